Context: an optimization exercise on an open-source flow, tuned for small area, a short achievable clock period and few clock cycles per item. The choices shown serve that exercise and are no tape-out recipe.
At most, simulation tests tie the RTL to the original design; equivalence was not proved.
Order is by start time. A run may have started before the one above it ended, and the first run may already hold edits.
The series may have gaps, and a smaller design here may also do less where the tests do not look.
No functional check of the RTL was part of runs 7, 10, 11, 13, 16 to 18, 22 and 23.
Power and IR drop assume default switching activity.

File: flow/config.mk
export PLATFORM = sky130hd
export DESIGN_NAME = edge_period_tachometer
export DESIGN_NICKNAME = edge_period_tachometer
export VERILOG_FILES = /design/flow/design.v
export SDC_FILE = /design/flow/constraint.sdc
export NUM_CORES = 4
export LEC_CHECK = 0
export CAP_MARGIN = 20
export CORE_MARGIN = 2
export CORE_UTILIZATION = 40
export SLEW_MARGIN = 20
File: flow/constraint.sdc
create_clock -name core_clock -period 7.0 [get_ports {clk}]
set_input_delay 1.4000 -clock core_clock [delete_from_list [all_inputs] [get_ports {clk}]]
set_output_delay 1.4000 -clock core_clock [all_outputs]
set_load 0.01 [all_outputs]
File: flow/design.v
`default_nettype none
package etach_pkg;
	localparam int SPAN_W      = 17;
	localparam int RATE_W      = 20;
	localparam int REV_W       = 20;
	localparam int ELAPSED_W   = 24;
	localparam int DIV_CNT_W   = $clog2(RATE_W + 1);
	localparam int PADDR_W     = 3;
	localparam int PDATA_W     = 32;
	localparam int QUEUE_DEPTH = 2;
	localparam logic [SPAN_W-1:0]    SPAN_RESET  = 17'd65535;
	localparam logic [RATE_W-1:0]    RATE_RESET  = 20'd62500;
	localparam logic [REV_W-1:0]     REV_MAX     = 20'd1000000;
	localparam logic [ELAPSED_W-1:0] ELAPSED_MAX = 24'hFFFFFF;
	localparam logic REG_SPAN = 1'b0;
	localparam logic REG_RATE = 1'b1;
	localparam logic OP_OVERFLOW = 1'b0;
	localparam logic OP_EDGE     = 1'b1;
	typedef struct packed {
		logic channel;
		logic ovf_sat;
	} meas_tag_t;
endpackage
`default_nettype wire
`default_nettype none
module etach_fifo #(
	parameter int WIDTH = 8,
	parameter int DEPTH = 2
) (
	input  wire              clk,
	input  wire              arst_n,
	input  wire              push,
	input  wire  [WIDTH-1:0] wdata,
	input  wire              pop,
	output logic [WIDTH-1:0] rdata,
	output logic             full,
	output logic             empty
);
	localparam int PTR_W = (DEPTH > 1) ? $clog2(DEPTH) : 1;
	localparam int CNT_W = $clog2(DEPTH + 1);
	logic [WIDTH-1:0] mem_q [DEPTH];
	logic [PTR_W-1:0] wr_ptr_q;
	logic [PTR_W-1:0] rd_ptr_q;
	logic [CNT_W-1:0] count_q;
	assign full  = (count_q == CNT_W'(DEPTH));
	assign empty = (count_q == '0);
	assign rdata = mem_q[rd_ptr_q];
	always_ff @(posedge clk) begin
		if (push) begin
			mem_q[wr_ptr_q] <= wdata;
		end
	end
	always_ff @(posedge clk or negedge arst_n) begin
		if (!arst_n) begin
			wr_ptr_q <= '0;
			rd_ptr_q <= '0;
			count_q  <= '0;
		end else begin
			if (push) begin
				wr_ptr_q <= (wr_ptr_q == PTR_W'(DEPTH - 1)) ? '0 : wr_ptr_q + 1'b1;
			end
			if (pop) begin
				rd_ptr_q <= (rd_ptr_q == PTR_W'(DEPTH - 1)) ? '0 : rd_ptr_q + 1'b1;
			end
			if (push && !pop) begin
				count_q <= count_q + 1'b1;
			end else if (pop && !push) begin
				count_q <= count_q - 1'b1;
			end
		end
	end
endmodule
`default_nettype wire
`default_nettype none
import etach_pkg::*;
module etach_front #(
	parameter int CHANNELS      = 2,
	parameter int CAPTURE_BITS  = 16,
	parameter int OVERFLOW_BITS = 8
) (
	input  wire                      clk,
	input  wire                      arst_n,
	input  wire                      in_valid,
	output logic                     in_ready,
	input  wire                      operation,
	input  wire                      channel,
	input  wire  [CAPTURE_BITS-1:0]  capture,
	input  wire                      q_full,
	output logic                     push,
	output etach_pkg::meas_tag_t     push_tag,
	output logic [OVERFLOW_BITS-1:0] push_ovf,
	output logic [CAPTURE_BITS-1:0]  push_last,
	output logic [CAPTURE_BITS-1:0]  push_cap
);
	localparam logic [OVERFLOW_BITS-1:0] OVF_MAX = {OVERFLOW_BITS{1'b1}};
	logic [CAPTURE_BITS-1:0]  last_q [CHANNELS];
	logic [OVERFLOW_BITS-1:0] ovf_q  [CHANNELS];
	logic [CHANNELS-1:0]      seen_q;
	logic [CHANNELS-1:0]      hit;
	logic                     accept;
	logic                     is_edge;
	logic [CAPTURE_BITS-1:0]  sel_last;
	logic [OVERFLOW_BITS-1:0] sel_ovf;
	logic                     sel_seen;
	assign in_ready = !q_full;
	assign accept   = in_valid && in_ready;
	assign is_edge  = (operation == OP_EDGE);
	always_comb begin
		hit      = '0;
		sel_last = '0;
		sel_ovf  = '0;
		sel_seen = 1'b0;
		for (int c = 0; c < CHANNELS; c++) begin
			if (32'(channel) == c) begin
				hit[c]   = 1'b1;
				sel_last = last_q[c];
				sel_ovf  = ovf_q[c];
				sel_seen = seen_q[c];
			end
		end
	end
	assign push              = accept && is_edge && sel_seen;
	assign push_tag.channel  = channel;
	assign push_tag.ovf_sat  = (sel_ovf == OVF_MAX);
	assign push_ovf          = sel_ovf;
	assign push_last         = sel_last;
	assign push_cap          = capture;
	always_ff @(posedge clk or negedge arst_n) begin
		if (!arst_n) begin
			seen_q <= '0;
			for (int c = 0; c < CHANNELS; c++) begin
				ovf_q[c]  <= '0;
				last_q[c] <= '0;
			end
		end else if (accept) begin
			for (int c = 0; c < CHANNELS; c++) begin
				if (!is_edge) begin
					if (ovf_q[c] != OVF_MAX) begin
						ovf_q[c] <= ovf_q[c] + 1'b1;
					end
				end else if (hit[c]) begin
					seen_q[c] <= 1'b1;
					last_q[c] <= capture;
					ovf_q[c]  <= '0;
				end
			end
		end
	end
endmodule
`default_nettype wire
`default_nettype none
import etach_pkg::*;
module etach_back #(
	parameter int CAPTURE_BITS  = 16,
	parameter int OVERFLOW_BITS = 8
) (
	input  wire                                 clk,
	input  wire                                 arst_n,
	input  wire  [etach_pkg::SPAN_W-1:0]        counter_span,
	input  wire  [etach_pkg::RATE_W-1:0]        rate_numerator,
	input  wire                                 q_empty,
	output logic                                pop,
	input  wire  etach_pkg::meas_tag_t          pop_tag,
	input  wire  [OVERFLOW_BITS-1:0]            pop_ovf,
	input  wire  [CAPTURE_BITS-1:0]             pop_last,
	input  wire  [CAPTURE_BITS-1:0]             pop_cap,
	output logic                                out_valid,
	input  wire                                 out_ready,
	output logic                                result_channel,
	output logic [etach_pkg::REV_W-1:0]         revolutions,
	output logic [etach_pkg::ELAPSED_W-1:0]     elapsed_ticks,
	output logic                                saturated
);
	localparam int PROD_W = OVERFLOW_BITS + SPAN_W;
	localparam int MAX_AB = (PROD_W > CAPTURE_BITS) ? PROD_W : CAPTURE_BITS;
	localparam int TOT_W  = ((MAX_AB > ELAPSED_W) ? MAX_AB : ELAPSED_W) + 1;
	localparam logic [2:0] ST_IDLE = 3'd0;
	localparam logic [2:0] ST_MUL  = 3'd1;
	localparam logic [2:0] ST_SUB  = 3'd2;
	localparam logic [2:0] ST_DIV  = 3'd3;
	localparam logic [2:0] ST_RND  = 3'd4;
	localparam logic [2:0] ST_HOLD = 3'd5;
	logic [2:0]               state_q;
	logic                     ch_q;
	logic                     sat_q;
	logic [OVERFLOW_BITS-1:0] ovf_q;
	logic [CAPTURE_BITS-1:0]  last_q;
	logic [CAPTURE_BITS-1:0]  cap_q;
	logic [PROD_W-1:0]        prod_q;
	logic [ELAPSED_W-1:0]     elapsed_q;
	logic [ELAPSED_W-1:0]     rem_q;
	logic [RATE_W-1:0]        quo_q;
	logic [DIV_CNT_W-1:0]     div_cnt_q;
	logic [REV_W-1:0]         rev_q;
	logic                     out_valid_q;
	logic                     out_ch_q;
	logic [REV_W-1:0]         out_rev_q;
	logic [ELAPSED_W-1:0]     out_elapsed_q;
	logic                     out_sat_q;
	logic [TOT_W-1:0]         total;
	logic [TOT_W-1:0]         diff;
	logic                     behind;
	logic                     too_big;
	logic [ELAPSED_W:0]       rem_sh;
	logic [ELAPSED_W:0]       rem_sub;
	logic                     rem_ge;
	logic [REV_W:0]           quo_up;
	logic                     load_out;
	assign pop = (state_q == ST_IDLE) && !q_empty;
	assign total   = TOT_W'(prod_q) + TOT_W'(cap_q);
	assign behind  = total < TOT_W'(last_q);
	assign diff    = total - TOT_W'(last_q);
	assign too_big = diff > TOT_W'(ELAPSED_MAX);
	assign rem_sh  = {rem_q, quo_q[RATE_W-1]};
	assign rem_ge  = rem_sh >= {1'b0, elapsed_q};
	assign rem_sub = rem_sh - {1'b0, elapsed_q};
	assign quo_up  = {1'b0, quo_q} + (REV_W + 1)'(rem_q != '0);
	assign load_out = (state_q == ST_HOLD) && (!out_valid_q || out_ready);
	always_ff @(posedge clk) begin
		case (state_q)
			ST_IDLE: begin
				ch_q   <= pop_tag.channel;
				sat_q  <= pop_tag.ovf_sat;
				ovf_q  <= pop_ovf;
				last_q <= pop_last;
				cap_q  <= pop_cap;
			end
			ST_MUL: begin
				prod_q <= PROD_W'(ovf_q * counter_span);
			end
			ST_SUB: begin
				rem_q <= '0;
				quo_q <= rate_numerator;
				if (behind) begin
					elapsed_q <= '0;
				end else if (too_big) begin
					elapsed_q <= ELAPSED_MAX;
				end else begin
					elapsed_q <= diff[ELAPSED_W-1:0];
				end
				if (behind || diff == '0) begin
					rev_q <= REV_MAX;
					sat_q <= 1'b1;
				end else if (too_big) begin
					sat_q <= 1'b1;
				end
			end
			ST_DIV: begin
				rem_q <= rem_ge ? rem_sub[ELAPSED_W-1:0] : rem_sh[ELAPSED_W-1:0];
				quo_q <= {quo_q[RATE_W-2:0], rem_ge};
			end
			ST_RND: begin
				if (quo_up > (REV_W + 1)'(REV_MAX)) begin
					rev_q <= REV_MAX;
					sat_q <= 1'b1;
				end else begin
					rev_q <= quo_up[REV_W-1:0];
				end
			end
			default: begin
			end
		endcase
		if (load_out) begin
			out_ch_q      <= ch_q;
			out_rev_q     <= rev_q;
			out_elapsed_q <= elapsed_q;
			out_sat_q     <= sat_q;
		end
	end
	always_ff @(posedge clk or negedge arst_n) begin
		if (!arst_n) begin
			state_q     <= ST_IDLE;
			div_cnt_q   <= '0;
			out_valid_q <= 1'b0;
		end else begin
			case (state_q)
				ST_IDLE: begin
					if (!q_empty) begin
						state_q <= ST_MUL;
					end
				end
				ST_MUL: begin
					state_q <= ST_SUB;
				end
				ST_SUB: begin
					div_cnt_q <= DIV_CNT_W'(RATE_W);
					if (behind || diff == '0) begin
						state_q <= ST_HOLD;
					end else begin
						state_q <= ST_DIV;
					end
				end
				ST_DIV: begin
					div_cnt_q <= div_cnt_q - 1'b1;
					if (div_cnt_q == DIV_CNT_W'(1)) begin
						state_q <= ST_RND;
					end
				end
				ST_RND: begin
					state_q <= ST_HOLD;
				end
				ST_HOLD: begin
					if (load_out) begin
						state_q <= ST_IDLE;
					end
				end
				default: begin
					state_q <= ST_IDLE;
				end
			endcase
			if (load_out) begin
				out_valid_q <= 1'b1;
			end else if (out_ready) begin
				out_valid_q <= 1'b0;
			end
		end
	end
	assign out_valid      = out_valid_q;
	assign result_channel = out_ch_q;
	assign revolutions    = out_rev_q;
	assign elapsed_ticks  = out_elapsed_q;
	assign saturated      = out_sat_q;
endmodule
`default_nettype wire
`default_nettype none
import etach_pkg::*;
module edge_period_tachometer #(
	parameter int CHANNELS      = 2,
	parameter int CAPTURE_BITS  = 16,
	parameter int OVERFLOW_BITS = 8
) (
	input  wire                                 clk,
	input  wire                                 arst_n,
	input  wire                                 psel,
	input  wire                                 penable,
	input  wire                                 pwrite,
	input  wire  [etach_pkg::PADDR_W-1:0]       paddr,
	input  wire  [etach_pkg::PDATA_W-1:0]       pwdata,
	output logic [etach_pkg::PDATA_W-1:0]       prdata,
	output logic                                pready,
	input  wire                                 in_valid,
	output logic                                in_ready,
	input  wire                                 operation,
	input  wire                                 channel,
	input  wire  [CAPTURE_BITS-1:0]             capture,
	output logic                                out_valid,
	input  wire                                 out_ready,
	output logic                                result_channel,
	output logic [etach_pkg::REV_W-1:0]         revolutions,
	output logic [etach_pkg::ELAPSED_W-1:0]     elapsed_ticks,
	output logic                                saturated
);
	localparam int Q_W = 2   + OVERFLOW_BITS + 2 * CAPTURE_BITS;
	logic [SPAN_W-1:0]        span_q;
	logic [RATE_W-1:0]        rate_q;
	logic                     cfg_wr;
	logic                     q_full;
	logic                     q_empty;
	logic                     push;
	logic                     pop;
	etach_pkg::meas_tag_t                push_tag;
	logic [OVERFLOW_BITS-1:0] push_ovf;
	logic [CAPTURE_BITS-1:0]  push_last;
	logic [CAPTURE_BITS-1:0]  push_cap;
	logic [Q_W-1:0]           q_wdata;
	logic [Q_W-1:0]           q_rdata;
	etach_pkg::meas_tag_t                pop_tag;
	logic [OVERFLOW_BITS-1:0] pop_ovf;
	logic [CAPTURE_BITS-1:0]  pop_last;
	logic [CAPTURE_BITS-1:0]  pop_cap;
	assign pready = 1'b1;
	assign cfg_wr = psel && penable && pwrite && pready;
	always_ff @(posedge clk or negedge arst_n) begin
		if (!arst_n) begin
			span_q <= SPAN_RESET;
			rate_q <= RATE_RESET;
		end else if (cfg_wr) begin
			case (paddr[2])
				REG_SPAN: span_q <= pwdata[SPAN_W-1:0];
				REG_RATE: rate_q <= pwdata[RATE_W-1:0];
				default: begin
				end
			endcase
		end
	end
	always_comb begin
		case (paddr[2])
			REG_SPAN: prdata = PDATA_W'(span_q);
			REG_RATE: prdata = PDATA_W'(rate_q);
			default:  prdata = '0;
		endcase
	end
	etach_front #(
		.CHANNELS      (CHANNELS),
		.CAPTURE_BITS  (CAPTURE_BITS),
		.OVERFLOW_BITS (OVERFLOW_BITS)
	) u_front (
		.clk       (clk),
		.arst_n    (arst_n),
		.in_valid  (in_valid),
		.in_ready  (in_ready),
		.operation (operation),
		.channel   (channel),
		.capture   (capture),
		.q_full    (q_full),
		.push      (push),
		.push_tag  (push_tag),
		.push_ovf  (push_ovf),
		.push_last (push_last),
		.push_cap  (push_cap)
	);
	assign q_wdata = {push_tag, push_ovf, push_last, push_cap};
	etach_fifo #(
		.WIDTH (Q_W),
		.DEPTH (QUEUE_DEPTH)
	) u_queue (
		.clk    (clk),
		.arst_n (arst_n),
		.push   (push),
		.wdata  (q_wdata),
		.pop    (pop),
		.rdata  (q_rdata),
		.full   (q_full),
		.empty  (q_empty)
	);
	assign {pop_tag, pop_ovf, pop_last, pop_cap} = q_rdata;
	etach_back #(
		.CAPTURE_BITS  (CAPTURE_BITS),
		.OVERFLOW_BITS (OVERFLOW_BITS)
	) u_back (
		.clk            (clk),
		.arst_n         (arst_n),
		.counter_span   (span_q),
		.rate_numerator (rate_q),
		.q_empty        (q_empty),
		.pop            (pop),
		.pop_tag        (pop_tag),
		.pop_ovf        (pop_ovf),
		.pop_last       (pop_last),
		.pop_cap        (pop_cap),
		.out_valid      (out_valid),
		.out_ready      (out_ready),
		.result_channel (result_channel),
		.revolutions    (revolutions),
		.elapsed_ticks  (elapsed_ticks),
		.saturated      (saturated)
	);
endmodule
`default_nettype wire
File: flow/run.sh
#!/bin/bash
# synth_recipe.tcl (not shown) runs the flow's synth.tcl, then flattens the netlist and writes it again
# the make line also repeats each setting of config.mk as NAME=value (left out here)
make -C /OpenROAD-flow-scripts/flow DESIGN_CONFIG=/design/flow/config.mk WORK_HOME=/design/flow/orfs CLKGATE_MAP_FILE= SYNTH_SCRIPT=/design/flow/synth_recipe.tcl finish
==> flow_metrics.tcl, run 1 <==
set metrics [dict create \
    wl_per_cell_um 17.1 \
    root_buffer "clkbuf_16" \
    start_util 0.406 \
    netlist_top_cells_area "edfxtp_1 37%, dfrtp_1 8.4%, fa_1 8.1%" \
    drt_iter0_drc 925 \
    hold_violations 0 \
    min_delay_path_depth 0 \
    dr.pass1.iters 5 \
    synth_edf_count 285 \
    ys_seq_elements 385 \
    max_slew_margin 0.301 \
    grt_start_max_net_pins 55 \
    syn_inst 2021 \
    coreArea_um2 56600 \
    cp_common_cell "fa_1" \
    fin_skew_ns 0.0179 \
    grt_util_met2 0.282 \
    final-setup-viol-count 0 \
    antenna_found_initial 1 \
    rsz0062_at_grt "no" \
    numCtsBuffers 45 \
    cp-end-kind "register" \
    yosysTopAreaCell "edfxtp_1" \
    yosys_most_used_dff "edfxtp_1" \
    syn2layout_area_growth_pct 14.7 \
    drt_wl_total_um 49700 \
    clock_sinks 385 \
    via_count 15000 \
    cp_cell_sequence "nand2_1 > fa_1 > fa_1 > inv_1 > fa_1 > fa_1 > ha_1 > o21ai_0 > nand2b_1 > a21oi_1 > o31ai_1 > a41o_1 > or4_1 > a31oi_1 > nor2b_1 > o21ai_0 > a21oi_1 > xnor2_1" \
    hold_path.class "register to register" \
    fillCellCount 5192 \
    gr-max-usage-layer "met2" \
    status "finished clean" \
    layout-drive-gt1-share 0.132 \
    netlist_area_um2 23000 \
    maxSlewViolCount 0 \
    io_pins 141 \
    rows 87 \
    worstPathRequired_ns 7.32 \
    portBuffers 113 \
    yosysWarnings 6 \
    cp_max_fo 17 \
    grt_pass1_wl_um 80000 \
    dpl.hpwl_um 36500 \
    cp_num_buf_inv 1 \
    r2r_slack_ns 1.11 \
    synth_common_cells "285 x edfxtp_1, 245 x nand2_1, 166 x inv_1" \
    fin_nets 2380 \
    postCtsSetupRepairBufs 0 \
    ys_seq_area_frac 0.483 \
    cts_tree "built" \
    hp-start "u_back.rev_q[5]$_SDFFCE_PN0P_" \
    hold_buffers 0 \
    tns_ns 0 \
    cpPeakStageDelay_ns 0.84 \
    grt_pass1_vias 15000 \
    cts_buffer_depth 3 \
    dieArea_um2 59400 \
    worstMarginPinSlew_ns 1.05 \
    die_h_um 244 \
    synth_most_common_cell "edfxtp_1" \
    reg2reg_depth 18 \
    period_share 0.842 \
    antenna_cells 0 \
    startpoint_type "register" \
    ys_async_sr_fraction 0.260 \
    clkTransAtPathRegs_ns 0.06 \
    timing.rr.end "u_back.prod_q[24]$_DFFE_PP_" \
    use_met3 0.0262 \
    finalCriticalPeriod_ns 5.89 \
    synthDistinctLibCells 76 \
    critPathArrivalTime_ns 6.21 \
    cts-resized-gates 0 \
    slowest_stage "edfxtp_1" \
    grt_util_met1 0.224 \
    overflow 0 \
    grt_use_total 0.167 \
    min_to "u_back.out_rev_q[5]$_DFFE_PP_" \
    clk_latency_ns 0.57 \
    antenna_left 0 \
    drv_cap 0 \
    htree_levels 2 \
    syn_avg_cell_area_um2 11.4 \
    max_freq_mhz 170 \
    synth_top_area_frac 0.373 \
    post_drt_via_cell_ratio 5.14 \
    path_class "register to register" \
    cp_top_family "adder cells" \
    r2r-start "u_back.ovf_q[6]$_DFFE_PP_" \
    route.detailed.drc 0 \
    die_w_um 244 \
    place_congestion 0.869 \
]
-- through the flow --
stage | hold slack [ns] | instance area (um2) | utilization | cells | worst slack [ns]
after floorplan | 0.400 | 23000 | - | 2032 | 1.71
after global placement | 0.404 | 24900 | 0.439 | 2828 | 1.18
after detailed placement | 0.405 | 24900 | 0.439 | 2828 | 1.07
after CTS | 0.419 | 26300 | 0.465 | 2912 | 1.08
after global routing | 0.426 | 26300 | 0.465 | 2912 | 0.809
final | 0.418 | 26300 | 0.465 | 2912 | 1.11
-- area by class of cell --
class	count	area (um2)	share of cell area
inverters	166	623	0.0237
clock buffers	57	1220	0.0465
well taps	756	946	0.0359
repair buffers	129	1240	0.0472
multi-input cells	1392	11000	0.416
flip-flops and latches	385	11100	0.421
clock inverters	27	265	0.0101
-- registers in the layout, summed over array words and instances, names as in the netlist, 16 cells and up --
register / flops
u_back.last_q: 16
rate_q: 20
u_back.out_rev_q: 20
u_front.ovf_q: 16
u_back.cap_q: 16
u_back.out_elapsed_q: 24
u_queue.mem_q: 84
u_back.elapsed_q: 24
span_q: 17
u_back.rev_q: 20
u_back.rem_q: 24
u_back.prod_q: 25
u_front.last_q: 32
u_back.quo_q: 20
-- logic make-up after synthesis --
group	share of synthesized area
buf+inv	0.0443
compound gates	0.0842
other cells	0.000327
flops	0.483
simple gates	0.129
xor+xnor	0.0408
fa+ha+maj	0.140
mux	0.0781
-- worst max-delay path by stage --
stage | from | end | slack (ns) | depth (start not counted)
6_report | u_back.ovf_q[6]$_DFFE_PP_ | u_back.prod_q[24]$_DFFE_PP_ | 1.11 | 18
5_1_grt | u_back.prod_q[0]$_DFFE_PP_ | u_back.rev_q[14]$_SDFFCE_PN1P_ | 0.81 | 19
4_1_cts | u_back.ovf_q[7]$_DFFE_PP_ | u_back.prod_q[24]$_DFFE_PP_ | 1.08 | 18
3_5_place_dp | u_back.ovf_q[7]$_DFFE_PP_ | u_back.prod_q[22]$_DFFE_PP_ | 1.07 | 18
3_3_place_gp | u_back.ovf_q[7]$_DFFE_PP_ | u_back.prod_q[22]$_DFFE_PP_ | 1.18 | 18
2_1_floorplan | u_back.prod_q[0]$_DFFE_PP_ | u_back.rev_q[0]$_SDFFCE_PN0P_ | 1.71 | 19
-- routing by layer --
metal | wire, um | vias up
li1 | - | 7257
met1 | 22500 | 7387
met2 | 24300 | 270
met3 | 1840 | 65
met4 | 1060 | 2
met5 | 7 | -
-- cell usage in the layout, fill, tap and decap left out, drive strengths merged, types with 6 or more instances in the layout --
cell           netlist  layout
a211o                6       6
a211oi               9       9
a21o                30      30
a21oi               90      90
a31oi               13      13
and2                74      74
and3                15      15
buf                 26      18
clkbuf              63      57
clkdlybuf4s50        0     111
clkinv               0      14
conb                 2      13
dfrtp               77      77
dfstp               23      23
edfxtp             285     285
fa                  93      93
ha                 108     108
inv                166     170
mux2               138     138
mux2i               24      24
nand2              246     246
nand2b              19      19
nand3               42      42
nand4               23      23
nor2               102     102
nor2b               19      19
nor3                29      29
nor4                14      14
o211ai              10      10
o21a                18      18
o21ai               58      58
o21bai               9       9
or2                  7       7
or3                  7       7
xnor2               68      68
xor2                39      39
Testbench counts, summed over its fixed seeds: cycles 199,522, items 8,529.
Power of run 1 is not shown: default switching activity piles up to over one toggle a cycle in this logic, so the estimate is an artifact.
==> run 2: changes to the inputs <==
==> flow/design.v (replaced) <==
`default_nettype none
package etach_pkg;
	localparam int SPAN_W      = 17;
	localparam int RATE_W      = 20;
	localparam int REV_W       = 20;
	localparam int ELAPSED_W   = 24;
	localparam int PADDR_W     = 3;
	localparam int PDATA_W     = 32;
	localparam logic [SPAN_W-1:0]    SPAN_RESET  = 17'd65535;
	localparam logic [RATE_W-1:0]    RATE_RESET  = 20'd62500;
	localparam logic [REV_W-1:0]     REV_MAX     = 20'd1000000;
	localparam logic [ELAPSED_W-1:0] ELAPSED_MAX = 24'hFFFFFF;
	localparam logic REG_SPAN = 1'b0;
	localparam logic REG_RATE = 1'b1;
	localparam logic OP_OVERFLOW = 1'b0;
	localparam logic OP_EDGE     = 1'b1;
	typedef struct packed {
		logic channel;
		logic ovf_sat;
	} meas_tag_t;
endpackage
`default_nettype wire
`default_nettype none
module etach_fifo #(
	parameter int WIDTH = 8,
	parameter int DEPTH = 2
) (
	input  wire              clk,
	input  wire              arst_n,
	input  wire              push,
	input  wire  [WIDTH-1:0] wdata,
	input  wire              pop,
	output logic [WIDTH-1:0] rdata,
	output logic             full,
	output logic             empty
);
	localparam int PTR_W = (DEPTH > 1) ? $clog2(DEPTH) : 1;
	localparam int CNT_W = $clog2(DEPTH + 1);
	logic [WIDTH-1:0] mem_q [DEPTH];
	logic [PTR_W-1:0] wr_ptr_q;
	logic [PTR_W-1:0] rd_ptr_q;
	logic [CNT_W-1:0] count_q;
	assign full  = (count_q == CNT_W'(DEPTH));
	assign empty = (count_q == '0);
	assign rdata = mem_q[rd_ptr_q];
	always_ff @(posedge clk) begin
		if (push) begin
			mem_q[wr_ptr_q] <= wdata;
		end
	end
	always_ff @(posedge clk or negedge arst_n) begin
		if (!arst_n) begin
			wr_ptr_q <= '0;
			rd_ptr_q <= '0;
			count_q  <= '0;
		end else begin
			if (push) begin
				wr_ptr_q <= (wr_ptr_q == PTR_W'(DEPTH - 1)) ? '0 : wr_ptr_q + 1'b1;
			end
			if (pop) begin
				rd_ptr_q <= (rd_ptr_q == PTR_W'(DEPTH - 1)) ? '0 : rd_ptr_q + 1'b1;
			end
			if (push && !pop) begin
				count_q <= count_q + 1'b1;
			end else if (pop && !push) begin
				count_q <= count_q - 1'b1;
			end
		end
	end
endmodule
`default_nettype wire
`default_nettype none
import etach_pkg::*;
module etach_front #(
	parameter int CAPTURE_BITS  = 16,
	parameter int OVERFLOW_BITS = 8
) (
	input  wire                      clk,
	input  wire                      arst_n,
	input  wire                      in_valid,
	output logic                     in_ready,
	input  wire                      operation,
	input  wire                      channel,
	input  wire  [CAPTURE_BITS-1:0]  capture,
	input  wire                      p_take,       
	input  wire                      p_idle_next,  
	output logic                     f_meas,
	output logic                     m_channel,
	output logic                     m_ovf_sat,
	output logic [OVERFLOW_BITS-1:0] m_ovf,
	output logic [CAPTURE_BITS:0]    m_diff        
);
	localparam logic [OVERFLOW_BITS-1:0] OVF_MAX = {OVERFLOW_BITS{1'b1}};
	logic                     f_valid_q;
	logic                     f_op_q;
	logic                     f_ch_q;
	logic [CAPTURE_BITS-1:0]  f_cap_q;
	logic                     in_ready_q;
	logic [CAPTURE_BITS-1:0]  last_q [2];
	logic [OVERFLOW_BITS-1:0] ovf_q  [2];
	logic [1:0]               seen_q;
	logic [1:0]               seen_next;
	logic                     f_go;
	logic                     f_meas_next;
	assign in_ready = in_ready_q;
	assign f_meas    = f_valid_q && f_op_q && seen_q[f_ch_q];
	assign f_go      = f_valid_q && (!f_meas || p_take);
	assign m_channel = f_ch_q;
	assign m_ovf     = ovf_q[f_ch_q];
	assign m_ovf_sat = (ovf_q[f_ch_q] == OVF_MAX);
	assign m_diff    = {1'b0, f_cap_q} - {1'b0, last_q[f_ch_q]};
	always_comb begin
		seen_next = seen_q;
		if (f_go && f_op_q) begin
			seen_next[f_ch_q] = 1'b1;
		end
	end
	assign f_meas_next = in_ready_q ? (in_valid && operation && seen_next[channel])
	                                : (f_meas && !p_take);
	always_ff @(posedge clk or negedge arst_n) begin
		if (!arst_n) begin
			f_valid_q  <= 1'b0;
			in_ready_q <= 1'b1;
			seen_q     <= '0;
		end else begin
			if (in_ready_q) begin
				f_valid_q <= in_valid;
			end else if (f_go) begin
				f_valid_q <= 1'b0;
			end
			in_ready_q <= !f_meas_next || p_idle_next;
			seen_q     <= seen_next;
		end
	end
	always_ff @(posedge clk) begin
		if (in_ready_q) begin
			f_op_q  <= operation;
			f_ch_q  <= channel;
			f_cap_q <= capture;
		end
		if (f_go) begin
			for (int c = 0; c < 2; c++) begin
				if (!f_op_q) begin
					if (ovf_q[c] != OVF_MAX) begin
						ovf_q[c] <= ovf_q[c] + 1'b1;
					end
				end else if (f_ch_q == c[0]) begin
					last_q[c] <= f_cap_q;
					ovf_q[c]  <= '0;
				end
			end
		end
	end
endmodule
`default_nettype wire
`default_nettype none
import etach_pkg::*;
module etach_back #(
	parameter int CAPTURE_BITS  = 16,
	parameter int OVERFLOW_BITS = 8
) (
	input  wire                                 clk,
	input  wire                                 arst_n,
	input  wire  [etach_pkg::SPAN_W-1:0]        counter_span,
	input  wire  [etach_pkg::RATE_W-1:0]        rate_numerator,
	input  wire                                 f_meas,
	input  wire                                 m_channel,
	input  wire                                 m_ovf_sat,
	input  wire  [OVERFLOW_BITS-1:0]            m_ovf,
	input  wire  [CAPTURE_BITS:0]               m_diff,
	output logic                                p_take,
	output logic                                p_idle_next,
	output logic                                out_valid,
	input  wire                                 out_ready,
	output logic                                result_channel,
	output logic [etach_pkg::REV_W-1:0]         revolutions,
	output logic [etach_pkg::ELAPSED_W-1:0]     elapsed_ticks,
	output logic                                saturated
);
	localparam int ACC_W = 26;   
	localparam int SP_W  = SPAN_W + OVERFLOW_BITS - 1;
	localparam int BL_W  = 5;
	function automatic logic [BL_W-1:0] bitlen24(input logic [23:0] v);
		bitlen24 = '0;
		for (int i = 0; i < 24; i++) begin
			if (v[i]) bitlen24 = BL_W'(i + 1);
		end
	endfunction
	logic [RATE_W-1:0] rm1;
	logic [BL_W-1:0]   blr_q;      
	logic              rnz_q;      
	logic              rbig_q;     
	assign rm1 = rate_numerator - 1'b1;
	always_ff @(posedge clk) begin
		blr_q  <= bitlen24(24'(rm1));
		rnz_q  <= (rate_numerator != '0);
		rbig_q <= (rate_numerator > REV_MAX);
	end
	logic                     p_idle_q, p_mul_q, p_rdy_q;
	logic                     p_ch_q, p_sat_q;
	logic signed [ACC_W-1:0]  p_acc_q;
	logic [SP_W-1:0]          p_sp_q;
	logic [OVERFLOW_BITS-1:0] p_ovf_q;
	logic [3:0]               p_m_q;
	logic                     p_zero_q, p_one_q;
	logic                     p_load;
	logic                     p_norm;
	logic                     d_take;
	assign p_take = p_idle_q || (p_rdy_q && d_take);
	assign p_load = f_meas && p_take;
	assign p_norm = p_mul_q && (p_ovf_q == '0);
	assign p_idle_next = !p_load && (p_idle_q || (p_rdy_q && d_take));
	logic             n_neg, n_big, n_zero, n_one, n_div;
	logic [23:0]      n_t;
	logic [BL_W-1:0]  n_blt;
	logic [BL_W:0]    n_diffbl;
	logic [3:0]       n_m;
	always_comb begin
		n_neg    = p_acc_q[ACC_W-1];
		n_big    = !n_neg && (p_acc_q[ACC_W-2:24] != '0);
		n_zero   = n_neg || (p_acc_q == '0);
		n_t      = n_zero ? 24'd0 : (n_big ? ELAPSED_MAX : p_acc_q[23:0]);
		n_one    = (n_t == 24'd1);
		n_blt    = bitlen24(n_t);
		n_diffbl = {1'b0, blr_q} - {1'b0, n_blt};
		n_div    = !n_zero && !n_one && rnz_q && !n_diffbl[BL_W];
		n_m      = n_div ? 4'((n_diffbl + 2) >> 1) : 4'd0;
	end
	always_ff @(posedge clk or negedge arst_n) begin
		if (!arst_n) begin
			p_idle_q <= 1'b1;
			p_mul_q  <= 1'b0;
			p_rdy_q  <= 1'b0;
		end else begin
			if (p_load) begin
				p_idle_q <= 1'b0;
				p_mul_q  <= 1'b1;
				p_rdy_q  <= 1'b0;
			end else if (p_rdy_q && d_take) begin
				p_idle_q <= 1'b1;
				p_rdy_q  <= 1'b0;
			end else if (p_norm) begin
				p_mul_q  <= 1'b0;
				p_rdy_q  <= 1'b1;
			end
		end
	end
	always_ff @(posedge clk) begin
		if (p_load) begin
			p_ch_q  <= m_channel;
			p_sat_q <= m_ovf_sat;
			p_acc_q <= {{(ACC_W-CAPTURE_BITS-1){m_diff[CAPTURE_BITS]}}, m_diff};
			p_sp_q  <= SP_W'(counter_span);
			p_ovf_q <= m_ovf;
		end else if (p_mul_q) begin
			if (p_ovf_q != '0) begin
				if (p_ovf_q[0]) begin
					p_acc_q <= p_acc_q + ACC_W'(p_sp_q);
				end
				p_sp_q  <= p_sp_q << 1;
				p_ovf_q <= p_ovf_q >> 1;
			end else begin
				p_acc_q  <= ACC_W'(n_t);
				p_sat_q  <= p_sat_q || n_big || n_zero || (n_one && rbig_q);
				p_m_q    <= n_m;
				p_zero_q <= n_zero;
				p_one_q  <= n_one;
			end
		end
	end
	logic              d_idle_q, d_run_q, d_done_q;
	logic              d_ch_q, d_sat_q;
	logic [23:0]       d_t_q;
	logic [21:0]       d_t3_q;
	logic [RATE_W-1:0] d_rem_q;
	logic [RATE_W-1:0] d_q_q;
	logic [RATE_W-1:0] d_qp_q;
	logic [3:0]        d_j_q;
	logic [1:0]        d_nb_q;
	logic              out_free;
	logic              d_last;
	logic              d_xfer;
	logic [RATE_W-1:0] h_rem;
	logic [RATE_W-1:0] h_qp;
	logic [1:0]        h_nb;
	logic [3:0]        h_mm1;
	assign h_mm1 = p_m_q - 4'd1;
	assign h_rem = rm1 >> {p_m_q, 1'b0};
	assign h_nb  = 2'(rm1 >> {h_mm1, 1'b0});
	always_comb begin
		if (p_zero_q) begin
			h_qp = REV_MAX;
		end else if (p_one_q) begin
			h_qp = rbig_q ? REV_MAX : rate_numerator;
		end else begin
			h_qp = RATE_W'(rnz_q);
		end
	end
	logic [22:0] s_sh, s_1, s_2, s_3;
	logic [1:0]  s_dig;
	logic [RATE_W-1:0] s_rem;
	logic [RATE_W-1:0] s_q, s_qp;
	always_comb begin
		s_sh = {1'b0, d_rem_q, d_nb_q};
		s_1  = s_sh - {3'b0, d_t_q[19:0]};
		s_2  = s_sh - {2'b0, d_t_q[19:0], 1'b0};
		s_3  = s_sh - {1'b0, d_t3_q};
		if (!s_3[22]) begin
			s_dig = 2'd3;
			s_rem = s_3[RATE_W-1:0];
		end else if (!s_2[22]) begin
			s_dig = 2'd2;
			s_rem = s_2[RATE_W-1:0];
		end else if (!s_1[22]) begin
			s_dig = 2'd1;
			s_rem = s_1[RATE_W-1:0];
		end else begin
			s_dig = 2'd0;
			s_rem = s_sh[RATE_W-1:0];
		end
		s_q  = {d_q_q[RATE_W-3:0], s_dig};
		s_qp = (s_dig == 2'd3) ? {d_qp_q[RATE_W-3:0], 2'b00}
		                       : {d_q_q[RATE_W-3:0], s_dig + 2'd1};
	end
	logic              out_valid_q;
	logic              out_ch_q;
	logic [REV_W-1:0]  out_rev_q;
	logic [23:0]       out_el_q;
	logic              out_sat_q;
	assign out_free = !out_valid_q || out_ready;
	assign d_last   = d_run_q && (d_j_q == 4'd0);
	assign d_xfer   = (d_last || d_done_q) && out_free;
	assign d_take   = d_idle_q || d_xfer;
	logic d_load;
	assign d_load = p_rdy_q && d_take;
	always_ff @(posedge clk or negedge arst_n) begin
		if (!arst_n) begin
			d_idle_q    <= 1'b1;
			d_run_q     <= 1'b0;
			d_done_q    <= 1'b0;
			out_valid_q <= 1'b0;
		end else begin
			if (d_load) begin
				d_idle_q <= 1'b0;
				d_run_q  <= (p_m_q != 4'd0);
				d_done_q <= (p_m_q == 4'd0);
			end else if (d_xfer) begin
				d_idle_q <= 1'b1;
				d_run_q  <= 1'b0;
				d_done_q <= 1'b0;
			end else if (d_last) begin
				d_run_q  <= 1'b0;
				d_done_q <= 1'b1;
			end
			if (d_xfer) begin
				out_valid_q <= 1'b1;
			end else if (out_ready) begin
				out_valid_q <= 1'b0;
			end
		end
	end
	always_ff @(posedge clk) begin
		if (d_load) begin
			d_ch_q  <= p_ch_q;
			d_sat_q <= p_sat_q;
			d_t_q   <= p_acc_q[23:0];
			d_t3_q  <= 22'(p_acc_q[19:0]) + {1'b0, p_acc_q[19:0], 1'b0};
			d_rem_q <= h_rem;
			d_q_q   <= '0;
			d_qp_q  <= h_qp;
			d_j_q   <= h_mm1;
			d_nb_q  <= h_nb;
		end else if (d_run_q) begin
			d_rem_q <= s_rem;
			d_q_q   <= s_q;
			d_qp_q  <= s_qp;
			d_j_q   <= d_j_q - 4'd1;
			d_nb_q  <= 2'(rm1 >> {d_j_q - 4'd1, 1'b0});
		end
		if (d_xfer) begin
			out_ch_q  <= d_ch_q;
			out_rev_q <= d_run_q ? s_qp : d_qp_q;
			out_el_q  <= d_t_q;
			out_sat_q <= d_sat_q;
		end
	end
	assign out_valid      = out_valid_q;
	assign result_channel = out_ch_q;
	assign revolutions    = out_rev_q;
	assign elapsed_ticks  = out_el_q;
	assign saturated      = out_sat_q;
endmodule
`default_nettype wire
`default_nettype none
import etach_pkg::*;
module edge_period_tachometer #(
	parameter int CHANNELS      = 2,
	parameter int CAPTURE_BITS  = 16,
	parameter int OVERFLOW_BITS = 8
) (
	input  wire                                 clk,
	input  wire                                 arst_n,
	input  wire                                 psel,
	input  wire                                 penable,
	input  wire                                 pwrite,
	input  wire  [etach_pkg::PADDR_W-1:0]       paddr,
	input  wire  [etach_pkg::PDATA_W-1:0]       pwdata,
	output logic [etach_pkg::PDATA_W-1:0]       prdata,
	output logic                                pready,
	input  wire                                 in_valid,
	output logic                                in_ready,
	input  wire                                 operation,
	input  wire                                 channel,
	input  wire  [CAPTURE_BITS-1:0]             capture,
	output logic                                out_valid,
	input  wire                                 out_ready,
	output logic                                result_channel,
	output logic [etach_pkg::REV_W-1:0]         revolutions,
	output logic [etach_pkg::ELAPSED_W-1:0]     elapsed_ticks,
	output logic                                saturated
);
	logic [SPAN_W-1:0]        span_q;
	logic [RATE_W-1:0]        rate_q;
	logic [RATE_W-1:0]        rdata_q;
	logic                     cfg_wr;
	logic                     p_take;
	logic                     p_idle_next;
	logic                     f_meas;
	logic                     m_channel;
	logic                     m_ovf_sat;
	logic [OVERFLOW_BITS-1:0] m_ovf;
	logic [CAPTURE_BITS:0]    m_diff;
	assign pready = 1'b1;
	assign cfg_wr = psel && penable && pwrite;
	always_ff @(posedge clk or negedge arst_n) begin
		if (!arst_n) begin
			span_q <= SPAN_RESET;
			rate_q <= RATE_RESET;
		end else if (cfg_wr) begin
			case (paddr[2])
				REG_SPAN: span_q <= pwdata[SPAN_W-1:0];
				REG_RATE: rate_q <= pwdata[RATE_W-1:0];
				default: begin
				end
			endcase
		end
	end
	always_ff @(posedge clk) begin
		case (paddr[2])
			REG_SPAN: rdata_q <= RATE_W'(span_q);
			default:  rdata_q <= rate_q;
		endcase
	end
	assign prdata = PDATA_W'(rdata_q);
	etach_front #(
		.CAPTURE_BITS  (CAPTURE_BITS),
		.OVERFLOW_BITS (OVERFLOW_BITS)
	) u_front (
		.clk         (clk),
		.arst_n      (arst_n),
		.in_valid    (in_valid),
		.in_ready    (in_ready),
		.operation   (operation),
		.channel     (channel),
		.capture     (capture),
		.p_take      (p_take),
		.p_idle_next (p_idle_next),
		.f_meas      (f_meas),
		.m_channel   (m_channel),
		.m_ovf_sat   (m_ovf_sat),
		.m_ovf       (m_ovf),
		.m_diff      (m_diff)
	);
	etach_back #(
		.CAPTURE_BITS  (CAPTURE_BITS),
		.OVERFLOW_BITS (OVERFLOW_BITS)
	) u_back (
		.clk            (clk),
		.arst_n         (arst_n),
		.counter_span   (span_q),
		.rate_numerator (rate_q),
		.f_meas         (f_meas),
		.m_channel      (m_channel),
		.m_ovf_sat      (m_ovf_sat),
		.m_ovf          (m_ovf),
		.m_diff         (m_diff),
		.p_take         (p_take),
		.p_idle_next    (p_idle_next),
		.out_valid      (out_valid),
		.out_ready      (out_ready),
		.result_channel (result_channel),
		.revolutions    (revolutions),
		.elapsed_ticks  (elapsed_ticks),
		.saturated      (saturated)
	);
endmodule
`default_nettype wire
==> run 2 against run 1 <==
Against the previous run:
- final area shrank 4.1%
- die area shrank 3.9%
- synthesized cell count grew 8.4%
- non-clock buffer count grew 10
- worst hold slack gained 0.0024 ns
- cell count grew 3.4%
- highest routed layer is now met4
==> flow_metrics.tcl, run 2 <==
set metrics [dict create \
    slowest_stage "clkinv_1" \
    regMostFlops "u_front.last_q" \
    synth_most_common_cell "edfxtp_1" \
    drt_wl_total_um 57100 \
    antenna_found_initial 0 \
    finalCriticalPeriod_ns 4.40 \
    via_count 16900 \
    cp_cell_sequence "clkdlybuf4s50_1 > nand2b_1 > nor2b_4 > o21ai_2 > inv_4 > o21bai_4 > clkinv_1 > buf_4 > or4_1 > o211ai_1" \
    grt_start_max_net_pins 63 \
    yosysTopAreaCell "edfxtp_1" \
    dieArea_um2 57100 \
    path_class "input port to register" \
    hp-start "u_back.p_ch_q$_DFFE_PP_" \
    io_pins 141 \
    postCtsSetupRepairBufs 0 \
    final_cell_mix "244 x edfxtp_1, 211 x nand2_1, 189 x nor2_1, 143 x ha_1, 129 x a21oi_1" \
    antenna_left 0 \
    syn_avg_cell_area_um2 10.1 \
    p_leak_nw 9.78 \
    drv_cap 0 \
    worstMarginPinSlew_ns 1.10 \
    synth_top_area_frac 0.332 \
    dpl.hpwl_um 42000 \
    cts_buffer_depth 3 \
    syn_inst 2190 \
    yosysWarnings 5 \
    root_buffer "clkbuf_16" \
    htree_levels 2 \
    max_freq_mhz 228 \
    clk_latency_ns 0.57 \
    fillCellCount 5077 \
    power-per-cell-area_nw_per_um2 508 \
    startpoint_type "input port" \
    coreArea_um2 54800 \
    drt_iter0_drc 1003 \
    overflow 0 \
    r2r_slack_ns 2.75 \
    fin_skew_ns 0.0233 \
    ir_drop_mv 0.175 \
    numCtsBuffers 42 \
    layout-drive-gt1-share 0.103 \
    r2r-start "u_back.d_t3_q[0]$_DFFE_PP_" \
    synth_edf_count 244 \
    reg_top3 "u_front.last_q x32, u_back.p_acc_q x26" \
    cp-end-kind "register" \
    start_util 0.403 \
    hold_slack_ns 0.420 \
    netlist_top_cells_area "edfxtp_1 33%, ha_1 8.1%, dfxtp_1 6.5%" \
    die_h_um 239 \
    grt_pass1_vias 16800 \
    syn2layout_area_growth_pct 14.5 \
    critPathArrivalTime_ns 4.81 \
    rows 86 \
    place_congestion 0.936 \
    wl_per_cell_um 19.0 \
    dr.pass1.iters 5 \
    fin_nets 2488 \
    synthDistinctLibCells 90 \
    grt_pass1_wl_um 90700 \
    hold_buffers 0 \
    die_w_um 239 \
    grt_use_total 0.200 \
    post_drt_via_cell_ratio 5.61 \
    ys_seq_area_frac 0.453 \
    cp_num_buf_inv 4 \
    clock_sinks 364 \
    maxSlewViolCount 0 \
    max_slew_margin 0.269 \
    cp_top_family "buffers and inverters" \
    hold_violations 0 \
    netlist_area_um2 22100 \
    route.detailed.drc 0 \
    cpPeakStageDelay_ns 0.65 \
    ys_async_sr_fraction 0.132 \
    cts-resized-gates 0 \
    worstPathRequired_ns 7.42 \
    cts_tree "built" \
    ys_seq_elements 364 \
    layout_commonest_cell "edfxtp_1" \
    hold_path.class "register to register" \
    clkTransAtPathRegs_ns 0.06 \
    tns_ns 0 \
    period_share 0.628 \
    cp_max_fo 46 \
    synth_common_cells "244 x edfxtp_1, 211 x nand2_1, 189 x nor2_1" \
    yosys_most_used_dff "edfxtp_1" \
    rsz0062_at_grt "no" \
    cp-startpoint "out_ready" \
    antenna_cells 0 \
    largest_reg_flops 32 \
    status "finished clean" \
    portBuffers 113 \
    final-setup-viol-count 0 \
]
[run 2: worst paths after layout]
path / to / depth (start not counted)
max: u_back.p_acc_q[19]$_DFFE_PP_ / 10
min in group asynchronous: rate_q[11]$_DFFE_PN0P_ / 2
max reg2reg: u_back.d_rem_q[16]$_DFFE_PP_ / 11
min: u_back.d_ch_q$_DFFE_PP_ / 0
max in group asynchronous: u_back.d_run_q$_DFFE_PN0P_ / 2
min reg2reg: u_back.d_ch_q$_DFFE_PP_ / 0
[run 2: routing by layer]
layer | up-vias | GRT usage | part of all wire
met1 | 8169 | 0.266 | 0.45
met3 | 116 | 0.0261 | 0.042
li1 | 8228 | - | -
met4 | 0 | 0.0744 | 0.032
met2 | 382 | 0.335 | 0.47
met5 | - | 0 | 0
[run 2: cell type report]
class                   count  area, um2  share of cell area
flip-flops and latches    364      10000               0.396
inverters                 101        382              0.0151
clock inverters            21        198             0.00782
repair buffers            139       1330              0.0527
clock buffers              53       1160              0.0459
well taps                 704        881              0.0349
multi-input cells        1630      11300               0.448
[run 2: where the power goes]
| group | switching (mW) | internal [mW] |
|---|---|---|
| logic | 3.67 | 2.90 |
| clock network | 0.901 | 1.29 |
| registers | 0.728 | 3.35 |
[run 2: cell families (layout without fill, tap and decap cells)]
kind of cell	after synthesis	in the layout	synth area share
mux	131	131	0.0670
simple gates	661	661	0.140
buf+inv	207	314	0.0385
other cells	2	13	0.000340
compound gates	556	556	0.166
xor+xnor	119	119	0.0476
fa+ha+maj	150	150	0.0874
flops	364	364	0.453
[run 2: worst register-to-register path: cells and delay by family, from the launching register on]
family,cells,cell delay (ns)
fa+ha+maj,2,0.74
simple gates,2,0.36
compound gates,7,2.47
flops,1,0.51
[run 2: through the flow]
step | total power, mW | worst slack (ns) | std cells | util | cell area, um2
finish | 12.8 | 2.60 | 3012 | 0.461 | 25300
global route | 13.9 | 2.29 | 3012 | 0.461 | 25300
CTS | 12.9 | 2.61 | 3011 | 0.461 | 25300
detailed placement | 10.6 | 2.02 | 2937 | 0.436 | 23900
global placement | 10.5 | 2.06 | 2936 | 0.436 | 23900
floorplan | 8.91 | 1.01 | 2201 | - | 22100
Testbench counts for the RTL of run 2, summed over its fixed seeds: cycles 39,140, items 8,529.
==> run 3: changes to the inputs <==
--- a/flow/config.mk
+++ b/flow/config.mk
@@ -9,3 +9,4 @@
 export CORE_MARGIN = 2
 export CORE_UTILIZATION = 40
+export SETUP_SLACK_MARGIN = 3.5
 export SLEW_MARGIN = 20
==> run 3 against run 2 <==
Against the previous run:
- routed wire length up 6.4%
- die area is the same
- clock power down 3%
- global-route usage rose by 0.69 points
- synthesized area is the same
- worst setup slack improved by 0.91 ns
- via count increased by 2.8%
- critical path type unchanged
- largest cell class unchanged
- largest power group unchanged
==> flow_metrics.tcl, run 3 <==
set metrics [dict create \
    status "finished clean" \
    clock_sinks 364 \
    yosys_most_used_dff "edfxtp_1" \
    synthMuxAreaShare 0.0670 \
    wl_per_cell_um 19.6 \
    numCtsBuffers 41 \
    path_class "input port to register" \
    drt_wl_total_um 60800 \
    cp_cell_sequence "clkdlybuf4s50_1 > nand2b_4 > nor2b_4 > o21ai_4 > buf_4 > nor2_1 > nand2_1 > o22ai_2 > a2111oi_4 > nor3_1" \
    dr.pass1.iters 5 \
    clkTransAtPathRegs_ns 0.06 \
    power-per-cell-area_nw_per_um2 518 \
    drt_iter0_drc 1165 \
    cts_tree "built" \
    clk_latency_ns 0.57 \
    synth-compound-area-share 0.166 \
    coreArea_um2 54800 \
    antenna_cells 0 \
    cpPeakStageDelay_ns 0.48 \
    tns_ns 0 \
    final_area_um2 26800 \
    pwr-share-clk 0.153 \
    synth_top_area_frac 0.332 \
    largest_reg_flops 32 \
    syn2layout_area_growth_pct 21.4 \
    grt_pass1_vias 17100 \
    yosys.area_share.adder 0.0874 \
    power_switching_mw 5.78 \
    hold_slack_ns 0.416 \
    post_drt_via_cell_ratio 5.59 \
    reg_top3 "u_front.last_q x32, u_back.p_acc_q x26" \
    layout_commonest_cell "edfxtp_1" \
    cts_buffer_depth 3 \
    critPathArrivalTime_ns 3.77 \
    antenna_found_initial 0 \
    ys_seq_area_frac 0.453 \
    cp_top_family "buffers and inverters" \
    cp-end-kind "register" \
    rows 86 \
    final_cell_mix "244 x edfxtp_1, 206 x nand2_1, 180 x nor2_1, 135 x ha_1, 118 x a21oi_1" \
    synth_edf_count 244 \
    cp_max_fo 35 \
    maxSlewViolCount 0 \
    grt_start_max_net_pins 62 \
    layout-drive-gt1-share 0.178 \
    netlist_area_um2 22100 \
    synth_common_cells "244 x edfxtp_1, 211 x nand2_1, 189 x nor2_1" \
    dpl.hpwl_um 42100 \
    netlist_top_cells_area "edfxtp_1 33%, ha_1 8.1%, dfxtp_1 6.5%" \
    grt_pass1_wl_um 93500 \
    antenna_left 0 \
    place_congestion 0.907 \
    hold_violations 0 \
    overflow 0 \
    drv_cap 0 \
    hold_path.class "register to register" \
    grt_use_total 0.207 \
    max_slew_margin 0.351 \
    die_w_um 239 \
    io_pins 141 \
    cp_num_buf_inv 2 \
    synth_xor_area_frac 0.0476 \
    ys_seq_elements 364 \
    period_share 0.498 \
    yosysWarnings 5 \
    hold_buffers 0 \
    ys_async_sr_fraction 0.132 \
    start_util 0.403 \
    combPwrFrac 0.555 \
    switching_share 0.417 \
    rsz0062_at_grt "yes" \
    synth_comb_area_leader "compound AO/OA/AOI/OAI gates" \
    post-route-util 0.489 \
    fin_skew_ns 0.0207 \
    syn_inst 2190 \
    synthDistinctLibCells 90 \
    finalCriticalPeriod_ns 3.49 \
    fin_nets 2583 \
    startpoint_type "input port" \
    route.detailed.drc 0 \
    worst_slack_ns 3.51 \
    p_leak_nw 10.3 \
    via_count 17400 \
    htree_levels 2 \
    ir_drop_mv 0.187 \
    regMostFlops "u_front.last_q" \
    dieArea_um2 57100 \
    portBuffers 113 \
    synth_most_common_cell "edfxtp_1" \
    p_int_mw 8.08 \
    slowest_stage "buf_4" \
    dpl_worst_slack_ns 2.37 \
    placed_cell_area_um2 24000 \
    worstPathRequired_ns 7.29 \
    synthSimpleGateAreaFrac 0.140 \
    yosysTopAreaCell "edfxtp_1" \
    p_seq_frac 0.292 \
    final-setup-viol-count 0 \
    die_h_um 239 \
    syn_avg_cell_area_um2 10.1 \
    worstMarginPinSlew_ns 0.970 \
    max_freq_mhz 287 \
    root_buffer "clkbuf_16" \
]
run 3: cell counts after synthesis:
Identical to the previous run, type by type.
run 3: power by group through the flow:
stage | registers, mW | clock network, mW | logic [mW]
finish | 4.05 | 2.12 | 7.70
global route | 4.12 | 2.25 | 8.47
CTS | 4.02 | 2.16 | 7.08
detailed placement | 4.15 | 0 | 6.48
global placement | 4.13 | 0 | 6.35
floorplan | 3.74 | 0 | 5.23
run 3: worst paths after layout:
path / from / end / slack [ns] / cells past startpoint
max in group asynchronous: arst_n / u_back.d_run_q$_DFFE_PN0P_ / 5.48 / 2
min in group asynchronous: arst_n / rate_q[7]$_DFFE_PN0P_ / 0.98 / 2
worst min register to register: u_back.d_sat_q$_DFFE_PP_ / u_back.out_sat_q$_DFFE_PP_ / 0.42 / 0
worst max-delay path: out_ready / u_back.d_rem_q[8]$_DFFE_PP_ / 3.51 / 10
worst min-delay path: u_back.d_sat_q$_DFFE_PP_ / u_back.out_sat_q$_DFFE_PP_ / 0.42 / 0
worst max register to register: u_back.p_acc_q[1]$_DFFE_PP_ / u_back.p_m_q[2]$_SDFFCE_PN0P_ / 3.52 / 16
run 3: cell families (layout without fill, tap and decap cells):
kind of cell             count (synthesis)  in the layout
flip-flops                             364            364
buffers and inverters                  207            409
XOR/XNOR                               119            119
multiplexers                           131            131
AO/OA/AOI/OAI                          556            557
other                                    2             13
AND/OR/NAND/NOR                        661            661
adder cells (fa/ha/maj)                150            150
run 3: area by class of cell:
cell class                      instances  area, um2
Inverter                              101        399
Sequential cell                       364      10000
Clock inverter                         25        208
Fill cell                            4945      28000
Clock buffer                           49       1110
Multi-Input combinational cell       1631      12000
Tap cell                              704        881
Timing Repair inverter                  2       17.5
Timing Repair Buffer                  232       2180
run 3: per-stage QoR:
stage / std cells / total power, mW
global route: 3108 / 14.8
finish: 3108 / 13.9
detailed placement: 2931 / 10.6
floorplan: 2201 / 8.97
global placement: 2931 / 10.5
CTS: 3061 / 13.3
run 3: repair_timing:
action | in CTS | in global routing
pin swaps | 12 | 29
endpoints found under the hold margin | 0 | 0
resized for setup | 49 | 78
gates cloned | 3 | 3
setup buffers | 53 | 44
setup endpoints to repair | 202 | 74
run 3: metal layers:
metal  vias to the layer above  share of wire  track usage
li1                       8420              -            -
met1                      8342           0.43        0.271
met2                       489           0.48        0.350
met3                       119          0.056       0.0262
met4                         0          0.036       0.0809
met5                         -              0            0
==> run 4: changes to the inputs <==
--- a/flow/config.mk
+++ b/flow/config.mk
@@ -9,4 +9,4 @@
 export CORE_MARGIN = 2
 export CORE_UTILIZATION = 40
-export SETUP_SLACK_MARGIN = 3.5
+export SETUP_SLACK_MARGIN = 4.0
 export SLEW_MARGIN = 20
==> run 4 against run 3 <==
Against the previous run:
- sequential share of layout area down 2.9 points
- still clean
- final area increased by 8.5%
- synthesized cell count stayed put
- worst hold slack got worse by 0.00092 ns
- worst setup slack worse by 0.019 ns
- critical endpoint is now u_back.p_m_q[3]$_SDFFCE_PN0P_
- clock-buffer cell count increased by 4
- core utilization rose by 4.2 points
- critical path depth is 5 higher
==> flow_metrics.tcl, run 4 <==
set metrics [dict create \
    synthDistinctLibCells 90 \
    netlist_top_cells_area "edfxtp_1 33%, ha_1 8.1%, dfxtp_1 6.5%" \
    netlist_area_um2 22100 \
    reg_top3 "u_front.last_q x32, u_back.p_acc_q x26" \
    synth_most_common_cell "edfxtp_1" \
    final-setup-viol-count 0 \
    place_congestion 0.918 \
    max_freq_mhz 285 \
    drv_cap 0 \
    startpoint_type "register" \
    post_drt_via_cell_ratio 5.69 \
    die_w_um 239 \
    wl_per_cell_um 20.4 \
    layout-drive-gt1-share 0.258 \
    dpl.hpwl_um 41900 \
    yosys_most_used_dff "edfxtp_1" \
    r2r_slack_ns 3.50 \
    status "finished clean" \
    antenna_cells 0 \
    layout_commonest_cell "edfxtp_1" \
    endpoint "u_back.p_m_q[3]$_SDFFCE_PN0P_" \
    critPathArrivalTime_ns 3.81 \
    regMostFlops "u_front.last_q" \
    via_count 18200 \
    drt_wl_total_um 65100 \
    antenna_found_initial 1 \
    hp-start "u_back.d_sat_q$_DFFE_PP_" \
    cts_tree "built" \
    grt_util_met2 0.377 \
    clk_latency_ns 0.59 \
    syn_inst 2190 \
    final_cell_mix "244 x edfxtp_1, 178 x nand2_1, 173 x nor2_1, 130 x buf_4, 128 x ha_1" \
    syn2layout_area_growth_pct 31.7 \
    rows 86 \
    fin_skew_ns 0.0337 \
    final_area_um2 29100 \
    hold_violations 0 \
    numCtsBuffers 42 \
    hold_path.class "register to register" \
    rsz0062_at_grt "yes" \
    grt_use_total 0.220 \
    fillCellCount 4741 \
    synth_edf_count 244 \
    cts_buffer_depth 3 \
    route.detailed.drc 0 \
    placed_cell_area_um2 24000 \
    antenna_left 0 \
    fin_nets 2667 \
    coreArea_um2 54800 \
    synth_top_area_frac 0.332 \
    cp-end-kind "register" \
    htree_levels 2 \
    portBuffers 113 \
    ys_async_sr_fraction 0.132 \
    grt_pass1_vias 17800 \
    finalCriticalPeriod_ns 3.50 \
    cp-startpoint "u_back.p_acc_q[24]$_DFFE_PP_" \
    timing.rr.end "u_back.p_m_q[3]$_SDFFCE_PN0P_" \
    overflow 0 \
    yosysTopAreaCell "edfxtp_1" \
    worstMarginPinSlew_ns 1.04 \
    drt_iter0_drc 1435 \
    io_pins 141 \
    start_util 0.403 \
    hold_buffers 0 \
    dieArea_um2 57100 \
    grt_util_met1 0.285 \
    path_class "register to register" \
    largest_reg_flops 32 \
    syn_avg_cell_area_um2 10.1 \
    max_slew_margin 0.309 \
    worstPathRequired_ns 7.31 \
    cp_max_fo 11 \
    reg2reg_depth 15 \
    post-route-util 0.530 \
    dr.pass1.iters 5 \
    grt_start_max_net_pins 62 \
    ys_seq_area_frac 0.453 \
    use_met3 0.0328 \
    r2r-start "u_back.p_acc_q[24]$_DFFE_PP_" \
    grt_pass1_wl_um 98600 \
    die_h_um 239 \
    yosysWarnings 5 \
    root_buffer "clkbuf_16" \
    tns_ns 0 \
    maxSlewViolCount 0 \
    clock_sinks 364 \
    clkTransAtPathRegs_ns 0.06 \
    hold_slack_ns 0.415 \
    ys_seq_elements 364 \
    synth_common_cells "244 x edfxtp_1, 211 x nand2_1, 189 x nor2_1" \
    gr-max-usage-layer "met2" \
    period_share 0.501 \
]
-- run 4: cell types whose count changed in the layout (fill, tap and decap cells not counted), moves of 16 or more --
cell / before / now
a31oi_1: 33 / 17
a31oi_4: 0 / 18
buf_4: 105 / 130
buf_6: 2 / 42
nand2_1: 206 / 178
nand2_4: 1 / 21
-- run 4: how the worst min path moves through the flow --
| stage | slack [ns] | end | cells after the start |
|---|---|---|---|
| after global placement | 0.41 | u_back.out_sat_q$_DFFE_PP_ | 0 |
| after CTS | 0.42 | u_back.out_sat_q$_DFFE_PP_ | 0 |
| after global routing | 0.42 | u_back.out_ch_q$_DFFE_PP_ | 0 |
| final | 0.41 | u_back.out_sat_q$_DFFE_PP_ | 0 |
| after floorplan | 0.40 | u_back.d_ch_q$_DFFE_PP_ | 0 |
| after detailed placement | 0.40 | u_back.out_sat_q$_DFFE_PP_ | 0 |
-- run 4: worst max-delay path, stage by stage, from the launching register on --
cell and delay [ns]:
edfxtp_1 0.43, buf_12 0.17, or3_4 0.36, o41ai_4 0.40, buf_6 0.18, nor4b_2 0.05
o31ai_2 0.19, buf_4 0.18, ha_4 0.15, nor2_4 0.04, nand3_2 0.09, o31ai_4 0.10
or4_4 0.51, a21oi_2 0.17, xnor2_1 0.14, nor2_1 0.07
-- run 4: logic make-up (layout without fill, tap and decap cells) --
kind of cell,count (synthesis),count (layout),synth area share
compound gates,556,560,0.166
xor+xnor,119,119,0.0476
fa+ha+maj,150,150,0.0874
buf+inv,207,493,0.0385
flops,364,364,0.453
mux,131,131,0.0670
other cells,2,13,0.000340
simple gates,661,661,0.140
-- run 4: timing repair --
action	4_1_cts	5_1_grt
cloned	11	4
setup endpoints to repair	300	104
gates resized for setup	239	177
setup buffers	137	34
pin swaps	92	120
-- run 4: final cells by class --
type	instances	area, um2	area share
Clock buffer	53	1180	0.0407
Inverter	101	417	0.0143
Tap cell	704	881	0.0303
Multi-Input combinational cell	1634	13100	0.450
Timing Repair Buffer	312	3160	0.109
Clock inverter	25	318	0.0109
Sequential cell	364	10000	0.344
Timing Repair inverter	2	17.5	0.000603
-- run 4: stage by stage --
step,cells,setup WS (ns)
floorplan,2201,2.75
global placement,2931,2.47
detailed placement,2931,2.46
CTS,3157,3.55
global route,3195,3.42
finish,3195,3.50
-- run 4: layer usage --
layer / routed length [um] / part of all wire / vias to the layer above
li1: - / - / 8616
met1: 27700 / 0.42 / 8856
met2: 31900 / 0.49 / 583
met3: 3520 / 0.054 / 122
met4: 1990 / 0.031 / 2
met5: 13 / 0.00020 / -
Power of run 4 is not shown: the default activity estimate is doubtful for this run.
==> run 5: changes to the inputs <==
--- a/flow/design.v
+++ b/flow/design.v
@@ -203,14 +203,14 @@
 	logic [OVERFLOW_BITS-1:0] p_ovf_q;
 	logic [3:0]               p_m_q;
-	logic                     p_zero_q, p_one_q;
+	logic                     p_zero_q, p_one_q, p_big_q;
 	logic                     p_load;
 	logic                     p_norm;
 	logic                     d_take;
-	assign p_take = p_idle_q || (p_rdy_q && d_take);
+	logic d_take_c;
+	assign p_take = p_idle_q || (p_rdy_q && d_take_c);
 	assign p_load = f_meas && p_take;
 	assign p_norm = p_mul_q && (p_ovf_q == '0);
-	assign p_idle_next = !p_load && (p_idle_q || (p_rdy_q && d_take));
+	assign p_idle_next = !p_load && p_take;
 	logic             n_neg, n_big, n_zero, n_one, n_div;
-	logic [23:0]      n_t;
 	logic [BL_W-1:0]  n_blt;
 	logic [BL_W:0]    n_diffbl;
@@ -220,9 +220,8 @@
 		n_big    = !n_neg && (p_acc_q[ACC_W-2:24] != '0);
 		n_zero   = n_neg || (p_acc_q == '0);
-		n_t      = n_zero ? 24'd0 : (n_big ? ELAPSED_MAX : p_acc_q[23:0]);
-		n_one    = (n_t == 24'd1);
-		n_blt    = bitlen24(n_t);
+		n_one    = (p_acc_q == ACC_W'(1));
+		n_blt    = bitlen24(p_acc_q[23:0]);
 		n_diffbl = {1'b0, blr_q} - {1'b0, n_blt};
-		n_div    = !n_zero && !n_one && rnz_q && !n_diffbl[BL_W];
+		n_div    = !n_neg && !n_big && !n_one && rnz_q && !n_diffbl[BL_W] && (p_acc_q[23:0] != '0);
 		n_m      = n_div ? 4'((n_diffbl + 2) >> 1) : 4'd0;
 	end
@@ -253,19 +252,13 @@
 			p_sp_q  <= SP_W'(counter_span);
 			p_ovf_q <= m_ovf;
-		end else if (p_mul_q) begin
-			if (p_ovf_q != '0) begin
-				if (p_ovf_q[0]) begin
-					p_acc_q <= p_acc_q + ACC_W'(p_sp_q);
-				end
-				p_sp_q  <= p_sp_q << 1;
-				p_ovf_q <= p_ovf_q >> 1;
-			end else begin
-				p_acc_q  <= ACC_W'(n_t);
-				p_sat_q  <= p_sat_q || n_big || n_zero || (n_one && rbig_q);
-				p_m_q    <= n_m;
-				p_zero_q <= n_zero;
-				p_one_q  <= n_one;
-			end
+		end else begin
+			p_acc_q <= p_acc_q + (p_ovf_q[0] ? ACC_W'(p_sp_q) : ACC_W'(0));
+			p_sp_q  <= p_sp_q << 1;
+			p_ovf_q <= p_ovf_q >> 1;
 		end
+		p_m_q    <= n_m;
+		p_zero_q <= n_zero;
+		p_one_q  <= n_one;
+		p_big_q  <= n_big;
 	end
 	logic              d_idle_q, d_run_q, d_done_q;
@@ -285,4 +278,6 @@
 	logic [1:0]        h_nb;
 	logic [3:0]        h_mm1;
+	logic [23:0]       h_t;
+	assign h_t   = p_zero_q ? 24'd0 : (p_big_q ? ELAPSED_MAX : p_acc_q[23:0]);
 	assign h_mm1 = p_m_q - 4'd1;
 	assign h_rem = rm1 >> {p_m_q, 1'b0};
@@ -332,4 +327,7 @@
 	assign d_xfer   = (d_last || d_done_q) && out_free;
 	assign d_take   = d_idle_q || d_xfer;
+	assign d_take_c = d_idle_q || ((d_last || d_done_q) && !out_valid_q);
+	logic d_load_s;
+	assign d_load_s = p_rdy_q && (d_idle_q || d_last || d_done_q);
 	logic d_load;
 	assign d_load = p_rdy_q && d_take;
@@ -363,16 +361,19 @@
 		if (d_load) begin
 			d_ch_q  <= p_ch_q;
-			d_sat_q <= p_sat_q;
-			d_t_q   <= p_acc_q[23:0];
+			d_sat_q <= p_sat_q || p_big_q || p_zero_q || (p_one_q && rbig_q);
+			d_t_q   <= h_t;
 			d_t3_q  <= 22'(p_acc_q[19:0]) + {1'b0, p_acc_q[19:0], 1'b0};
+			d_qp_q  <= h_qp;
+		end else if (d_run_q) begin
+			d_qp_q  <= s_qp;
+		end
+		if (d_load_s) begin
 			d_rem_q <= h_rem;
 			d_q_q   <= '0;
-			d_qp_q  <= h_qp;
 			d_j_q   <= h_mm1;
 			d_nb_q  <= h_nb;
-		end else if (d_run_q) begin
+		end else begin
 			d_rem_q <= s_rem;
 			d_q_q   <= s_q;
-			d_qp_q  <= s_qp;
 			d_j_q   <= d_j_q - 4'd1;
 			d_nb_q  <= 2'(rm1 >> {d_j_q - 4'd1, 1'b0});
--- a/flow/config.mk
+++ b/flow/config.mk
@@ -9,4 +9,4 @@
 export CORE_MARGIN = 2
 export CORE_UTILIZATION = 40
-export SETUP_SLACK_MARGIN = 4.0
+export SETUP_SLACK_MARGIN = 4.5
 export SLEW_MARGIN = 20
==> run 5 against run 4 <==
Against the previous run:
- critical path type unchanged
- flip-flop and latch count rose by 2
- final area shrank 6.2%
- die area decreased by 4.3%
- register-to-register slack better by 0.41 ns
- worst hold slack better by 0.0068 ns
- clock-buffer cell count unchanged
- still clean on timing, DRC and antenna
- via count fell by 7.3%
==> flow_metrics.tcl, run 5 <==
set metrics [dict create \
    status "finished clean" \
    synthSimpleGateAreaFrac 0.147 \
    cp_max_fo 6 \
    ir_drop_mv 0.183 \
    post_drt_via_cell_ratio 5.48 \
    largest_reg_flops 32 \
    hold_path.class "register to register" \
    yosysTopAreaCell "edfxtp_1" \
    antenna_found_initial 0 \
    cpPeakStageDelay_ns 0.41 \
    ys_seq_area_frac 0.437 \
    numCtsBuffers 44 \
    route.detailed.drc 0 \
    place_congestion 0.909 \
    power-per-cell-area_nw_per_um2 353 \
    cp_top_family "compound AO/OA/AOI/OAI gates" \
    netlist_area_um2 21100 \
    clock_sinks 366 \
    synth_edf_count 162 \
    cp_num_buf_inv 3 \
    antenna_left 0 \
    cp-end-kind "register" \
    r2r_slack_ns 3.91 \
    synth_xor_area_frac 0.0513 \
    tns_ns 0 \
    worst_slack_ns 3.91 \
    maxSlewViolCount 0 \
    synthDistinctLibCells 96 \
    synthMuxAreaShare 0.0719 \
    path_class "register to register" \
    rows 84 \
    timing.rr.end "u_back.d_qp_q[18]$_DFF_P_" \
    cp_cell_sequence "ha_4 > fa_2 > nor2b_4 > o31ai_4 > a221oi_4 > a211o_1 > o21ai_2 > o21ai_4 > buf_12 > buf_12 > buf_16 > mux2i_2 > a21oi_2 > o21a_1" \
    dpl_worst_slack_ns 2.17 \
    coreArea_um2 52300 \
    dpl.hpwl_um 40400 \
    ys_seq_elements 366 \
    final-setup-viol-count 0 \
    overflow 0 \
    layout-drive-gt1-share 0.286 \
    cts_buffer_depth 3 \
    dieArea_um2 54600 \
    syn_avg_cell_area_um2 10.0 \
    grt_use_total 0.222 \
    min_delay_path_depth 0 \
    hp-start "u_back.d_t_q[20]$_SDFFCE_PP0P_" \
    yosys.area_share.adder 0.0950 \
    regArea_um2 9280 \
    antenna_cells 0 \
    portBuffers 113 \
    root_buffer "clkbuf_16" \
    critPathArrivalTime_ns 3.58 \
    start_util 0.403 \
    reg2reg_depth 14 \
    die_h_um 234 \
    drv_cap 0 \
    netlist_top_cells_area "edfxtp_1 23%, dfxtp_1 15%, ha_1 8.8%" \
    drt_iter0_drc 1154 \
    wl_per_cell_um 19.8 \
    hold_violations 0 \
    max_freq_mhz 323 \
    fin_skew_ns 0.0177 \
    synth_comb_area_leader "compound AO/OA/AOI/OAI gates" \
    worstMarginPinSlew_ns 1.05 \
    layout_commonest_cell "nor2_1" \
    io_pins 141 \
    dr.pass1.iters 5 \
    max_slew_margin 0.293 \
    via_count 16900 \
    period_share 0.442 \
    cts_tree "built" \
    regMostFlops "u_front.last_q" \
    synth_common_cells "213 x nor2_1, 162 x edfxtp_1, 156 x dfxtp_1" \
    min_to "u_back.out_el_q[20]$_DFFE_PP_" \
    multiInputGateArea_um2 12800 \
    synth_most_common_cell "nor2_1" \
    final_cell_mix "202 x nor2_1, 162 x edfxtp_1, 138 x dfxtp_1, 134 x nand2_1, 123 x ha_1" \
    die_w_um 234 \
    startpoint_type "register" \
    syn2layout_area_growth_pct 29.2 \
    drt_wl_total_um 60900 \
    worstPathRequired_ns 7.49 \
    cp_common_cell "buf_12" \
    yosysWarnings 5 \
    cp-startpoint "u_back.d_t3_q[0]$_DFFE_PP_" \
    post-route-util 0.521 \
    finalCriticalPeriod_ns 3.09 \
    clkTransAtPathRegs_ns 0.06 \
    fillCellCount 4701 \
    rsz0062_at_grt "yes" \
    r2r-start "u_back.d_t3_q[0]$_DFFE_PP_" \
    grt_pass1_wl_um 94400 \
    yosys_most_used_dff "edfxtp_1" \
    clk_latency_ns 0.60 \
    hold_buffers 0 \
    fin_nets 2572 \
    synth_top_area_frac 0.230 \
    power.total_mw 9.62 \
    p_leak_nw 11.1 \
    synth-compound-area-share 0.160 \
    reg_top3 "u_front.last_q x32, u_back.p_acc_q x26" \
    htree_levels 2 \
    syn_inst 2107 \
    grt_start_max_net_pins 66 \
    grt_pass1_vias 16800 \
    slowest_stage "edfxtp_1" \
    ys_async_sr_fraction 0.131 \
]
==> run 5: changes by cell type after synthesis, moves of 24 or more <==
cell      change
nand2_1      -74
edfxtp_1     -82
dfxtp_1      +84
nor2_1       +24
and2_1       +50
o21ai_0      -25
==> run 5: metrics by stage <==
stage / cells / instance area [um2] / hold slack (ns)
finish: 3079 / 27300 / 0.421
global route: 3079 / 27300 / 0.435
CTS: 3039 / 26400 / 0.426
floorplan: 2118 / 21800 / 0.400
global placement: 2855 / 23400 / 0.411
detailed placement: 2856 / 23400 / 0.407
==> run 5: what timing repair did <==
action / 4_1_cts / 5_1_grt
gates cloned: 14 / 1
setup buffers: 88 / 39
resized for setup: 443 / 110
pin swaps: 84 / 71
endpoints found under the setup margin: 321 / 194
==> run 5: how the worst max path moves through the flow <==
stage | end | depth (start not counted) | slack, ns
after CTS | u_back.d_qp_q[16]$_DFF_P_ | 14 | 3.92
after global placement | u_back.d_t3_q[10]$_DFFE_PP_ | 6 | 2.25
final | u_back.d_qp_q[18]$_DFF_P_ | 14 | 3.91
after detailed placement | u_back.d_t_q[10]$_SDFFCE_PP0P_ | 6 | 2.17
after global routing | u_back.d_qp_q[18]$_DFF_P_ | 14 | 3.79
after floorplan | u_back.p_acc_q[21]$_DFF_P_ | 13 | 4.14
==> run 5: area by class of cell <==
class,count,share of cell area
clock buffers,53,0.0439
clock inverters,28,0.0120
inverters,101,0.0152
multi-input cells,1572,0.468
flip-flops and latches,366,0.341
well taps,688,0.0316
repair buffers,269,0.0879
repair inverters,2,0.000643
==> run 5: layer usage <==
metal | global-route usage | up-vias | routed length [um]
met4 | 0.0765 | 0 | 1840
met2 | 0.386 | 441 | 30100
li1 | - | 8116 | -
met3 | 0.0330 | 111 | 3040
met5 | 0 | - | 0
met1 | 0.281 | 8192 | 25800
==> run 5: cells by family (layout without fill, tap and decap cells) <==
kind of cell    Yosys count  count (layout)
simple gates            630             634
compound gates          510             511
other cells               2              13
fa+ha+maj               156             156
flops                   366             366
xor+xnor                122             122
buf+inv                 185             453
mux                     136             136
==> run 5: power breakdown <==
part	internal (mW)	switching (mW)
Clock	1.42	0.955
Combinational	2.19	2.20
Sequential	2.51	0.333
Testbench counts for the RTL of run 5, summed over its fixed seeds: cycles 39,140, items 8,529.
==> run 6: changes to the inputs <==
--- a/flow/config.mk
+++ b/flow/config.mk
@@ -9,4 +9,4 @@
 export CORE_MARGIN = 2
 export CORE_UTILIZATION = 40
-export SETUP_SLACK_MARGIN = 4.5
+export SETUP_SLACK_MARGIN = 4.0
 export SLEW_MARGIN = 20
==> run 6 against run 5 <==
Against the previous run:
- cell count shrank 1.8%
- first-iteration DRC count decreased by 8.1%
- worst setup slack worse by 0.019 ns
- final area down 3.1%
- clock-buffer cell count up 5
- critical path depth stayed put
- combinational power decreased by 9.1%
- core utilization is 1.6 points lower
- via count decreased by 2.4%
- die area unchanged
- largest cell class unchanged
- global-route usage is 0.97 points lower
==> flow_metrics.tcl, run 6 <==
set metrics [dict create \
    status "finished clean" \
    ys_async_sr_fraction 0.131 \
    synthDistinctLibCells 96 \
    syn_avg_cell_area_um2 10.0 \
    fin_nets 2515 \
    grt_util_met2 0.364 \
    cts_tree "built" \
    reg_top3 "u_front.last_q x32, u_back.p_acc_q x26" \
    reg2reg_depth 14 \
    max_freq_mhz 321 \
    route.detailed.drc 0 \
    tns_ns 0 \
    start_util 0.403 \
    clk_latency_ns 0.59 \
    worstMarginPinSlew_ns 1.12 \
    dieArea_um2 54600 \
    worst_slack_ns 3.89 \
    netlist_area_um2 21100 \
    hold_path.class "register to register" \
    post-route-util 0.505 \
    clock_sinks 366 \
    synth_edf_count 162 \
    use_met3 0.0295 \
    rows 84 \
    yosysTopAreaCell "edfxtp_1" \
    rsz0062_at_grt "yes" \
    cts_buffer_depth 3 \
    place_congestion 0.909 \
    drv_cap 0 \
    cp-end-kind "register" \
    grt_pass1_vias 16800 \
    htree_levels 2 \
    clkTransAtPathRegs_ns 0.06 \
    antenna_found_initial 0 \
    die_w_um 234 \
    grt_pass1_wl_um 91300 \
    gr-max-usage-layer "met2" \
    r2r_slack_ns 3.89 \
    worstPathRequired_ns 7.47 \
    die_h_um 234 \
    io_pins 141 \
    layout-drive-gt1-share 0.197 \
    post_drt_via_cell_ratio 5.44 \
    hold_slack_ns 0.410 \
    power.total_mw 9.34 \
    dpl_worst_slack_ns 2.54 \
    antenna_cells 0 \
    final-setup-viol-count 0 \
    grt_util_met1 0.272 \
    dr.pass1.iters 5 \
    synth_most_common_cell "nor2_1" \
    finalCriticalPeriod_ns 3.11 \
    numCtsBuffers 45 \
    cp-startpoint "u_back.d_t3_q[0]$_DFFE_PP_" \
    power-per-cell-area_nw_per_um2 354 \
    drt_iter0_drc 1061 \
    syn2layout_area_growth_pct 25.2 \
    grt_use_total 0.212 \
    startpoint_type "register" \
    hold_violations 0 \
    wl_per_cell_um 19.1 \
    via_count 16500 \
    yosysWarnings 5 \
    synth_common_cells "213 x nor2_1, 162 x edfxtp_1, 156 x dfxtp_1" \
    cp_max_fo 8 \
    netlist_top_cells_area "edfxtp_1 23%, dfxtp_1 15%, ha_1 8.8%" \
    max_slew_margin 0.254 \
    root_buffer "clkbuf_16" \
    coreArea_um2 52300 \
    yosys_most_used_dff "edfxtp_1" \
    dpl.hpwl_um 40300 \
    hp-start "u_back.d_t_q[22]$_SDFFCE_PP0P_" \
    ys_seq_elements 366 \
    overflow 0 \
    period_share 0.445 \
    largest_reg_flops 32 \
    p_leak_nw 10.6 \
    timing.rr.end "u_back.d_qp_q[5]$_DFF_P_" \
    ys_seq_area_frac 0.437 \
    antenna_left 0 \
    drt_wl_total_um 57600 \
    maxSlewViolCount 0 \
    portBuffers 113 \
    critPathArrivalTime_ns 3.58 \
    final_cell_mix "208 x nor2_1, 162 x edfxtp_1, 144 x dfxtp_1, 135 x ha_1, 133 x nand2_1" \
    regMostFlops "u_front.last_q" \
    ir_drop_mv 0.180 \
    grt_start_max_net_pins 67 \
    syn_inst 2107 \
    min_to "u_back.out_el_q[22]$_DFFE_PP_" \
    layout_commonest_cell "nor2_1" \
    fillCellCount 4802 \
    synth_top_area_frac 0.230 \
    r2r-start "u_back.d_t3_q[0]$_DFFE_PP_" \
    hold_buffers 0 \
    fin_skew_ns 0.0294 \
    path_class "register to register" \
    min_delay_path_depth 0 \
]
run 6: cell counts after synthesis:
Identical to the previous run, type by type.
run 6: routing by layer:
layer | vias up | wire length [um]
li1 | 8006 | -
met1 | 7961 | 25000
met2 | 394 | 27900
met3 | 98 | 2770
met4 | 0 | 1970
met5 | - | 0
run 6: cells by family (layout without fill, tap and decap cells):
kind of cell / Yosys count / count (layout) / synth area share
mux: 136 / 136 / 0.0719
compound gates: 510 / 510 / 0.160
other cells: 2 / 13 / 0.000356
fa+ha+maj: 156 / 156 / 0.0950
xor+xnor: 122 / 122 / 0.0513
buf+inv: 185 / 399 / 0.0374
simple gates: 630 / 633 / 0.147
flops: 366 / 366 / 0.437
run 6: per-stage QoR:
| stage | instance area (um2) | instances |
|---|---|---|
| floorplan | 21200 | 2118 |
| global placement | 22900 | 2857 |
| detailed placement | 22900 | 2857 |
| CTS | 25900 | 2998 |
| global route | 26400 | 3023 |
| finish | 26400 | 3023 |
run 6: worst max-delay path by stage:
stage                                           endpoint  slack (ns)  cells past startpoint
after floorplan               u_back.d_run_q$_DFFE_PN0P_        3.92                      6
after CTS                       u_back.d_qp_q[4]$_DFF_P_        3.87                     15
final                           u_back.d_qp_q[5]$_DFF_P_        3.89                     14
after global placement    u_back.d_t_q[23]$_SDFFCE_PP0P_        2.65                      7
after detailed placement       u_back.d_qp_q[19]$_DFF_P_        2.54                      9
after global routing          u_back.d_rem_q[16]$_DFF_P_        3.77                     14
run 6: layout make-up:
type	count	area, um2	share of cell area
clock buffer	58	1260	0.0476
inverter	101	389	0.0147
sequential	366	9260	0.350
multi-input combinational	1570	12000	0.456
clock inverter	25	364	0.0138
timing repair buffer	215	2240	0.0849
tap	688	861	0.0326
run 6: worst max-delay path: stages, from the launching register on:
cell      delay (ns)
edfxtp_1        0.41
ha_4            0.18
fa_2            0.36
nor2b_4         0.15
o31ai_4         0.08
a221oi_2        0.30
a211o_1         0.26
o21ai_2         0.10
o21ai_4         0.20
buf_12          0.15
buf_6           0.10
buf_12          0.15
mux2i_1         0.23
a21oi_2         0.10
a22o_1          0.22
run 6: what timing repair did:
item / CTS / global route
setup buffers: 49 / 25
resized for setup: 155 / 86
cloned: 9 / 0
endpoints found under the setup margin: 164 / 89
pin swaps: 53 / 60
run 6: power by group:
part	switching [mW]	leakage [nW]	total, mW	internal, mW
clock	0.947	0.788	2.52	1.57
combinational	2.04	6.30	4.00	1.96
sequential	0.314	3.51	2.83	2.51
total	3.30	10.6	9.34	6.04
==> run 7: changes to the inputs <==
--- a/flow/design.v
+++ b/flow/design.v
@@ -93,29 +93,24 @@
 	localparam logic [OVERFLOW_BITS-1:0] OVF_MAX = {OVERFLOW_BITS{1'b1}};
 	logic                     f_valid_q;
-	logic                     f_op_q;
 	logic                     f_ch_q;
-	logic [CAPTURE_BITS-1:0]  f_cap_q;
+	logic                     f_sat_q;
+	logic [OVERFLOW_BITS-1:0] f_ovf_q;
+	logic [CAPTURE_BITS:0]    f_diff_q;
 	logic                     in_ready_q;
 	logic [CAPTURE_BITS-1:0]  last_q [2];
 	logic [OVERFLOW_BITS-1:0] ovf_q  [2];
 	logic [1:0]               seen_q;
-	logic [1:0]               seen_next;
-	logic                     f_go;
-	logic                     f_meas_next;
-	assign in_ready = in_ready_q;
-	assign f_meas    = f_valid_q && f_op_q && seen_q[f_ch_q];
-	assign f_go      = f_valid_q && (!f_meas || p_take);
+	logic                     accept;
+	logic                     acc_meas;
+	logic                     f_valid_next;
+	assign in_ready  = in_ready_q;
+	assign accept    = in_valid && in_ready_q;
+	assign acc_meas  = accept && (operation == OP_EDGE) && seen_q[channel];
+	assign f_meas    = f_valid_q;
 	assign m_channel = f_ch_q;
-	assign m_ovf     = ovf_q[f_ch_q];
-	assign m_ovf_sat = (ovf_q[f_ch_q] == OVF_MAX);
-	assign m_diff    = {1'b0, f_cap_q} - {1'b0, last_q[f_ch_q]};
-	always_comb begin
-		seen_next = seen_q;
-		if (f_go && f_op_q) begin
-			seen_next[f_ch_q] = 1'b1;
-		end
-	end
-	assign f_meas_next = in_ready_q ? (in_valid && operation && seen_next[channel])
-	                                : (f_meas && !p_take);
+	assign m_ovf     = f_ovf_q;
+	assign m_ovf_sat = f_sat_q;
+	assign m_diff    = f_diff_q;
+	assign f_valid_next = acc_meas || (f_valid_q && !p_take);
 	always_ff @(posedge clk or negedge arst_n) begin
 		if (!arst_n) begin
@@ -124,27 +119,26 @@
 			seen_q     <= '0;
 		end else begin
-			if (in_ready_q) begin
-				f_valid_q <= in_valid;
-			end else if (f_go) begin
-				f_valid_q <= 1'b0;
+			f_valid_q  <= f_valid_next;
+			in_ready_q <= !f_valid_next || p_idle_next;
+			if (accept && (operation == OP_EDGE)) begin
+				seen_q[channel] <= 1'b1;
 			end
-			in_ready_q <= !f_meas_next || p_idle_next;
-			seen_q     <= seen_next;
 		end
 	end
 	always_ff @(posedge clk) begin
-		if (in_ready_q) begin
-			f_op_q  <= operation;
-			f_ch_q  <= channel;
-			f_cap_q <= capture;
+		if (acc_meas) begin
+			f_ch_q   <= channel;
+			f_sat_q  <= (ovf_q[channel] == OVF_MAX);
+			f_ovf_q  <= ovf_q[channel];
+			f_diff_q <= {1'b0, capture} - {1'b0, last_q[channel]};
 		end
-		if (f_go) begin
+		if (accept) begin
 			for (int c = 0; c < 2; c++) begin
-				if (!f_op_q) begin
+				if (operation == OP_OVERFLOW) begin
 					if (ovf_q[c] != OVF_MAX) begin
 						ovf_q[c] <= ovf_q[c] + 1'b1;
 					end
-				end else if (f_ch_q == c[0]) begin
-					last_q[c] <= f_cap_q;
+				end else if (channel == c[0]) begin
+					last_q[c] <= capture;
 					ovf_q[c]  <= '0;
 				end
@@ -181,17 +175,32 @@
 	localparam int SP_W  = SPAN_W + OVERFLOW_BITS - 1;
 	localparam int BL_W  = 5;
-	function automatic logic [BL_W-1:0] bitlen24(input logic [23:0] v);
-		bitlen24 = '0;
-		for (int i = 0; i < 24; i++) begin
-			if (v[i]) bitlen24 = BL_W'(i + 1);
-		end
+	function automatic logic [BL_W-1:0] msb24(input logic [23:0] v);
+		logic [31:0] w;
+		logic [15:0] a;
+		logic [7:0]  b;
+		logic [3:0]  c;
+		logic [1:0]  d;
+		logic [4:0]  p;
+		w    = {8'd0, v};
+		p[4] = |w[31:16];
+		a    = p[4] ? w[31:16] : w[15:0];
+		p[3] = |a[15:8];
+		b    = p[3] ? a[15:8] : a[7:0];
+		p[2] = |b[7:4];
+		c    = p[2] ? b[7:4] : b[3:0];
+		p[1] = |c[3:2];
+		d    = p[1] ? c[3:2] : c[1:0];
+		p[0] = d[1];
+		msb24 = p;
 	endfunction
 	logic [RATE_W-1:0] rm1;
 	logic [BL_W-1:0]   blr_q;      
+	logic [BL_W-1:0]   blr1_q;     
 	logic              rnz_q;      
 	logic              rbig_q;     
 	assign rm1 = rate_numerator - 1'b1;
 	always_ff @(posedge clk) begin
-		blr_q  <= bitlen24(24'(rm1));
+		blr_q  <= (rm1 == '0) ? BL_W'(0) : msb24(24'(rm1)) + 1'b1;
+		blr1_q <= (rm1 == '0) ? BL_W'(1) : msb24(24'(rm1)) + 2'd2;
 		rnz_q  <= (rate_numerator != '0);
 		rbig_q <= (rate_numerator > REV_MAX);
@@ -199,5 +208,5 @@
 	logic                     p_idle_q, p_mul_q, p_rdy_q;
 	logic                     p_ch_q, p_sat_q;
-	logic signed [ACC_W-1:0]  p_acc_q;
+	logic [ACC_W-1:0]         p_acc_q;
 	logic [SP_W-1:0]          p_sp_q;
 	logic [OVERFLOW_BITS-1:0] p_ovf_q;
@@ -207,22 +216,26 @@
 	logic                     p_norm;
 	logic                     d_take;
-	logic d_take_c;
+	logic                     d_take_c;
+	logic [ACC_W-1:0]         m_acc;
+	assign m_acc  = {{(ACC_W-CAPTURE_BITS-1){m_diff[CAPTURE_BITS]}}, m_diff};
 	assign p_take = p_idle_q || (p_rdy_q && d_take_c);
 	assign p_load = f_meas && p_take;
 	assign p_norm = p_mul_q && (p_ovf_q == '0);
 	assign p_idle_next = !p_load && p_take;
+	logic [ACC_W-1:0] n_v;
 	logic             n_neg, n_big, n_zero, n_one, n_div;
-	logic [BL_W-1:0]  n_blt;
-	logic [BL_W:0]    n_diffbl;
+	logic [BL_W-1:0]  n_p;
+	logic [BL_W:0]    n_dd;
 	logic [3:0]       n_m;
 	always_comb begin
-		n_neg    = p_acc_q[ACC_W-1];
-		n_big    = !n_neg && (p_acc_q[ACC_W-2:24] != '0);
-		n_zero   = n_neg || (p_acc_q == '0);
-		n_one    = (p_acc_q == ACC_W'(1));
-		n_blt    = bitlen24(p_acc_q[23:0]);
-		n_diffbl = {1'b0, blr_q} - {1'b0, n_blt};
-		n_div    = !n_neg && !n_big && !n_one && rnz_q && !n_diffbl[BL_W] && (p_acc_q[23:0] != '0);
-		n_m      = n_div ? 4'((n_diffbl + 2) >> 1) : 4'd0;
+		n_v    = p_load ? m_acc : p_acc_q;
+		n_neg  = n_v[ACC_W-1];
+		n_big  = !n_neg && n_v[ACC_W-2];
+		n_p    = msb24(n_v[23:0]);
+		n_zero = n_neg || (!n_big && (n_v[23:0] == '0));
+		n_one  = !n_neg && !n_big && (n_v[23:0] == 24'd1);
+		n_dd   = {1'b0, blr1_q} - {1'b0, n_p};
+		n_div  = !n_neg && !n_big && rnz_q && (n_p != '0) && ({1'b0, n_p} < {1'b0, blr_q});
+		n_m    = n_div ? n_dd[4:1] : 4'd0;
 	end
 	always_ff @(posedge clk or negedge arst_n) begin
@@ -234,6 +247,6 @@
 			if (p_load) begin
 				p_idle_q <= 1'b0;
-				p_mul_q  <= 1'b1;
-				p_rdy_q  <= 1'b0;
+				p_mul_q  <= (m_ovf != '0);
+				p_rdy_q  <= (m_ovf == '0);
 			end else if (p_rdy_q && d_take) begin
 				p_idle_q <= 1'b1;
@@ -249,11 +262,12 @@
 			p_ch_q  <= m_channel;
 			p_sat_q <= m_ovf_sat;
-			p_acc_q <= {{(ACC_W-CAPTURE_BITS-1){m_diff[CAPTURE_BITS]}}, m_diff};
+			p_acc_q <= m_acc;
 			p_sp_q  <= SP_W'(counter_span);
 			p_ovf_q <= m_ovf;
 		end else begin
-			p_acc_q <= p_acc_q + (p_ovf_q[0] ? ACC_W'(p_sp_q) : ACC_W'(0));
-			p_sp_q  <= p_sp_q << 1;
-			p_ovf_q <= p_ovf_q >> 1;
+			p_acc_q <= p_acc_q + (p_ovf_q[0] ? ACC_W'(p_sp_q) : ACC_W'(0))
+			                   + (p_ovf_q[1] ? ACC_W'({p_sp_q, 1'b0}) : ACC_W'(0));
+			p_sp_q  <= p_sp_q << 2;
+			p_ovf_q <= p_ovf_q >> 2;
 		end
 		p_m_q    <= n_m;
@@ -274,13 +288,14 @@
 	logic              d_last;
 	logic              d_xfer;
+	logic              d_load;
+	logic              d_load_s;
+	logic [23:0]       h_t;
 	logic [RATE_W-1:0] h_rem;
 	logic [RATE_W-1:0] h_qp;
-	logic [1:0]        h_nb;
 	logic [3:0]        h_mm1;
-	logic [23:0]       h_t;
+	logic [3:0]        nb_idx;
 	assign h_t   = p_zero_q ? 24'd0 : (p_big_q ? ELAPSED_MAX : p_acc_q[23:0]);
 	assign h_mm1 = p_m_q - 4'd1;
 	assign h_rem = rm1 >> {p_m_q, 1'b0};
-	assign h_nb  = 2'(rm1 >> {h_mm1, 1'b0});
 	always_comb begin
 		if (p_zero_q) begin
@@ -292,6 +307,6 @@
 		end
 	end
-	logic [22:0] s_sh, s_1, s_2, s_3;
-	logic [1:0]  s_dig;
+	logic [22:0]       s_sh, s_1, s_2, s_3;
+	logic [1:0]        s_dig;
 	logic [RATE_W-1:0] s_rem;
 	logic [RATE_W-1:0] s_q, s_qp;
@@ -328,8 +343,7 @@
 	assign d_take   = d_idle_q || d_xfer;
 	assign d_take_c = d_idle_q || ((d_last || d_done_q) && !out_valid_q);
-	logic d_load_s;
+	assign d_load   = p_rdy_q && d_take;
 	assign d_load_s = p_rdy_q && (d_idle_q || d_last || d_done_q);
-	logic d_load;
-	assign d_load = p_rdy_q && d_take;
+	assign nb_idx   = d_load_s ? h_mm1 : d_j_q - 4'd1;
 	always_ff @(posedge clk or negedge arst_n) begin
 		if (!arst_n) begin
@@ -372,11 +386,10 @@
 			d_q_q   <= '0;
 			d_j_q   <= h_mm1;
-			d_nb_q  <= h_nb;
 		end else begin
 			d_rem_q <= s_rem;
 			d_q_q   <= s_q;
 			d_j_q   <= d_j_q - 4'd1;
-			d_nb_q  <= 2'(rm1 >> {d_j_q - 4'd1, 1'b0});
 		end
+		d_nb_q <= 2'(rm1 >> {nb_idx, 1'b0});
 		if (d_xfer) begin
 			out_ch_q  <= d_ch_q;
==> run 7 against run 6 <==
Against the previous run:
- total power up 14%
- sequential power rose by 12%
- non-clock buffer count is 109 higher
- flip-flop and latch count is 14 higher
- core utilization increased by 3.6 points
- synthesized cell count rose by 9.5%
- clock power fell by 2%
- clock-buffer cell count is 4 higher
- largest cell class unchanged
==> flow_metrics.tcl, run 7 <==
set metrics [dict create \
    maxSlewViolCount 0 \
    grt_use_total 0.223 \
    clkTransAtPathRegs_ns 0.06 \
    cp_num_buf_inv 3 \
    finalCriticalPeriod_ns 3.54 \
    netlist_area_um2 22400 \
    power_switching_mw 3.97 \
    clock_sinks 380 \
    syn_inst 2308 \
    numCtsBuffers 44 \
    layout-drive-gt1-share 0.286 \
    fin_nets 2824 \
    final_cell_mix "203 x nand2_1, 195 x nor2_1, 171 x edfxtp_1, 143 x dfxtp_1, 140 x buf_4" \
    grt_start_max_net_pins 53 \
    ys_async_sr_fraction 0.126 \
    slowest_stage "fa_1" \
    rows 86 \
    root_buffer "clkbuf_16" \
    coreArea_um2 55300 \
    period_share 0.506 \
    reg_top3 "u_front.last_q x32, u_back.p_acc_q x26" \
    worstPathRequired_ns 7.46 \
    cts_tree "built" \
    max_slew_margin 0.330 \
    status "finished clean" \
    wl_per_cell_um 19.5 \
    post_drt_via_cell_ratio 5.44 \
    placed_cell_area_um2 24500 \
    ys_seq_elements 380 \
    dieArea_um2 58000 \
    synth_common_cells "222 x nand2_1, 204 x nor2_1, 171 x edfxtp_1" \
    via_count 18400 \
    drt_iter0_drc 1147 \
    place_congestion 0.932 \
    htree_levels 2 \
    worst_slack_ns 3.46 \
    p_seq_frac 0.299 \
    startpoint_type "register" \
    syn_avg_cell_area_um2 9.72 \
    dpl_worst_slack_ns 1.75 \
    die_w_um 241 \
    power-per-cell-area_nw_per_um2 355 \
    cp_max_fo 6 \
    hold_violations 0 \
    switching_share 0.374 \
    clk_latency_ns 0.59 \
    cp_cell_sequence "buf_6 > buf_6 > nand2_4 > fa_1 > inv_2 > ha_4 > or3_4 > or3_1 > o31a_1 > a21oi_2 > a211o_1 > o21ai_2 > a21oi_2 > mux2i_1 > a21oi_1" \
    final-setup-viol-count 0 \
    cts_buffer_depth 3 \
    io_pins 141 \
    layout_commonest_cell "nand2_1" \
    critPathArrivalTime_ns 4.00 \
    grt_pass1_vias 18300 \
    route.detailed.drc 0 \
    antenna_found_initial 0 \
    syn2layout_area_growth_pct 33.3 \
    rsz0062_at_grt "yes" \
    netlist_top_cells_area "edfxtp_1 23%, dfxtp_1 14%, ha_1 7.6%" \
    fin_skew_ns 0.0182 \
    tns_ns 0 \
    cpPeakStageDelay_ns 0.53 \
    final_area_um2 29900 \
    yosysWarnings 5 \
    synthDistinctLibCells 95 \
    dr.pass1.iters 6 \
    max_freq_mhz 282 \
    drt_wl_total_um 66100 \
    combPwrFrac 0.469 \
    largest_reg_flops 32 \
    yosys_most_used_dff "edfxtp_1" \
    synth_top_area_frac 0.229 \
    start_util 0.406 \
    synth_most_common_cell "nand2_1" \
    hold_path.class "register to register" \
    pwr-share-clk 0.232 \
    yosysTopAreaCell "edfxtp_1" \
    synth_edf_count 171 \
    regMostFlops "u_front.last_q" \
    ir_drop_mv 0.194 \
    worstMarginPinSlew_ns 1.00 \
    ys_seq_area_frac 0.428 \
    dpl.hpwl_um 44300 \
    portBuffers 113 \
    die_h_um 241 \
    drv_cap 0 \
    cp-end-kind "register" \
    grt_pass1_wl_um 101000 \
    antenna_left 0 \
    cp_top_family "compound AO/OA/AOI/OAI gates" \
    p_int_mw 6.65 \
    overflow 0 \
    path_class "register to register" \
    p_leak_nw 12.2 \
]
-- run 7: cell count changes after synthesis, moves of 10 or more --
cell	before	now
and2_1	61	46
clkbuf_1	48	68
fa_1	7	29
ha_1	149	137
inv_1	98	162
mux2i_1	66	56
nand2_1	137	222
nor2b_1	16	30
nor3_1	32	42
o211ai_1	28	15
o21ai_0	98	114
-- run 7: cell families after synthesis --
kind of cell	Yosys count	synth area share
AO/OA/AOI/OAI	512	0.148
XOR/XNOR	115	0.0449
adder cells (fa/ha/maj)	167	0.103
buffers and inverters	260	0.0467
flip-flops	380	0.428
multiplexers	135	0.0688
other	2	0.000335
AND/OR/NAND/NOR	737	0.161
-- run 7: stage by stage --
stage,hold WS [ns],util,std cells,power (mW)
after floorplan,0.400,-,2319,5.74
final,0.421,0.541,3383,10.6
after CTS,0.426,0.513,3310,10.1
after global placement,0.404,0.443,3097,6.59
after global routing,0.438,0.541,3382,11.2
after detailed placement,0.406,0.444,3097,6.66
-- run 7: power by group through the flow --
stage | combinational (mW) | clock (mW) | sequential (mW)
floorplan | 2.79 | 0 | 2.94
detailed placement | 3.50 | 0 | 3.15
global placement | 3.44 | 0 | 3.15
CTS | 4.45 | 2.50 | 3.14
global route | 5.38 | 2.60 | 3.21
finish | 4.98 | 2.46 | 3.18
-- run 7: area by class of cell --
type,instances,area (um2)
diodes,1,2.50
clock buffers,62,1240
well taps,748,936
inverters,163,623
clock inverters,20,323
multi-input cells,1684,13800
fillers,4754,25400
repair inverters,1,7.51
flip-flops and latches,380,9640
repair buffers,324,3300
-- run 7: repair_timing --
item | in CTS | in global routing
pin swaps | 119 | 117
resized for setup | 281 | 205
hold buffers | 0 | 0
endpoints found under the setup margin | 220 | 191
setup buffers | 118 | 69
gates cloned | 13 | 3
-- run 7: layer usage --
metal / up-vias / global-route usage / share of wire
met5: - / 0 / 0
met2: 454 / 0.391 / 0.49
met1: 9009 / 0.280 / 0.43
met3: 132 / 0.0280 / 0.043
met4: 0 / 0.0857 / 0.037
li1: 8820 / - / -
-- run 7: path summary, 6_finish.rpt --
path,startpoint,to,slack (ns),depth (start not counted)
hold / removal,u_front.f_ch_q$_DFFE_PP_,u_back.p_ch_q$_DFFE_PN_,0.42,0
min in group asynchronous,arst_n,rate_q[8]$_DFFE_PN0P_,0.93,2
hold reg to reg,u_front.f_ch_q$_DFFE_PP_,u_back.p_ch_q$_DFFE_PN_,0.42,0
max in group asynchronous,arst_n,u_back.p_rdy_q$_DFFE_PN0P_,5.57,2
setup reg to reg,u_back.p_ovf_q[1]$_DFF_P_,u_back.p_acc_q[25]$_DFF_P_,3.46,15
setup / recovery,u_back.p_ovf_q[1]$_DFF_P_,u_back.p_acc_q[25]$_DFF_P_,3.46,15
==> run 8: changes to the inputs <==
==> flow/design.v: back to that of run 5 <==
--- a/flow/config.mk
+++ b/flow/config.mk
@@ -9,4 +9,6 @@
 export CORE_MARGIN = 2
 export CORE_UTILIZATION = 40
+export CTS_BUF_LIST = sky130_fd_sc_hd__clkbuf_8
+export CTS_CLUSTER_SIZE = 30
 export SETUP_SLACK_MARGIN = 4.0
 export SLEW_MARGIN = 20
==> run 8 against run 7 <==
Against the previous run:
- first-iteration DRC count increased by 6.1%
- die area shrank 5.8%
- synthesized area shrank 5.9%
- largest cell class unchanged
- cell count is 9.3% lower
- clock skew increased by 0.0082 ns
- flip-flop and latch count is 14 lower
==> flow_metrics.tcl, run 8 <==
set metrics [dict create \
    grt_pass1_wl_um 91000 \
    dr.pass1.iters 5 \
    clock_sinks 366 \
    via_count 16600 \
    synth_most_common_cell "nor2_1" \
    max_freq_mhz 323 \
    hold_path.class "register to register" \
    layout_commonest_cell "nor2_1" \
    p_leak_nw 10.7 \
    clk_latency_ns 0.64 \
    die_w_um 234 \
    layout-drive-gt1-share 0.216 \
    antenna_left 0 \
    final-setup-viol-count 0 \
    die_h_um 234 \
    clkTransAtPathRegs_ns 0.06 \
    power-per-cell-area_nw_per_um2 343 \
    syn2layout_area_growth_pct 25.0 \
    fin_skew_ns 0.0264 \
    route.detailed.drc 0 \
    ys_seq_area_frac 0.437 \
    cp-end-kind "register" \
    status "finished clean" \
    ys_seq_elements 366 \
    start_util 0.403 \
    cts_buffer_depth 3 \
    cp_max_fo 7 \
    portBuffers 113 \
    maxSlewViolCount 0 \
    dieArea_um2 54600 \
    multiInputGateArea_um2 12200 \
    synth_edf_count 162 \
    yosysTopAreaCell "edfxtp_1" \
    worstPathRequired_ns 7.53 \
    synthDistinctLibCells 96 \
    post-route-util 0.504 \
    largest_reg_flops 32 \
    critPathArrivalTime_ns 3.63 \
    synth_common_cells "213 x nor2_1, 162 x edfxtp_1, 156 x dfxtp_1" \
    worstMarginPinSlew_ns 1.06 \
    rsz0062_at_grt "yes" \
    coreArea_um2 52300 \
    numCtsBuffers 66 \
    ys_async_sr_fraction 0.131 \
    post_drt_via_cell_ratio 5.42 \
    netlist_area_um2 21100 \
    drt_wl_total_um 58100 \
    cts_tree "built" \
    reg_top3 "u_front.last_q x32, u_back.p_acc_q x26" \
    period_share 0.443 \
    dpl.hpwl_um 40300 \
    htree_levels 3 \
    syn_inst 2107 \
    io_pins 141 \
    netlist_top_cells_area "edfxtp_1 23%, dfxtp_1 15%, ha_1 8.8%" \
    root_buffer "clkbuf_8" \
    regMostFlops "u_front.last_q" \
    yosys_most_used_dff "edfxtp_1" \
    final_cell_mix "210 x nor2_1, 162 x edfxtp_1, 142 x dfxtp_1, 136 x nand2_1, 134 x ha_1" \
    grt_start_max_net_pins 67 \
    tns_ns 0 \
    place_congestion 0.909 \
    regArea_um2 9260 \
    startpoint_type "register" \
    max_slew_margin 0.290 \
    synth_top_area_frac 0.230 \
    path_class "register to register" \
    finalCriticalPeriod_ns 3.10 \
    ir_drop_mv 0.193 \
    overflow 0 \
    fin_nets 2545 \
    rows 84 \
    wl_per_cell_um 18.9 \
    fillCellCount 4832 \
    antenna_found_initial 1 \
    grt_pass1_vias 16900 \
    hold_violations 0 \
    drt_iter0_drc 1217 \
    hold_buffers 0 \
    grt_use_total 0.212 \
    syn_avg_cell_area_um2 10.0 \
    yosysWarnings 5 \
    drv_cap 0 \
]
[run 8: cell types whose count changed in the layout (fill, tap and decap cells not counted), moves of 23 or more]
cell and change:
buf_4 -54, clkbuf_8 +80, nand2_1 -67, inv_1 -31, ha_1 +35, buf_6 -40
fa_1 -23, clkbuf_16 -50
[run 8: per-layer routing]
| metal | vias to the layer above | global-route usage | share of wire |
|---|---|---|---|
| met5 | - | 0 | 0 |
| met4 | 0 | 0.0852 | 0.036 |
| met3 | 123 | 0.0391 | 0.052 |
| met2 | 447 | 0.357 | 0.48 |
| met1 | 7987 | 0.269 | 0.43 |
| li1 | 8076 | - | - |
[run 8: critical path: stages, from the launching register on]
cell,delay (ns)
edfxtp_1,0.37
ha_2,0.21
fa_2,0.37
nor2b_4,0.16
o31ai_4,0.08
a221oi_2,0.29
a211o_1,0.25
o21ai_2,0.10
o21ai_4,0.22
buf_12,0.18
buf_12,0.11
buf_16,0.14
mux2i_4,0.23
a21oi_2,0.08
o21a_1,0.18
[run 8: cells by family after synthesis]
group / Yosys count / share of synthesized area
simple gates: 630 / 0.147
compound gates: 510 / 0.160
flops: 366 / 0.437
buf+inv: 185 / 0.0374
fa+ha+maj: 156 / 0.0950
mux: 136 / 0.0719
xor+xnor: 122 / 0.0513
other cells: 2 / 0.000356
[run 8: path summary, 6_finish.rpt]
kind | start | end | slack [ns] | cells after the start
max in group asynchronous | arst_n | rate_q[8]$_DFFE_PN0P_ | 5.65 | 2
worst min register to register | u_back.d_t_q[23]$_SDFFCE_PP0P_ | u_back.out_el_q[23]$_DFFE_PP_ | 0.43 | 0
worst max register to register | u_back.d_t3_q[0]$_DFFE_PP_ | u_back.d_qp_q[17]$_DFF_P_ | 3.90 | 14
min in group asynchronous | arst_n | rate_q[0]$_DFFE_PN0P_ | 0.88 | 2
worst max-delay path | u_back.d_t3_q[0]$_DFFE_PP_ | u_back.d_qp_q[17]$_DFF_P_ | 3.90 | 14
worst min-delay path | u_back.d_t_q[23]$_SDFFCE_PP0P_ | u_back.out_el_q[23]$_DFFE_PP_ | 0.43 | 0
[run 8: power breakdown]
part	internal (mW)	total (mW)	leakage (nW)	switching [mW]
logic	2.00	4.06	6.35	2.06
registers	2.52	2.83	3.50	0.314
clock network	1.23	2.16	0.800	0.936
[run 8: what timing repair did]
item / CTS / global route
setup endpoints to repair: 166 / 88
setup buffers: 42 / 42
gates resized for setup: 142 / 127
gates cloned: 8 / 0
pin swaps: 53 / 58
[run 8: final cells by class]
class                           instances  share of cell area
Clock inverter                         40              0.0120
Timing Repair Buffer                  224              0.0867
Multi-Input combinational cell       1570               0.461
Tap cell                              688              0.0326
Inverter                              101              0.0148
Sequential cell                       366               0.351
Clock buffer                           80              0.0417
Antenna cell                            1           0.0000949
[run 8: metrics by stage]
stage | cells | hold slack, ns | total power, mW | instance area (um2) | setup WS [ns]
after global routing | 3070 | 0.436 | 9.57 | 26400 | 3.76
after global placement | 2857 | 0.406 | 5.80 | 22900 | 2.65
after floorplan | 2118 | 0.400 | 5.07 | 21200 | 3.92
final | 3070 | 0.429 | 9.05 | 26400 | 3.90
after detailed placement | 2857 | 0.413 | 5.84 | 22900 | 2.54
after CTS | 3027 | 0.428 | 8.67 | 25500 | 3.86
Testbench counts for the RTL of run 8, summed over its fixed seeds: cycles 39,140, items 8,529.
==> run 9: changes to the inputs <==
==> flow/flow/run.sh (new file) <==
#!/bin/bash
# The standard layout, with plain buffers on the ports instead of the
# delay buffers buffer_ports picks by default.
set -euo pipefail
export BUFFER_PORTS_ARGS="-buffer_cell sky130_fd_sc_hd__buf_1"
bash standard.sh > standard_flow.log 2>&1
==> flow/standard.sh (new file) <==
#!/bin/bash
# synth_recipe.tcl (not shown) runs the flow's synth.tcl, then flattens the netlist and writes it again
# the make line also repeats each setting of config.mk as NAME=value (left out here)
make -C /OpenROAD-flow-scripts/flow DESIGN_CONFIG=/design/flow/config.mk WORK_HOME=/design/flow/orfs CLKGATE_MAP_FILE= SYNTH_SCRIPT=/design/flow/synth_recipe.tcl "${@:-finish}"
--- a/flow/config.mk
+++ b/flow/config.mk
@@ -9,6 +9,4 @@
 export CORE_MARGIN = 2
 export CORE_UTILIZATION = 40
-export CTS_BUF_LIST = sky130_fd_sc_hd__clkbuf_8
-export CTS_CLUSTER_SIZE = 30
 export SETUP_SLACK_MARGIN = 4.0
 export SLEW_MARGIN = 20
removed: flow/run.sh
==> run 9 against run 8 <==
Against the previous run:
- core utilization down 1.1 points
- synthesized area unchanged
- cell count down 1.4%
- clock skew down 0.0053 ns
- clock power up 2%
- first-iteration DRC count up 3.3%
- critical endpoint is now u_back.d_qp_q[4]$_DFF_P_
- largest power group unchanged
- highest routed layer unchanged
==> flow_metrics.tcl, run 9 <==
set metrics [dict create \
    ys_seq_elements 366 \
    final_cell_mix "211 x nor2_1, 162 x edfxtp_1, 140 x dfxtp_1, 136 x ha_1, 132 x nand2_1" \
    status "finished clean" \
    pwr-share-clk 0.236 \
    start_util 0.403 \
    syn2layout_area_growth_pct 22.3 \
    multiInputGateArea_um2 12300 \
    cts_tree "built" \
    regMostFlops "u_front.last_q" \
    fillCellCount 4718 \
    synth_top_area_frac 0.230 \
    die_w_um 234 \
    netlist_top_cells_area "edfxtp_1 23%, dfxtp_1 15%, ha_1 8.8%" \
    cp_max_fo 5 \
    synth_common_cells "213 x nor2_1, 162 x edfxtp_1, 156 x dfxtp_1" \
    max_slew_margin 0.360 \
    grt_pass1_vias 16400 \
    route.detailed.drc 0 \
    maxSlewViolCount 0 \
    post_drt_via_cell_ratio 5.46 \
    dpl.hpwl_um 39700 \
    p_int_mw 5.89 \
    worstPathRequired_ns 7.47 \
    drt_iter0_drc 1257 \
    yosysWarnings 5 \
    combPwrFrac 0.459 \
    regArea_um2 9270 \
    synth_edf_count 162 \
    rows 84 \
    drv_cap 0 \
    clk_latency_ns 0.58 \
    hold_violations 0 \
    numCtsBuffers 42 \
    hold_buffers 0 \
    antenna_cells 0 \
    tns_ns 0 \
    cp_num_buf_inv 3 \
    synth_most_common_cell "nor2_1" \
    via_count 16500 \
    htree_levels 2 \
    yosys_most_used_dff "edfxtp_1" \
    wl_per_cell_um 19.3 \
    switching_share 0.369 \
    cp_cell_sequence "ha_4 > fa_2 > nor2b_4 > o31ai_4 > a221oi_4 > a211o_1 > o21ai_2 > o21ai_4 > buf_6 > buf_12 > buf_16 > mux2i_2 > a21oi_2 > a22o_1" \
    p_leak_nw 10.3 \
    final-setup-viol-count 0 \
    synthDistinctLibCells 96 \
    cpPeakStageDelay_ns 0.43 \
    ir_drop_mv 0.180 \
    period_share 0.457 \
    path_class "register to register" \
    dr.pass1.iters 5 \
    power_switching_mw 3.44 \
    layout-drive-gt1-share 0.212 \
    drt_wl_total_um 58400 \
    yosysTopAreaCell "edfxtp_1" \
    rsz0062_at_grt "yes" \
    die_h_um 234 \
    clock_sinks 366 \
    ys_async_sr_fraction 0.131 \
    cp-end-kind "register" \
    cts_buffer_depth 3 \
    syn_avg_cell_area_um2 10.0 \
    netlist_area_um2 21100 \
    dieArea_um2 54600 \
    root_buffer "clkbuf_16" \
    portBuffers 113 \
    hold_slack_ns 0.425 \
    critPathArrivalTime_ns 3.67 \
    power-per-cell-area_nw_per_um2 361 \
    hold_path.class "register to register" \
    layout_commonest_cell "nor2_1" \
    grt_pass1_wl_um 90700 \
    largest_reg_flops 32 \
    cp_top_family "compound AO/OA/AOI/OAI gates" \
    startpoint_type "register" \
    grt_start_max_net_pins 66 \
    antenna_left 0 \
    fin_nets 2521 \
    finalCriticalPeriod_ns 3.20 \
    worstMarginPinSlew_ns 0.959 \
    clkTransAtPathRegs_ns 0.06 \
    overflow 0 \
    fin_skew_ns 0.0211 \
    p_seq_frac 0.305 \
    reg_top3 "u_front.last_q x32, u_back.p_acc_q x26" \
    ys_seq_area_frac 0.437 \
    place_congestion 0.898 \
    grt_use_total 0.211 \
    coreArea_um2 52300 \
    syn_inst 2107 \
    antenna_found_initial 0 \
    slowest_stage "edfxtp_1" \
    max_freq_mhz 313 \
    io_pins 141 \
]
[run 9: cell counts after synthesis]
Identical to the previous run, type by type.
[run 9: through the flow]
| stage | power [mW] | worst slack [ns] | area [um2] | utilization | std cells |
|---|---|---|---|---|---|
| floorplan | 5.07 | 3.92 | 21200 | - | 2118 |
| global placement | 5.73 | 2.74 | 22200 | 0.424 | 2854 |
| detailed placement | 5.78 | 2.72 | 22200 | 0.424 | 2854 |
| CTS | 8.84 | 3.80 | 24900 | 0.476 | 2994 |
| global route | 9.82 | 3.70 | 25800 | 0.493 | 3027 |
| finish | 9.33 | 3.80 | 25800 | 0.493 | 3027 |
[run 9: path summary, 6_finish.rpt]
| kind | startpoint | endpoint | slack, ns | cells after the start |
|---|---|---|---|---|
| max in group asynchronous | arst_n | rate_q[7]$_DFFE_PN0P_ | 5.62 | 2 |
| setup / recovery | u_back.d_t3_q[0]$_DFFE_PP_ | u_back.d_qp_q[4]$_DFF_P_ | 3.80 | 14 |
| hold reg to reg | u_back.d_ch_q$_DFFE_PP_ | u_back.out_ch_q$_DFFE_PP_ | 0.42 | 0 |
| setup reg to reg | u_back.d_t3_q[0]$_DFFE_PP_ | u_back.d_qp_q[4]$_DFF_P_ | 3.80 | 14 |
| hold / removal | u_back.d_ch_q$_DFFE_PP_ | u_back.out_ch_q$_DFFE_PP_ | 0.42 | 0 |
| min in group asynchronous | arst_n | rate_q[4]$_DFFE_PN0P_ | 0.93 | 2 |
[run 9: cell families after synthesis]
kind of cell / Yosys count / share of synthesized area
compound gates: 510 / 0.160
xor+xnor: 122 / 0.0513
fa+ha+maj: 156 / 0.0950
buf+inv: 185 / 0.0374
flops: 366 / 0.437
mux: 136 / 0.0719
other cells: 2 / 0.000356
simple gates: 630 / 0.147
[run 9: layout make-up]
class,count,share of cell area
multi-input cells,1573,0.475
flip-flops and latches,366,0.359
repair buffers,221,0.0635
clock buffers,56,0.0467
well taps,688,0.0333
inverters,101,0.0152
clock inverters,22,0.00713
[run 9: timing repair]
| item | CTS | global route |
|---|---|---|
| endpoints found under the hold margin | 0 | 0 |
| gates resized for setup | 162 | 135 |
| setup endpoints to repair | 179 | 126 |
| pin swaps | 61 | 61 |
| setup buffers | 48 | 31 |
| cloned | 14 | 2 |
[run 9: per-layer routing]
layer / vias to the layer above / share of wire / GRT usage / wire (um)
met2: 438 / 0.48 / 0.352 / 28200
met5: - / 0 / 0 / 0
met4: 0 / 0.033 / 0.0827 / 1900
met3: 110 / 0.048 / 0.0302 / 2800
met1: 7966 / 0.44 / 0.275 / 25500
li1: 8013 / - / - / -
[run 9: power by group through the flow]
stage | Combinational [mW] | Clock, mW | Sequential [mW]
6_report | 4.28 | 2.20 | 2.84
5_1_grt | 4.60 | 2.35 | 2.87
4_1_cts | 3.77 | 2.26 | 2.81
3_5_place_dp | 2.94 | 0 | 2.84
3_3_place_gp | 2.89 | 0 | 2.84
2_1_floorplan | 2.37 | 0 | 2.70
==> run 10: changes to the inputs <==
--- a/flow/design.v
+++ b/flow/design.v
@@ -181,17 +181,32 @@
 	localparam int SP_W  = SPAN_W + OVERFLOW_BITS - 1;
 	localparam int BL_W  = 5;
-	function automatic logic [BL_W-1:0] bitlen24(input logic [23:0] v);
-		bitlen24 = '0;
-		for (int i = 0; i < 24; i++) begin
-			if (v[i]) bitlen24 = BL_W'(i + 1);
-		end
+	function automatic logic [BL_W-1:0] msb24(input logic [23:0] v);
+		logic [31:0] w;
+		logic [15:0] a;
+		logic [7:0]  b;
+		logic [3:0]  c;
+		logic [1:0]  d;
+		logic [4:0]  p;
+		w    = {8'd0, v};
+		p[4] = |w[31:16];
+		a    = p[4] ? w[31:16] : w[15:0];
+		p[3] = |a[15:8];
+		b    = p[3] ? a[15:8] : a[7:0];
+		p[2] = |b[7:4];
+		c    = p[2] ? b[7:4] : b[3:0];
+		p[1] = |c[3:2];
+		d    = p[1] ? c[3:2] : c[1:0];
+		p[0] = d[1];
+		msb24 = p;
 	endfunction
 	logic [RATE_W-1:0] rm1;
 	logic [BL_W-1:0]   blr_q;      
+	logic [BL_W-1:0]   blr1_q;     
 	logic              rnz_q;      
 	logic              rbig_q;     
 	assign rm1 = rate_numerator - 1'b1;
 	always_ff @(posedge clk) begin
-		blr_q  <= bitlen24(24'(rm1));
+		blr_q  <= (rm1 == '0) ? BL_W'(0) : msb24(24'(rm1)) + 1'b1;
+		blr1_q <= (rm1 == '0) ? BL_W'(1) : msb24(24'(rm1)) + 2'd2;
 		rnz_q  <= (rate_numerator != '0);
 		rbig_q <= (rate_numerator > REV_MAX);
@@ -213,16 +228,16 @@
 	assign p_idle_next = !p_load && p_take;
 	logic             n_neg, n_big, n_zero, n_one, n_div;
-	logic [BL_W-1:0]  n_blt;
-	logic [BL_W:0]    n_diffbl;
+	logic [BL_W-1:0]  n_p;
+	logic [BL_W:0]    n_dd;
 	logic [3:0]       n_m;
 	always_comb begin
 		n_neg    = p_acc_q[ACC_W-1];
-		n_big    = !n_neg && (p_acc_q[ACC_W-2:24] != '0);
-		n_zero   = n_neg || (p_acc_q == '0);
-		n_one    = (p_acc_q == ACC_W'(1));
-		n_blt    = bitlen24(p_acc_q[23:0]);
-		n_diffbl = {1'b0, blr_q} - {1'b0, n_blt};
-		n_div    = !n_neg && !n_big && !n_one && rnz_q && !n_diffbl[BL_W] && (p_acc_q[23:0] != '0);
-		n_m      = n_div ? 4'((n_diffbl + 2) >> 1) : 4'd0;
+		n_big    = !n_neg && p_acc_q[ACC_W-2];
+		n_p      = msb24(p_acc_q[23:0]);
+		n_zero   = n_neg || (!n_big && (p_acc_q[23:0] == '0));
+		n_one    = !n_neg && !n_big && (p_acc_q[23:0] == 24'd1);
+		n_dd     = {1'b0, blr1_q} - {1'b0, n_p};
+		n_div    = !n_neg && !n_big && rnz_q && (n_p != '0) && ({1'b0, n_p} < {1'b0, blr_q});
+		n_m      = n_div ? n_dd[4:1] : 4'd0;
 	end
 	always_ff @(posedge clk or negedge arst_n) begin
@@ -301,20 +316,10 @@
 		s_2  = s_sh - {2'b0, d_t_q[19:0], 1'b0};
 		s_3  = s_sh - {1'b0, d_t3_q};
-		if (!s_3[22]) begin
-			s_dig = 2'd3;
-			s_rem = s_3[RATE_W-1:0];
-		end else if (!s_2[22]) begin
-			s_dig = 2'd2;
-			s_rem = s_2[RATE_W-1:0];
-		end else if (!s_1[22]) begin
-			s_dig = 2'd1;
-			s_rem = s_1[RATE_W-1:0];
-		end else begin
-			s_dig = 2'd0;
-			s_rem = s_sh[RATE_W-1:0];
-		end
+		s_rem = !s_2[22] ? (!s_3[22] ? s_3[RATE_W-1:0] : s_2[RATE_W-1:0])
+		                 : (!s_1[22] ? s_1[RATE_W-1:0] : s_sh[RATE_W-1:0]);
+		s_dig = {!s_2[22], !s_3[22] || (!s_1[22] && s_2[22])};
 		s_q  = {d_q_q[RATE_W-3:0], s_dig};
-		s_qp = (s_dig == 2'd3) ? {d_qp_q[RATE_W-3:0], 2'b00}
-		                       : {d_q_q[RATE_W-3:0], s_dig + 2'd1};
+		s_qp = !s_3[22] ? {d_qp_q[RATE_W-3:0], 2'b00}
+		                : {d_q_q[RATE_W-3:0], s_dig + 2'd1};
 	end
 	logic              out_valid_q;
==> flow/run.sh (new file) <==
#!/bin/bash
# synth_recipe.tcl (not shown) runs the flow's synth.tcl, then flattens the netlist and writes it again
# the make line also repeats each setting of config.mk as NAME=value (left out here)
make -C /OpenROAD-flow-scripts/flow DESIGN_CONFIG=/design/flow/config.mk WORK_HOME=/design/flow/orfs CLKGATE_MAP_FILE= SYNTH_SCRIPT=/design/flow/synth_recipe.tcl finish
removed: flow/flow/run.sh
removed: flow/standard.sh
==> run 10 against run 9 <==
Against the previous run:
- total power decreased by 4.0%
- non-clock buffer count rose by 57
- register-to-register slack lost 0.05 ns
- final area rose by 6.6%
==> flow_metrics.tcl, run 10 <==
set metrics [dict create \
    tns_ns 0 \
    grt_use_total 0.213 \
    antenna_found_initial 0 \
    dieArea_um2 55400 \
    die_h_um 235 \
    drt_iter0_drc 945 \
    dpl.hpwl_um 41200 \
    cpPeakStageDelay_ns 0.49 \
    die_w_um 235 \
    path_class "register to register" \
    power_switching_mw 3.17 \
    synth_most_common_cell "nor2_1" \
    htree_levels 2 \
    final_area_um2 27500 \
    wl_per_cell_um 19.9 \
    ir_drop_mv 0.169 \
    largest_reg_flops 32 \
    fin_nets 2594 \
    final-setup-viol-count 0 \
    rsz0062_at_grt "yes" \
    numCtsBuffers 43 \
    syn2layout_area_growth_pct 28.4 \
    ys_async_sr_fraction 0.129 \
    finalCriticalPeriod_ns 3.25 \
    route.detailed.drc 0 \
    yosysTopAreaCell "edfxtp_1" \
    rows 84 \
    slowest_stage "or4_4" \
    cp_num_buf_inv 0 \
    status "finished clean" \
    syn_inst 2136 \
    antenna_cells 0 \
    period_share 0.464 \
    cp_max_fo 6 \
    reg_top3 "u_front.last_q x32, u_back.p_acc_q x26" \
    grt_pass1_wl_um 93600 \
    netlist_top_cells_area "edfxtp_1 23%, dfxtp_1 15%, ha_1 8.6%" \
    layout-drive-gt1-share 0.254 \
    io_pins 141 \
    critPathArrivalTime_ns 3.70 \
    grt_start_max_net_pins 49 \
    hold_path.class "register to register" \
    endpoint "u_back.blr1_q[3]$_SDFF_PN0_" \
    synth_top_area_frac 0.227 \
    cp-startpoint "rate_q[11]$_DFFE_PN0P_" \
    r2r_slack_ns 3.75 \
    stdcell_count 3097 \
    p_leak_nw 10.9 \
    dr.pass1.iters 5 \
    path_depth 12 \
    syn_avg_cell_area_um2 10.0 \
    final_cell_mix "168 x nor2_1, 162 x edfxtp_1, 161 x nand2_1, 144 x dfxtp_1, 131 x ha_1" \
    netlist_area_um2 21400 \
    r2r-start "rate_q[11]$_DFFE_PN0P_" \
    dpl_worst_slack_ns 2.52 \
    grt_pass1_vias 16600 \
    clock_sinks 371 \
    power-per-cell-area_nw_per_um2 326 \
    yosysWarnings 5 \
    dp_cells 2869 \
    start_util 0.406 \
    cp_top_family "simple AND/OR/NAND/NOR gates" \
    startpoint_type "register" \
    drv_cap 0 \
    layout_commonest_cell "nor2_1" \
    coreArea_um2 52800 \
    max_slew_margin 0.278 \
    timing.rr.end "u_back.blr1_q[3]$_SDFF_PN0_" \
    cts_tree "built" \
    p_int_mw 5.79 \
    reg2reg_depth 12 \
    worstPathRequired_ns 7.46 \
    ys_seq_area_frac 0.435 \
    synthDistinctLibCells 99 \
    root_buffer "clkbuf_16" \
    via_count 17100 \
    switching_share 0.354 \
    regMostFlops "u_front.last_q" \
    maxSlewViolCount 0 \
    fin_skew_ns 0.0229 \
    pwr-share-clk 0.249 \
    hold_buffers 0 \
    synth_common_cells "181 x nor2_1, 173 x nand2_1, 162 x edfxtp_1" \
    clk_latency_ns 0.58 \
    combPwrFrac 0.434 \
    cp_cell_sequence "or4_4 > or3_4 > nor4_4 > xnor2_2 > nand4_4 > or2b_4 > a2bb2oi_4 > a21oi_1 > nand2_2 > ha_4 > xor2_1 > nor2_1" \
    max_freq_mhz 308 \
    worst_slack_ns 3.75 \
    yosys_most_used_dff "edfxtp_1" \
    clkTransAtPathRegs_ns 0.06 \
    drt_wl_total_um 61700 \
    overflow 0 \
    cp-end-kind "register" \
    p_seq_frac 0.317 \
    synth_edf_count 162 \
    place_congestion 0.905 \
    antenna_left 0 \
    cts_buffer_depth 3 \
    worstMarginPinSlew_ns 1.08 \
    placed_cell_area_um2 23200 \
    ys_seq_elements 371 \
    hold_violations 0 \
    post_drt_via_cell_ratio 5.53 \
    portBuffers 113 \
]
[run 10: cell count changes after synthesis, moves of 14 or more]
cell / previous run / this run
clkbuf_1: 48 / 65
nand2_1: 137 / 173
nor2_1: 213 / 181
a21o_1: 42 / 28
a21oi_1: 142 / 120
inv_1: 98 / 115
[run 10: cell type report]
| cell class | count | area, um2 |
|---|---|---|
| fill | 4732 | 25300 |
| multi-input combinational | 1569 | 12700 |
| sequential | 371 | 9380 |
| timing repair buffer | 278 | 2720 |
| clock buffer | 50 | 1110 |
| tap | 688 | 861 |
| inverter | 116 | 454 |
| clock inverter | 25 | 260 |
[run 10: how the worst min path moves through the flow]
stage	startpoint	endpoint	slack (ns)	depth (start not counted)
final	u_back.d_t_q[23]$_SDFFCE_PP0P_	u_back.out_el_q[23]$_DFFE_PP_	0.42	0
after global routing	u_back.d_t_q[23]$_SDFFCE_PP0P_	u_back.out_el_q[23]$_DFFE_PP_	0.43	0
after CTS	u_back.d_t_q[23]$_SDFFCE_PP0P_	u_back.out_el_q[23]$_DFFE_PP_	0.42	0
after detailed placement	u_back.d_t_q[20]$_SDFFCE_PP0P_	u_back.out_el_q[20]$_DFFE_PP_	0.41	0
after global placement	u_back.d_ch_q$_DFFE_PP_	u_back.out_ch_q$_DFFE_PP_	0.41	0
after floorplan	u_back.p_ch_q$_DFFE_PP_	u_back.d_ch_q$_DFFE_PP_	0.40	0
[run 10: logic make-up (layout without fill, tap and decap cells)]
group,count (synthesis),count (layout),synth area share
flops,371,371,0.435
xor+xnor,123,123,0.0503
compound gates,483,484,0.149
buf+inv,212,469,0.0425
simple gates,654,658,0.153
mux,136,136,0.0762
other cells,2,13,0.000351
fa+ha+maj,155,155,0.0930
[run 10: timing repair]
item                                    CTS  global route
resized for setup                       200           171
pin swaps                                45            86
setup buffers                            84            54
cloned                                   11             4
endpoints found under the setup margin  268           104
[run 10: layer usage]
layer | vias to the layer above | routed length (um) | global-route usage
met4 | 0 | 2070 | 0.0660
met3 | 117 | 3050 | 0.0310
met2 | 471 | 29200 | 0.356
met1 | 8326 | 27400 | 0.285
li1 | 8205 | - | -
met5 | - | 0 | 0
[run 10: power groups by stage]
stage	registers (mW)	clock network [mW]	logic [mW]
after floorplan	2.72	0	2.15
after global placement	2.86	0	2.67
after detailed placement	2.86	0	2.72
after CTS	2.82	2.28	3.34
after global routing	2.86	2.37	4.18
final	2.84	2.23	3.88
[run 10: stage by stage]
stage / hold slack [ns] / power, mW / utilization
final: 0.423 / 8.95 / 0.521
after global routing: 0.427 / 9.41 / 0.521
after CTS: 0.424 / 8.44 / 0.498
after detailed placement: 0.406 / 5.59 / 0.440
after global placement: 0.405 / 5.53 / 0.440
after floorplan: 0.400 / 4.88 / -
==> run 11: changes to the inputs <==
--- a/flow/design.v
+++ b/flow/design.v
@@ -217,6 +217,6 @@
 	logic [SP_W-1:0]          p_sp_q;
 	logic [OVERFLOW_BITS-1:0] p_ovf_q;
-	logic [3:0]               p_m_q;
-	logic                     p_zero_q, p_one_q, p_big_q;
+	logic [3:0]               p_m;
+	logic                     p_zero, p_one, p_big;       
 	logic                     p_load;
 	logic                     p_norm;
@@ -225,5 +225,5 @@
 	assign p_take = p_idle_q || (p_rdy_q && d_take_c);
 	assign p_load = f_meas && p_take;
-	assign p_norm = p_mul_q && (p_ovf_q == '0);
+	assign p_norm = p_mul_q && (p_ovf_q[OVERFLOW_BITS-1:1] == '0);
 	assign p_idle_next = !p_load && p_take;
 	logic             n_neg, n_big, n_zero, n_one, n_div;
@@ -249,6 +249,6 @@
 			if (p_load) begin
 				p_idle_q <= 1'b0;
-				p_mul_q  <= 1'b1;
-				p_rdy_q  <= 1'b0;
+				p_mul_q  <= (m_ovf != '0);
+				p_rdy_q  <= (m_ovf == '0);
 			end else if (p_rdy_q && d_take) begin
 				p_idle_q <= 1'b1;
@@ -260,4 +260,8 @@
 		end
 	end
+	assign p_m    = n_m;
+	assign p_zero = n_zero;
+	assign p_one  = n_one;
+	assign p_big  = n_big;
 	always_ff @(posedge clk) begin
 		if (p_load) begin
@@ -272,8 +276,4 @@
 			p_ovf_q <= p_ovf_q >> 1;
 		end
-		p_m_q    <= n_m;
-		p_zero_q <= n_zero;
-		p_one_q  <= n_one;
-		p_big_q  <= n_big;
 	end
 	logic              d_idle_q, d_run_q, d_done_q;
@@ -294,12 +294,12 @@
 	logic [3:0]        h_mm1;
 	logic [23:0]       h_t;
-	assign h_t   = p_zero_q ? 24'd0 : (p_big_q ? ELAPSED_MAX : p_acc_q[23:0]);
-	assign h_mm1 = p_m_q - 4'd1;
-	assign h_rem = rm1 >> {p_m_q, 1'b0};
+	assign h_t   = p_zero ? 24'd0 : (p_big ? ELAPSED_MAX : p_acc_q[23:0]);
+	assign h_mm1 = p_m - 4'd1;
+	assign h_rem = rm1 >> {p_m, 1'b0};
 	assign h_nb  = 2'(rm1 >> {h_mm1, 1'b0});
 	always_comb begin
-		if (p_zero_q) begin
+		if (p_zero) begin
 			h_qp = REV_MAX;
-		end else if (p_one_q) begin
+		end else if (p_one) begin
 			h_qp = rbig_q ? REV_MAX : rate_numerator;
 		end else begin
@@ -346,6 +346,6 @@
 			if (d_load) begin
 				d_idle_q <= 1'b0;
-				d_run_q  <= (p_m_q != 4'd0);
-				d_done_q <= (p_m_q == 4'd0);
+				d_run_q  <= (p_m != 4'd0);
+				d_done_q <= (p_m == 4'd0);
 			end else if (d_xfer) begin
 				d_idle_q <= 1'b1;
@@ -366,5 +366,5 @@
 		if (d_load) begin
 			d_ch_q  <= p_ch_q;
-			d_sat_q <= p_sat_q || p_big_q || p_zero_q || (p_one_q && rbig_q);
+			d_sat_q <= p_sat_q || p_big || p_zero || (p_one && rbig_q);
 			d_t_q   <= h_t;
 			d_t3_q  <= 22'(p_acc_q[19:0]) + {1'b0, p_acc_q[19:0], 1'b0};
==> run 11 against run 10 <==
Against the previous run:
- critical path depth unchanged
- synthesized cell count increased by 0.28%
- worst setup slack got worse by 0.93 ns
- first-iteration DRC count increased by 25%
- final area increased by 1.5%
- clock skew decreased by 0.0014 ns
- routed wire length increased by 0.67%
- synthesized area decreased by 1.0%
- highest routed layer unchanged
==> flow_metrics.tcl, run 11 <==
set metrics [dict create \
    status "finished clean" \
    final-setup-viol-count 0 \
    path_class "register to register" \
    antenna_cells 0 \
    reg2reg_depth 12 \
    via_count 17400 \
    period_share 0.597 \
    min_delay_path_depth 0 \
    fillCellCount 4547 \
    drv_cap 0 \
    regMostFlops "u_front.last_q" \
    max_freq_mhz 239 \
    clock_sinks 364 \
    ys_seq_area_frac 0.433 \
    route.detailed.drc 0 \
    ys_seq_elements 364 \
    antenna_left 0 \
    layout-drive-gt1-share 0.269 \
    tns_ns 0 \
    wl_per_cell_um 19.9 \
    synth_common_cells "189 x nand2_1, 162 x edfxtp_1, 162 x nor2_1" \
    multiInputGateArea_um2 13100 \
    synth_top_area_frac 0.230 \
    antenna_found_initial 0 \
    cp_max_fo 5 \
    dieArea_um2 54800 \
    yosys_most_used_dff "edfxtp_1" \
    drt_iter0_drc 1181 \
    dpl.hpwl_um 42100 \
    dr_wl_met3_um 2890 \
    root_buffer "clkbuf_16" \
    syn2layout_area_growth_pct 31.8 \
    layout_commonest_cell "edfxtp_1" \
    fin_nets 2619 \
    grt_use_total 0.218 \
    drt_wl_total_um 62100 \
    netlist_area_um2 21200 \
    clk_latency_ns 0.59 \
    slowest_stage "mux4_2" \
    worstMarginPinSlew_ns 1.03 \
    synth_edf_count 162 \
    reg_top3 "u_front.last_q x32, u_back.p_acc_q x26" \
    rsz0062_at_grt "yes" \
    coreArea_um2 52400 \
    die_w_um 234 \
    grt_start_max_net_pins 64 \
    die_h_um 234 \
    regArea_um2 9240 \
    yosysWarnings 5 \
    place_congestion 0.939 \
    synth_most_common_cell "nand2_1" \
    fin_skew_ns 0.0214 \
    cpPeakStageDelay_ns 0.57 \
    netlist_top_cells_area "edfxtp_1 23%, dfxtp_1 15%, ha_1 8.6%" \
    max_slew_margin 0.314 \
    finalCriticalPeriod_ns 4.18 \
    drt-met1-wl_um 27300 \
    maxSlewViolCount 0 \
    worstPathRequired_ns 7.49 \
    cp-end-kind "register" \
    ys_async_sr_fraction 0.132 \
    htree_levels 2 \
    final_cell_mix "162 x edfxtp_1, 161 x nand2_1, 146 x nor2_1, 136 x dfxtp_1, 134 x ha_1" \
    largest_reg_flops 32 \
    grt_pass1_vias 16900 \
    rows 84 \
    hold_path.class "register to register" \
    io_pins 141 \
    top_layer "met4" \
    dr.pass1.iters 5 \
    cts_buffer_depth 3 \
    numCtsBuffers 41 \
    cts_tree "built" \
    portBuffers 113 \
    hold_violations 0 \
    overflow 0 \
    grt_pass1_wl_um 93800 \
    clkTransAtPathRegs_ns 0.06 \
    hold_buffers 0 \
    startpoint_type "register" \
    synthDistinctLibCells 97 \
    critPathArrivalTime_ns 4.67 \
    start_util 0.404 \
    syn_avg_cell_area_um2 9.90 \
    wl_met2_um 29800 \
    post_drt_via_cell_ratio 5.55 \
    cp_cell_sequence "or4_4 > o211ai_4 > inv_2 > a221oi_4 > a311oi_2 > a211oi_2 > fa_2 > nor3_4 > mux4_2 > nor2b_1 > o221a_1 > nor4_2" \
    yosysTopAreaCell "edfxtp_1" \
    syn_inst 2142 \
]
## run 11: cell count changes after synthesis, moves of 7 or more
cell / before / now
nand3_1: 35 / 43
dfxtp_1: 161 / 154
o211ai_1: 31 / 21
mux2i_1: 58 / 73
mux4_2: 14 / 2
a21oi_1: 120 / 105
a22o_1: 11 / 19
nand3b_1: 13 / 3
nor3_1: 30 / 39
nor2_1: 181 / 162
nand2_1: 173 / 189
xor2_1: 53 / 44
a31oi_1: 23 / 32
## run 11: cell families after synthesis
| family | after synthesis | synth area share |
|---|---|---|
| XOR/XNOR | 120 | 0.0499 |
| other | 2 | 0.000354 |
| buffers and inverters | 211 | 0.0405 |
| adder cells (fa/ha/maj) | 153 | 0.0928 |
| flip-flops | 364 | 0.433 |
| multiplexers | 143 | 0.0727 |
| AO/OA/AOI/OAI | 496 | 0.160 |
| AND/OR/NAND/NOR | 653 | 0.151 |
## run 11: final timing paths
check / slack, ns / start / to
min in group asynchronous: 0.93 / arst_n / span_q[16]$_DFFE_PN0P_
worst min-delay path: 0.42 / u_back.d_t_q[23]$_SDFFCE_PN0P_ / u_back.out_el_q[23]$_DFFE_PP_
max in group asynchronous: 5.60 / arst_n / rate_q[8]$_DFFE_PN0P_
worst max-delay path: 2.82 / u_back.p_acc_q[11]$_DFF_P_ / u_back.d_rem_q[2]$_DFF_P_
worst min register to register: 0.42 / u_back.d_t_q[23]$_SDFFCE_PN0P_ / u_back.out_el_q[23]$_DFFE_PP_
worst max register to register: 2.82 / u_back.p_acc_q[11]$_DFF_P_ / u_back.d_rem_q[2]$_DFF_P_
## run 11: through the flow
stage          setup WS, ns  cell area (um2)  cells  hold WS, ns  utilization
2_1_floorplan          3.12            21600   2153        0.400            -
3_3_place_gp           1.95            23300   2881        0.416        0.444
3_5_place_dp           1.89            23300   2881        0.410        0.444
4_1_cts                2.90            27000   3081        0.424        0.514
5_1_grt                2.70            27900   3127        0.441        0.533
6_report               2.82            27900   3127        0.421        0.533
## run 11: timing repair
action | in CTS | in global routing
cloned | 10 | 1
resized for setup | 279 | 132
setup endpoints to repair | 232 | 120
pin swaps | 122 | 96
setup buffers | 114 | 45
## run 11: metal layers
metal  vias to the layer above  GRT usage
met5                         -          0
met4                         0     0.0819
met1                      8432      0.288
li1                       8286          -
met2                       499      0.365
met3                       137     0.0289
## run 11: layout make-up
type                       instances  area share
multi-input combinational       1584       0.470
tap                              688      0.0308
inverter                         124      0.0172
sequential                       364       0.331
timing repair buffer             291       0.102
clock buffer                      57      0.0407
clock inverter                    19     0.00856
## run 11: worst max-delay path, delay by kind of cell, from the launching register on
| kind | cells | cell delay, ns |
|---|---|---|
| AOI/OAI and AO/OA | 5 | 1.28 |
| and+or+nand+nor | 4 | 1.23 |
| muxes | 1 | 0.57 |
| adders and majority gates | 1 | 0.54 |
| DFF | 1 | 0.34 |
| buffers and inverters | 1 | 0.12 |
Power of run 11 is not shown: the default activity estimate is doubtful for this run.
==> run 12: changes to the inputs <==
==> flow/design.v: back to that of run 5 <==
==> flow/flow/run.sh (new file) <==
#!/bin/bash
# The standard layout, with plain buffers on the ports instead of the
# delay buffers buffer_ports picks by default.
set -euo pipefail
export BUFFER_PORTS_ARGS="-buffer_cell sky130_fd_sc_hd__buf_1"
bash standard.sh > standard_flow.log 2>&1
==> flow/standard.sh (new file) <==
#!/bin/bash
# synth_recipe.tcl (not shown) runs the flow's synth.tcl, then flattens the netlist and writes it again
# the make line also repeats each setting of config.mk as NAME=value (left out here)
make -C /OpenROAD-flow-scripts/flow DESIGN_CONFIG=/design/flow/config.mk WORK_HOME=/design/flow/orfs CLKGATE_MAP_FILE= SYNTH_SCRIPT=/design/flow/synth_recipe.tcl "${@:-finish}"
--- a/flow/config.mk
+++ b/flow/config.mk
@@ -8,5 +8,7 @@
 export CAP_MARGIN = 20
 export CORE_MARGIN = 2
-export CORE_UTILIZATION = 40
+export CORE_UTILIZATION = 55
+export CTS_BUF_LIST = sky130_fd_sc_hd__clkbuf_8
+export CTS_CLUSTER_SIZE = 30
 export SETUP_SLACK_MARGIN = 4.0
 export SLEW_MARGIN = 20
removed: flow/run.sh
==> run 12 against run 11 <==
Against the previous run:
- cell count shrank 7.3%
- sequential share of layout area grew 3.6 points
- final area shrank 9.7%
- register-to-register slack gained 1.1 ns
- worst setup slack gained 1.1 ns
- worst hold slack lost 0.0029 ns
- critical path depth grew 2
==> flow_metrics.tcl, run 12 <==
set metrics [dict create \
    status "finished clean" \
    hp-start "u_back.d_t_q[22]$_SDFFCE_PP0P_" \
    fin_skew_ns 0.0231 \
    grt_pass1_wl_um 84900 \
    cpPeakStageDelay_ns 0.43 \
    ys_seq_area_frac 0.437 \
    hold_slack_ns 0.418 \
    regMostFlops "u_front.last_q" \
    largest_reg_flops 32 \
    die_h_um 200 \
    drt-met1-wl_um 24000 \
    grt_start_max_net_pins 67 \
    power.total_mw 8.81 \
    drt_iter0_drc 942 \
    coreArea_um2 37800 \
    synth_common_cells "213 x nor2_1, 162 x edfxtp_1, 156 x dfxtp_1" \
    cp_cell_sequence "ha_4 > fa_2 > nor2b_4 > o31ai_4 > a221oi_2 > a211o_1 > o21ai_2 > o21ai_4 > buf_12 > buf_8 > buf_16 > mux2i_2 > a21oi_2 > a22o_1" \
    top_layer "met4" \
    r2r-start "u_back.d_t3_q[0]$_DFFE_PP_" \
    path_depth 14 \
    syn2layout_area_growth_pct 19.6 \
    rows 71 \
    layout_commonest_cell "nor2_1" \
    antenna_cells 0 \
    r2r_slack_ns 3.94 \
    cp-end-kind "register" \
    die_w_um 200 \
    htree_levels 3 \
    clock_sinks 366 \
    start_util 0.559 \
    synth_top_area_frac 0.230 \
    post_drt_via_cell_ratio 5.73 \
    stdcell_count 2900 \
    yosys_most_used_dff "edfxtp_1" \
    rsz0062_at_grt "yes" \
    dr_wl_met3_um 2620 \
    wl_per_cell_um 19.1 \
    ys_async_sr_fraction 0.131 \
    finalCriticalPeriod_ns 3.06 \
    reg2reg_depth 14 \
    fillCellCount 3025 \
    drv_cap 0 \
    yosysTopAreaCell "edfxtp_1" \
    grt_use_total 0.273 \
    antenna_left 0 \
    dpl.hpwl_um 38200 \
    clkTransAtPathRegs_ns 0.06 \
    reg_top3 "u_front.last_q x32, u_back.p_acc_q x26" \
    p_leak_nw 10.3 \
    dieArea_um2 40000 \
    max_slew_margin 0.274 \
    clk_latency_ns 0.63 \
    cts_buffer_depth 3 \
    cts_tree "built" \
    antenna_found_initial 1 \
    synthDistinctLibCells 96 \
    dr.pass1.iters 7 \
    worstPathRequired_ns 7.51 \
    grt_pass1_vias 16000 \
    hold_buffers 0 \
    worstMarginPinSlew_ns 1.09 \
    ir_drop_mv 0.242 \
    path_class "register to register" \
    cp_top_family "compound AO/OA/AOI/OAI gates" \
    synth_edf_count 162 \
    layout-drive-gt1-share 0.209 \
    power-per-cell-area_nw_per_um2 349 \
    portBuffers 113 \
    hold_path.class "register to register" \
    hold_violations 0 \
    timing.rr.end "u_back.d_qp_q[3]$_DFF_P_" \
    overflow 0 \
    numCtsBuffers 66 \
    io_pins 141 \
    slowest_stage "edfxtp_1" \
    dp_cells 2680 \
    worst_slack_ns 3.94 \
    period_share 0.437 \
    tns_ns 0 \
    final_cell_mix "210 x nor2_1, 162 x edfxtp_1, 143 x dfxtp_1, 139 x ha_1, 136 x nand2_1" \
    cp-startpoint "u_back.d_t3_q[0]$_DFFE_PP_" \
    maxSlewViolCount 0 \
    dpl_worst_slack_ns 2.71 \
    syn_avg_cell_area_um2 10.0 \
    fin_nets 2553 \
    final_area_um2 25200 \
    root_buffer "clkbuf_8" \
    cp_max_fo 6 \
    post-route-util 0.668 \
    placed_cell_area_um2 22000 \
    cp_num_buf_inv 3 \
    via_count 16600 \
    endpoint "u_back.d_qp_q[3]$_DFF_P_" \
    synth_most_common_cell "nor2_1" \
    critPathArrivalTime_ns 3.57 \
    wl_met2_um 26900 \
    ys_seq_elements 366 \
    final-setup-viol-count 0 \
    netlist_area_um2 21100 \
    drt_wl_total_um 55300 \
    place_congestion 0.934 \
    yosysWarnings 5 \
    max_freq_mhz 327 \
    syn_inst 2107 \
    startpoint_type "register" \
    route.detailed.drc 0 \
    netlist_top_cells_area "edfxtp_1 23%, dfxtp_1 15%, ha_1 8.8%" \
]
-- run 12: cell types whose count changed after synthesis, moves of 8 or more --
cell      previous run  this run
o31ai_1             17         7
inv_1              120        98
a211o_1              4        16
a21boi_0            12         4
nand2_1            189       137
nor2_1             162       213
o21ai_0             90        98
nor2b_1             25        16
buf_2                2        10
a31oi_1             32        16
clkbuf_1            62        48
a21oi_1            105       142
a21o_1              34        42
-- run 12: what timing repair did --
action	CTS	global route
setup endpoints to repair	179	123
gates resized for setup	113	120
pin swaps	45	68
setup buffers	49	42
cloned	4	4
-- run 12: worst min-delay path by stage --
| stage | to | slack, ns | cells after the start |
|---|---|---|---|
| 3_3_place_gp | u_back.out_el_q[23]$_DFFE_PP_ | 0.40 | 0 |
| 2_1_floorplan | u_back.d_ch_q$_DFFE_PP_ | 0.40 | 0 |
| 5_1_grt | u_back.out_el_q[23]$_DFFE_PP_ | 0.43 | 0 |
| 4_1_cts | u_back.out_el_q[22]$_DFFE_PP_ | 0.42 | 0 |
| 3_5_place_dp | u_back.out_el_q[23]$_DFFE_PP_ | 0.40 | 0 |
| 6_report | u_back.out_el_q[22]$_DFFE_PP_ | 0.42 | 0 |
-- run 12: kinds of logic after synthesis --
| kind of cell | after synthesis | synth area share |
|---|---|---|
| and+or+nand+nor | 630 | 0.147 |
| AOI/OAI and AO/OA | 510 | 0.160 |
| DFF | 366 | 0.437 |
| buffers and inverters | 185 | 0.0374 |
| adders and majority gates | 156 | 0.0950 |
| muxes | 136 | 0.0719 |
| xor gates and xnor gates | 122 | 0.0513 |
| other | 2 | 0.000356 |
-- run 12: metal layers --
metal  vias to the layer above  global-route usage
li1                       8106                   -
met1                      7918               0.352
met4                         0              0.0914
met5                         -                   0
met2                       448               0.468
met3                       136              0.0437
-- run 12: power by group --
part | switching [mW] | total [mW] | internal (mW) | leakage [nW]
clock | 0.922 | 2.07 | 1.15 | 0.778
sequential | 0.307 | 2.82 | 2.52 | 3.50
combinational | 2.01 | 3.92 | 1.91 | 6.06
total | 3.24 | 8.81 | 5.57 | 10.3
-- run 12: worst register-to-register path, stage by stage (launching register included) --
cell and delay [ns]:
edfxtp_1 0.43, ha_4 0.20, fa_2 0.37, nor2b_4 0.16, o31ai_4 0.09, a221oi_2 0.30
a211o_1 0.23, o21ai_2 0.09, o21ai_4 0.16, buf_12 0.15, buf_8 0.12, buf_16 0.13
mux2i_2 0.23, a21oi_2 0.09, a22o_1 0.21
-- run 12: layout make-up --
class	instances	area, um2	area share
multi-input cells	1569	12000	0.474
flip-flops and latches	366	9260	0.367
repair buffers	233	1620	0.0640
clock buffers	79	1090	0.0431
well taps	511	639	0.0253
inverters	101	399	0.0158
clock inverters	41	277	0.0110
Testbench counts for the RTL of run 12, summed over its fixed seeds: cycles 39,140, items 8,529.
==> run 13: changes to the inputs <==
--- a/flow/design.v
+++ b/flow/design.v
@@ -180,18 +180,10 @@
 	localparam int ACC_W = 26;   
 	localparam int SP_W  = SPAN_W + OVERFLOW_BITS - 1;
-	localparam int BL_W  = 5;
-	function automatic logic [BL_W-1:0] bitlen24(input logic [23:0] v);
-		bitlen24 = '0;
-		for (int i = 0; i < 24; i++) begin
-			if (v[i]) bitlen24 = BL_W'(i + 1);
-		end
-	endfunction
+	localparam int MAXD  = RATE_W / 2;   
 	logic [RATE_W-1:0] rm1;
-	logic [BL_W-1:0]   blr_q;      
 	logic              rnz_q;      
 	logic              rbig_q;     
 	assign rm1 = rate_numerator - 1'b1;
 	always_ff @(posedge clk) begin
-		blr_q  <= bitlen24(24'(rm1));
 		rnz_q  <= (rate_numerator != '0);
 		rbig_q <= (rate_numerator > REV_MAX);
@@ -202,6 +194,4 @@
 	logic [SP_W-1:0]          p_sp_q;
 	logic [OVERFLOW_BITS-1:0] p_ovf_q;
-	logic [3:0]               p_m_q;
-	logic                     p_zero_q, p_one_q, p_big_q;
 	logic                     p_load;
 	logic                     p_norm;
@@ -210,19 +200,31 @@
 	assign p_take = p_idle_q || (p_rdy_q && d_take_c);
 	assign p_load = f_meas && p_take;
-	assign p_norm = p_mul_q && (p_ovf_q == '0);
+	assign p_norm = p_mul_q && (p_ovf_q[OVERFLOW_BITS-1:1] == '0);
 	assign p_idle_next = !p_load && p_take;
-	logic             n_neg, n_big, n_zero, n_one, n_div;
-	logic [BL_W-1:0]  n_blt;
-	logic [BL_W:0]    n_diffbl;
-	logic [3:0]       n_m;
+	logic              n_neg, n_big, n_zero, n_one, n_div;
+	logic [MAXD:1]     n_ge;
+	logic [MAXD:0]     n_hot;
+	logic [21:0]       n_first;
+	logic [3:0]        n_mm1;
 	always_comb begin
-		n_neg    = p_acc_q[ACC_W-1];
-		n_big    = !n_neg && (p_acc_q[ACC_W-2:24] != '0);
-		n_zero   = n_neg || (p_acc_q == '0);
-		n_one    = (p_acc_q == ACC_W'(1));
-		n_blt    = bitlen24(p_acc_q[23:0]);
-		n_diffbl = {1'b0, blr_q} - {1'b0, n_blt};
-		n_div    = !n_neg && !n_big && !n_one && rnz_q && !n_diffbl[BL_W] && (p_acc_q[23:0] != '0);
-		n_m      = n_div ? 4'((n_diffbl + 2) >> 1) : 4'd0;
+		n_neg  = p_acc_q[ACC_W-1];
+		n_big  = !n_neg && p_acc_q[ACC_W-2];
+		n_zero = n_neg || (!n_big && (p_acc_q[23:0] == '0));
+		n_one  = !n_neg && !n_big && (p_acc_q[23:0] == 24'd1);
+		n_div  = !n_neg && !n_big && rnz_q && (p_acc_q[23:1] != '0);
+		for (int k = 1; k <= MAXD; k++) begin
+			n_ge[k] = n_div && (p_acc_q[23:0] <= 24'(rm1 >> (2 * (k - 1))));
+		end
+		n_hot[0] = !n_ge[1];
+		for (int k = 1; k < MAXD; k++) begin
+			n_hot[k] = n_ge[k] && !n_ge[k+1];
+		end
+		n_hot[MAXD] = n_ge[MAXD];
+		n_first = '0;
+		n_mm1   = '0;
+		for (int k = 1; k <= MAXD; k++) begin
+			n_first = n_first | ({22{n_hot[k]}} & 22'(rm1 >> (2 * (k - 1))));
+			n_mm1   = n_mm1   | ({4{n_hot[k]}} & 4'(k - 1));
+		end
 	end
 	always_ff @(posedge clk or negedge arst_n) begin
@@ -234,6 +236,6 @@
 			if (p_load) begin
 				p_idle_q <= 1'b0;
-				p_mul_q  <= 1'b1;
-				p_rdy_q  <= 1'b0;
+				p_mul_q  <= (m_ovf != '0);
+				p_rdy_q  <= (m_ovf == '0);
 			end else if (p_rdy_q && d_take) begin
 				p_idle_q <= 1'b1;
@@ -257,8 +259,4 @@
 			p_ovf_q <= p_ovf_q >> 1;
 		end
-		p_m_q    <= n_m;
-		p_zero_q <= n_zero;
-		p_one_q  <= n_one;
-		p_big_q  <= n_big;
 	end
 	logic              d_idle_q, d_run_q, d_done_q;
@@ -279,12 +277,12 @@
 	logic [3:0]        h_mm1;
 	logic [23:0]       h_t;
-	assign h_t   = p_zero_q ? 24'd0 : (p_big_q ? ELAPSED_MAX : p_acc_q[23:0]);
-	assign h_mm1 = p_m_q - 4'd1;
-	assign h_rem = rm1 >> {p_m_q, 1'b0};
-	assign h_nb  = 2'(rm1 >> {h_mm1, 1'b0});
+	assign h_t   = n_zero ? 24'd0 : (n_big ? ELAPSED_MAX : p_acc_q[23:0]);
+	assign h_mm1 = n_mm1;
+	assign h_rem = n_first[21:2];
+	assign h_nb  = n_first[1:0];
 	always_comb begin
-		if (p_zero_q) begin
+		if (n_zero) begin
 			h_qp = REV_MAX;
-		end else if (p_one_q) begin
+		end else if (n_one) begin
 			h_qp = rbig_q ? REV_MAX : rate_numerator;
 		end else begin
@@ -341,6 +339,6 @@
 			if (d_load) begin
 				d_idle_q <= 1'b0;
-				d_run_q  <= (p_m_q != 4'd0);
-				d_done_q <= (p_m_q == 4'd0);
+				d_run_q  <= n_ge[1];
+				d_done_q <= !n_ge[1];
 			end else if (d_xfer) begin
 				d_idle_q <= 1'b1;
@@ -361,5 +359,5 @@
 		if (d_load) begin
 			d_ch_q  <= p_ch_q;
-			d_sat_q <= p_sat_q || p_big_q || p_zero_q || (p_one_q && rbig_q);
+			d_sat_q <= p_sat_q || n_big || n_zero || (n_one && rbig_q);
 			d_t_q   <= h_t;
 			d_t3_q  <= 22'(p_acc_q[19:0]) + {1'b0, p_acc_q[19:0], 1'b0};
==> run 13 against run 12 <==
Against the previous run:
- still clean on timing, DRC and antenna
- critical path depth increased by 4
- worst setup slack worse by 1.6 ns
- flip-flop and latch count shrank 12
- synthesized area is 12% higher
- total power down 2.1%
- final area increased by 19%
- synthesized cell count up 17%
- core utilization up 3.1 points
- clock power fell by 14%
- sequential share of layout area down 6.4 points
- clock skew grew 0.016 ns
- critical endpoint is now u_back.d_nb_q[1]$_DFF_P_
- largest cell class unchanged
- highest routed layer unchanged
==> flow_metrics.tcl, run 13 <==
set metrics [dict create \
    finalCriticalPeriod_ns 4.70 \
    start_util 0.554 \
    synth_top_area_frac 0.205 \
    reg_top3 "u_front.last_q x32, u_back.p_acc_q x26" \
    antenna_left 0 \
    yosysTopAreaCell "edfxtp_1" \
    p_seq_frac 0.321 \
    netlist_area_um2 23700 \
    ys_async_sr_fraction 0.136 \
    max_slew_margin 0.269 \
    drv_cap 0 \
    maxSlewViolCount 0 \
    hold_slack_ns 0.433 \
    pwr-share-clk 0.205 \
    netlist_top_cells_area "edfxtp_1 21%, ha_1 12%, dfxtp_1 12%" \
    dieArea_um2 44800 \
    cp_top_family "simple AND/OR/NAND/NOR gates" \
    final_cell_mix "208 x ha_1, 162 x nand2_1, 162 x buf_4, 162 x edfxtp_1, 150 x nor2_1" \
    rsz0062_at_grt "yes" \
    synth_most_common_cell "ha_1" \
    dpl.hpwl_um 54300 \
    htree_levels 2 \
    coreArea_um2 42800 \
    p_leak_nw 12.0 \
    status "finished clean" \
    synth_common_cells "232 x ha_1, 171 x a21oi_1, 168 x nand2_1" \
    max_freq_mhz 213 \
    cts_buffer_depth 3 \
    clock_sinks 354 \
    yosys_most_used_dff "edfxtp_1" \
    portBuffers 113 \
    route.detailed.drc 0 \
    overflow 0 \
    cp_num_buf_inv 3 \
    cp_cell_sequence "nor3_4 > and4_4 > nand2_4 > or3_4 > xnor2_4 > inv_6 > ha_4 > a21o_1 > a21oi_2 > or3b_4 > o31a_1 > maj3_2 > a211oi_2 > buf_6 > buf_2 > o31a_1 > nand4b_1 > o31a_1" \
    post-route-util 0.700 \
    worstPathRequired_ns 7.54 \
    tns_ns 0 \
    regMostFlops "u_front.last_q" \
    grt_start_max_net_pins 62 \
    cpPeakStageDelay_ns 0.46 \
    dr.pass1.iters 6 \
    final-setup-viol-count 0 \
    post_drt_via_cell_ratio 6.40 \
    critPathArrivalTime_ns 5.24 \
    die_w_um 212 \
    cts_tree "built" \
    power_switching_mw 3.46 \
    die_h_um 212 \
    grt_use_total 0.350 \
    hold_violations 0 \
    largest_reg_flops 32 \
    layout-drive-gt1-share 0.272 \
    ys_seq_area_frac 0.379 \
    period_share 0.672 \
    startpoint_type "register" \
    slowest_stage "dfrtp_2" \
    clk_latency_ns 0.69 \
    drt_wl_total_um 81600 \
    grt_pass1_wl_um 119000 \
    fin_nets 3078 \
    path_class "register to register" \
    ir_drop_mv 0.249 \
    cp_common_cell "o31a_1" \
    place_congestion 0.981 \
    syn_inst 2459 \
    switching_share 0.401 \
    numCtsBuffers 59 \
    fin_skew_ns 0.0387 \
    rows 76 \
    root_buffer "clkbuf_8" \
    hold_path.class "register to register" \
    grt_pass1_vias 20700 \
    synth_edf_count 162 \
    antenna_found_initial 1 \
    io_pins 141 \
    p_int_mw 5.17 \
    layout_commonest_cell "ha_1" \
    worstMarginPinSlew_ns 1.09 \
    via_count 21600 \
    drt_iter0_drc 1636 \
    ys_seq_elements 354 \
    syn_avg_cell_area_um2 9.64 \
    cp-end-kind "register" \
    syn2layout_area_growth_pct 26.3 \
    synthDistinctLibCells 105 \
    yosysWarnings 5 \
    cp_max_fo 7 \
    clkTransAtPathRegs_ns 0.06 \
    power-per-cell-area_nw_per_um2 288 \
    combPwrFrac 0.474 \
    wl_per_cell_um 24.2 \
]
-- run 13: worst paths after layout --
path	start	end	slack, ns	depth (start not counted)
max in group asynchronous	arst_n	rate_q[1]$_DFFE_PN0P_	5.70	2
max reg2reg	rate_q[3]$_DFFE_PN0P_	u_back.d_nb_q[1]$_DFF_P_	2.30	18
max	rate_q[3]$_DFFE_PN0P_	u_back.d_nb_q[1]$_DFF_P_	2.30	18
min reg2reg	u_back.p_sp_q[14]$_DFF_P_	u_back.p_sp_q[15]$_DFF_P_	0.43	2
min in group asynchronous	arst_n	rate_q[7]$_DFFE_PN0P_	0.82	2
min	u_back.p_sp_q[14]$_DFF_P_	u_back.p_sp_q[15]$_DFF_P_	0.43	2
-- run 13: repair_timing --
action / 4_1_cts / 5_1_grt
setup buffers: 130 / 64
hold buffers: 0 / 0
resized for setup: 272 / 227
gates cloned: 5 / 4
pin swaps: 83 / 123
endpoints found under the setup margin: 235 / 171
-- run 13: cell type report --
| class | count | area (um2) |
|---|---|---|
| Fill cell | 3267 | 12900 |
| Clock inverter | 44 | 213 |
| Inverter | 128 | 510 |
| Timing Repair inverter | 2 | 11.3 |
| Timing Repair Buffer | 342 | 2570 |
| Clock buffer | 68 | 936 |
| Tap cell | 546 | 683 |
| Sequential cell | 354 | 9050 |
| Multi-Input combinational cell | 1893 | 16000 |
| Antenna cell | 1 | 2.50 |
-- run 13: worst min-delay path: stages (launching register included) --
cell	delay [ns]
dfxtp_1	0.30
nand2_1	0.05
nand2_1	0.04
-- run 13: cell families (layout without fill, tap and decap cells) --
kind of cell,count (synthesis),in the layout,share of synthesized area
flip-flops,354,354,0.379
AO/OA/AOI/OAI,670,670,0.190
multiplexers,107,107,0.0504
XOR/XNOR,119,119,0.0498
other,2,14,0.000317
adder cells (fa/ha/maj),250,250,0.133
buffers and inverters,227,584,0.0390
AND/OR/NAND/NOR,730,734,0.159
-- run 13: through the flow --
step | power (mW) | instance area (um2) | instances | setup slack, ns
after floorplan | 5.02 | 24000 | 2470 | 2.49
after global placement | 5.77 | 24900 | 3061 | 1.47
after detailed placement | 5.85 | 24900 | 3062 | 1.48
after CTS | 8.05 | 28300 | 3309 | 2.44
after global routing | 9.08 | 29900 | 3377 | 2.23
final | 8.63 | 29900 | 3378 | 2.30
-- run 13: power groups by stage --
| stage | combinational (mW) | sequential, mW | clock, mW |
|---|---|---|---|
| 4_1_cts | 3.53 | 2.73 | 1.80 |
| 6_report | 4.08 | 2.77 | 1.77 |
| 3_3_place_gp | 3.00 | 2.77 | 0 |
| 2_1_floorplan | 2.39 | 2.63 | 0 |
| 3_5_place_dp | 3.07 | 2.78 | 0 |
| 5_1_grt | 4.40 | 2.79 | 1.89 |
-- run 13: routing by layer --
layer | wire length, um | GRT usage | vias up | share of wire
li1 | - | - | 9842 | -
met1 | 31600 | 0.440 | 10500 | 0.39
met2 | 38300 | 0.567 | 1006 | 0.47
met3 | 6240 | 0.0596 | 313 | 0.076
met4 | 5460 | 0.208 | 0 | 0.067
met5 | 0 | 0 | - | 0
==> run 14: changes to the inputs <==
==> flow/design.v: back to that of run 5 <==
--- a/flow/config.mk
+++ b/flow/config.mk
@@ -9,6 +9,7 @@
 export CORE_MARGIN = 2
 export CORE_UTILIZATION = 55
-export CTS_BUF_LIST = sky130_fd_sc_hd__clkbuf_8
-export CTS_CLUSTER_SIZE = 30
+export CTS_BUF_LIST = sky130_fd_sc_hd__clkbuf_16
+export CTS_CLUSTER_DIAMETER = 60
+export CTS_CLUSTER_SIZE = 20
 export SETUP_SLACK_MARGIN = 4.0
 export SLEW_MARGIN = 20
==> run 14 against run 13 <==
Against the previous run:
- worst setup slack gained 1.7 ns
- die area shrank 11%
- routed wire length shrank 33%
- global-route usage shrank 8.1 points
- clock skew shrank 0.016 ns
- via count shrank 24%
- largest cell class unchanged
==> flow_metrics.tcl, run 14 <==
set metrics [dict create \
    synth_xor_area_frac 0.0513 \
    ys_seq_elements 366 \
    synthDistinctLibCells 96 \
    clkTransAtPathRegs_ns 0.08 \
    slowest_stage "dfxtp_4" \
    die_h_um 200 \
    wl_per_cell_um 19.3 \
    htree_levels 2 \
    clk_latency_ns 0.56 \
    dpl.hpwl_um 38200 \
    maxSlewViolCount 0 \
    rows 71 \
    antenna_cells 0 \
    route.detailed.drc 0 \
    regMostFlops "u_front.last_q" \
    synth_most_common_cell "nor2_1" \
    tns_ns 0 \
    root_buffer "clkbuf_16" \
    syn_avg_cell_area_um2 10.0 \
    start_util 0.559 \
    cts_buffer_depth 3 \
    yosysWarnings 5 \
    clock_sinks 366 \
    reg_top3 "u_front.last_q x32, u_back.p_acc_q x26" \
    p_leak_nw 10.1 \
    ys_async_sr_fraction 0.131 \
    final_area_um2 25200 \
    drv_cap 0 \
    finalCriticalPeriod_ns 3.03 \
    synthMuxAreaShare 0.0719 \
    final_cell_mix "207 x nor2_1, 162 x edfxtp_1, 144 x dfxtp_1, 138 x ha_1, 135 x nand2_1" \
    via_count 16400 \
    overflow 0 \
    cp_cell_sequence "inv_4 > ha_4 > nor3_4 > nor3_1 > o31a_1 > nor3_2 > o31ai_1 > a211o_1 > a21o_1 > ha_4 > nor3_2 > o211ai_1 > a311o_1 > and2_4 > xnor2_1 > nor2_1" \
    max_slew_margin 0.281 \
    layout_commonest_cell "nor2_1" \
    antenna_left 0 \
    ys_seq_area_frac 0.437 \
    syn2layout_area_growth_pct 19.3 \
    dp_cells 2680 \
    synthSimpleGateAreaFrac 0.147 \
    period_share 0.433 \
    yosys_most_used_dff "edfxtp_1" \
    fin_nets 2525 \
    numCtsBuffers 37 \
    coreArea_um2 37800 \
    max_freq_mhz 330 \
    syn_inst 2107 \
    synth-compound-area-share 0.160 \
    yosys.area_share.adder 0.0950 \
    grt_start_max_net_pins 67 \
    ir_drop_mv 0.237 \
    hold_slack_ns 0.420 \
    hold_path.class "register to register" \
    synth_comb_area_leader "compound AO/OA/AOI/OAI gates" \
    cpPeakStageDelay_ns 0.37 \
    dr.pass1.iters 7 \
    stdcell_count 2846 \
    hold_buffers 0 \
    layout-drive-gt1-share 0.204 \
    grt_pass1_wl_um 84200 \
    place_congestion 0.934 \
    placed_cell_area_um2 22000 \
    yosysTopAreaCell "edfxtp_1" \
    cp_max_fo 3 \
    post_drt_via_cell_ratio 5.77 \
    antenna_found_initial 1 \
    hold_violations 0 \
    drt_iter0_drc 954 \
    cp-end-kind "register" \
    power-per-cell-area_nw_per_um2 348 \
    rsz0062_at_grt "yes" \
    synth_edf_count 162 \
    largest_reg_flops 32 \
    netlist_top_cells_area "edfxtp_1 23%, dfxtp_1 15%, ha_1 8.8%" \
    grt_use_total 0.269 \
    io_pins 141 \
    dieArea_um2 40000 \
    critPathArrivalTime_ns 3.48 \
    startpoint_type "register" \
    status "finished clean" \
    portBuffers 113 \
    netlist_area_um2 21100 \
    grt_pass1_vias 15700 \
    final-setup-viol-count 0 \
    worstPathRequired_ns 7.45 \
    fillCellCount 2992 \
    drt_wl_total_um 55000 \
    die_w_um 200 \
    worstMarginPinSlew_ns 1.08 \
    fin_skew_ns 0.0228 \
    path_class "register to register" \
    synth_top_area_frac 0.230 \
    synth_common_cells "213 x nor2_1, 162 x edfxtp_1, 156 x dfxtp_1" \
    cts_tree "built" \
]
==> run 14: changes by cell type after synthesis, moves of 20 or more <==
cell and delta:
clkbuf_1 -20, nand3_1 -35, nor2_1 +53, nor3_1 -26, mux2i_1 +21, a21oi_1 -29, o21ai_0 -32, ha_1 -83
inv_1 -27, nand2_1 -31
==> run 14: final timing paths <==
check                                               startpoint                             to  slack (ns)  depth (start not counted)
worst max-delay path                 u_back.p_acc_q[2]$_DFF_P_     u_back.p_m_q[2]$_SDFF_PN0_        3.97                         16
worst min-delay path            u_back.d_t_q[22]$_SDFFCE_PP0P_  u_back.out_el_q[22]$_DFFE_PP_        0.42                          0
worst max register to register       u_back.p_acc_q[2]$_DFF_P_     u_back.p_m_q[2]$_SDFF_PN0_        3.97                         16
worst min register to register  u_back.d_t_q[22]$_SDFFCE_PP0P_  u_back.out_el_q[22]$_DFFE_PP_        0.42                          0
max in group asynchronous                               arst_n          rate_q[9]$_DFFE_PN0P_        5.59                          2
min in group asynchronous                               arst_n          rate_q[0]$_DFFE_PN0P_        0.94                          2
==> run 14: layout make-up <==
class	instances	area (um2)	area share
multi-input cells	1570	12000	0.478
inverters	101	399	0.0158
flip-flops and latches	366	9260	0.368
repair buffers	233	1610	0.0639
clock inverters	27	280	0.0111
well taps	511	639	0.0254
clock buffers	38	951	0.0378
==> run 14: critical path: cells and delay by family (launching register included) <==
kind                     cells  cell delay (ns)
AO/OA/AOI/OAI                6             1.36
buffers and inverters        1             0.04
flip-flops                   1             0.37
XOR/XNOR                     1             0.12
adder cells (fa/ha/maj)      2             0.36
AND/OR/NAND/NOR              6             0.67
==> run 14: through the flow <==
step / setup slack [ns] / utilization / power (mW)
CTS: 3.83 / 0.640 / 8.25
global route: 3.82 / 0.667 / 9.22
floorplan: 3.92 / - / 5.07
global placement: 2.72 / 0.582 / 5.73
finish: 3.97 / 0.667 / 8.76
detailed placement: 2.71 / 0.583 / 5.77
==> run 14: cells by family after synthesis <==
group	after synthesis
and+or+nand+nor	630
AOI/OAI and AO/OA	510
DFF	366
buffers and inverters	185
adders and majority gates	156
muxes	136
xor gates and xnor gates	122
other	2
==> run 14: what timing repair did <==
| item | 4_1_cts | 5_1_grt |
|---|---|---|
| pin swaps | 43 | 83 |
| endpoints found under the setup margin | 180 | 131 |
| resized for setup | 115 | 138 |
| gates cloned | 5 | 5 |
| setup buffers | 45 | 45 |
==> run 14: power breakdown <==
group	internal [mW]	total, mW	switching [mW]
Clock	1.08	2.03	0.955
Sequential	2.51	2.82	0.311
Combinational	1.89	3.91	2.01
==> run 14: layer usage <==
metal,up-vias,share of wire,track usage
met5,-,0,0
li1,8031,-,-
met1,7849,0.44,0.353
met3,123,0.044,0.0309
met2,428,0.48,0.461
met4,0,0.035,0.0955
Testbench counts for the RTL of run 14, summed over its fixed seeds: cycles 39,140, items 8,529.
==> run 15: changes to the inputs <==
--- a/flow/config.mk
+++ b/flow/config.mk
@@ -8,8 +8,9 @@
 export CAP_MARGIN = 20
 export CORE_MARGIN = 2
-export CORE_UTILIZATION = 55
+export CORE_UTILIZATION = 65
 export CTS_BUF_LIST = sky130_fd_sc_hd__clkbuf_16
-export CTS_CLUSTER_DIAMETER = 60
-export CTS_CLUSTER_SIZE = 20
+export CTS_CLUSTER_DIAMETER = 80
+export CTS_CLUSTER_SIZE = 25
+export PLACE_DENSITY = 0.75
 export SETUP_SLACK_MARGIN = 4.0
 export SLEW_MARGIN = 20
==> run 15 against run 14 <==
Against the previous run:
- critical path type unchanged
- first-iteration DRC count up 59%
- register-to-register slack worse by 0.13 ns
- still clean on timing, DRC and antenna
- via count up 2.6%
- combinational power up 3%
==> flow_metrics.tcl, run 15 <==
set metrics [dict create \
    io_pins 141 \
    drt_iter0_drc 1514 \
    clock_sinks 366 \
    tns_ns 0 \
    dieArea_um2 33900 \
    grt_pass1_vias 16000 \
    antenna_cells 0 \
    numCtsBuffers 22 \
    placed_cell_area_um2 21900 \
    hold_path.class "register to register" \
    r2r-start "u_back.p_acc_q[2]$_DFF_P_" \
    root_buffer "clkbuf_16" \
    timing.rr.end "u_back.p_m_q[3]$_SDFF_PN0_" \
    maxSlewViolCount 0 \
    ys_async_sr_fraction 0.131 \
    synth_common_cells "213 x nor2_1, 162 x edfxtp_1, 156 x dfxtp_1" \
    grt_use_total 0.311 \
    ys_seq_area_frac 0.437 \
    largest_reg_flops 32 \
    final_cell_mix "210 x nor2_1, 162 x edfxtp_1, 143 x dfxtp_1, 136 x ha_1, 135 x nand2_1" \
    critPathArrivalTime_ns 3.59 \
    rsz0062_at_grt "yes" \
    drt_wl_total_um 54800 \
    via_count 16900 \
    netlist_area_um2 21100 \
    synth-compound-area-share 0.160 \
    period_share 0.451 \
    overflow 0 \
    layout_commonest_cell "nor2_1" \
    yosys.area_share.adder 0.0950 \
    ir_drop_mv 0.244 \
    max_freq_mhz 316 \
    dr.pass1.iters 6 \
    htree_levels 1 \
    portBuffers 113 \
    dpl.hpwl_um 37100 \
    cts_tree "built" \
    synth_top_area_frac 0.230 \
    final-setup-viol-count 0 \
    reg_top3 "u_front.last_q x32, u_back.p_acc_q x26" \
    cts_buffer_depth 3 \
    synthSimpleGateAreaFrac 0.147 \
    regArea_um2 9260 \
    clk_latency_ns 0.56 \
    wl_per_cell_um 20.0 \
    multiInputGateArea_um2 12100 \
    drv_cap 0 \
    startpoint_type "register" \
    reg2reg_depth 17 \
    start_util 0.664 \
    fin_skew_ns 0.0227 \
    rows 65 \
    post-route-util 0.776 \
    regMostFlops "u_front.last_q" \
    cp-end-kind "register" \
    synth_comb_area_leader "compound AO/OA/AOI/OAI gates" \
    route.detailed.drc 0 \
    cp-startpoint "u_back.p_acc_q[2]$_DFF_P_" \
    clkTransAtPathRegs_ns 0.10 \
    p_leak_nw 9.97 \
    synth_edf_count 162 \
    fillCellCount 2092 \
    fin_nets 2501 \
    grt_pass1_wl_um 83700 \
    max_slew_margin 0.328 \
    antenna_left 0 \
    status "finished clean" \
    worstMarginPinSlew_ns 1.01 \
    netlist_top_cells_area "edfxtp_1 23%, dfxtp_1 15%, ha_1 8.8%" \
    die_w_um 184 \
    final_area_um2 24700 \
    worstPathRequired_ns 7.43 \
    synthMuxAreaShare 0.0719 \
    yosysTopAreaCell "edfxtp_1" \
    synthDistinctLibCells 96 \
    yosys_most_used_dff "edfxtp_1" \
    power-per-cell-area_nw_per_um2 337 \
    r2r_slack_ns 3.84 \
    syn_inst 2107 \
    syn_avg_cell_area_um2 10.0 \
    synth_xor_area_frac 0.0513 \
    antenna_found_initial 0 \
    syn2layout_area_growth_pct 16.9 \
    endpoint "u_back.p_m_q[3]$_SDFF_PN0_" \
    yosysWarnings 5 \
    die_h_um 184 \
    cp_max_fo 3 \
    hold_violations 0 \
    coreArea_um2 31800 \
    grt_start_max_net_pins 66 \
    synth_most_common_cell "nor2_1" \
    hold_slack_ns 0.428 \
    place_congestion 0.963 \
    path_class "register to register" \
    ys_seq_elements 366 \
    layout-drive-gt1-share 0.193 \
    post_drt_via_cell_ratio 6.16 \
    finalCriticalPeriod_ns 3.16 \
]
[run 15: worst max-delay path: stages (launching register included)]
cell	delay, ns
dfxtp_4	0.38
inv_4	0.05
ha_4	0.16
nor3_4	0.16
nor3_2	0.06
o31a_1	0.26
nor3_2	0.11
o31ai_1	0.08
a211o_1	0.30
a21o_1	0.22
ha_4	0.21
nor3_4	0.11
o211ai_1	0.17
buf_4	0.19
a32oi_2	0.22
nand4_1	0.14
xnor2_1	0.18
nor2_1	0.05
[run 15: what timing repair did]
item	4_1_cts	5_1_grt
pin swaps	35	72
endpoints found under the setup margin	219	122
gates resized for setup	122	135
endpoints found under the hold margin	0	0
setup buffers	39	47
cloned	7	3
hold buffers	0	0
[run 15: how the worst min path moves through the flow]
stage,to,startpoint,cells past startpoint,slack [ns]
4_1_cts,u_back.out_el_q[22]$_DFFE_PP_,u_back.d_t_q[22]$_SDFFCE_PP0P_,0,0.43
6_report,u_back.out_el_q[22]$_DFFE_PP_,u_back.d_t_q[22]$_SDFFCE_PP0P_,0,0.43
5_1_grt,u_back.out_el_q[22]$_DFFE_PP_,u_back.d_t_q[22]$_SDFFCE_PP0P_,0,0.44
3_3_place_gp,u_back.out_el_q[20]$_DFFE_PP_,u_back.d_t_q[20]$_SDFFCE_PP0P_,0,0.41
2_1_floorplan,u_back.d_ch_q$_DFFE_PP_,u_back.p_ch_q$_DFFE_PP_,0,0.40
3_5_place_dp,u_back.out_el_q[22]$_DFFE_PP_,u_back.d_t_q[22]$_SDFFCE_PP0P_,0,0.41
[run 15: cell families (layout without fill, tap and decap cells)]
group | after synthesis | after routing
xor gates and xnor gates | 122 | 122
AOI/OAI and AO/OA | 510 | 510
buffers and inverters | 185 | 366
and+or+nand+nor | 630 | 632
adders and majority gates | 156 | 156
muxes | 136 | 136
DFF | 366 | 366
other | 2 | 13
[run 15: report_power, final]
part	internal, mW	switching (mW)
registers	2.51	0.324
clock network	0.640	0.789
logic	1.96	2.08
[run 15: area by class of cell]
type | instances | share of cell area
flip-flops and latches | 366 | 0.375
clock inverters | 17 | 0.00675
well taps | 435 | 0.0221
clock buffers | 23 | 0.0233
multi-input cells | 1569 | 0.492
inverters | 101 | 0.0158
repair buffers | 225 | 0.0645
[run 15: routing by layer]
metal  routed length, um  up-vias  track usage  share of wire
met5                   0        -            0              0
met4                1930        0        0.101          0.035
met3                2930      126       0.0283          0.054
met2               26800      661        0.541           0.49
met1               23100     8100        0.412           0.42
li1                    -     7966            -              -
[run 15: metrics by stage]
| stage | setup slack [ns] | total power, mW | std cells |
|---|---|---|---|
| 2_1_floorplan | 3.92 | 5.07 | 2118 |
| 3_3_place_gp | 3.05 | 5.68 | 2600 |
| 3_5_place_dp | 2.92 | 5.75 | 2600 |
| 4_1_cts | 3.87 | 7.68 | 2686 |
| 5_1_grt | 3.69 | 8.73 | 2736 |
| 6_report | 3.84 | 8.31 | 2736 |
==> run 16: changes to the inputs <==
--- a/flow/design.v
+++ b/flow/design.v
@@ -245,4 +245,11 @@
 		end
 	end
+	logic             p_add;
+	logic [ACC_W-1:0] p_b;
+	logic [ACC_W-1:0] p_sum;
+	assign p_add = p_mul_q && (p_ovf_q != '0);
+	assign p_b   = p_add ? (p_ovf_q[0] ? ACC_W'(p_sp_q) : ACC_W'(0))
+	                     : ACC_W'({p_acc_q[19:0], 1'b0});
+	assign p_sum = p_acc_q + p_b;
 	always_ff @(posedge clk) begin
 		if (p_load) begin
@@ -253,6 +260,8 @@
 			p_ovf_q <= m_ovf;
 		end else begin
-			p_acc_q <= p_acc_q + (p_ovf_q[0] ? ACC_W'(p_sp_q) : ACC_W'(0));
-			p_sp_q  <= p_sp_q << 1;
+			if (p_add) begin
+				p_acc_q <= p_sum;
+			end
+			p_sp_q  <= p_add ? (p_sp_q << 1) : SP_W'(p_sum);
 			p_ovf_q <= p_ovf_q >> 1;
 		end
@@ -363,5 +372,5 @@
 			d_sat_q <= p_sat_q || p_big_q || p_zero_q || (p_one_q && rbig_q);
 			d_t_q   <= h_t;
-			d_t3_q  <= 22'(p_acc_q[19:0]) + {1'b0, p_acc_q[19:0], 1'b0};
+			d_t3_q  <= p_sp_q[21:0];
 			d_qp_q  <= h_qp;
 		end else if (d_run_q) begin
--- a/flow/config.mk
+++ b/flow/config.mk
@@ -8,9 +8,8 @@
 export CAP_MARGIN = 20
 export CORE_MARGIN = 2
-export CORE_UTILIZATION = 65
+export CORE_UTILIZATION = 55
 export CTS_BUF_LIST = sky130_fd_sc_hd__clkbuf_16
 export CTS_CLUSTER_DIAMETER = 80
 export CTS_CLUSTER_SIZE = 25
-export PLACE_DENSITY = 0.75
 export SETUP_SLACK_MARGIN = 4.0
 export SLEW_MARGIN = 20
==> run 16 against run 15 <==
Against the previous run:
- critical path type unchanged
- critical path depth shrank 1
- synthesized area shrank 2.2%
- register-to-register slack lost 0.49 ns
- still clean
- combinational power is essentially flat
- flip-flop and latch count is the same
- synthesized cell count shrank 1.9%
- core utilization shrank 8.7 points
- non-clock buffer count grew 56
- maximum frequency shrank 13%
- clock power grew 13%
- clock-buffer cell count grew 2
==> flow_metrics.tcl, run 16 <==
set metrics [dict create \
    drt_wl_total_um 58100 \
    drv_cap 0 \
    die_w_um 198 \
    overflow 0 \
    io_pins 141 \
    max_freq_mhz 274 \
    htree_levels 1 \
    cp_common_cell "buf_4" \
    largest_reg_flops 32 \
    hold_slack_ns 0.430 \
    power-per-cell-area_nw_per_um2 334 \
    cp_num_buf_inv 4 \
    dieArea_um2 39100 \
    ys_seq_elements 366 \
    cpPeakStageDelay_ns 0.43 \
    cts_buffer_depth 3 \
    root_buffer "clkbuf_16" \
    clkTransAtPathRegs_ns 0.09 \
    ys_async_sr_fraction 0.131 \
    grt_pass1_vias 15900 \
    max_slew_margin 0.331 \
    syn_inst 2068 \
    syn2layout_area_growth_pct 22.7 \
    ir_drop_mv 0.249 \
    layout-drive-gt1-share 0.241 \
    yosys_most_used_dff "edfxtp_1" \
    fin_nets 2468 \
    worstPathRequired_ns 7.33 \
    wl_per_cell_um 20.9 \
    coreArea_um2 36800 \
    numCtsBuffers 25 \
    rows 70 \
    status "finished clean" \
    ys_seq_area_frac 0.459 \
    reg_top3 "u_front.last_q x32, u_back.p_acc_q x26" \
    synthDistinctLibCells 92 \
    layout_commonest_cell "nor2_1" \
    final-setup-viol-count 0 \
    cp_max_fo 8 \
    dpl.hpwl_um 38800 \
    grt_use_total 0.291 \
    maxSlewViolCount 0 \
    regMostFlops "u_front.last_q" \
    syn_avg_cell_area_um2 9.98 \
    final_cell_mix "212 x nor2_1, 188 x edfxtp_1, 160 x nand2_1, 126 x buf_4, 124 x dfxtp_1" \
    synth_top_area_frac 0.273 \
    cts_tree "built" \
    rsz0062_at_grt "yes" \
    period_share 0.521 \
    clk_latency_ns 0.58 \
    p_leak_nw 9.79 \
    yosysTopAreaCell "edfxtp_1" \
    place_congestion 0.938 \
    worstMarginPinSlew_ns 0.998 \
    yosysWarnings 5 \
    hold_path.class "register to register" \
    netlist_area_um2 20600 \
    critPathArrivalTime_ns 3.98 \
    cp_cell_sequence "buf_4 > buf_12 > buf_4 > buf_4 > nand3_1 > nand2_1 > ha_1 > a21oi_1 > nand2_1 > o311ai_2 > nor3b_2 > o41ai_4 > o211ai_1 > a21oi_1 > xor2_1 > o21ai_1" \
    startpoint_type "register" \
    die_h_um 198 \
    netlist_top_cells_area "edfxtp_1 27%, dfxtp_1 13%, ha_1 6.8%" \
    antenna_cells 0 \
    tns_ns 0 \
    synth_most_common_cell "nor2_1" \
    drt_iter0_drc 1175 \
    route.detailed.drc 0 \
    portBuffers 113 \
    clock_sinks 366 \
    path_class "register to register" \
    cp_top_family "compound AO/OA/AOI/OAI gates" \
    synth_edf_count 188 \
    post-route-util 0.689 \
    fin_skew_ns 0.0224 \
    slowest_stage "dfrtp_2" \
    synth_common_cells "220 x nor2_1, 188 x edfxtp_1, 177 x nand2_1" \
    antenna_left 0 \
    hold_violations 0 \
    grt_start_max_net_pins 87 \
    cp-end-kind "register" \
    post_drt_via_cell_ratio 5.99 \
    grt_pass1_wl_um 88500 \
    antenna_found_initial 0 \
    start_util 0.561 \
    finalCriticalPeriod_ns 3.65 \
    fillCellCount 2827 \
    via_count 16600 \
    dr.pass1.iters 5 \
]
run 16: stage by stage:
stage	instances	instance area [um2]	setup WS, ns	power (mW)
after detailed placement	2579	21500	2.16	5.73
after floorplan	2079	20900	3.48	5.04
after CTS	2722	24100	3.34	8.08
final	2775	25300	3.35	8.46
after global placement	2579	21500	2.16	5.69
after global routing	2775	25300	3.22	8.92
run 16: final timing paths:
kind	end	from	slack [ns]	cells after the start
worst max-delay path	u_back.p_acc_q[24]$_DFFE_PP_	u_back.p_mul_q$_DFFE_PN0P_	3.35	16
worst min-delay path	u_back.out_el_q[20]$_DFFE_PP_	u_back.d_t_q[20]$_SDFFCE_PP0P_	0.43	0
worst max register to register	u_back.p_acc_q[24]$_DFFE_PP_	u_back.p_mul_q$_DFFE_PN0P_	3.35	16
worst min register to register	u_back.out_el_q[20]$_DFFE_PP_	u_back.d_t_q[20]$_SDFFCE_PP0P_	0.43	0
max in group asynchronous	rate_q[1]$_DFFE_PN0P_	arst_n	5.58	2
min in group asynchronous	u_front.seen_q[0]$_DFF_PN0_	arst_n	0.94	2
run 16: cell families (layout without fill, tap and decap cells):
logic type,count (synthesis),in the layout,synth area share
AOI/OAI and AO/OA,462,462,0.146
xor gates and xnor gates,111,111,0.0490
buffers and inverters,187,412,0.0379
and+or+nand+nor,691,694,0.162
muxes,130,130,0.0707
adders and majority gates,119,119,0.0743
DFF,366,366,0.459
other,2,13,0.000364
run 16: power breakdown:
part | leakage, nW | total (mW) | switching (mW) | internal [mW]
clock | 0.433 | 1.61 | 0.864 | 0.748
sequential | 3.49 | 2.82 | 0.297 | 2.52
combinational | 5.87 | 4.03 | 2.02 | 2.01
run 16: timing repair:
| item | CTS | global route |
|---|---|---|
| hold buffers | 0 | 0 |
| setup buffers | 88 | 52 |
| pin swaps | 65 | 98 |
| endpoints found under the setup margin | 215 | 147 |
| resized for setup | 172 | 161 |
| gates cloned | 10 | 1 |
| hold endpoints to repair | 0 | 0 |
run 16: final cells by class:
class / count / area, um2 / area share
multi-input cells: 1529 / 11900 / 0.470
flip-flops and latches: 366 / 9510 / 0.375
repair buffers: 281 / 2090 / 0.0827
clock buffers: 25 / 626 / 0.0247
well taps: 468 / 586 / 0.0231
inverters: 86 / 334 / 0.0132
clock inverters: 20 / 272 / 0.0107
run 16: metal layers:
layer,GRT usage,part of all wire
met3,0.0346,0.051
met4,0.111,0.038
met1,0.389,0.42
met2,0.487,0.49
met5,0,0
==> run 17: changes to the inputs <==
--- a/flow/config.mk
+++ b/flow/config.mk
@@ -12,4 +12,4 @@
 export CTS_CLUSTER_DIAMETER = 80
 export CTS_CLUSTER_SIZE = 25
-export SETUP_SLACK_MARGIN = 4.0
+export SETUP_SLACK_MARGIN = 3.8
 export SLEW_MARGIN = 20
==> run 17 against run 16 <==
Against the previous run:
- via count shrank 1.5%
- routed wire length fell by 3.0%
- global-route usage down 0.78 points
- synthesized cell count unchanged
- cell count decreased by 0.79%
- clock-buffer cell count up 1
- clock skew is 0.0072 ns higher
==> flow_metrics.tcl, run 17 <==
set metrics [dict create \
    numCtsBuffers 26 \
    yosysWarnings 5 \
    cts_buffer_depth 3 \
    synth_most_common_cell "nor2_1" \
    antenna_cells 0 \
    tns_ns 0 \
    path_class "register to register" \
    layout-drive-gt1-share 0.213 \
    ir_drop_mv 0.204 \
    portBuffers 113 \
    reg2reg_depth 15 \
    root_buffer "clkbuf_16" \
    cpPeakStageDelay_ns 0.47 \
    power-per-cell-area_nw_per_um2 327 \
    cp-end-kind "register" \
    fin_skew_ns 0.0296 \
    synth_edf_count 188 \
    grt_use_total 0.284 \
    reg_top3 "u_front.last_q x32, u_back.p_acc_q x26" \
    hold_path.class "register to register" \
    clock_sinks 366 \
    ys_seq_elements 366 \
    netlist_top_cells_area "edfxtp_1 27%, dfxtp_1 13%, ha_1 6.8%" \
    ys_async_sr_fraction 0.131 \
    syn_avg_cell_area_um2 9.98 \
    fin_nets 2444 \
    rsz0062_at_grt "yes" \
    hold_violations 0 \
    start_util 0.561 \
    wl_per_cell_um 20.5 \
    dr.pass1.iters 5 \
    drv_cap 0 \
    final-setup-viol-count 0 \
    clk_latency_ns 0.58 \
    place_congestion 0.938 \
    die_h_um 198 \
    clkTransAtPathRegs_ns 0.10 \
    antenna_found_initial 0 \
    drt_wl_total_um 56400 \
    grt_pass1_vias 16000 \
    startpoint_type "register" \
    largest_reg_flops 32 \
    grt_start_max_net_pins 87 \
    htree_levels 1 \
    netlist_area_um2 20600 \
    p_leak_nw 9.66 \
    route.detailed.drc 0 \
    final_area_um2 24700 \
    synth_common_cells "220 x nor2_1, 188 x edfxtp_1, 177 x nand2_1" \
    dpl.hpwl_um 38800 \
    cp_max_fo 2 \
    post_drt_via_cell_ratio 5.95 \
    via_count 16400 \
    final_cell_mix "214 x nor2_1, 188 x edfxtp_1, 168 x nand2_1, 122 x dfxtp_1, 111 x buf_1" \
    critPathArrivalTime_ns 4.07 \
    power.total_mw 8.07 \
    die_w_um 198 \
    ys_seq_area_frac 0.459 \
    grt_pass1_wl_um 87000 \
    status "finished clean" \
    maxSlewViolCount 0 \
    syn_inst 2068 \
    yosys_most_used_dff "edfxtp_1" \
    placed_cell_area_um2 21500 \
    period_share 0.513 \
    rows 70 \
    antenna_left 0 \
    io_pins 141 \
    drt_iter0_drc 1016 \
    syn2layout_area_growth_pct 19.7 \
    cts_tree "built" \
    cp_num_buf_inv 4 \
    cp_top_family "compound AO/OA/AOI/OAI gates" \
    worstMarginPinSlew_ns 1.02 \
    hold_buffers 0 \
    yosysTopAreaCell "edfxtp_1" \
    max_slew_margin 0.318 \
    dieArea_um2 39100 \
    synth_top_area_frac 0.273 \
    synthDistinctLibCells 92 \
    coreArea_um2 36800 \
    overflow 0 \
    cp_cell_sequence "buf_12 > buf_16 > and3_4 > ha_4 > fa_2 > a21o_1 > a221o_1 > a2111oi_4 > nor3b_2 > o41ai_4 > buf_4 > buf_6 > xor2_2 > nor2_1 > o21a_1" \
    regMostFlops "u_front.last_q" \
    path_depth 15 \
    layout_commonest_cell "nor2_1" \
    finalCriticalPeriod_ns 3.59 \
    slowest_stage "a2111oi_4" \
    min_delay_path_depth 0 \
    worstPathRequired_ns 7.47 \
    max_freq_mhz 278 \
    post-route-util 0.672 \
]
-- run 17: cell counts after synthesis --
No cell type changed its count.
-- run 17: area by class of cell --
| type | instances | area, um2 |
|---|---|---|
| multi-input cells | 1528 | 11500 |
| fillers | 2905 | 12100 |
| well taps | 468 | 586 |
| clock inverters | 22 | 275 |
| inverters | 86 | 332 |
| flip-flops and latches | 366 | 9500 |
| clock buffers | 26 | 651 |
| repair buffers | 257 | 1890 |
-- run 17: worst paths after layout --
kind	startpoint	endpoint	slack [ns]
setup / recovery	u_back.p_mul_q$_DFFE_PN0P_	u_back.p_sp_q[20]$_SDFF_PP0_	3.41
hold reg to reg	u_back.d_sat_q$_DFFE_PP_	u_back.out_sat_q$_DFFE_PP_	0.42
max in group asynchronous	arst_n	rate_q[9]$_DFFE_PN0P_	5.56
min in group asynchronous	arst_n	rate_q[16]$_DFFE_PN0P_	0.93
setup reg to reg	u_back.p_mul_q$_DFFE_PN0P_	u_back.p_sp_q[20]$_SDFF_PP0_	3.41
hold / removal	u_back.d_sat_q$_DFFE_PP_	u_back.out_sat_q$_DFFE_PP_	0.42
-- run 17: cell families (layout without fill, tap and decap cells) --
group / count (synthesis) / after routing / share of synthesized area
AND/OR/NAND/NOR: 691 / 693 / 0.162
AO/OA/AOI/OAI: 462 / 462 / 0.146
flip-flops: 366 / 366 / 0.459
buffers and inverters: 187 / 391 / 0.0379
multiplexers: 130 / 130 / 0.0707
adder cells (fa/ha/maj): 119 / 119 / 0.0743
XOR/XNOR: 111 / 111 / 0.0490
other: 2 / 13 / 0.000364
-- run 17: per-stage QoR --
| stage | setup WS (ns) | cells | hold slack [ns] |
|---|---|---|---|
| 2_1_floorplan | 3.47 | 2079 | 0.400 |
| 3_3_place_gp | 2.30 | 2582 | 0.404 |
| 3_5_place_dp | 2.23 | 2582 | 0.407 |
| 4_1_cts | 3.37 | 2723 | 0.423 |
| 5_1_grt | 3.32 | 2753 | 0.427 |
| 6_report | 3.41 | 2753 | 0.418 |
-- run 17: where the power goes --
part | internal [mW] | total (mW) | switching (mW)
combinational | 1.77 | 3.60 | 1.83
sequential | 2.52 | 2.81 | 0.293
clock | 0.778 | 1.65 | 0.877
-- run 17: repair_timing --
| action | in CTS | in global routing |
|---|---|---|
| resized for setup | 158 | 118 |
| pin swaps | 59 | 74 |
| cloned | 6 | 2 |
| setup buffers | 87 | 28 |
| setup endpoints to repair | 197 | 115 |
-- run 17: routing by layer --
| layer | vias up | GRT usage | wire length (um) |
|---|---|---|---|
| met3 | 132 | 0.0347 | 3020 |
| li1 | 7873 | - | - |
| met2 | 470 | 0.470 | 26600 |
| met5 | - | 0 | 0 |
| met4 | 0 | 0.115 | 2330 |
| met1 | 7895 | 0.379 | 24400 |
==> run 18: changes to the inputs <==
--- a/flow/design.v
+++ b/flow/design.v
@@ -245,10 +245,9 @@
 		end
 	end
-	logic             p_add;
+	logic             p_fin_q;   
 	logic [ACC_W-1:0] p_b;
 	logic [ACC_W-1:0] p_sum;
-	assign p_add = p_mul_q && (p_ovf_q != '0);
-	assign p_b   = p_add ? (p_ovf_q[0] ? ACC_W'(p_sp_q) : ACC_W'(0))
-	                     : ACC_W'({p_acc_q[19:0], 1'b0});
+	assign p_b   = (p_ovf_q[0] ? ACC_W'(p_sp_q) : ACC_W'(0))
+	             | (p_fin_q ? ACC_W'({p_acc_q[19:0], 1'b0}) : ACC_W'(0));
 	assign p_sum = p_acc_q + p_b;
 	always_ff @(posedge clk) begin
@@ -259,10 +258,12 @@
 			p_sp_q  <= SP_W'(counter_span);
 			p_ovf_q <= m_ovf;
+			p_fin_q <= (m_ovf == '0);
 		end else begin
-			if (p_add) begin
+			if (!p_fin_q) begin
 				p_acc_q <= p_sum;
 			end
-			p_sp_q  <= p_add ? (p_sp_q << 1) : SP_W'(p_sum);
+			p_sp_q  <= p_fin_q ? SP_W'(p_sum) : (p_sp_q << 1);
 			p_ovf_q <= p_ovf_q >> 1;
+			p_fin_q <= (p_ovf_q[OVERFLOW_BITS-1:1] == '0);
 		end
 		p_m_q    <= n_m;
--- a/flow/config.mk
+++ b/flow/config.mk
@@ -12,4 +12,4 @@
 export CTS_CLUSTER_DIAMETER = 80
 export CTS_CLUSTER_SIZE = 25
-export SETUP_SLACK_MARGIN = 3.8
+export SETUP_SLACK_MARGIN = 4.0
 export SLEW_MARGIN = 20
==> run 18 against run 17 <==
Against the previous run:
- clock power is 7% lower
- combinational power is 5.8% higher
- register-to-register slack better by 0.40 ns
- maximum frequency is 12% higher
- non-clock buffer count is 5 lower
- largest cell class unchanged
- critical path type unchanged
- still clean on timing, DRC and antenna
- largest power group unchanged
==> flow_metrics.tcl, run 18 <==
set metrics [dict create \
    grt_use_total 0.279 \
    grt_start_max_net_pins 56 \
    cp_cell_sequence "buf_12 > and2_4 > ha_4 > fa_2 > a211oi_2 > o21bai_1 > a31o_1 > a41oi_2 > a31oi_2 > a21o_1 > a311oi_2 > xor2_1 > o21ai_1" \
    hold_path.class "register to register" \
    p_leak_nw 9.50 \
    worstMarginPinSlew_ns 0.994 \
    io_pins 141 \
    synth_edf_count 188 \
    worst_slack_ns 3.80 \
    period_share 0.457 \
    timing.rr.end "u_back.p_acc_q[20]$_DFFE_PP_" \
    netlist_area_um2 20500 \
    dpl_worst_slack_ns 2.72 \
    overflow 0 \
    antenna_left 0 \
    final_cell_mix "188 x edfxtp_1, 168 x nor2_1, 125 x dfxtp_1, 112 x buf_1, 103 x nand2_1" \
    path_class "register to register" \
    ys_seq_area_frac 0.463 \
    cp-startpoint "u_back.p_ovf_q[0]$_DFF_P_" \
    clock_sinks 367 \
    drt_iter0_drc 1024 \
    tns_ns 0 \
    cpPeakStageDelay_ns 0.39 \
    start_util 0.559 \
    numCtsBuffers 24 \
    yosysWarnings 5 \
    fin_nets 2347 \
    dpl.hpwl_um 37900 \
    regArea_um2 9520 \
    drt-met1-wl_um 24300 \
    antenna_found_initial 1 \
    startpoint_type "register" \
    hold_buffers 0 \
    coreArea_um2 36700 \
    fillCellCount 2894 \
    cts_tree "built" \
    syn_inst 1974 \
    cp-end-kind "register" \
    cts_buffer_depth 3 \
    critPathArrivalTime_ns 3.51 \
    cp_max_fo 4 \
    drt_wl_total_um 56900 \
    yosys_most_used_dff "edfxtp_1" \
    r2r-start "u_back.p_ovf_q[0]$_DFF_P_" \
    synth_common_cells "188 x edfxtp_1, 178 x nor2_1, 131 x dfxtp_1" \
    layout-drive-gt1-share 0.224 \
    maxSlewViolCount 0 \
    slowest_stage "fa_2" \
    netlist_top_cells_area "edfxtp_1 28%, dfxtp_1 13%, ha_1 6.9%" \
    stdcell_count 2655 \
    htree_levels 1 \
    synth_top_area_frac 0.275 \
    r2r_slack_ns 3.80 \
    endpoint "u_back.p_acc_q[20]$_DFFE_PP_" \
    power-per-cell-area_nw_per_um2 333 \
    portBuffers 113 \
    rsz0062_at_grt "yes" \
    final_area_um2 24700 \
    yosysTopAreaCell "edfxtp_1" \
    drv_cap 0 \
    hold_violations 0 \
    dp_cells 2489 \
    ir_drop_mv 0.273 \
    die_w_um 197 \
    max_freq_mhz 313 \
    rows 70 \
    reg_top3 "u_front.last_q x32, u_back.p_acc_q x26" \
    ys_seq_elements 367 \
    syn2layout_area_growth_pct 20.2 \
    cp_top_family "compound AO/OA/AOI/OAI gates" \
    grt_pass1_vias 15400 \
    dr.pass1.iters 6 \
    grt_pass1_wl_um 84800 \
    power.total_mw 8.22 \
    die_h_um 197 \
    ys_async_sr_fraction 0.131 \
    place_congestion 0.912 \
    wl_per_cell_um 21.4 \
    clk_latency_ns 0.58 \
    route.detailed.drc 0 \
    dieArea_um2 38900 \
    post_drt_via_cell_ratio 6.10 \
    clkTransAtPathRegs_ns 0.10 \
    post-route-util 0.672 \
    path_depth 13 \
    syn_avg_cell_area_um2 10.4 \
    max_slew_margin 0.337 \
    dr_wl_met3_um 3110 \
    synth_most_common_cell "edfxtp_1" \
    status "finished clean" \
    cp_num_buf_inv 1 \
    wl_met2_um 27500 \
    layout_commonest_cell "edfxtp_1" \
    fin_skew_ns 0.0282 \
    regMostFlops "u_front.last_q" \
    reg2reg_depth 13 \
    multiInputGateArea_um2 11600 \
    final-setup-viol-count 0 \
    finalCriticalPeriod_ns 3.20 \
    via_count 16200 \
    hold_slack_ns 0.426 \
    largest_reg_flops 32 \
    worstPathRequired_ns 7.31 \
    placed_cell_area_um2 21400 \
    synthDistinctLibCells 84 \
    top_layer "met4" \
    root_buffer "clkbuf_16" \
]
run 18: cell types whose count changed in the layout (fill, tap and decap cells not counted), sizes merged, moves of 12 or more:
cell	change
inv	-12
nand3	-38
nor2	-43
mux2i	+21
nand2	-69
xor2	+13
a22o	+22
o21ai	+13
run 18: routing by layer:
layer  track usage  up-vias
met5             0        -
met4        0.0922        0
met3        0.0394      114
met2         0.470      542
met1         0.371     7898
li1              -     7638
run 18: area by class of cell:
class	instances	share of cell area
diodes	1	0.000101
clock buffers	25	0.0254
clock inverters	19	0.00837
inverters	76	0.0117
multi-input cells	1447	0.471
flip-flops and latches	367	0.386
well taps	468	0.0237
repair buffers	252	0.0738
run 18: worst register-to-register path: stages, from the launching register on:
cell and delay, ns:
dfxtp_4 0.37, buf_12 0.13, and2_4 0.14, ha_4 0.16, fa_2 0.39, a211oi_2 0.19, o21bai_1 0.12, a31o_1 0.23
a41oi_2 0.19, a31oi_2 0.14, a21o_1 0.28, a311oi_2 0.31, xor2_1 0.23, o21ai_1 0.08
run 18: worst min path at each step:
stage / to / slack [ns] / depth (start not counted) / from
2_1_floorplan: u_back.d_ch_q$_DFFE_PP_ / 0.40 / 0 / u_back.p_ch_q$_DFFE_PP_
3_3_place_gp: u_back.out_el_q[20]$_DFFE_PP_ / 0.41 / 0 / u_back.d_t_q[20]$_SDFFCE_PP0P_
3_5_place_dp: u_back.out_sat_q$_DFFE_PP_ / 0.41 / 0 / u_back.d_sat_q$_DFFE_PP_
4_1_cts: u_back.out_el_q[23]$_DFFE_PP_ / 0.43 / 0 / u_back.d_t_q[23]$_SDFFCE_PP0P_
5_1_grt: u_back.out_sat_q$_DFFE_PP_ / 0.43 / 0 / u_back.d_sat_q$_DFFE_PP_
6_report: u_back.out_sat_q$_DFFE_PP_ / 0.43 / 0 / u_back.d_sat_q$_DFFE_PP_
run 18: power by group:
| group | total [mW] | switching (mW) | leakage (nW) | internal (mW) |
|---|---|---|---|---|
| clock network | 1.54 | 0.837 | 0.421 | 0.702 |
| logic | 3.81 | 2.02 | 5.57 | 1.79 |
| registers | 2.86 | 0.331 | 3.50 | 2.53 |
| total | 8.22 | 3.19 | 9.50 | 5.03 |
run 18: cells by family (layout without fill, tap and decap cells):
family	Yosys count	count (layout)	synth area share
fa+ha+maj	119	119	0.0747
mux	157	157	0.0872
other cells	2	14	0.000366
flops	367	367	0.463
xor+xnor	113	113	0.0482
simple gates	546	548	0.132
compound gates	494	497	0.159
buf+inv	176	372	0.0354
run 18: repair_timing:
item	in CTS	in global routing
pin swaps	31	86
setup buffers	60	48
setup endpoints to repair	146	114
gates resized for setup	98	184
gates cloned	7	5
==> run 19: changes to the inputs <==
--- a/flow/design.v
+++ b/flow/design.v
@@ -245,10 +245,4 @@
 		end
 	end
-	logic             p_fin_q;   
-	logic [ACC_W-1:0] p_b;
-	logic [ACC_W-1:0] p_sum;
-	assign p_b   = (p_ovf_q[0] ? ACC_W'(p_sp_q) : ACC_W'(0))
-	             | (p_fin_q ? ACC_W'({p_acc_q[19:0], 1'b0}) : ACC_W'(0));
-	assign p_sum = p_acc_q + p_b;
 	always_ff @(posedge clk) begin
 		if (p_load) begin
@@ -258,12 +252,8 @@
 			p_sp_q  <= SP_W'(counter_span);
 			p_ovf_q <= m_ovf;
-			p_fin_q <= (m_ovf == '0);
 		end else begin
-			if (!p_fin_q) begin
-				p_acc_q <= p_sum;
-			end
-			p_sp_q  <= p_fin_q ? SP_W'(p_sum) : (p_sp_q << 1);
+			p_acc_q <= p_acc_q + (p_ovf_q[0] ? ACC_W'(p_sp_q) : ACC_W'(0));
+			p_sp_q  <= p_sp_q << 1;
 			p_ovf_q <= p_ovf_q >> 1;
-			p_fin_q <= (p_ovf_q[OVERFLOW_BITS-1:1] == '0);
 		end
 		p_m_q    <= n_m;
@@ -373,5 +363,5 @@
 			d_sat_q <= p_sat_q || p_big_q || p_zero_q || (p_one_q && rbig_q);
 			d_t_q   <= h_t;
-			d_t3_q  <= p_sp_q[21:0];
+			d_t3_q  <= 22'(p_acc_q[19:0]) + {1'b0, p_acc_q[19:0], 1'b0};
 			d_qp_q  <= h_qp;
 		end else if (d_run_q) begin
==> run 19 against run 18 <==
Against the previous run:
- combinational power rose by 3%
- largest cell class unchanged
- still clean on timing, DRC and antenna
- critical endpoint is now u_back.p_m_q[2]$_SDFF_PN0_
- clock power rose by 3%
- clock-buffer cell count did not move
- synthesized area rose by 2.8%
==> flow_metrics.tcl, run 19 <==
set metrics [dict create \
    final_cell_mix "210 x nor2_1, 162 x edfxtp_1, 142 x dfxtp_1, 138 x ha_1, 136 x nand2_1" \
    cp-end-kind "register" \
    combPwrFrac 0.471 \
    yosysWarnings 5 \
    ys_seq_area_frac 0.437 \
    p_leak_nw 9.98 \
    fin_skew_ns 0.0285 \
    reg_top3 "u_front.last_q x32, u_back.p_acc_q x26" \
    die_w_um 200 \
    die_h_um 200 \
    drv_cap 0 \
    synthDistinctLibCells 96 \
    yosys_most_used_dff "edfxtp_1" \
    grt_use_total 0.266 \
    synthMuxAreaShare 0.0719 \
    yosys.area_share.adder 0.0950 \
    drt_wl_total_um 54400 \
    netlist_area_um2 21100 \
    post_drt_via_cell_ratio 5.77 \
    synth_comb_area_leader "compound AO/OA/AOI/OAI gates" \
    maxSlewViolCount 0 \
    numCtsBuffers 25 \
    fin_nets 2511 \
    largest_reg_flops 32 \
    route.detailed.drc 0 \
    synth_top_area_frac 0.230 \
    worstMarginPinSlew_ns 1.09 \
    synth_edf_count 162 \
    dr.pass1.iters 7 \
    layout_commonest_cell "nor2_1" \
    syn_inst 2107 \
    hold_slack_ns 0.428 \
    power_switching_mw 3.21 \
    ir_drop_mv 0.269 \
    antenna_left 0 \
    clkTransAtPathRegs_ns 0.10 \
    startpoint_type "register" \
    io_pins 141 \
    dpl.hpwl_um 38200 \
    place_congestion 0.934 \
    synthSimpleGateAreaFrac 0.147 \
    max_slew_margin 0.269 \
    worstPathRequired_ns 7.46 \
    rsz0062_at_grt "yes" \
    coreArea_um2 37800 \
    synth_most_common_cell "nor2_1" \
    cts_buffer_depth 3 \
    finalCriticalPeriod_ns 3.07 \
    netlist_top_cells_area "edfxtp_1 23%, dfxtp_1 15%, ha_1 8.8%" \
    clock_sinks 366 \
    ys_seq_elements 366 \
    yosysTopAreaCell "edfxtp_1" \
    overflow 0 \
    rows 71 \
    path_class "register to register" \
    clk_latency_ns 0.58 \
    period_share 0.439 \
    tns_ns 0 \
    layout-drive-gt1-share 0.196 \
    post-route-util 0.657 \
    power.total_mw 8.34 \
    p_seq_frac 0.338 \
    root_buffer "clkbuf_16" \
    cp_max_fo 3 \
    syn2layout_area_growth_pct 17.5 \
    critPathArrivalTime_ns 3.53 \
    synth_xor_area_frac 0.0513 \
    max_freq_mhz 326 \
    pwr-share-clk 0.191 \
    status "finished clean" \
    antenna_found_initial 0 \
    hold_path.class "register to register" \
    final-setup-viol-count 0 \
    grt_pass1_wl_um 83800 \
    drt_iter0_drc 915 \
    htree_levels 1 \
    syn_avg_cell_area_um2 10.0 \
    synth-compound-area-share 0.160 \
    wl_per_cell_um 19.3 \
    dieArea_um2 40000 \
    start_util 0.559 \
    grt_pass1_vias 15600 \
    grt_start_max_net_pins 67 \
    power-per-cell-area_nw_per_um2 336 \
    p_int_mw 5.13 \
    regMostFlops "u_front.last_q" \
    switching_share 0.385 \
    portBuffers 113 \
    hold_violations 0 \
    cts_tree "built" \
    antenna_cells 0 \
    ys_async_sr_fraction 0.131 \
    via_count 16300 \
    synth_common_cells "213 x nor2_1, 162 x edfxtp_1, 156 x dfxtp_1" \
]
run 19: path summary, 6_finish.rpt:
path	cells past startpoint	slack, ns	from	end
worst min register to register	0	0.43	u_back.d_t_q[22]$_SDFFCE_PP0P_	u_back.out_el_q[22]$_DFFE_PP_
worst max register to register	16	3.93	u_back.p_acc_q[1]$_DFF_P_	u_back.p_m_q[2]$_SDFF_PN0_
min in group asynchronous	2	0.92	arst_n	u_front.f_valid_q$_DFFE_PN0P_
worst max-delay path	16	3.93	u_back.p_acc_q[1]$_DFF_P_	u_back.p_m_q[2]$_SDFF_PN0_
max in group asynchronous	2	5.62	arst_n	rate_q[7]$_DFFE_PN0P_
worst min-delay path	0	0.43	u_back.d_t_q[22]$_SDFFCE_PP0P_	u_back.out_el_q[22]$_DFFE_PP_
run 19: cell families (layout without fill, tap and decap cells):
kind of cell | after synthesis | count (layout)
xor+xnor | 122 | 122
simple gates | 630 | 631
compound gates | 510 | 510
flops | 366 | 366
mux | 136 | 136
other cells | 2 | 13
buf+inv | 185 | 379
fa+ha+maj | 156 | 156
run 19: cell type report:
type	count	area, um2
fill	3025	12900
inverter	101	397
timing repair buffer	233	1600
clock inverter	20	243
clock buffer	25	626
multi-input combinational	1568	12000
tap	511	639
sequential	366	9260
run 19: per-layer routing:
metal  global-route usage  vias up  share of wire
li1                     -     7983              -
met1                0.357     7803           0.44
met2                0.457      414           0.49
met3               0.0299       97          0.046
met4               0.0771        0          0.029
met5                    0        -              0
run 19: stage by stage:
step / cells / instance area [um2] / worst slack [ns]
3_3_place_gp: 2680 / 22000 / 2.72
5_1_grt: 2824 / 24800 / 3.76
6_report: 2824 / 24800 / 3.93
2_1_floorplan: 2118 / 21200 / 3.92
4_1_cts: 2774 / 23800 / 3.92
3_5_place_dp: 2680 / 22000 / 2.71
run 19: power by group through the flow:
stage	Combinational, mW	Sequential (mW)	Clock (mW)
floorplan	2.37	2.70	0
global placement	2.88	2.84	0
detailed placement	2.92	2.85	0
CTS	3.38	2.80	1.63
global route	4.25	2.84	1.71
finish	3.93	2.82	1.59
run 19: timing repair:
action,in CTS,in global routing
setup buffers,45,46
pin swaps,30,76
gates cloned,4,3
endpoints found under the setup margin,180,122
hold buffers,0,0
resized for setup,115,129
run 19: worst max-delay path, stage by stage, from the launching register on:
cell and delay [ns]:
dfxtp_4 0.38, inv_6 0.04, ha_4 0.15, nor3_4 0.17, nor3_2 0.05, o31a_1 0.25
nor3_2 0.12, o31ai_1 0.08, a211o_1 0.28, a21o_4 0.23, ha_4 0.18, nor3_2 0.15
o211ai_1 0.19, a311o_1 0.33, and2_1 0.17, xnor2_1 0.12, nor2_1 0.05
Testbench counts for the RTL of run 19, summed over its fixed seeds: cycles 39,140, items 8,529.
==> run 20: changes to the inputs <==
--- a/flow/config.mk
+++ b/flow/config.mk
@@ -12,4 +12,4 @@
 export CTS_CLUSTER_DIAMETER = 80
 export CTS_CLUSTER_SIZE = 25
-export SETUP_SLACK_MARGIN = 4.0
+export SETUP_SLACK_MARGIN = 3.9
 export SLEW_MARGIN = 20
==> run 20 against run 19 <==
Against the previous run:
- maximum frequency shrank 3.7%
- die area is the same
- non-clock buffer count shrank 24
- synthesized cell count is the same
- critical path type unchanged
- critical endpoint is now u_back.d_qp_q[14]$_DFF_P_
- largest cell class unchanged
- largest power group unchanged
==> flow_metrics.tcl, run 20 <==
set metrics [dict create \
    grt_use_total 0.277 \
    cp-end-kind "register" \
    tns_ns 0 \
    rows 71 \
    post-route-util 0.654 \
    layout-drive-gt1-share 0.180 \
    ir_drop_mv 0.231 \
    ys_async_sr_fraction 0.131 \
    max_freq_mhz 314 \
    hold_buffers 0 \
    cpPeakStageDelay_ns 0.39 \
    yosysTopAreaCell "edfxtp_1" \
    final_area_um2 24700 \
    syn2layout_area_growth_pct 16.9 \
    status "finished clean" \
    hold_violations 0 \
    final_cell_mix "210 x nor2_1, 162 x edfxtp_1, 146 x dfxtp_1, 140 x ha_1, 134 x nand2_1" \
    clock_sinks 366 \
    drv_cap 0 \
    placed_cell_area_um2 22000 \
    synth_edf_count 162 \
    overflow 0 \
    cts_tree "built" \
    synth_most_common_cell "nor2_1" \
    syn_inst 2107 \
    cp_cell_sequence "ha_2 > fa_2 > nor2b_4 > o31ai_4 > a221oi_2 > a211o_1 > o21ai_2 > o21ai_4 > buf_6 > buf_8 > buf_16 > mux2i_1 > a21oi_2 > o21a_1" \
    synth_top_area_frac 0.230 \
    io_pins 141 \
    post_drt_via_cell_ratio 5.85 \
    synthDistinctLibCells 96 \
    root_buffer "clkbuf_16" \
    netlist_area_um2 21100 \
    fin_skew_ns 0.0393 \
    fillCellCount 3082 \
    grt_start_max_net_pins 49 \
    numCtsBuffers 25 \
    reg_top3 "u_front.last_q x32, u_back.p_acc_q x26" \
    yosys_most_used_dff "edfxtp_1" \
    grt_pass1_vias 16000 \
    antenna_found_initial 0 \
    dpl_worst_slack_ns 2.98 \
    regArea_um2 9250 \
    maxSlewViolCount 0 \
    startpoint_type "register" \
    max_slew_margin 0.268 \
    cts_buffer_depth 3 \
    dpl.hpwl_um 38900 \
    drt_iter0_drc 1079 \
    final-setup-viol-count 0 \
    dr.pass1.iters 6 \
    route.detailed.drc 0 \
    netlist_top_cells_area "edfxtp_1 23%, dfxtp_1 15%, ha_1 8.8%" \
    critPathArrivalTime_ns 3.67 \
    die_h_um 200 \
    clk_latency_ns 0.58 \
    dieArea_um2 40000 \
    layout_commonest_cell "nor2_1" \
    ys_seq_elements 366 \
    slowest_stage "edfxtp_1" \
    rsz0062_at_grt "yes" \
    ys_seq_area_frac 0.437 \
    synth_common_cells "213 x nor2_1, 162 x edfxtp_1, 156 x dfxtp_1" \
    antenna_left 0 \
    largest_reg_flops 32 \
    place_congestion 0.922 \
    drt_wl_total_um 55700 \
    syn_avg_cell_area_um2 10.0 \
    htree_levels 1 \
    p_leak_nw 9.96 \
    yosysWarnings 5 \
    path_class "register to register" \
    hold_path.class "register to register" \
    power-per-cell-area_nw_per_um2 344 \
    wl_per_cell_um 19.9 \
    portBuffers 113 \
    via_count 16400 \
    coreArea_um2 37800 \
    period_share 0.455 \
    die_w_um 200 \
    worstPathRequired_ns 7.49 \
    finalCriticalPeriod_ns 3.19 \
    cp_max_fo 5 \
    clkTransAtPathRegs_ns 0.10 \
    start_util 0.559 \
    grt_pass1_wl_um 86300 \
    regMostFlops "u_front.last_q" \
    multiInputGateArea_um2 12000 \
    worst_slack_ns 3.81 \
    worstMarginPinSlew_ns 1.10 \
    fin_nets 2488 \
]
==> run 20: metal layers <==
| layer | vias up | GRT usage | share of wire |
|---|---|---|---|
| met3 | 96 | 0.0225 | 0.050 |
| met4 | 0 | 0.0886 | 0.032 |
| met5 | - | 0 | 0 |
| met2 | 460 | 0.486 | 0.49 |
| met1 | 7911 | 0.363 | 0.43 |
| li1 | 7933 | - | - |
==> run 20: timing repair <==
item	in CTS	in global routing
cloned	12	1
setup buffers	41	24
resized for setup	131	105
setup endpoints to repair	141	124
pin swaps	56	73
==> run 20: worst paths after layout <==
check                                                     end  slack, ns                            from  cells past startpoint
worst max-delay path                u_back.d_qp_q[14]$_DFF_P_       3.81      u_back.d_t3_q[0]$_DFFE_PP_                     14
worst min-delay path            u_back.out_el_q[23]$_DFFE_PP_       0.42  u_back.d_t_q[23]$_SDFFCE_PP0P_                      0
max in group asynchronous               rate_q[9]$_DFFE_PN0P_       5.66                          arst_n                      2
worst max register to register      u_back.d_qp_q[14]$_DFF_P_       3.81      u_back.d_t3_q[0]$_DFFE_PP_                     14
min in group asynchronous               rate_q[1]$_DFFE_PN0P_       0.90                          arst_n                      2
worst min register to register  u_back.out_el_q[23]$_DFFE_PP_       0.42  u_back.d_t_q[23]$_SDFFCE_PP0P_                      0
==> run 20: cells by family after synthesis <==
kind of cell / share of synthesized area
AND/OR/NAND/NOR: 0.147
other: 0.000356
flip-flops: 0.437
buffers and inverters: 0.0374
multiplexers: 0.0719
XOR/XNOR: 0.0513
adder cells (fa/ha/maj): 0.0950
AO/OA/AOI/OAI: 0.160
==> run 20: power breakdown <==
part           switching (mW)  internal [mW]
logic                    2.07           1.99
clock network           0.859          0.758
registers               0.306           2.51
total                    3.24           5.25
==> run 20: critical path: cells and delay by family, from the launching register on <==
kind | cells | cell delay (ns)
compound gates | 7 | 1.29
fa+ha+maj | 2 | 0.58
buf+inv | 3 | 0.41
flops | 1 | 0.39
mux | 1 | 0.22
simple gates | 1 | 0.17
==> run 20: layout make-up <==
| cell class | instances | share of cell area |
|---|---|---|
| repair buffers | 209 | 0.0623 |
| flip-flops and latches | 366 | 0.375 |
| clock inverters | 19 | 0.00918 |
| well taps | 511 | 0.0259 |
| multi-input cells | 1569 | 0.484 |
| diodes | 1 | 0.000101 |
| inverters | 101 | 0.0157 |
| clock buffers | 27 | 0.0274 |
==> run 20: through the flow <==
| stage | hold WS (ns) | total power [mW] | std cells |
|---|---|---|---|
| final | 0.425 | 8.49 | 2803 |
| after global routing | 0.438 | 8.94 | 2802 |
| after CTS | 0.428 | 8.12 | 2777 |
| after detailed placement | 0.406 | 5.77 | 2678 |
| after global placement | 0.402 | 5.73 | 2678 |
| after floorplan | 0.400 | 5.07 | 2118 |
==> run 21: changes to the inputs <==
--- a/flow/config.mk
+++ b/flow/config.mk
@@ -12,4 +12,4 @@
 export CTS_CLUSTER_DIAMETER = 80
 export CTS_CLUSTER_SIZE = 25
-export SETUP_SLACK_MARGIN = 3.9
+export SETUP_SLACK_MARGIN = 4.2
 export SLEW_MARGIN = 20
==> run 21 against run 20 <==
Against the previous run:
- still clean on timing, DRC and antenna
- flip-flop and latch count did not move
- synthesized area did not move
- core utilization is 1.7 points higher
- cell count grew 1.6%
- first-iteration DRC count increased by 1.9%
- maximum frequency rose by 1.3%
- total power grew 1.0%
- largest cell class unchanged
==> flow_metrics.tcl, run 21 <==
set metrics [dict create \
    netlist_area_um2 21100 \
    yosysTopAreaCell "edfxtp_1" \
    ys_seq_elements 366 \
    maxSlewViolCount 0 \
    tns_ns 0 \
    cts_buffer_depth 3 \
    antenna_cells 0 \
    cp_max_fo 4 \
    htree_levels 1 \
    worstMarginPinSlew_ns 1.02 \
    rows 71 \
    grt_use_total 0.278 \
    combPwrFrac 0.491 \
    dr.pass1.iters 7 \
    reg_top3 "u_front.last_q x32, u_back.p_acc_q x26" \
    p_seq_frac 0.329 \
    rsz0062_at_grt "yes" \
    fillCellCount 2975 \
    syn2layout_area_growth_pct 19.9 \
    p_int_mw 5.30 \
    status "finished clean" \
    placed_cell_area_um2 22200 \
    layout_commonest_cell "nor2_1" \
    grt_pass1_wl_um 86400 \
    die_w_um 200 \
    synth_common_cells "213 x nor2_1, 162 x edfxtp_1, 156 x dfxtp_1" \
    yosys_most_used_dff "edfxtp_1" \
    worstPathRequired_ns 7.45 \
    wl_per_cell_um 20.0 \
    synth_edf_count 162 \
    route.detailed.drc 0 \
    syn_inst 2107 \
    synth_top_area_frac 0.230 \
    hold_buffers 0 \
    drv_cap 0 \
    drt_wl_total_um 56900 \
    clkTransAtPathRegs_ns 0.09 \
    power_switching_mw 3.27 \
    portBuffers 113 \
    ys_async_sr_fraction 0.131 \
    regMostFlops "u_front.last_q" \
    antenna_left 0 \
    final_cell_mix "206 x nor2_1, 162 x edfxtp_1, 142 x dfxtp_1, 135 x nand2_1, 134 x ha_1" \
    pwr-share-clk 0.180 \
    place_congestion 0.930 \
    grt_pass1_vias 15800 \
    clk_latency_ns 0.57 \
    yosysWarnings 5 \
    dieArea_um2 40000 \
    numCtsBuffers 23 \
    clock_sinks 366 \
    largest_reg_flops 32 \
    start_util 0.559 \
    cp-end-kind "register" \
    cts_tree "built" \
    path_class "register to register" \
    max_slew_margin 0.314 \
    max_freq_mhz 318 \
    antenna_found_initial 0 \
    final-setup-viol-count 0 \
    hold_slack_ns 0.428 \
    coreArea_um2 37800 \
    grt_start_max_net_pins 67 \
    startpoint_type "register" \
    drt_iter0_drc 1099 \
    dpl.hpwl_um 38400 \
    critPathArrivalTime_ns 3.60 \
    power-per-cell-area_nw_per_um2 339 \
    overflow 0 \
    hold_path.class "register to register" \
    synth_most_common_cell "nor2_1" \
    via_count 16600 \
    power.total_mw 8.58 \
    layout-drive-gt1-share 0.219 \
    post_drt_via_cell_ratio 5.82 \
    fin_nets 2536 \
    p_leak_nw 10.2 \
    root_buffer "clkbuf_16" \
    hold_violations 0 \
    netlist_top_cells_area "edfxtp_1 23%, dfxtp_1 15%, ha_1 8.8%" \
    ys_seq_area_frac 0.437 \
    io_pins 141 \
    ir_drop_mv 0.344 \
    die_h_um 200 \
    final_area_um2 25300 \
    synthDistinctLibCells 96 \
    fin_skew_ns 0.0293 \
    post-route-util 0.670 \
    switching_share 0.382 \
    finalCriticalPeriod_ns 3.15 \
    syn_avg_cell_area_um2 10.0 \
    period_share 0.450 \
]
[run 21: cell counts after synthesis]
No cell type changed its count.
[run 21: path summary, 6_finish.rpt]
kind / from / endpoint / slack (ns) / depth (start not counted)
setup / recovery: u_back.d_t3_q[0]$_DFFE_PP_ / u_back.d_qp_q[13]$_DFF_P_ / 3.85 / 14
hold reg to reg: u_back.d_t_q[21]$_SDFFCE_PP0P_ / u_back.out_el_q[21]$_DFFE_PP_ / 0.43 / 0
min in group asynchronous: arst_n / rate_q[0]$_DFFE_PN0P_ / 0.93 / 2
hold / removal: u_back.d_t_q[21]$_SDFFCE_PP0P_ / u_back.out_el_q[21]$_DFFE_PP_ / 0.43 / 0
max in group asynchronous: arst_n / rate_q[4]$_DFFE_PN0P_ / 5.61 / 2
setup reg to reg: u_back.d_t3_q[0]$_DFFE_PP_ / u_back.d_qp_q[13]$_DFF_P_ / 3.85 / 14
[run 21: through the flow]
step / std cells / setup slack, ns
after floorplan: 2118 / 4.14
after global placement: 2678 / 2.80
after detailed placement: 2679 / 2.76
after CTS: 2803 / 3.90
after global routing: 2848 / 3.77
final: 2848 / 3.85
[run 21: layout make-up]
| cell class | instances | area [um2] | area share |
|---|---|---|---|
| clock inverters | 19 | 236 | 0.00934 |
| inverters | 101 | 397 | 0.0157 |
| repair buffers | 256 | 1870 | 0.0737 |
| clock buffers | 23 | 576 | 0.0227 |
| multi-input cells | 1572 | 12300 | 0.487 |
| well taps | 511 | 639 | 0.0253 |
| flip-flops and latches | 366 | 9270 | 0.366 |
[run 21: critical path, stage by stage, from the launching register on]
cell      delay [ns]
edfxtp_1        0.44
ha_4            0.19
fa_2            0.41
nor2b_4         0.16
o31ai_4         0.10
a221oi_4        0.30
a211o_1         0.25
o21ai_2         0.09
o21ai_4         0.16
buf_12          0.15
buf_6           0.11
buf_16          0.13
mux2i_2         0.22
a21oi_2         0.09
a22o_1          0.22
[run 21: per-layer routing]
metal  vias up  routed length [um]  global-route usage
li1       8028                   -                   -
met3        95                2030              0.0227
met2       386               28500               0.495
met1      8070               24800               0.363
met5         -                   0                   0
met4         0                1610              0.0796
[run 21: timing repair]
action	4_1_cts	5_1_grt
setup buffers	71	45
cloned	11	0
setup endpoints to repair	165	88
resized for setup	166	111
pin swaps	78	75
[run 21: power groups by stage]
stage / Clock (mW) / Sequential (mW) / Combinational [mW]
2_1_floorplan: 0 / 2.70 / 2.39
3_3_place_gp: 0 / 2.84 / 2.90
3_5_place_dp: 0 / 2.85 / 2.94
4_1_cts: 1.58 / 2.80 / 3.82
5_1_grt: 1.65 / 2.84 / 4.52
6_report: 1.54 / 2.82 / 4.21
[run 21: kinds of logic (layout without fill, tap and decap cells)]
group	Yosys count	in the layout	synth area share
AOI/OAI and AO/OA	510	510	0.160
DFF	366	366	0.437
and+or+nand+nor	630	635	0.147
xor gates and xnor gates	122	122	0.0513
other	2	13	0.000356
muxes	136	136	0.0719
adders and majority gates	156	156	0.0950
buffers and inverters	185	399	0.0374
==> run 22: changes to the inputs <==
--- a/flow/design.v
+++ b/flow/design.v
@@ -202,5 +202,7 @@
 	logic [SP_W-1:0]          p_sp_q;
 	logic [OVERFLOW_BITS-1:0] p_ovf_q;
-	logic [3:0]               p_m_q;
+	logic [3:0]               p_m;        
+	logic [BL_W-1:0]          p_blt_q;
+	logic                     p_div_q;
 	logic                     p_zero_q, p_one_q, p_big_q;
 	logic                     p_load;
@@ -215,5 +217,4 @@
 	logic [BL_W-1:0]  n_blt;
 	logic [BL_W:0]    n_diffbl;
-	logic [3:0]       n_m;
 	always_comb begin
 		n_neg    = p_acc_q[ACC_W-1];
@@ -224,6 +225,8 @@
 		n_diffbl = {1'b0, blr_q} - {1'b0, n_blt};
 		n_div    = !n_neg && !n_big && !n_one && rnz_q && !n_diffbl[BL_W] && (p_acc_q[23:0] != '0);
-		n_m      = n_div ? 4'((n_diffbl + 2) >> 1) : 4'd0;
 	end
+	logic [BL_W:0] h_diffbl;
+	assign h_diffbl = {1'b0, blr_q} - {1'b0, p_blt_q};
+	assign p_m    = p_div_q ? 4'((h_diffbl + 2) >> 1) : 4'd0;
 	always_ff @(posedge clk or negedge arst_n) begin
 		if (!arst_n) begin
@@ -257,5 +260,6 @@
 			p_ovf_q <= p_ovf_q >> 1;
 		end
-		p_m_q    <= n_m;
+		p_blt_q  <= n_blt;
+		p_div_q  <= n_div;
 		p_zero_q <= n_zero;
 		p_one_q  <= n_one;
@@ -280,6 +284,6 @@
 	logic [23:0]       h_t;
 	assign h_t   = p_zero_q ? 24'd0 : (p_big_q ? ELAPSED_MAX : p_acc_q[23:0]);
-	assign h_mm1 = p_m_q - 4'd1;
-	assign h_rem = rm1 >> {p_m_q, 1'b0};
+	assign h_mm1 = p_m - 4'd1;
+	assign h_rem = rm1 >> {p_m, 1'b0};
 	assign h_nb  = 2'(rm1 >> {h_mm1, 1'b0});
 	always_comb begin
@@ -341,6 +345,6 @@
 			if (d_load) begin
 				d_idle_q <= 1'b0;
-				d_run_q  <= (p_m_q != 4'd0);
-				d_done_q <= (p_m_q == 4'd0);
+				d_run_q  <= (p_m != 4'd0);
+				d_done_q <= (p_m == 4'd0);
 			end else if (d_xfer) begin
 				d_idle_q <= 1'b1;
--- a/flow/config.mk
+++ b/flow/config.mk
@@ -12,4 +12,4 @@
 export CTS_CLUSTER_DIAMETER = 80
 export CTS_CLUSTER_SIZE = 25
-export SETUP_SLACK_MARGIN = 4.2
+export SETUP_SLACK_MARGIN = 4.0
 export SLEW_MARGIN = 20
==> run 22 against run 21 <==
Against the previous run:
- flip-flop and latch count grew 2
- cell count shrank 0.39%
- non-clock buffer count shrank 43
- highest routed layer unchanged
- clock-buffer cell count grew 2
==> flow_metrics.tcl, run 22 <==
set metrics [dict create \
    status "finished clean" \
    netlist_area_um2 21200 \
    synthDistinctLibCells 97 \
    hp-start "u_back.d_t_q[21]$_SDFFCE_PP0P_" \
    drv_cap 0 \
    r2r-start "u_back.d_nb_q[1]$_DFF_P_" \
    start_util 0.560 \
    dieArea_um2 40100 \
    overflow 0 \
    min_to "u_back.out_el_q[21]$_DFFE_PP_" \
    path_class "register to register" \
    startpoint_type "register" \
    portBuffers 113 \
    htree_levels 1 \
    timing.rr.end "u_back.d_rem_q[16]$_DFF_P_" \
    cp_max_fo 6 \
    numCtsBuffers 24 \
    worst_slack_ns 3.89 \
    synth_top_area_frac 0.229 \
    yosysTopAreaCell "edfxtp_1" \
    worstPathRequired_ns 7.47 \
    ys_async_sr_fraction 0.130 \
    period_share 0.444 \
    maxSlewViolCount 0 \
    dpl_worst_slack_ns 2.98 \
    antenna_left 0 \
    synth_edf_count 162 \
    min_delay_path_depth 0 \
    die_h_um 200 \
    worstMarginPinSlew_ns 1.01 \
    fin_nets 2529 \
    clkTransAtPathRegs_ns 0.10 \
    grt_pass1_vias 15800 \
    via_count 16500 \
    syn_inst 2142 \
    post_drt_via_cell_ratio 5.83 \
    hold_path.class "register to register" \
    reg2reg_depth 15 \
    drt_iter0_drc 1118 \
    final-setup-viol-count 0 \
    final_cell_mix "196 x nor2_1, 162 x edfxtp_1, 160 x nand2_1, 142 x ha_1, 142 x dfxtp_1" \
    synth_common_cells "204 x nor2_1, 176 x nand2_1, 162 x edfxtp_1" \
    ys_seq_elements 368 \
    reg_top3 "u_front.last_q x32, u_back.p_acc_q x26" \
    syn2layout_area_growth_pct 17.7 \
    finalCriticalPeriod_ns 3.11 \
    antenna_cells 0 \
    dr_wl_met3_um 2630 \
    top_layer "met4" \
    cts_tree "built" \
    place_congestion 0.892 \
    dr.pass1.iters 5 \
    wl_met2_um 26400 \
    grt_pass1_wl_um 85000 \
    hold_slack_ns 0.424 \
    fin_skew_ns 0.0226 \
    dpl.hpwl_um 38400 \
    cp-end-kind "register" \
    io_pins 141 \
    die_w_um 200 \
    clock_sinks 368 \
    regMostFlops "u_front.last_q" \
    antenna_found_initial 0 \
    cts_buffer_depth 3 \
    r2r_slack_ns 3.89 \
    largest_reg_flops 32 \
    yosys_most_used_dff "edfxtp_1" \
    netlist_top_cells_area "edfxtp_1 23%, dfxtp_1 15%, ha_1 9.1%" \
    route.detailed.drc 0 \
    grt_start_max_net_pins 59 \
    drt_wl_total_um 55500 \
    root_buffer "clkbuf_16" \
    hold_buffers 0 \
    drt-met1-wl_um 24600 \
    max_slew_margin 0.321 \
    grt_use_total 0.262 \
    hold_violations 0 \
    rows 71 \
    wl_per_cell_um 19.6 \
    synth_most_common_cell "nor2_1" \
    max_freq_mhz 322 \
    rsz0062_at_grt "yes" \
    yosysWarnings 5 \
    critPathArrivalTime_ns 3.58 \
    clk_latency_ns 0.57 \
    layout-drive-gt1-share 0.195 \
    layout_commonest_cell "nor2_1" \
    ys_seq_area_frac 0.437 \
    tns_ns 0 \
    syn_avg_cell_area_um2 9.90 \
    coreArea_um2 37800 \
]
[run 22: changes by cell type in the layout (fill, tap and decap cells not counted), moves of 11 or more]
cell,before,now
a211o_1,16,5
or3_1,11,22
mux2i_1,50,35
o21ai_0,81,92
buf_4,107,73
a21oi_1,111,90
inv_1,91,108
nand2_1,135,160
[run 22: logic make-up after synthesis]
family	count (synthesis)	share of synthesized area
flops	368	0.437
other cells	2	0.000354
fa+ha+maj	161	0.0975
buf+inv	203	0.0406
mux	121	0.0647
xor+xnor	125	0.0529
simple gates	661	0.150
compound gates	501	0.157
[run 22: timing repair]
action / in CTS / in global routing
pin swaps: 30 / 60
cloned: 4 / 5
setup buffers: 38 / 41
resized for setup: 94 / 168
endpoints found under the setup margin: 164 / 115
[run 22: worst max-delay path: stages, from the launching register on]
cell	delay, ns
dfxtp_2	0.39
inv_1	0.15
fa_2	0.45
nor2b_2	0.15
o31a_1	0.18
o21a_1	0.18
a31o_1	0.20
a41o_4	0.25
buf_12	0.11
o21ai_4	0.05
buf_12	0.17
buf_4	0.13
buf_6	0.11
nand2_4	0.08
a21oi_1	0.05
a221o_1	0.35
[run 22: routing by layer]
| metal | track usage | up-vias |
|---|---|---|
| met2 | 0.443 | 472 |
| met5 | 0 | - |
| met4 | 0.0749 | 0 |
| li1 | - | 8060 |
| met1 | 0.358 | 7887 |
| met3 | 0.0280 | 123 |
[run 22: final cells by class]
type	count	area, um2
Clock buffer	25	626
Clock inverter	19	206
Fill cell	3005	12900
Inverter	114	452
Multi-Input combinational cell	1587	12400
Sequential cell	368	9300
Tap cell	511	639
Timing Repair Buffer	213	1380
[run 22: how the worst max path moves through the flow]
stage | endpoint | cells past startpoint | start
after floorplan | u_back.d_nb_q[1]$_DFF_P_ | 14 | u_back.blr_q[1]$_SDFF_PN0_
after global placement | u_back.p_acc_q[21]$_DFF_P_ | 13 | u_front.f_ch_q$_DFFE_PP_
after detailed placement | u_back.p_acc_q[19]$_DFF_P_ | 13 | u_front.f_ch_q$_DFFE_PP_
after CTS | u_back.p_acc_q[24]$_DFF_P_ | 13 | u_back.p_ovf_q[0]$_DFF_P_
after global routing | u_back.p_acc_q[25]$_DFF_P_ | 14 | u_front.f_ch_q$_DFFE_PP_
final | u_back.d_rem_q[16]$_DFF_P_ | 15 | u_back.d_nb_q[1]$_DFF_P_
[run 22: per-stage QoR]
stage          utilization  cell area, um2  std cells
3_5_place_dp         0.584           22100       2704
3_3_place_gp         0.584           22100       2703
5_1_grt              0.659           25000       2837
4_1_cts              0.626           23700       2790
6_report             0.659           25000       2837
2_1_floorplan            -           21400       2153
Power of run 22 is not shown: the default activity estimate is doubtful for this run.
==> run 23: changes to the inputs <==
--- a/flow/design.v
+++ b/flow/design.v
@@ -202,7 +202,5 @@
 	logic [SP_W-1:0]          p_sp_q;
 	logic [OVERFLOW_BITS-1:0] p_ovf_q;
-	logic [3:0]               p_m;        
-	logic [BL_W-1:0]          p_blt_q;
-	logic                     p_div_q;
+	logic [3:0]               p_m_q;
 	logic                     p_zero_q, p_one_q, p_big_q;
 	logic                     p_load;
@@ -210,5 +208,11 @@
 	logic                     d_take;
 	logic d_take_c;
-	assign p_take = p_idle_q || (p_rdy_q && d_take_c);
+	logic              q_valid_q;
+	logic              q_ch_q, q_sat_q, q_zero_q, q_one_q;
+	logic [23:0]       q_t_q;
+	logic [3:0]        q_m_q;
+	logic              p_to_q;
+	assign p_take = p_idle_q || (p_rdy_q && (!q_valid_q || d_take_c));
+	assign p_to_q = p_rdy_q && (!q_valid_q || d_take);
 	assign p_load = f_meas && p_take;
 	assign p_norm = p_mul_q && (p_ovf_q == '0);
@@ -217,4 +221,5 @@
 	logic [BL_W-1:0]  n_blt;
 	logic [BL_W:0]    n_diffbl;
+	logic [3:0]       n_m;
 	always_comb begin
 		n_neg    = p_acc_q[ACC_W-1];
@@ -225,8 +230,6 @@
 		n_diffbl = {1'b0, blr_q} - {1'b0, n_blt};
 		n_div    = !n_neg && !n_big && !n_one && rnz_q && !n_diffbl[BL_W] && (p_acc_q[23:0] != '0);
+		n_m      = n_div ? 4'((n_diffbl + 2) >> 1) : 4'd0;
 	end
-	logic [BL_W:0] h_diffbl;
-	assign h_diffbl = {1'b0, blr_q} - {1'b0, p_blt_q};
-	assign p_m    = p_div_q ? 4'((h_diffbl + 2) >> 1) : 4'd0;
 	always_ff @(posedge clk or negedge arst_n) begin
 		if (!arst_n) begin
@@ -239,5 +242,5 @@
 				p_mul_q  <= 1'b1;
 				p_rdy_q  <= 1'b0;
-			end else if (p_rdy_q && d_take) begin
+			end else if (p_to_q) begin
 				p_idle_q <= 1'b1;
 				p_rdy_q  <= 1'b0;
@@ -260,6 +263,5 @@
 			p_ovf_q <= p_ovf_q >> 1;
 		end
-		p_blt_q  <= n_blt;
-		p_div_q  <= n_div;
+		p_m_q    <= n_m;
 		p_zero_q <= n_zero;
 		p_one_q  <= n_one;
@@ -284,11 +286,11 @@
 	logic [23:0]       h_t;
 	assign h_t   = p_zero_q ? 24'd0 : (p_big_q ? ELAPSED_MAX : p_acc_q[23:0]);
-	assign h_mm1 = p_m - 4'd1;
-	assign h_rem = rm1 >> {p_m, 1'b0};
+	assign h_mm1 = q_m_q - 4'd1;
+	assign h_rem = rm1 >> {q_m_q, 1'b0};
 	assign h_nb  = 2'(rm1 >> {h_mm1, 1'b0});
 	always_comb begin
-		if (p_zero_q) begin
+		if (q_zero_q) begin
 			h_qp = REV_MAX;
-		end else if (p_one_q) begin
+		end else if (q_one_q) begin
 			h_qp = rbig_q ? REV_MAX : rate_numerator;
 		end else begin
@@ -322,4 +324,23 @@
 		                       : {d_q_q[RATE_W-3:0], s_dig + 2'd1};
 	end
+	always_ff @(posedge clk or negedge arst_n) begin
+		if (!arst_n) begin
+			q_valid_q <= 1'b0;
+		end else if (p_to_q) begin
+			q_valid_q <= 1'b1;
+		end else if (d_load) begin
+			q_valid_q <= 1'b0;
+		end
+	end
+	always_ff @(posedge clk) begin
+		if (p_to_q) begin
+			q_ch_q   <= p_ch_q;
+			q_sat_q  <= p_sat_q || p_big_q || p_zero_q || (p_one_q && rbig_q);
+			q_zero_q <= p_zero_q;
+			q_one_q  <= p_one_q;
+			q_t_q    <= h_t;
+			q_m_q    <= p_m_q;
+		end
+	end
 	logic              out_valid_q;
 	logic              out_ch_q;
@@ -333,7 +354,7 @@
 	assign d_take_c = d_idle_q || ((d_last || d_done_q) && !out_valid_q);
 	logic d_load_s;
-	assign d_load_s = p_rdy_q && (d_idle_q || d_last || d_done_q);
+	assign d_load_s = q_valid_q && (d_idle_q || d_last || d_done_q);
 	logic d_load;
-	assign d_load = p_rdy_q && d_take;
+	assign d_load = q_valid_q && d_take;
 	always_ff @(posedge clk or negedge arst_n) begin
 		if (!arst_n) begin
@@ -345,6 +366,6 @@
 			if (d_load) begin
 				d_idle_q <= 1'b0;
-				d_run_q  <= (p_m != 4'd0);
-				d_done_q <= (p_m == 4'd0);
+				d_run_q  <= (q_m_q != 4'd0);
+				d_done_q <= (q_m_q == 4'd0);
 			end else if (d_xfer) begin
 				d_idle_q <= 1'b1;
@@ -364,8 +385,8 @@
 	always_ff @(posedge clk) begin
 		if (d_load) begin
-			d_ch_q  <= p_ch_q;
-			d_sat_q <= p_sat_q || p_big_q || p_zero_q || (p_one_q && rbig_q);
-			d_t_q   <= h_t;
-			d_t3_q  <= 22'(p_acc_q[19:0]) + {1'b0, p_acc_q[19:0], 1'b0};
+			d_ch_q  <= q_ch_q;
+			d_sat_q <= q_sat_q;
+			d_t_q   <= q_t_q;
+			d_t3_q  <= 22'(q_t_q[19:0]) + {1'b0, q_t_q[19:0], 1'b0};
 			d_qp_q  <= h_qp;
 		end else if (d_run_q) begin
==> run 23 against run 22 <==
Against the previous run:
- flip-flop and latch count grew 30
- critical path depth is 1 lower
- core utilization increased by 1.4 points
- worst setup slack lost 0.053 ns
- routed wire length rose by 0.13%
- critical endpoint is now u_back.p_acc_q[19]$_DFF_P_
==> flow_metrics.tcl, run 23 <==
set metrics [dict create \
    netlist_top_cells_area "edfxtp_1 27%, dfxtp_1 14%, ha_1 7.7%" \
    antenna_cells 0 \
    drt_wl_total_um 55600 \
    cp_num_buf_inv 1 \
    yosysWarnings 5 \
    largest_reg_flops 32 \
    path_class "register to register" \
    cp-startpoint "u_front.f_ch_q$_DFFE_PP_" \
    dr.pass1.iters 5 \
    die_h_um 202 \
    reg_top3 "u_front.last_q x32, u_back.p_acc_q x26" \
    hold_buffers 0 \
    netlist_area_um2 21600 \
    r2r-start "u_front.f_ch_q$_DFFE_PP_" \
    clock_sinks 398 \
    max_slew_margin 0.427 \
    startpoint_type "register" \
    post_drt_via_cell_ratio 5.74 \
    rows 72 \
    cp_top_family "compound AO/OA/AOI/OAI gates" \
    cp_max_fo 5 \
    power-per-cell-area_nw_per_um2 384 \
    maxSlewViolCount 0 \
    cpPeakStageDelay_ns 0.51 \
    worstMarginPinSlew_ns 0.858 \
    start_util 0.558 \
    drv_cap 0 \
    die_w_um 202 \
    layout_commonest_cell "nor2_1" \
    post-route-util 0.674 \
    grt_pass1_vias 16200 \
    hp-start "u_back.p_m_q[1]$_SDFF_PN0_" \
    rsz0062_at_grt "yes" \
    finalCriticalPeriod_ns 3.16 \
    synth_most_common_cell "nor2_1" \
    worstPathRequired_ns 7.45 \
    overflow 0 \
    period_share 0.452 \
    cts_tree "built" \
    antenna_found_initial 0 \
    grt_pass1_wl_um 87400 \
    numCtsBuffers 26 \
    final-setup-viol-count 0 \
    hold_path.class "register to register" \
    syn2layout_area_growth_pct 20.8 \
    regMostFlops "u_front.last_q" \
    final_cell_mix "194 x nor2_1, 193 x edfxtp_1, 164 x nand2_1, 150 x dfxtp_1, 111 x buf_1" \
    dieArea_um2 40800 \
    slowest_stage "edfxtp_1" \
    ys_seq_elements 398 \
    grt_start_max_net_pins 57 \
    ys_async_sr_fraction 0.123 \
    syn_inst 2104 \
    max_freq_mhz 316 \
    portBuffers 113 \
    synth_common_cells "199 x nor2_1, 193 x edfxtp_1, 169 x nand2_1" \
    route.detailed.drc 0 \
    io_pins 141 \
    critPathArrivalTime_ns 3.62 \
    fin_nets 2509 \
    fillCellCount 3069 \
    cp_cell_sequence "mux2_4 > ha_4 > fa_2 > nor2b_1 > o21a_1 > o21ai_2 > a211oi_2 > nand3b_1 > a31o_2 > a21o_1 > nand2_2 > a21oi_4 > clkbuf_16 > o21ai_0" \
    yosys_most_used_dff "edfxtp_1" \
    wl_per_cell_um 19.5 \
    grt_use_total 0.268 \
    synth_top_area_frac 0.269 \
    place_congestion 0.983 \
    clk_latency_ns 0.57 \
    dpl.hpwl_um 37100 \
    p_leak_nw 10.4 \
    cts_buffer_depth 3 \
    hold_violations 0 \
    ys_seq_area_frac 0.472 \
    clkTransAtPathRegs_ns 0.09 \
    fin_skew_ns 0.0242 \
    layout-drive-gt1-share 0.222 \
    via_count 16300 \
    coreArea_um2 38600 \
    htree_levels 1 \
    synthDistinctLibCells 90 \
    drt_iter0_drc 1053 \
    ir_drop_mv 0.246 \
    synth_edf_count 193 \
    cp-end-kind "register" \
    antenna_left 0 \
    status "finished clean" \
    syn_avg_cell_area_um2 10.2 \
    root_buffer "clkbuf_16" \
    yosysTopAreaCell "edfxtp_1" \
    tns_ns 0 \
]
## run 23: cell count changes in the layout (fill, tap and decap cells not counted), sizes merged, moves of 15 or more
| cell | change |
|---|---|
| mux2i | +15 |
| a31oi | -17 |
| inv | -27 |
| edfxtp | +31 |
| a21oi | +28 |
| xor2 | +20 |
| ha | -21 |
| buf | +34 |
| xnor2 | -21 |
## run 23: power by group
| part | internal (mW) | leakage (nW) | total, mW | switching, mW |
|---|---|---|---|---|
| Clock | 0.788 | 0.474 | 1.70 | 0.909 |
| Combinational | 2.33 | 6.27 | 4.79 | 2.46 |
| Sequential | 2.95 | 3.67 | 3.52 | 0.568 |
| Total | 6.06 | 10.4 | 10.0 | 3.94 |
## run 23: layer usage
layer,track usage,up-vias,share of wire
met5,0,-,0
met4,0.0990,0,0.037
met3,0.0255,113,0.039
met2,0.466,389,0.49
met1,0.347,7849,0.43
li1,-,7985,-
## run 23: worst paths after layout
kind	slack [ns]	endpoint	cells after the start
min	0.41	u_back.q_m_q[1]$_DFFE_PP_	0
min in group asynchronous	0.97	u_front.seen_q[1]$_DFF_PN0_	2
min reg2reg	0.41	u_back.q_m_q[1]$_DFFE_PP_	0
max in group asynchronous	5.49	u_back.q_valid_q$_DFFE_PN0P_	2
max reg2reg	3.84	u_back.p_acc_q[19]$_DFF_P_	14
max	3.84	u_back.p_acc_q[19]$_DFF_P_	14
## run 23: what timing repair did
item,CTS,global route
setup buffers,67,38
gates resized for setup,172,152
endpoints found under the setup margin,246,159
pin swaps,75,74
gates cloned,13,3
## run 23: stage by stage
step	cell area (um2)	setup WS [ns]	instances	power (mW)	hold WS [ns]
6_report	26000	3.84	2847	10.0	0.412
5_1_grt	26000	3.70	2847	10.6	0.430
4_1_cts	25000	3.85	2805	9.48	0.412
3_5_place_dp	22500	3.03	2677	6.86	0.389
3_3_place_gp	22500	3.08	2677	6.80	0.387
2_1_floorplan	21700	3.31	2115	6.00	0.386
## run 23: cell families after synthesis
kind of cell / share of synthesized area
flip-flops: 0.472
AND/OR/NAND/NOR: 0.144
adder cells (fa/ha/maj): 0.0837
other: 0.000348
AO/OA/AOI/OAI: 0.146
XOR/XNOR: 0.0507
multiplexers: 0.0691
buffers and inverters: 0.0340
## run 23: layout make-up
| class | instances | area, um2 | area share |
|---|---|---|---|
| clock buffer | 28 | 701 | 0.0269 |
| clock inverter | 20 | 230 | 0.00884 |
| inverter | 91 | 353 | 0.0136 |
| multi-input combinational | 1545 | 12000 | 0.461 |
| sequential | 398 | 10200 | 0.392 |
| tap | 518 | 648 | 0.0249 |
| timing repair buffer | 246 | 1900 | 0.0730 |
| timing repair inverter | 1 | 7.51 | 0.000288 |
## run 23: worst register-to-register path: cells and delay by family (launching register included)
| family | cells | cell delay (ns) |
|---|---|---|
| compound gates | 7 | 1.11 |
| flops | 1 | 0.51 |
| fa+ha+maj | 2 | 0.51 |
| simple gates | 3 | 0.38 |
| mux | 1 | 0.36 |
| buf+inv | 1 | 0.18 |
==> run 24: changes to the inputs <==
--- a/flow/design.v
+++ b/flow/design.v
@@ -202,10 +202,10 @@
 	logic [SP_W-1:0]          p_sp_q;
 	logic [OVERFLOW_BITS-1:0] p_ovf_q;
-	logic [3:0]               p_m_q;
-	logic                     p_zero_q, p_one_q, p_big_q;
+	logic [3:0]               p_m;                        
+	logic                     p_zero, p_one, p_big;       
 	logic                     p_load;
 	logic                     p_norm;
 	logic                     d_take;
-	logic d_take_c;
+	logic                     d_take_c;
 	logic              q_valid_q;
 	logic              q_ch_q, q_sat_q, q_zero_q, q_one_q;
@@ -216,5 +216,5 @@
 	assign p_to_q = p_rdy_q && (!q_valid_q || d_take);
 	assign p_load = f_meas && p_take;
-	assign p_norm = p_mul_q && (p_ovf_q == '0);
+	assign p_norm = p_mul_q && (p_ovf_q[OVERFLOW_BITS-1:1] == '0);
 	assign p_idle_next = !p_load && p_take;
 	logic             n_neg, n_big, n_zero, n_one, n_div;
@@ -240,6 +240,6 @@
 			if (p_load) begin
 				p_idle_q <= 1'b0;
-				p_mul_q  <= 1'b1;
-				p_rdy_q  <= 1'b0;
+				p_mul_q  <= (m_ovf != '0);
+				p_rdy_q  <= (m_ovf == '0);
 			end else if (p_to_q) begin
 				p_idle_q <= 1'b1;
@@ -251,4 +251,8 @@
 		end
 	end
+	assign p_m    = n_m;
+	assign p_zero = n_zero;
+	assign p_one  = n_one;
+	assign p_big  = n_big;
 	always_ff @(posedge clk) begin
 		if (p_load) begin
@@ -263,8 +267,4 @@
 			p_ovf_q <= p_ovf_q >> 1;
 		end
-		p_m_q    <= n_m;
-		p_zero_q <= n_zero;
-		p_one_q  <= n_one;
-		p_big_q  <= n_big;
 	end
 	logic              d_idle_q, d_run_q, d_done_q;
@@ -285,5 +285,5 @@
 	logic [3:0]        h_mm1;
 	logic [23:0]       h_t;
-	assign h_t   = p_zero_q ? 24'd0 : (p_big_q ? ELAPSED_MAX : p_acc_q[23:0]);
+	assign h_t   = p_zero ? 24'd0 : (p_big ? ELAPSED_MAX : p_acc_q[23:0]);
 	assign h_mm1 = q_m_q - 4'd1;
 	assign h_rem = rm1 >> {q_m_q, 1'b0};
@@ -336,9 +336,9 @@
 		if (p_to_q) begin
 			q_ch_q   <= p_ch_q;
-			q_sat_q  <= p_sat_q || p_big_q || p_zero_q || (p_one_q && rbig_q);
-			q_zero_q <= p_zero_q;
-			q_one_q  <= p_one_q;
+			q_sat_q  <= p_sat_q || p_big || p_zero || (p_one && rbig_q);
+			q_zero_q <= p_zero;
+			q_one_q  <= p_one;
 			q_t_q    <= h_t;
-			q_m_q    <= p_m_q;
+			q_m_q    <= p_m;
 		end
 	end
==> run 24 against run 23 <==
Against the previous run:
- sequential share of layout area decreased by 0.096 points
- routed wire length is 2.0% higher
- synthesized cell count increased by 1.1%
- die area up 0.62%
- maximum frequency down 2.4%
- clock-buffer cell count is 3 lower
- critical endpoint is now u_back.d_qp_q[17]$_DFF_P_
- flip-flop and latch count down 7
==> flow_metrics.tcl, run 24 <==
set metrics [dict create \
    status "finished clean" \
    netlist_area_um2 21700 \
    start_util 0.559 \
    drt_iter0_drc 1115 \
    synth_most_common_cell "nor2_1" \
    top_layer "met4" \
    drt_wl_total_um 56700 \
    dieArea_um2 41000 \
    ys_seq_area_frac 0.463 \
    overflow 0 \
    hold_buffers 0 \
    regMostFlops "u_front.last_q" \
    max_freq_mhz 309 \
    tns_ns 0 \
    critPathArrivalTime_ns 3.71 \
    syn_inst 2127 \
    clock_sinks 391 \
    power.total_mw 9.20 \
    worstMarginPinSlew_ns 0.881 \
    clkTransAtPathRegs_ns 0.10 \
    layout-drive-gt1-share 0.198 \
    via_count 16700 \
    cp_max_fo 7 \
    ys_async_sr_fraction 0.125 \
    netlist_top_cells_area "edfxtp_1 27%, dfxtp_1 14%, ha_1 7.7%" \
    startpoint_type "register" \
    route.detailed.drc 0 \
    yosys_most_used_dff "edfxtp_1" \
    synth_top_area_frac 0.267 \
    rows 72 \
    place_congestion 0.925 \
    antenna_left 0 \
    wl_met2_um 28200 \
    synthDistinctLibCells 88 \
    regArea_um2 10100 \
    grt_pass1_vias 16300 \
    numCtsBuffers 25 \
    syn2layout_area_growth_pct 18.6 \
    hold_violations 0 \
    ir_drop_mv 0.260 \
    maxSlewViolCount 0 \
    final-setup-viol-count 0 \
    hold_path.class "register to register" \
    period_share 0.463 \
    p_leak_nw 10.1 \
    synth_common_cells "197 x nor2_1, 193 x edfxtp_1, 149 x dfxtp_1" \
    clk_latency_ns 0.57 \
    power-per-cell-area_nw_per_um2 357 \
    final_cell_mix "193 x edfxtp_1, 187 x nor2_1, 142 x dfxtp_1, 140 x nand2_1, 122 x ha_1" \
    antenna_cells 0 \
    root_buffer "clkbuf_16" \
    worstPathRequired_ns 7.47 \
    cp-end-kind "register" \
    path_class "register to register" \
    antenna_found_initial 0 \
    reg_top3 "u_front.last_q x32, u_back.p_acc_q x26" \
    max_slew_margin 0.408 \
    io_pins 141 \
    largest_reg_flops 32 \
    yosysWarnings 5 \
    cts_tree "built" \
    final_area_um2 25700 \
    fillCellCount 3102 \
    htree_levels 1 \
    fin_skew_ns 0.0297 \
    die_w_um 203 \
    syn_avg_cell_area_um2 10.2 \
    grt_use_total 0.271 \
    coreArea_um2 38800 \
    post_drt_via_cell_ratio 5.88 \
    drt-met1-wl_um 24200 \
    rsz0062_at_grt "yes" \
    dpl.hpwl_um 39600 \
    layout_commonest_cell "edfxtp_1" \
    fin_nets 2511 \
    yosysTopAreaCell "edfxtp_1" \
    placed_cell_area_um2 22600 \
    synth_edf_count 193 \
    dr.pass1.iters 5 \
    portBuffers 113 \
    finalCriticalPeriod_ns 3.24 \
    wl_per_cell_um 19.9 \
    drv_cap 0 \
    grt_pass1_wl_um 88200 \
    dr_wl_met3_um 2230 \
    multiInputGateArea_um2 12100 \
    cts_buffer_depth 3 \
    grt_start_max_net_pins 59 \
    ys_seq_elements 391 \
    die_h_um 203 \
]
run 24: worst paths after layout:
| path | slack (ns) | start | end | cells past startpoint |
|---|---|---|---|---|
| min reg2reg | 0.43 | u_back.p_ch_q$_DFFE_PP_ | u_back.q_ch_q$_DFFE_PP_ | 0 |
| max in group asynchronous | 5.60 | arst_n | rate_q[0]$_DFFE_PN0P_ | 2 |
| min | 0.43 | u_back.p_ch_q$_DFFE_PP_ | u_back.q_ch_q$_DFFE_PP_ | 0 |
| max reg2reg | 3.76 | u_back.d_t3_q[0]$_DFFE_PP_ | u_back.d_qp_q[17]$_DFF_P_ | 13 |
| min in group asynchronous | 0.94 | arst_n | rate_q[4]$_DFFE_PN0P_ | 2 |
| max | 3.76 | u_back.d_t3_q[0]$_DFFE_PP_ | u_back.d_qp_q[17]$_DFF_P_ | 13 |
run 24: cells by family after synthesis:
logic type / after synthesis / synth area share
fa+ha+maj: 140 / 0.0832
other cells: 2 / 0.000346
simple gates: 624 / 0.140
buf+inv: 190 / 0.0355
xor+xnor: 119 / 0.0484
compound gates: 526 / 0.159
flops: 391 / 0.463
mux: 135 / 0.0703
run 24: layer usage:
metal / vias up / track usage
li1: 8133 / -
met1: 8126 / 0.354
met4: 0 / 0.0925
met5: - / 0
met3: 95 / 0.0228
met2: 381 / 0.475
run 24: cell type report:
class                   count  share of cell area
clock buffers              25              0.0243
clock inverters            20             0.00817
inverters                 103              0.0156
multi-input cells        1560               0.472
flip-flops and latches    391               0.391
well taps                 518              0.0252
repair buffers            228              0.0634
repair inverters            2            0.000486
run 24: what timing repair did:
item	4_1_cts	5_1_grt
setup endpoints to repair	188	128
gates cloned	10	2
setup buffers	49	41
gates resized for setup	133	158
endpoints found under the hold margin	0	0
pin swaps	66	69
run 24: metrics by stage:
step / std cells / hold WS, ns / utilization / setup WS (ns)
4_1_cts: 2803 / 0.424 / 0.635 / 3.78
6_report: 2847 / 0.426 / 0.663 / 3.76
3_5_place_dp: 2699 / 0.405 / 0.583 / 3.11
5_1_grt: 2847 / 0.432 / 0.663 / 3.68
3_3_place_gp: 2698 / 0.401 / 0.583 / 3.13
2_1_floorplan: 2138 / 0.400 / - / 3.46
run 24: worst max-delay path, stage by stage (launching register included):
cell	delay, ns
edfxtp_1	0.49
ha_4	0.23
fa_2	0.35
nor2b_2	0.14
o31a_1	0.19
o211ai_1	0.14
a31o_2	0.31
o311ai_4	0.28
nand2_4	0.23
buf_12	0.21
buf_16	0.14
mux2i_1	0.17
a21oi_2	0.09
a21o_1	0.16
run 24: report_power, final:
| group | total (mW) | internal [mW] | switching (mW) |
|---|---|---|---|
| Sequential | 3.06 | 2.72 | 0.340 |
| Clock | 1.57 | 0.708 | 0.863 |
| Combinational | 4.57 | 2.19 | 2.38 |
| Total | 9.20 | 5.62 | 3.58 |
Testbench counts for the RTL of run 24, summed over its fixed seeds: cycles 34,712, items 8,529.
==> run 25: changes to the inputs <==
--- a/flow/design.v
+++ b/flow/design.v
@@ -202,5 +202,4 @@
 	logic [SP_W-1:0]          p_sp_q;
 	logic [OVERFLOW_BITS-1:0] p_ovf_q;
-	logic [3:0]               p_m;                        
 	logic                     p_zero, p_one, p_big;       
 	logic                     p_load;
@@ -211,5 +210,7 @@
 	logic              q_ch_q, q_sat_q, q_zero_q, q_one_q;
 	logic [23:0]       q_t_q;
-	logic [3:0]        q_m_q;
+	logic [BL_W-1:0]   q_blt_q;    
+	logic              q_div_q;    
+	logic [3:0]        q_m;        
 	logic              p_to_q;
 	assign p_take = p_idle_q || (p_rdy_q && (!q_valid_q || d_take_c));
@@ -221,5 +222,4 @@
 	logic [BL_W-1:0]  n_blt;
 	logic [BL_W:0]    n_diffbl;
-	logic [3:0]       n_m;
 	always_comb begin
 		n_neg    = p_acc_q[ACC_W-1];
@@ -230,5 +230,4 @@
 		n_diffbl = {1'b0, blr_q} - {1'b0, n_blt};
 		n_div    = !n_neg && !n_big && !n_one && rnz_q && !n_diffbl[BL_W] && (p_acc_q[23:0] != '0);
-		n_m      = n_div ? 4'((n_diffbl + 2) >> 1) : 4'd0;
 	end
 	always_ff @(posedge clk or negedge arst_n) begin
@@ -251,5 +250,4 @@
 		end
 	end
-	assign p_m    = n_m;
 	assign p_zero = n_zero;
 	assign p_one  = n_one;
@@ -286,6 +284,9 @@
 	logic [23:0]       h_t;
 	assign h_t   = p_zero ? 24'd0 : (p_big ? ELAPSED_MAX : p_acc_q[23:0]);
-	assign h_mm1 = q_m_q - 4'd1;
-	assign h_rem = rm1 >> {q_m_q, 1'b0};
+	logic [BL_W:0]     h_diffbl;
+	assign h_diffbl = {1'b0, blr_q} - {1'b0, q_blt_q};
+	assign q_m   = q_div_q ? 4'((h_diffbl + 2) >> 1) : 4'd0;
+	assign h_mm1 = q_m - 4'd1;
+	assign h_rem = rm1 >> {q_m, 1'b0};
 	assign h_nb  = 2'(rm1 >> {h_mm1, 1'b0});
 	always_comb begin
@@ -307,20 +308,10 @@
 		s_2  = s_sh - {2'b0, d_t_q[19:0], 1'b0};
 		s_3  = s_sh - {1'b0, d_t3_q};
-		if (!s_3[22]) begin
-			s_dig = 2'd3;
-			s_rem = s_3[RATE_W-1:0];
-		end else if (!s_2[22]) begin
-			s_dig = 2'd2;
-			s_rem = s_2[RATE_W-1:0];
-		end else if (!s_1[22]) begin
-			s_dig = 2'd1;
-			s_rem = s_1[RATE_W-1:0];
-		end else begin
-			s_dig = 2'd0;
-			s_rem = s_sh[RATE_W-1:0];
-		end
+		s_rem = !s_2[22] ? (!s_3[22] ? s_3[RATE_W-1:0] : s_2[RATE_W-1:0])
+		                 : (!s_1[22] ? s_1[RATE_W-1:0] : s_sh[RATE_W-1:0]);
+		s_dig = {!s_2[22], !s_3[22] || (!s_1[22] && s_2[22])};
 		s_q  = {d_q_q[RATE_W-3:0], s_dig};
-		s_qp = (s_dig == 2'd3) ? {d_qp_q[RATE_W-3:0], 2'b00}
-		                       : {d_q_q[RATE_W-3:0], s_dig + 2'd1};
+		s_qp = !s_3[22] ? {d_qp_q[RATE_W-3:0], 2'b00}
+		                : {d_q_q[RATE_W-3:0], s_dig + 2'd1};
 	end
 	always_ff @(posedge clk or negedge arst_n) begin
@@ -340,5 +331,6 @@
 			q_one_q  <= p_one;
 			q_t_q    <= h_t;
-			q_m_q    <= p_m;
+			q_blt_q  <= n_blt;
+			q_div_q  <= n_div;
 		end
 	end
@@ -366,6 +358,6 @@
 			if (d_load) begin
 				d_idle_q <= 1'b0;
-				d_run_q  <= (q_m_q != 4'd0);
-				d_done_q <= (q_m_q == 4'd0);
+				d_run_q  <= q_div_q;
+				d_done_q <= !q_div_q;
 			end else if (d_xfer) begin
 				d_idle_q <= 1'b1;
==> run 25 against run 24 <==
Against the previous run:
- via count fell by 2.8%
- first-iteration DRC count fell by 12%
- critical path type unchanged
- largest power group is now sequential cells
- non-clock buffer count fell by 4
- global-route usage fell by 1.6 points
- critical path depth rose by 3
- sequential share of layout area rose by 1.2 points
- critical endpoint is now u_back.d_rem_q[19]$_DFF_P_
- register-to-register slack got worse by 0.04 ns
- worst setup slack got worse by 0.045 ns
- still clean on timing, DRC and antenna
==> flow_metrics.tcl, run 25 <==
set metrics [dict create \
    cp_max_fo 5 \
    netlist_area_um2 21600 \
    syn_inst 2128 \
    dpl_worst_slack_ns 2.79 \
    place_congestion 0.906 \
    cp_num_buf_inv 4 \
    worstPathRequired_ns 7.45 \
    die_w_um 202 \
    tns_ns 0 \
    dieArea_um2 40800 \
    worstMarginPinSlew_ns 1.02 \
    maxSlewViolCount 0 \
    final-setup-viol-count 0 \
    dpl.hpwl_um 37100 \
    reg2reg_depth 16 \
    rows 72 \
    yosysTopAreaCell "edfxtp_1" \
    critPathArrivalTime_ns 3.74 \
    synth_top_area_frac 0.272 \
    layout-drive-gt1-share 0.178 \
    layout_commonest_cell "edfxtp_1" \
    ys_async_sr_fraction 0.125 \
    antenna_left 0 \
    drv_cap 0 \
    cp_cell_sequence "ha_4 > fa_2 > nor2b_4 > o31a_1 > o22a_1 > a211oi_2 > a22o_2 > o21ai_4 > a221oi_4 > buf_12 > buf_8 > buf_12 > buf_16 > o21ai_4 > o211ai_1 > a32o_1" \
    start_util 0.558 \
    max_slew_margin 0.316 \
    largest_reg_flops 32 \
    wl_per_cell_um 19.0 \
    synthDistinctLibCells 85 \
    via_count 16300 \
    timing.rr.end "u_back.d_rem_q[19]$_DFF_P_" \
    clock_sinks 393 \
    fin_skew_ns 0.0278 \
    hold_slack_ns 0.425 \
    path_class "register to register" \
    max_freq_mhz 305 \
    slowest_stage "edfxtp_1" \
    post-route-util 0.650 \
    rsz0062_at_grt "yes" \
    regMostFlops "u_front.last_q" \
    grt_pass1_vias 15800 \
    p_leak_nw 10.0 \
    synth_edf_count 195 \
    dr.pass1.iters 5 \
    cpPeakStageDelay_ns 0.44 \
    grt_use_total 0.255 \
    overflow 0 \
    cts_buffer_depth 3 \
    finalCriticalPeriod_ns 3.28 \
    ys_seq_elements 393 \
    syn_avg_cell_area_um2 10.1 \
    clk_latency_ns 0.57 \
    antenna_found_initial 0 \
    cts_tree "built" \
    io_pins 141 \
    syn2layout_area_growth_pct 16.6 \
    root_buffer "clkbuf_16" \
    synth_common_cells "198 x nor2_1, 195 x edfxtp_1, 184 x nand2_1" \
    hold_violations 0 \
    fin_nets 2510 \
    drt_wl_total_um 53900 \
    coreArea_um2 38600 \
    hold_buffers 0 \
    grt_start_max_net_pins 65 \
    grt_pass1_wl_um 83400 \
    drt_iter0_drc 978 \
    endpoint "u_back.d_rem_q[19]$_DFF_P_" \
    route.detailed.drc 0 \
    status "finished clean" \
    power-per-cell-area_nw_per_um2 256 \
    ir_drop_mv 0.245 \
    path_depth 16 \
    portBuffers 113 \
    yosysWarnings 5 \
    worst_slack_ns 3.72 \
    clkTransAtPathRegs_ns 0.09 \
    antenna_cells 0 \
    power.total_mw 6.44 \
    netlist_top_cells_area "edfxtp_1 27%, dfxtp_1 14%, ha_1 8.0%" \
    final_cell_mix "195 x edfxtp_1, 190 x nor2_1, 173 x nand2_1, 144 x dfxtp_1, 129 x ha_1" \
    cp-startpoint "u_back.d_t3_q[0]$_DFFE_PP_" \
    yosys_most_used_dff "edfxtp_1" \
    period_share 0.469 \
    post_drt_via_cell_ratio 5.72 \
    r2r_slack_ns 3.72 \
    cp-end-kind "register" \
    ys_seq_area_frac 0.468 \
    hold_path.class "register to register" \
    reg_top3 "u_front.last_q x32, u_back.p_acc_q x26" \
    synth_most_common_cell "nor2_1" \
    htree_levels 1 \
    cp_top_family "compound AO/OA/AOI/OAI gates" \
    startpoint_type "register" \
    numCtsBuffers 24 \
    die_h_um 202 \
    r2r-start "u_back.d_t3_q[0]$_DFFE_PP_" \
]
==> run 25: cell types whose count changed after synthesis, moves of 7 or more <==
cell and delta:
a21oi_1 +21, buf_1 +7, clkbuf_1 -16, mux2i_1 -8, nand2_1 +38, nand3b_1 +13, nor3_1 -11, o221ai_1 +10
o31ai_1 -12, or3_1 -8
==> run 25: logic make-up (layout without fill, tap and decap cells) <==
group | count (synthesis) | after routing | share of synthesized area
buffers and inverters | 190 | 373 | 0.0370
adder cells (fa/ha/maj) | 145 | 145 | 0.0866
AO/OA/AOI/OAI | 499 | 499 | 0.150
XOR/XNOR | 123 | 123 | 0.0500
flip-flops | 393 | 393 | 0.468
AND/OR/NAND/NOR | 655 | 656 | 0.147
other | 2 | 13 | 0.000348
multiplexers | 121 | 121 | 0.0608
==> run 25: timing repair <==
action | in CTS | in global routing
endpoints found under the setup margin | 254 | 132
setup buffers | 49 | 40
pin swaps | 55 | 48
gates cloned | 6 | 6
resized for setup | 96 | 92
==> run 25: worst min-delay path by stage <==
stage                     slack (ns)  cells past startpoint                            end                           start
after floorplan                 0.40                      0        u_back.d_ch_q$_DFFE_PP_         u_back.q_ch_q$_DFFE_PP_
final                           0.42                      0  u_back.out_el_q[21]$_DFFE_PP_      u_back.d_t_q[21]$_DFFE_PP_
after detailed placement        0.40                      0  u_back.out_el_q[21]$_DFFE_PP_      u_back.d_t_q[21]$_DFFE_PP_
after CTS                       0.42                      0  u_back.out_el_q[21]$_DFFE_PP_      u_back.d_t_q[21]$_DFFE_PP_
after global placement          0.40                      0     u_back.d_t_q[23]$_DFFE_PP_  u_back.q_t_q[23]$_SDFFCE_PP0P_
after global routing            0.43                      0     u_back.d_t_q[22]$_DFFE_PP_  u_back.q_t_q[22]$_SDFFCE_PP0P_
==> run 25: power by group <==
part	internal (mW)	total (mW)	switching [mW]
combinational	0.893	1.90	1.01
clock	0.737	1.58	0.845
sequential	2.67	2.96	0.287
total	4.30	6.44	2.14
==> run 25: cell type report <==
class,count,area [um2]
fillers,3125,13500
flip-flops and latches,393,10100
well taps,518,648
clock inverters,18,203
multi-input cells,1557,11500
clock buffers,26,651
repair buffers,224,1610
inverters,105,410
==> run 25: layer usage <==
| layer | global-route usage | wire length (um) |
|---|---|---|
| met5 | 0 | 0 |
| met4 | 0.0832 | 2170 |
| met3 | 0.0266 | 2260 |
| met2 | 0.439 | 26100 |
| met1 | 0.337 | 23300 |
==> run 25: stage by stage <==
stage	instance area, um2	cells
finish	25100	2841
global route	25100	2841
CTS	24300	2795
detailed placement	22500	2696
global placement	22500	2696
floorplan	21700	2139
Testbench counts for the RTL of run 25, summed over its fixed seeds: cycles 34,712, items 8,529.

## what the ideal ports hide
In the flow no input, the clock included, has a driving cell. The finished layouts below were timed again as built, in two steps. Step 1: set_driving_cell puts a clkbuf_16 on clk and a buf_2 on each other input, an assumption about the parent block. Step 2, shift: input delay + t, output delay - t, t = (earliest + latest rising clock arrival at the registers) / 2. This alone moves slack from input paths to output paths. Slacks: ideal / step 1 / step 2; pairs: ideal / step 1.
run | t (ns) | setup slack, ns | worst setup path at the end
run 1 | 0.617 | 1.105 / 1.105 / 1.105 | register to register
run 2 | 0.619 | 2.605 / 2.640 / 2.021 | input to register
run 3 | 0.613 | 3.514 / 3.518 / 2.930 | input to register
run 4 | 0.629 | 3.496 / 3.496 / 3.248 | input to register
run 5 | 0.642 | 3.906 / 3.906 / 3.906 | register to register
run 6 | 0.633 | 3.888 / 3.888 / 3.494 | input to register
run 7 | 0.639 | 3.457 / 3.457 / 2.903 | input to register
run 8 | 0.679 | 3.900 / 3.900 / 3.448 | input to register
run 9 | 0.627 | 3.802 / 3.802 / 3.591 | input to register
run 10 | 0.624 | 3.753 / 3.753 / 3.457 | input to register
run 11 | 0.639 | 2.820 / 2.820 / 2.820 | register to register
run 12 | 0.667 | 3.940 / 3.940 / 3.518 | input to register
run 13 | 0.730 | 2.299 / 2.299 / 2.299 | register to register
run 14 | 0.605 | 3.970 / 3.970 / 3.531 | input to register
run 15 | 0.600 | 3.840 / 3.840 / 3.553 | input to register
run 16 | 0.625 | 3.350 / 3.350 / 3.350 | register to register
run 17 | 0.623 | 3.407 / 3.407 / 3.334 | input to register
run 18 | 0.621 | 3.802 / 3.802 / 3.359 | input to register
run 19 | 0.615 | 3.930 / 3.930 / 3.497 | input to register
run 20 | 0.624 | 3.812 / 3.812 / 3.475 | input to register
run 21 | 0.618 | 3.852 / 3.852 / 3.792 | input to register
run 22 | 0.618 | 3.892 / 3.892 / 3.716 | input to register
run 23 | 0.620 | 3.839 / 3.839 / 3.503 | input to register
run 24 | 0.608 | 3.761 / 3.761 / 3.494 | input to register
run 25 | 0.612 | 3.717 / 3.717 / 3.528 | input to register
After both steps every run listed still meets setup and hold.
